Source: an optimization exercise on an open RTL-to-GDS flow (aim: small area, a short achievable clock period and few clock cycles per item). Production flows keep margins and buffers that such runs may drop. RTL that was checked went through simulation tests only; none was proved equivalent to the original. Runs are listed by start time; runs that overlapped did not see each other's results, and the first one shown may already differ from the original design. Some runs may be left out. An edit can pass the tests and still lose a function that they never use. Function not checked in runs 12 and 15 to 18: the RTL went through the layout flow alone. No activity file was given, so power comes from the tool's default toggle rates.

[design/flow/config.mk]
export PLATFORM = sky130hd
export DESIGN_NAME = dns_query_echo_answer_builder_unit
export DESIGN_NICKNAME = dns_query_echo_answer_builder_unit
export VERILOG_FILES = /design/flow/design.v
export SDC_FILE = /design/flow/constraint.sdc
export NUM_CORES = 4
export LEC_CHECK = 0
export CAP_MARGIN = 20
export CORE_MARGIN = 2
export CORE_UTILIZATION = 40
export SLEW_MARGIN = 20
[design/flow/constraint.sdc]
create_clock -name core_clock -period 6.0 [get_ports {clk}]
set_input_delay 1.2000 -clock core_clock [delete_from_list [all_inputs] [get_ports {clk}]]
set_output_delay 1.2000 -clock core_clock [all_outputs]
set_load 0.01 [all_outputs]
[design/flow/design.v]
package dnsqeab_pkg;
  localparam int MaxQueryBytes = 512;
  localparam int CountWidth    = $clog2(MaxQueryBytes + 1);
  localparam int QueueDepth    = 4;
  localparam int QueuePtrWidth = $clog2(QueueDepth);
  localparam int QueueCntWidth = $clog2(QueueDepth + 1);
  localparam logic [15:0] QtypeA    = 16'h0001;
  localparam logic [15:0] QtypeAaaa = 16'h001C;
  localparam logic [15:0] ResetReplyFlags = 16'h8180;
  localparam logic [31:0] ResetAnswerTtl  = 32'd30;
  localparam logic CfgReplyFlags = 1'b0;
  localparam logic CfgAnswerTtl  = 1'b1;
  localparam logic [2:0] RecNone   = 3'd0;
  localparam logic [2:0] RecLen0   = 3'd1;
  localparam logic [2:0] RecA      = 3'd2;
  localparam logic [2:0] RecMapped = 3'd3;
  localparam logic [2:0] RecV6     = 3'd4;
  typedef struct packed {
    logic [7:0]  data;
    logic        last;
    logic        error;
    logic [2:0]  kind;
    logic [15:0] qtype;
    logic [7:0]  class_hi;
    logic [63:0] addr_hi;
    logic [63:0] addr_lo;
  } entry_t;
  localparam int EntryWidth = 8 + 1 + 1 + 3 + 16 + 8 + 64 + 64;
endpackage
module dnsqeab_front (
  input  logic                  clk,
  input  logic                  rst,
  input  logic                  in_valid,
  output logic                  in_stall,
  input  logic [7:0]            query_byte,
  input  logic                  query_last,
  input  logic                  client_is_v6,
  input  logic [63:0]           client_addr_hi,
  input  logic [63:0]           client_addr_lo,
  input  logic [15:0]           reply_flags,
  input  logic                  queue_full,
  output logic                  push,
  output dnsqeab_pkg::entry_t   push_entry
);
  localparam logic [2:0] PhHeader  = 3'd0;
  localparam logic [2:0] PhLen     = 3'd1;
  localparam logic [2:0] PhBody    = 3'd2;
  localparam logic [2:0] PhTypeHi  = 3'd3;
  localparam logic [2:0] PhTypeLo  = 3'd4;
  localparam logic [2:0] PhClassHi = 3'd5;
  localparam logic [2:0] PhClassLo = 3'd6;
  localparam logic [2:0] PhDrop    = 3'd7;
  localparam logic [3:0] HdrFlagsHi = 4'd2;
  localparam logic [3:0] HdrFlagsLo = 4'd3;
  localparam logic [3:0] HdrAnCntHi = 4'd6;
  localparam logic [3:0] HdrAnCntLo = 4'd7;
  localparam logic [3:0] HdrLength  = 4'd12;
  logic [2:0]  phase, phase_next;
  logic [3:0]  hdr_pos, hdr_pos_next;
  logic [7:0]  label_left, label_left_next;
  logic [15:0] qtype, qtype_next;
  logic [7:0]  class_hi, class_hi_next;
  logic [dnsqeab_pkg::CountWidth-1:0] count, count_next;
  logic        accept;
  assign in_stall = queue_full;
  assign accept   = in_valid && !queue_full;
  always_comb begin
    phase_next      = phase;
    hdr_pos_next    = hdr_pos;
    label_left_next = label_left;
    qtype_next      = qtype;
    class_hi_next   = class_hi;
    count_next      = count;
    push            = 1'b0;
    push_entry.data     = query_byte;
    push_entry.last     = 1'b0;
    push_entry.error    = 1'b0;
    push_entry.kind     = dnsqeab_pkg::RecNone;
    push_entry.qtype    = qtype;
    push_entry.class_hi = class_hi;
    push_entry.addr_hi  = client_addr_hi;
    push_entry.addr_lo  = client_addr_lo;
    if (accept) begin
      if (phase == PhDrop) begin
        if (query_last) begin
          phase_next = PhHeader;
        end
      end else if ((count >= dnsqeab_pkg::CountWidth'(dnsqeab_pkg::MaxQueryBytes)) ||
                   (query_last && (phase != PhClassLo))) begin
        push             = 1'b1;
        push_entry.data  = 8'h00;
        push_entry.last  = 1'b1;
        push_entry.error = 1'b1;
        phase_next       = query_last ? PhHeader : PhDrop;
      end else begin
        push       = 1'b1;
        count_next = count + 1'b1;
        case (phase)
          PhHeader: begin
            case (hdr_pos)
              HdrFlagsHi: push_entry.data = reply_flags[15:8];
              HdrFlagsLo: push_entry.data = reply_flags[7:0];
              HdrAnCntHi: push_entry.data = 8'h00;
              HdrAnCntLo: push_entry.data = 8'h01;
              default:    push_entry.data = query_byte;
            endcase
            hdr_pos_next = hdr_pos + 1'b1;
            if (hdr_pos_next >= HdrLength) begin
              phase_next = PhLen;
            end
          end
          PhLen: begin
            if (query_byte == 8'h00) begin
              phase_next = PhTypeHi;
            end else begin
              label_left_next = query_byte;
              phase_next      = PhBody;
            end
          end
          PhBody: begin
            label_left_next = label_left - 1'b1;
            if (label_left_next == 8'h00) begin
              phase_next = PhLen;
            end
          end
          PhTypeHi: begin
            qtype_next = {query_byte, 8'h00};
            phase_next = PhTypeLo;
          end
          PhTypeLo: begin
            qtype_next = {qtype[15:8], query_byte};
            phase_next = PhClassHi;
          end
          PhClassHi: begin
            class_hi_next = query_byte;
            phase_next    = PhClassLo;
          end
          default: begin
            if (!client_is_v6) begin
              if (qtype == dnsqeab_pkg::QtypeA) begin
                push_entry.kind = dnsqeab_pkg::RecA;
              end else if (qtype == dnsqeab_pkg::QtypeAaaa) begin
                push_entry.kind = dnsqeab_pkg::RecMapped;
              end else begin
                push_entry.kind = dnsqeab_pkg::RecLen0;
              end
            end else if (qtype == dnsqeab_pkg::QtypeAaaa) begin
              push_entry.kind = dnsqeab_pkg::RecV6;
            end else begin
              push_entry.kind = dnsqeab_pkg::RecNone;
            end
            push_entry.last = (push_entry.kind == dnsqeab_pkg::RecNone);
            phase_next      = query_last ? PhHeader : PhDrop;
          end
        endcase
      end
      if (query_last && (phase_next == PhHeader)) begin
        hdr_pos_next    = '0;
        label_left_next = '0;
        qtype_next      = '0;
        class_hi_next   = '0;
        count_next      = '0;
      end
    end
  end
  always_ff @(posedge clk) begin
    if (rst) begin
      phase      <= PhHeader;
      hdr_pos    <= '0;
      label_left <= '0;
      qtype      <= '0;
      class_hi   <= '0;
      count      <= '0;
    end else begin
      phase      <= phase_next;
      hdr_pos    <= hdr_pos_next;
      label_left <= label_left_next;
      qtype      <= qtype_next;
      class_hi   <= class_hi_next;
      count      <= count_next;
    end
  end
endmodule
module dnsqeab_queue (
  input  logic                  clk,
  input  logic                  rst,
  input  logic                  push,
  input  dnsqeab_pkg::entry_t   push_entry,
  output logic                  full,
  output logic                  head_valid,
  output dnsqeab_pkg::entry_t   head_entry,
  input  logic                  pop
);
  logic [dnsqeab_pkg::EntryWidth-1:0] slots [0:dnsqeab_pkg::QueueDepth-1];
  logic [dnsqeab_pkg::QueuePtrWidth-1:0] wr_ptr;
  logic [dnsqeab_pkg::QueuePtrWidth-1:0] rd_ptr;
  logic [dnsqeab_pkg::QueueCntWidth-1:0] count;
  assign full       = (count == dnsqeab_pkg::QueueCntWidth'(dnsqeab_pkg::QueueDepth));
  assign head_valid = (count != '0);
  assign head_entry = slots[rd_ptr];
  always_ff @(posedge clk) begin
    if (push) begin
      slots[wr_ptr] <= push_entry;
    end
  end
  always_ff @(posedge clk) begin
    if (rst) begin
      wr_ptr <= '0;
      rd_ptr <= '0;
      count  <= '0;
    end else begin
      if (push) begin
        wr_ptr <= wr_ptr + 1'b1;
      end
      if (pop) begin
        rd_ptr <= rd_ptr + 1'b1;
      end
      case ({push, pop})
        2'b10:   count <= count + 1'b1;
        2'b01:   count <= count - 1'b1;
        default: count <= count;
      endcase
    end
  end
endmodule
module dnsqeab_back (
  input  logic                  clk,
  input  logic                  rst,
  input  logic                  head_valid,
  input  dnsqeab_pkg::entry_t   head_entry,
  output logic                  pop,
  input  logic [31:0]           answer_ttl,
  output logic                  out_valid,
  input  logic                  out_stall,
  output logic [7:0]            reply_byte,
  output logic                  reply_last,
  output logic                  reply_error
);
  logic [4:0]   pos;
  logic [4:0]   rec_idx;
  logic [4:0]   rec_end;
  logic [3:0]   data_idx;
  logic [15:0]  dlen;
  logic [127:0] data_word;
  logic [127:0] data_shift;
  logic         advance;
  logic         done;
  logic [7:0]   byte_sel;
  assign advance  = !out_valid || !out_stall;
  assign rec_idx  = pos - 5'd1;
  assign data_idx = 4'(rec_idx - 5'd12);
  always_comb begin
    case (head_entry.kind)
      dnsqeab_pkg::RecA: begin
        dlen      = 16'd4;
        rec_end   = 5'd15;
        data_word = {head_entry.addr_lo[31:0], 96'h0};
      end
      dnsqeab_pkg::RecMapped: begin
        dlen      = 16'd16;
        rec_end   = 5'd27;
        data_word = {80'h0, 16'hFFFF, head_entry.addr_lo[31:0]};
      end
      dnsqeab_pkg::RecV6: begin
        dlen      = 16'd16;
        rec_end   = 5'd27;
        data_word = {head_entry.addr_hi, head_entry.addr_lo};
      end
      default: begin
        dlen      = 16'd0;
        rec_end   = 5'd11;
        data_word = '0;
      end
    endcase
  end
  assign data_shift = data_word << {data_idx, 3'b000};
  always_comb begin
    case (rec_idx)
      5'd0:    byte_sel = 8'hC0;
      5'd1:    byte_sel = 8'h0C;
      5'd2:    byte_sel = head_entry.qtype[15:8];
      5'd3:    byte_sel = head_entry.qtype[7:0];
      5'd4:    byte_sel = head_entry.class_hi;
      5'd5:    byte_sel = head_entry.data;
      5'd6:    byte_sel = answer_ttl[31:24];
      5'd7:    byte_sel = answer_ttl[23:16];
      5'd8:    byte_sel = answer_ttl[15:8];
      5'd9:    byte_sel = answer_ttl[7:0];
      5'd10:   byte_sel = dlen[15:8];
      5'd11:   byte_sel = dlen[7:0];
      default: byte_sel = data_shift[127:120];
    endcase
  end
  assign done = (pos == 5'd0) ? (head_entry.kind == dnsqeab_pkg::RecNone)
                              : (rec_idx == rec_end);
  assign pop  = advance && head_valid && done;
  always_ff @(posedge clk) begin
    if (advance) begin
      if (pos == 5'd0) begin
        reply_byte  <= head_entry.data;
        reply_last  <= head_entry.last;
        reply_error <= head_entry.error;
      end else begin
        reply_byte  <= byte_sel;
        reply_last  <= done;
        reply_error <= 1'b0;
      end
    end
  end
  always_ff @(posedge clk) begin
    if (rst) begin
      out_valid <= 1'b0;
      pos       <= '0;
    end else if (advance) begin
      out_valid <= head_valid;
      if (head_valid) begin
        pos <= done ? 5'd0 : pos + 5'd1;
      end
    end
  end
endmodule
module dns_query_echo_answer_builder_unit (
  input  logic        clk,
  input  logic        rst,
  input  logic        cfg_write,
  input  logic        cfg_index,
  input  logic [31:0] cfg_data,
  input  logic        in_valid,
  output logic        in_stall,
  input  logic [7:0]  query_byte,
  input  logic        query_last,
  input  logic        client_is_v6,
  input  logic [63:0] client_addr_hi,
  input  logic [63:0] client_addr_lo,
  output logic        out_valid,
  input  logic        out_stall,
  output logic [7:0]  reply_byte,
  output logic        reply_last,
  output logic        reply_error
);
  logic [15:0]         reply_flags;
  logic [31:0]         answer_ttl;
  logic                push;
  dnsqeab_pkg::entry_t push_entry;
  logic                queue_full;
  logic                head_valid;
  dnsqeab_pkg::entry_t head_entry;
  logic                pop;
  always_ff @(posedge clk) begin
    if (rst) begin
      reply_flags <= dnsqeab_pkg::ResetReplyFlags;
      answer_ttl  <= dnsqeab_pkg::ResetAnswerTtl;
    end else if (cfg_write) begin
      case (cfg_index)
        dnsqeab_pkg::CfgReplyFlags: reply_flags <= cfg_data[15:0];
        dnsqeab_pkg::CfgAnswerTtl:  answer_ttl  <= cfg_data;
        default:                    answer_ttl  <= answer_ttl;
      endcase
    end
  end
  dnsqeab_front u_front (
    .clk            (clk),
    .rst            (rst),
    .in_valid       (in_valid),
    .in_stall       (in_stall),
    .query_byte     (query_byte),
    .query_last     (query_last),
    .client_is_v6   (client_is_v6),
    .client_addr_hi (client_addr_hi),
    .client_addr_lo (client_addr_lo),
    .reply_flags    (reply_flags),
    .queue_full     (queue_full),
    .push           (push),
    .push_entry     (push_entry)
  );
  dnsqeab_queue u_queue (
    .clk        (clk),
    .rst        (rst),
    .push       (push),
    .push_entry (push_entry),
    .full       (queue_full),
    .head_valid (head_valid),
    .head_entry (head_entry),
    .pop        (pop)
  );
  dnsqeab_back u_back (
    .clk         (clk),
    .rst         (rst),
    .head_valid  (head_valid),
    .head_entry  (head_entry),
    .pop         (pop),
    .answer_ttl  (answer_ttl),
    .out_valid   (out_valid),
    .out_stall   (out_stall),
    .reply_byte  (reply_byte),
    .reply_last  (reply_last),
    .reply_error (reply_error)
  );
endmodule
[design/flow/run.sh]
#!/bin/bash
# synth_recipe.tcl (not shown) runs the flow's synth.tcl, then flattens the netlist and writes it again
# the make line also repeats each setting of config.mk as NAME=value (left out here)
make -C /OpenROAD-flow-scripts/flow DESIGN_CONFIG=/design/flow/config.mk WORK_HOME=/design/flow/orfs CLKGATE_MAP_FILE= SYNTH_SCRIPT=/design/flow/synth_recipe.tcl finish
==> results of run 1 <==
-- flip-flops by register name (all words and copies together), names as in the netlist, named ones only --
name                flops
u_queue.wr_ptr          2
u_queue.rd_ptr          2
u_front.qtype          16
u_back.reply_byte       8
u_queue.count           3
u_back.reply_last       1
u_queue.slots         660
u_back.pos              5
u_front.phase           3
u_front.label_left      8
u_front.class_hi        8
u_back.out_valid        1
answer_ttl             32
u_front.count          10
u_back.reply_error      1
u_front.hdr_pos         4
reply_flags            16
-- kinds of logic after synthesis --
logic type | after synthesis | share of synthesized area [%]
AOI/OAI and AO/OA | 305 | 6.37
xor gates and xnor gates | 22 | 0.618
and+or+nand+nor | 415 | 6.29
adders and majority gates | 21 | 0.866
buffers and inverters | 129 | 1.80
muxes | 199 | 12.4
DFF | 782 | 71.7
-- placed cells by master (no fill, tap or decap), types with 7 or more instances in the layout --
cell type                         count
sky130_fd_sc_hd__a22o_1              20
sky130_fd_sc_hd__nand3b_1            10
sky130_fd_sc_hd__o21ai_0             30
sky130_fd_sc_hd__xor2_1              13
sky130_fd_sc_hd__clkbuf_16           84
sky130_fd_sc_hd__clkinv_1            22
sky130_fd_sc_hd__o22ai_1             12
sky130_fd_sc_hd__dfxtp_1            110
sky130_fd_sc_hd__clkinv_2            13
sky130_fd_sc_hd__xnor2_1              8
sky130_fd_sc_hd__clkdlybuf4s50_1    186
sky130_fd_sc_hd__mux4_2             147
sky130_fd_sc_hd__o221ai_1             7
sky130_fd_sc_hd__clkbuf_1            19
sky130_fd_sc_hd__buf_4               24
sky130_fd_sc_hd__inv_1               23
sky130_fd_sc_hd__mux2i_1             30
sky130_fd_sc_hd__nand2b_1            13
sky130_fd_sc_hd__ha_1                19
sky130_fd_sc_hd__nand2_1            169
sky130_fd_sc_hd__a31oi_1              9
sky130_fd_sc_hd__mux2_2              22
sky130_fd_sc_hd__nor2_1              84
sky130_fd_sc_hd__nor3_1              17
sky130_fd_sc_hd__a21oi_1            109
sky130_fd_sc_hd__nand3_1             33
sky130_fd_sc_hd__and3_1              15
sky130_fd_sc_hd__and2_1               9
sky130_fd_sc_hd__nand4_1              8
sky130_fd_sc_hd__a22oi_1             57
sky130_fd_sc_hd__a211oi_1            11
sky130_fd_sc_hd__nor2b_1             13
sky130_fd_sc_hd__or3_1                7
sky130_fd_sc_hd__edfxtp_1           670
sky130_fd_sc_hd__buf_12               8
sky130_fd_sc_hd__nor4_1               9
-- worst reg2reg max path, cell delays in order (launching register included) --
cell and delay, ns:
sky130_fd_sc_hd__dfxtp_4 0.64, sky130_fd_sc_hd__mux4_2 0.63, sky130_fd_sc_hd__nor3b_1 0.48, sky130_fd_sc_hd__mux2i_1 0.30, sky130_fd_sc_hd__a31oi_1 0.14, sky130_fd_sc_hd__nor2b_1 0.62, sky130_fd_sc_hd__ha_1 0.32, sky130_fd_sc_hd__inv_1 0.07
sky130_fd_sc_hd__fa_1 0.43, sky130_fd_sc_hd__xor2_1 0.16, sky130_fd_sc_hd__or3_1 0.31, sky130_fd_sc_hd__a21oi_1 0.16
-- final cells by class --
class                   instances  area [sq um]  area share, %
clock buffers                 109          2260           6.12
clock inverters                45           302          0.819
diodes                          1          2.50        0.00679
multi-input cells             962          8300           22.5
repair buffers                219          2210           5.99
flip-flops and latches        782         22400           60.7
well taps                    1040          1300           3.53
inverters                      24          90.1          0.245
-- layer usage --
metal	wire length, um	vias to the layer above	global-route usage (%)
met5	60	-	0
met4	2210	10	6.38
met3	5060	146	4.31
met2	37600	564	31.1
met1	33300	9069	26.0
li1	-	7835	-
-- report_power, final --
part	internal (mW)	total, mW	switching, mW
logic	1.14	2.86	1.72
registers	6.37	6.53	0.158
clock network	2.74	4.83	2.09
total	10.3	14.2	3.96
-- worst min-delay path by stage --
stage	startpoint	to	slack, ns	cells after the start
after CTS	reply_flags[5]	reply_flags[5]	0.46	2
after global routing	reply_flags[5]	reply_flags[5]	0.47	2
after global placement	reply_flags[11]	reply_flags[11]	0.44	2
final	reply_flags[12]	reply_flags[12]	0.46	2
after detailed placement	reply_flags[5]	reply_flags[5]	0.45	2
after floorplan	answer_ttl[10]	answer_ttl[10]	0.43	2
==> Implementation_results.wiki, run 1 <==
{| class="wikitable"
! Metric !! Value
|-
| Clock transition at the register clock pins on the worst setup and hold paths after CTS || 0.06 ns
|-
| Global-route congestion overflow total || 0
|-
| Final design utilization || 47.6%
|-
| Antenna violations before repair || 7
|-
| Cell area after layout || 36,800 sq um
|-
| Total number of vias || 17,624
|-
| Filler cell count || 6,607
|-
| Critical path, cell by cell || mux4_2 > nor3b_1 > mux2i_1 > a31oi_1 > nor2b_1 > ha_1 > inv_1 > fa_1 > xor2_1 > or3_1 > a21oi_1
|-
| Clock tree from TritonCTS || done
|-
| Status || timing/DRC/antenna clean
|-
| CTS-repair resized insts || 0
|-
| Kind of start point of the critical path || flop
|-
| Fraction of the cycle the final worst path needs || 71.9%
|-
| Final count of negative-setup-slack endpoints || 0
|-
| Cts bufs inserted || 82
|-
| Input/output buffers || 187
|-
| Share of synthesized area occupied by flip-flops and latches || 71.7%
|-
| Max VDD drop || 0.210 mV
|-
| Number of global-route vias before repair || 18,010
|-
| Worst rel slew slack || 29.7%
|-
| Clk sink count || 782
|-
| Critical setup path kind || reg -> reg
|-
| Pwr/cell area || 386 nW/um^2
|-
| Endpoint of the lowest-slack register-to-register path || u_queue.count[2]
|-
| Data arrival at the endpoint of the critical path || 4.88 ns
|-
| Largest clock skew in the final design || 0.0361 ns
|-
| Row count || 102
|-
| Least setup slack across all paths after layout || 1.69 ns
|-
| Worst Max-Slew Pin Slew || 1.05 ns
|-
| Type of the most critical hold path || reg -> reg
|-
| # nets final || 2,268
|-
| Count of endpoints failing hold in the final timing report || 0
|-
| Fraction of post-synthesis cell area in the top cell type by area || 64.5%
|-
| Leading post-synthesis cells by cell area || sky130_fd_sc_hd__edfxtp_1 65%, sky130_fd_sc_hd__mux4_2 11%, sky130_fd_sc_hd__dfxtp_1 7.2%
|-
| Instance count on the critical path || 11
|-
| Post-Place Worst Slack || 1.48 ns
|-
| Total track usage || 19.3%
|-
| Die width || 283 um
|-
| Overall die area || 80,200 sq um
|-
| Number of remaining DRC errors || 0
|-
| Deepest clock path buffer count || 3
|-
| Data required time at the worst endpoint || 6.56 ns
|-
| Post-CTS setup buffer count || 0
|-
| Iteration count of the initial detailed-routing pass || 5
|-
| DR iter-0 viols || 1,464
|-
| Crit path capture || u_queue.count[2]
|-
| Number of nets with antenna violations after detailed routing || 0
|-
| Via-to-Cell Ratio || 5.54
|-
| Final Hold Slack || 0.457 ns
|-
| Reg2reg path depth || 11
|-
| Synth cell types || 68
|-
| Setup repair after global routing missed its margin || false
|-
| Non-filler cells, final || 3,182
|-
| Min Clock Period, post-route || 4.31 ns
|-
| Largest net degree at the start of global routing || 101
|-
| Root Buffer || sky130_fd_sc_hd__clkbuf_16
|-
| Critical path capture point type || flop
|-
| CTS Hold Buffers Added || 0
|-
| Post-Syn Nets || 2,070
|-
| Leading area contributor after synthesis || sky130_fd_sc_hd__edfxtp_1
|-
| Max Clock Freq || 232 MHz
|-
| Synth Register Bits || 782
|-
| Leakage dissipation || 11.8 nW
|-
| Most repeated cell in the gate-level netlist after synthesis || sky130_fd_sc_hd__edfxtp_1
|-
| Maximum fanout along the worst path || 21
|-
| H-tree levels || 3
|-
| Post-synth EDFFs || 670
|-
| Critical-path top delay cell || sky130_fd_sc_hd__dfxtp_4
|-
| Clock latency on the worst-skew pair || 0.65 ns
|-
| Ys Warns || 4
|-
| Share of layout cells above drive strength 1 || 15.6%
|-
| Floorplan die height || 283 um
|-
| Tot Pwr || 14.2 mW
|-
| Top cells by instance count after synthesis || 670 x sky130_fd_sc_hd__edfxtp_1, 169 x sky130_fd_sc_hd__nand2_1, 147 x sky130_fd_sc_hd__mux4_2
|-
| Placed Instance Area || 34,300 sq um
|-
| Post-synthesis cell count || 1,873
|-
| Total Neg Setup Slack || 0 ns
|-
| Area of the mapped netlist || 31,200 sq um
|-
| Family with the most delay on the worst path || simple AND/OR/NAND/NOR gates
|-
| I/O pins || 188
|-
| DP Wirelength || 50.7 mm
|-
| Placeable core area || 77,300 sq um
|-
| Wire length of the first global-routing pass || 116 mm
|-
| Sum of routed wire length over all layers || 78.2 mm
|-
| Wirelength per Cell || 24.6 um
|-
| Synth async-reset ratio || 0%
|-
| Gp weighted congestion || 0.809
|-
| Pins Over Slew Limit || 0
|-
| Max capacitance violation total || 0
|-
| Synth-to-layout area growth || 18.1%
|-
| Avg Inst Size Synth || 16.7 sq um
|-
| Slowest Stage Delay on Critical Path || 0.64 ns
|-
| Post-placement cell count || 3,027
|-
| Post-synth top flop || sky130_fd_sc_hd__edfxtp_1
|-
| Combined buffer and inverter count along the critical path || 1
|-
| Starting Density || 40.3%
|-
| Internal reg-to-reg setup slack || 1.69 ns
|}
Testbench counts, summed over its fixed seeds: cycles 28,190, queries 512.
==> inputs of run 2 (changes only) <==
==> design/flow/design.v (replaced) <==
package dnsqeab_pkg;
  localparam int MaxQueryBytes = 512;
  localparam int CountWidth    = $clog2(MaxQueryBytes + 1);
  localparam logic [15:0] QtypeA    = 16'h0001;
  localparam logic [15:0] QtypeAaaa = 16'h001C;
  localparam logic [15:0] ResetReplyFlags = 16'h8180;
  localparam logic [31:0] ResetAnswerTtl  = 32'd30;
  localparam logic CfgReplyFlags = 1'b0;
  localparam logic CfgAnswerTtl  = 1'b1;
  localparam logic [2:0] PhHeader  = 3'd0;
  localparam logic [2:0] PhLen     = 3'd1;
  localparam logic [2:0] PhBody    = 3'd2;
  localparam logic [2:0] PhTypeHi  = 3'd3;
  localparam logic [2:0] PhTypeLo  = 3'd4;
  localparam logic [2:0] PhClassHi = 3'd5;
  localparam logic [2:0] PhClassLo = 3'd6;
  localparam logic [2:0] PhDrop    = 3'd7;
  localparam logic [4:0] RecFirst   = 5'd4;
  localparam logic [4:0] RecDlenLo  = 5'd15;
  localparam logic [4:0] RecV4Addr  = 5'd28;
endpackage
module dns_query_echo_answer_builder_unit (
  input  logic        clk,
  input  logic        rst,
  input  logic        cfg_write,
  input  logic        cfg_index,
  input  logic [31:0] cfg_data,
  input  logic        in_valid,
  output logic        in_stall,
  input  logic [7:0]  query_byte,
  input  logic        query_last,
  input  logic        client_is_v6,
  input  logic [63:0] client_addr_hi,
  input  logic [63:0] client_addr_lo,
  output logic        out_valid,
  input  logic        out_stall,
  output logic [7:0]  reply_byte,
  output logic        reply_last,
  output logic        reply_error
);
  logic [15:0] reply_flags;
  logic [31:0] answer_ttl;
  always_ff @(posedge clk) begin
    if (rst) begin
      reply_flags <= dnsqeab_pkg::ResetReplyFlags;
      answer_ttl  <= dnsqeab_pkg::ResetAnswerTtl;
    end else if (cfg_write) begin
      if (cfg_index == dnsqeab_pkg::CfgReplyFlags) reply_flags <= cfg_data[15:0];
      else                            answer_ttl  <= cfg_data;
    end
  end
  logic [2:0]            phase;
  logic [dnsqeab_pkg::CountWidth-1:0] count;       
  logic [7:0]            label_pos;   
  logic                  skid_valid;
  logic                  accept;
  logic                  produce;
  logic                  err;
  logic                  has_rec;
  logic                  push;
  logic [7:0]            e_data;
  logic                  e_last;
  logic                  e_rec;
  logic [7:0]            hdr_const;
  logic                  hdr_over;
  assign in_stall = skid_valid;
  assign accept   = in_valid && !skid_valid;
  assign produce  = (phase != dnsqeab_pkg::PhDrop);
  assign push     = accept && produce;
  assign err      = count[dnsqeab_pkg::CountWidth-1] || (query_last && (phase != dnsqeab_pkg::PhClassLo));
  logic [7:0]   qtype_hi, qtype_lo, class_hi, class_lo;
  logic [63:0]  addr_hi, addr_lo;
  logic         cap_v6, cap_a, cap_aaaa;
  assign has_rec = !client_is_v6 || ({qtype_hi, qtype_lo} == dnsqeab_pkg::QtypeAaaa);
  assign hdr_over  = (phase == dnsqeab_pkg::PhHeader) && !count[3] && count[1];
  assign hdr_const = count[2] ? {7'd0, count[0]}
                              : (count[0] ? reply_flags[7:0] : reply_flags[15:8]);
  always_comb begin
    if (err)           e_data = 8'h00;
    else if (hdr_over) e_data = hdr_const;
    else               e_data = query_byte;
  end
  assign e_last = err || ((phase == dnsqeab_pkg::PhClassLo) && !has_rec);
  assign e_rec  = !err && (phase == dnsqeab_pkg::PhClassLo) && has_rec;
  always_ff @(posedge clk) begin
    if (phase == dnsqeab_pkg::PhTypeHi)  qtype_hi <= query_byte;
    if (phase == dnsqeab_pkg::PhTypeLo)  qtype_lo <= query_byte;
    if (phase == dnsqeab_pkg::PhClassHi) class_hi <= query_byte;
    if (phase == dnsqeab_pkg::PhClassLo) begin
      class_lo <= query_byte;
      addr_hi  <= client_addr_hi;
      addr_lo  <= client_addr_lo;
      cap_v6   <= client_is_v6;
      cap_a    <= !client_is_v6 && ({qtype_hi, qtype_lo} == dnsqeab_pkg::QtypeA);
      cap_aaaa <= ({qtype_hi, qtype_lo} == dnsqeab_pkg::QtypeAaaa);
    end
  end
  always_ff @(posedge clk) begin
    if (rst) begin
      phase <= dnsqeab_pkg::PhHeader;
      count <= '0;
    end else if (accept) begin
      if (query_last) begin
        phase <= dnsqeab_pkg::PhHeader;
        count <= '0;
      end else if (produce) begin
        count <= count + 1'b1;
        if (err) begin
          phase <= dnsqeab_pkg::PhDrop;
        end else begin
          case (phase)
            dnsqeab_pkg::PhHeader: if (count[3:0] == 4'd11) phase <= dnsqeab_pkg::PhLen;
            dnsqeab_pkg::PhLen:    phase <= (query_byte == 8'h00) ? dnsqeab_pkg::PhTypeHi : dnsqeab_pkg::PhBody;
            dnsqeab_pkg::PhBody:   if (label_pos == 8'd1) phase <= dnsqeab_pkg::PhLen;
            dnsqeab_pkg::PhTypeHi: phase <= dnsqeab_pkg::PhTypeLo;
            dnsqeab_pkg::PhTypeLo: phase <= dnsqeab_pkg::PhClassHi;
            dnsqeab_pkg::PhClassHi: phase <= dnsqeab_pkg::PhClassLo;
            default:  phase <= dnsqeab_pkg::PhDrop;
          endcase
        end
      end
    end
  end
  logic       rec_active;
  logic [7:0] skid_data;
  logic       skid_last, skid_err, skid_rec;
  logic       advance;
  logic       rec_start;
  logic [4:0] rec_pos;
  logic [7:0] rec_byte;
  logic       rec_end;
  logic [3:0] ai;
  logic [7:0] addr_byte;
  logic [127:0] addr_all;
  assign advance   = !out_valid || !out_stall;
  assign rec_pos   = label_pos[4:0];
  assign rec_start = advance && !rec_active && (skid_valid ? skid_rec : (push && e_rec));
  assign ai        = rec_pos[3:0];
  assign addr_all = {addr_hi, addr_lo};
  always_comb begin
    addr_byte = addr_all[8*(15 - ai) +: 8];
    if (!cap_v6 && ai < 4'd12) addr_byte = (ai >= 4'd10) ? 8'hFF : 8'h00;
  end
  always_comb begin
    if (rec_pos[4]) begin
      rec_byte = addr_byte;
    end else begin
      case (rec_pos[3:0])
        4'd4:    rec_byte = 8'hC0;
        4'd5:    rec_byte = 8'h0C;
        4'd6:    rec_byte = qtype_hi;
        4'd7:    rec_byte = qtype_lo;
        4'd8:    rec_byte = class_hi;
        4'd9:    rec_byte = class_lo;
        4'd10:   rec_byte = answer_ttl[31:24];
        4'd11:   rec_byte = answer_ttl[23:16];
        4'd12:   rec_byte = answer_ttl[15:8];
        4'd13:   rec_byte = answer_ttl[7:0];
        4'd15:   rec_byte = cap_a ? 8'h04 : (cap_aaaa ? 8'h10 : 8'h00);
        default: rec_byte = 8'h00;
      endcase
    end
  end
  assign rec_end = (rec_pos == 5'd31) || ((rec_pos == dnsqeab_pkg::RecDlenLo) && !cap_a && !cap_aaaa);
  always_ff @(posedge clk) begin
    if (rec_start) begin
      label_pos <= {3'd0, dnsqeab_pkg::RecFirst};
    end else if (advance && rec_active) begin
      label_pos <= {3'd0, ((rec_pos == dnsqeab_pkg::RecDlenLo) && cap_a) ? dnsqeab_pkg::RecV4Addr : rec_pos + 1'b1};
    end else if (accept && (phase == dnsqeab_pkg::PhLen)) begin
      label_pos <= query_byte;
    end else if (accept && (phase == dnsqeab_pkg::PhBody)) begin
      label_pos <= label_pos - 1'b1;
    end
  end
  always_ff @(posedge clk) begin
    if (!skid_valid) begin
      skid_data <= e_data;
      skid_last <= e_last;
      skid_err  <= err;
      skid_rec  <= e_rec;
    end
  end
  always_ff @(posedge clk) begin
    if (advance) begin
      if (rec_active) begin
        reply_byte  <= rec_byte;
        reply_last  <= rec_end;
        reply_error <= 1'b0;
      end else if (skid_valid) begin
        reply_byte  <= skid_data;
        reply_last  <= skid_last;
        reply_error <= skid_err;
      end else begin
        reply_byte  <= e_data;
        reply_last  <= e_last;
        reply_error <= err;
      end
    end
  end
  always_ff @(posedge clk) begin
    if (rst) begin
      out_valid  <= 1'b0;
      skid_valid <= 1'b0;
      rec_active <= 1'b0;
    end else begin
      if (!skid_valid) skid_valid <= push && (!advance || rec_active);
      else if (advance && !rec_active) skid_valid <= 1'b0;
      if (advance) begin
        out_valid <= rec_active || skid_valid || push;
        if (rec_start) rec_active <= 1'b1;
        else if (rec_active && rec_end) rec_active <= 1'b0;
      end
    end
  end
endmodule
==> Implementation_results.wiki, run 2 <==
{| class="wikitable"
! Metric !! Value
|-
| Adder-cell area share of the yosys netlist || 0.801%
|-
| Start point of the worst min-delay path || skid_err
|-
| Maximum fanout along the worst path || 40
|-
| DP Wirelength || 20.9 mm
|-
| Via-to-Cell Ratio || 5.49
|-
| Synth cell types || 73
|-
| Pins Over Slew Limit || 0
|-
| Met1 demand-to-capacity share in global routing || 28.9%
|-
| Post-synth EDFFs || 174
|-
| Wire length of the first global-routing pass || 44.4 mm
|-
| Commonest cells after routing, fill and taps aside || 186 x sky130_fd_sc_hd__clkdlybuf4s50_1, 174 x sky130_fd_sc_hd__edfxtp_1, 125 x sky130_fd_sc_hd__nand2_1
|-
| Number of remaining DRC errors || 0
|-
| Post-synthesis cell count || 896
|-
| Synthesized-area fraction occupied by ao, oa, aoi and oai cells || 12.9%
|-
| CTS Hold Buffers Added || 0
|-
| Number of nets with antenna violations after detailed routing || 0
|-
| Registers with the most flip-flops || addr_hi x64, addr_lo x64, answer_ttl x32
|-
| Avg Inst Size Synth || 12.2 sq um
|-
| Pwr/cell area || 356 nW/um^2
|-
| Busiest metal layer after global routing || met2
|-
| Worst Max-Slew Pin Slew || 0.978 ns
|-
| Fraction of the cycle the final worst path needs || 56.2%
|-
| Share of layout cells above drive strength 1 || 9.51%
|-
| Synth async-reset ratio || 0%
|-
| Type of the most critical hold path || reg -> reg
|-
| Simple-gate portion of the synthesized area || 12.6%
|-
| Critical path capture point type || flop
|-
| Synth-to-layout area growth || 27.9%
|-
| Cts bufs inserted || 28
|-
| Leading post-synthesis cells by cell area || sky130_fd_sc_hd__edfxtp_1 48%, sky130_fd_sc_hd__dfxtp_1 15%, sky130_fd_sc_hd__nand2_1 4.3%
|-
| Hold path endpoint || skid_err
|-
| Max capacitance violation total || 0
|-
| Die width || 169 um
|-
| Sum of routed wire length over all layers || 29.8 mm
|-
| Internal reg-to-reg setup slack || 2.63 ns
|-
| Data required time at the worst endpoint || 6.39 ns
|-
| CTS-repair resized insts || 0
|-
| Ys Warns || 1
|-
| Total track usage || 20.2%
|-
| Deepest clock path buffer count || 3
|-
| Multiplexer area fraction after synthesis || 7.22%
|-
| Clock latency on the worst-skew pair || 0.54 ns
|-
| Storage element area || 6870 sq um
|-
| Critical setup path kind || reg -> reg
|-
| Top cells by instance count after synthesis || 174 x sky130_fd_sc_hd__edfxtp_1, 125 x sky130_fd_sc_hd__nand2_1, 82 x sky130_fd_sc_hd__dfxtp_1
|-
| Placeable core area || 26,900 sq um
|-
| I/O pins || 188
|-
| Data arrival at the endpoint of the critical path || 3.76 ns
|-
| Synth Register Bits || 256
|-
| Max VDD drop || 0.179 mV
|-
| Largest clock skew in the final design || 0.0154 ns
|-
| Count of endpoints failing hold in the final timing report || 0
|-
| Total inserted antenna cells || 0
|-
| Kind of start point of the critical path || flop
|-
| Area of the mapped netlist || 10,900 sq um
|-
| Max Clock Freq || 296 MHz
|-
| Iteration count of the initial detailed-routing pass || 5
|-
| Overall die area || 28,700 sq um
|-
| Post-CTS setup buffer count || 0
|-
| Met2 Usage GRT || 32.2%
|-
| Number of global-route vias before repair || 7,641
|-
| Min Clock Period, post-route || 3.37 ns
|-
| Row count || 60
|-
| Worst rel slew slack || 34.8%
|-
| Most repeated cell in the gate-level netlist after synthesis || sky130_fd_sc_hd__edfxtp_1
|-
| Antenna violations before repair || 0
|-
| Final design utilization || 52.0%
|-
| Starting Density || 40.7%
|-
| Total Neg Setup Slack || 0 ns
|-
| Floorplan die height || 169 um
|-
| Largest net degree at the start of global routing || 89
|-
| Status || timing/DRC/antenna clean
|-
| Instance count along the most critical hold path || 1
|-
| Global routing usage on met3 || 3.61%
|-
| Area of the multi-input gates || 3760 sq um
|-
| Leakage dissipation || 4.77 nW
|-
| Input/output buffers || 187
|-
| Xor-xnor portion of the synthesized cell area || 0.720%
|-
| Wirelength per Cell || 21.0 um
|-
| Reg2reg path depth || 7
|-
| Fraction of post-synthesis cell area in the top cell type by area || 47.8%
|-
| Final count of negative-setup-slack endpoints || 0
|-
| Launching point of the worst reg2reg path || label_pos[1]
|-
| Gp weighted congestion || 0.863
|-
| Main combinational cell family by area after synthesis || compound AO/OA/AOI/OAI gates
|-
| Most common cell after layout, fill and taps aside || sky130_fd_sc_hd__clkdlybuf4s50_1
|-
| Post-synth top flop || sky130_fd_sc_hd__edfxtp_1
|-
| Setup repair after global routing missed its margin || false
|-
| Endpoint of the lowest-slack register-to-register path || reply_byte[6]
|-
| Clock tree from TritonCTS || done
|-
| Clock transition at the register clock pins on the worst setup and hold paths after CTS || 0.06 ns
|-
| Total number of vias || 7,819
|-
| DR iter-0 viols || 655
|-
| Share of synthesized area occupied by flip-flops and latches || 62.8%
|-
| Leading area contributor after synthesis || sky130_fd_sc_hd__edfxtp_1
|-
| Global-route congestion overflow total || 0
|-
| Filler cell count || 2,331
|-
| Root Buffer || sky130_fd_sc_hd__clkbuf_16
|-
| H-tree levels || 1
|-
| Post-Syn Nets || 1,079
|-
| Clk sink count || 256
|-
| # nets final || 1,244
|}
## run 2: changes by cell type in the layout (fill, tap and decap cells not counted), sizes merged, moves of 15 or more
cell	previous run	this run
buf	33	11
nand3	33	18
nand2	169	125
clkinv	38	6
dfxtp	112	82
inv	29	10
nor2	84	35
a22oi	57	7
clkbuf	109	44
mux4	147	13
edfxtp	670	174
a21oi	109	64
## run 2: cell type report
class | instances | share of cell area [%]
Clock buffer | 44 | 5.95
Timing Repair Buffer | 197 | 14.1
Multi-Input combinational cell | 567 | 26.9
Tap cell | 341 | 3.05
Clock inverter | 8 | 0.653
Inverter | 11 | 0.295
Sequential cell | 256 | 49.1
## run 2: worst max-delay path by stage
stage | startpoint | end | slack [ns] | depth (start not counted)
finish | label_pos[1] | reply_byte[6] | 2.63 | 7
global route | label_pos[1] | reply_byte[2] | 2.33 | 7
CTS | label_pos[1] | reply_byte[4] | 2.65 | 7
detailed placement | label_pos[1] | reply_byte[4] | 2.69 | 7
global placement | label_pos[1] | reply_byte[6] | 2.74 | 7
floorplan | phase[1] | reply_error | 0.31 | 6
## run 2: kinds of logic after synthesis
| logic type | after synthesis |
|---|---|
| buffers and inverters | 73 |
| adders and majority gates | 7 |
| and+or+nand+nor | 278 |
| xor gates and xnor gates | 9 |
| AOI/OAI and AO/OA | 213 |
| muxes | 60 |
| DFF | 256 |
## run 2: power by group
part | internal [mW] | total [mW] | switching, mW
combinational | 0.540 | 1.20 | 0.662
clock | 1.03 | 1.71 | 0.682
sequential | 1.94 | 2.06 | 0.122
## run 2: per-layer routing
| layer | part of all wire, % | vias up |
|---|---|---|
| met5 | 0 | - |
| li1 | - | 3721 |
| met4 | 1.7 | 0 |
| met1 | 45 | 3790 |
| met2 | 47 | 276 |
| met3 | 6.8 | 32 |
## run 2: through the flow
step | power [mW] | cell area, sq um | std cells | hold slack [ns] | setup slack (ns)
global placement | 3.28 | 13000 | 1370 | 0.428 | 2.74
CTS | 5.00 | 13900 | 1422 | 0.449 | 2.65
finish | 4.98 | 14000 | 1424 | 0.448 | 2.63
detailed placement | 3.29 | 13000 | 1370 | 0.435 | 2.69
global route | 5.18 | 14000 | 1424 | 0.461 | 2.33
floorplan | 2.85 | 10900 | 896 | 0.420 | 0.313
## run 2: worst max-delay path, stage by stage, from the launching register on
cell,delay (ns)
sky130_fd_sc_hd__dfxtp_4,0.67
sky130_fd_sc_hd__buf_4,0.50
sky130_fd_sc_hd__ha_1,0.46
sky130_fd_sc_hd__nor2b_1,0.17
sky130_fd_sc_hd__o21ai_0,0.09
sky130_fd_sc_hd__a311oi_1,0.83
sky130_fd_sc_hd__o21ai_0,0.26
sky130_fd_sc_hd__a31oi_1,0.22
Testbench counts for the RTL of run 2, summed over its fixed seeds: cycles 28,244, queries 512.
==> inputs of run 3 (changes only) <==
--- a/design/flow/config.mk
+++ b/design/flow/config.mk
@@ -7,2 +7,3 @@
 export LEC_CHECK = 0
+export ABC_CLOCK_PERIOD_IN_PS = 2000
 export CAP_MARGIN = 20
@@ -10,2 +11,4 @@
 export CORE_UTILIZATION = 40
+export CTS_BUF_LIST = sky130_fd_sc_hd__clkbuf_4 sky130_fd_sc_hd__clkbuf_8
+export SETUP_SLACK_MARGIN = 3.5
 export SLEW_MARGIN = 20
==> Implementation_results.wiki, run 3 <==
{| class="wikitable"
! Metric !! Value
|-
| Data arrival at the endpoint of the critical path || 2.73 ns
|-
| Count of endpoints failing hold in the final timing report || 0
|-
| Instance count along the most critical hold path || 2
|-
| Post-synth top flop || sky130_fd_sc_hd__edfxtp_1
|-
| Overall die area || 28,700 sq um
|-
| Launching point of the worst reg2reg path || label_pos[1]
|-
| Share of layout cells above drive strength 1 || 16.6%
|-
| Input/output buffers || 187
|-
| DR iter-0 viols || 722
|-
| Cell area after layout || 14,300 sq um
|-
| Clock transition at the register clock pins on the worst setup and hold paths after CTS || 0.06 ns
|-
| Die width || 169 um
|-
| Met3 routed wirelength || 2.36 mm
|-
| Total Neg Setup Slack || 0 ns
|-
| Filler cell count || 2,358
|-
| Largest net degree at the start of global routing || 77
|-
| Maximum fanout along the worst path || 7
|-
| Global-route congestion overflow total || 0
|-
| Most repeated cell in the gate-level netlist after synthesis || sky130_fd_sc_hd__edfxtp_1
|-
| Min Clock Period, post-route || 2.51 ns
|-
| Most common cell after layout, fill and taps aside || sky130_fd_sc_hd__edfxtp_1
|-
| I/O pins || 188
|-
| Total routed wire length on the met1 layer || 13.1 mm
|-
| Type of the most critical hold path || reg -> reg
|-
| Registers with the most flip-flops || addr_hi x64, addr_lo x64, answer_ttl x32
|-
| Synth Register Bits || 256
|-
| Post-synth EDFFs || 174
|-
| Number of remaining DRC errors || 0
|-
| Max capacitance violation total || 0
|-
| # nets final || 1,267
|-
| Clock tree from TritonCTS || done
|-
| Slowest Stage Delay on Critical Path || 0.66 ns
|-
| Cts bufs inserted || 43
|-
| Family with the most delay on the worst path || compound AO/OA/AOI/OAI gates
|-
| Met2 layer wire length in the routed design || 14.5 mm
|-
| Number of nets with antenna violations after detailed routing || 0
|-
| Combined buffer and inverter count along the critical path || 1
|-
| Start point of the worst min-delay path || reply_flags[14]
|-
| Top layer used by detailed routing || met5
|-
| Avg Inst Size Synth || 12.2 sq um
|-
| Max VDD drop || 0.164 mV
|-
| Deepest clock path buffer count || 3
|-
| Max Clock Freq || 399 MHz
|-
| Synth cell types || 73
|-
| Status || timing/DRC/antenna clean
|-
| Critical path capture point type || flop
|-
| Ys Warns || 1
|-
| Placeable core area || 26,900 sq um
|-
| Critical setup path kind || in -> reg
|-
| Synth async-reset ratio || 0%
|-
| Share of synthesized area occupied by flip-flops and latches || 62.8%
|-
| Data required time at the worst endpoint || 6.23 ns
|-
| Internal reg-to-reg setup slack || 3.57 ns
|-
| H-tree levels || 2
|-
| Area of the mapped netlist || 10,900 sq um
|-
| Setup repair after global routing missed its margin || false
|-
| Commonest cells after routing, fill and taps aside || 174 x sky130_fd_sc_hd__edfxtp_1, 173 x sky130_fd_sc_hd__clkdlybuf4s50_1, 122 x sky130_fd_sc_hd__nand2_1
|-
| Instance count on the critical path || 5
|-
| Leading area contributor after synthesis || sky130_fd_sc_hd__edfxtp_1
|-
| Total number of vias || 8,053
|-
| Synth-to-layout area growth || 30.4%
|-
| Fraction of post-synthesis cell area in the top cell type by area || 47.8%
|-
| Via-to-Cell Ratio || 5.52
|-
| Post-Place Worst Slack || 2.68 ns
|-
| Wirelength per Cell || 21.1 um
|-
| Least setup slack across all paths after layout || 3.49 ns
|-
| Post-synthesis cell count || 896
|-
| Clock latency on the worst-skew pair || 0.57 ns
|-
| Gp weighted congestion || 0.872
|-
| Leading post-synthesis cells by cell area || sky130_fd_sc_hd__edfxtp_1 48%, sky130_fd_sc_hd__dfxtp_1 15%, sky130_fd_sc_hd__nand2_1 4.3%
|-
| Top cells by instance count after synthesis || 174 x sky130_fd_sc_hd__edfxtp_1, 125 x sky130_fd_sc_hd__nand2_1, 82 x sky130_fd_sc_hd__dfxtp_1
|-
| Largest clock skew in the final design || 0.0403 ns
|-
| Critical-path top delay cell || sky130_fd_sc_hd__clkdlybuf4s50_1
|-
| Wire length of the first global-routing pass || 46.6 mm
|-
| Reg2reg path depth || 6
|-
| Critical path, cell by cell || clkdlybuf4s50_1 > o21ai_0 > o31ai_4 > a221oi_2 > a31oi_1
|-
| Total inserted antenna cells || 0
|-
| Total track usage || 21.3%
|-
| Worst Max-Slew Pin Slew || 0.793 ns
|-
| Setup crit start || query_byte[1]
|-
| Row count || 60
|-
| DP Wirelength || 21.2 mm
|-
| Post-Syn Nets || 1,079
|-
| Final design utilization || 53.1%
|-
| Starting Density || 40.7%
|-
| Kind of start point of the critical path || input port
|-
| Pins Over Slew Limit || 0
|-
| Antenna violations before repair || 2
|-
| Final count of negative-setup-slack endpoints || 0
|-
| Placed Instance Area || 13,000 sq um
|-
| Iteration count of the initial detailed-routing pass || 4
|-
| Worst rel slew slack || 46.7%
|-
| Leakage dissipation || 4.94 nW
|-
| Floorplan die height || 169 um
|-
| Number of global-route vias before repair || 8,041
|-
| Fraction of the cycle the final worst path needs || 41.8%
|-
| Final Hold Slack || 0.457 ns
|-
| Root Buffer || sky130_fd_sc_hd__clkbuf_8
|-
| Clk sink count || 256
|-
| Sum of routed wire length over all layers || 30.8 mm
|-
| Pwr/cell area || 347 nW/um^2
|}
-- run 3: cell count changes in the layout (fill, tap and decap cells not counted), moves of 7 or more --
cell,change
sky130_fd_sc_hd__clkbuf_4,+15
sky130_fd_sc_hd__clkdlybuf4s50_1,-13
sky130_fd_sc_hd__dfxtp_1,-7
sky130_fd_sc_hd__clkbuf_1,-10
sky130_fd_sc_hd__clkbuf_8,+42
sky130_fd_sc_hd__clkbuf_16,-29
-- run 3: area by class of cell --
class | count | area (sq um) | share of cell area [%]
clock buffer | 62 | 759 | 5.32
clock inverter | 17 | 120 | 0.842
inverter | 11 | 45.0 | 0.316
multi-input combinational | 567 | 3980 | 27.9
sequential | 256 | 6880 | 48.2
tap | 341 | 427 | 2.99
timing repair buffer | 205 | 2060 | 14.4
-- run 3: cell families (layout without fill, tap and decap cells) --
logic type	count (synthesis)	in the layout	share of synthesized area, %
adders and majority gates	7	7	0.801
muxes	60	60	7.22
DFF	256	256	62.8
xor gates and xnor gates	9	9	0.721
AOI/OAI and AO/OA	213	213	12.9
buffers and inverters	73	295	3.00
and+or+nand+nor	278	278	12.6
-- run 3: timing repair --
action	CTS	global route
pin swaps	2	2
setup endpoints to repair	116	104
setup buffers	6	6
hold buffers	0	0
resized for setup	41	37
-- run 3: worst min-delay path, stage by stage, from the launching register on --
cell and delay (ns):
sky130_fd_sc_hd__dfxtp_1 0.31, sky130_fd_sc_hd__nand2_1 0.05, sky130_fd_sc_hd__a21oi_1 0.05
-- run 3: where the power goes --
group / leakage, nW / switching (mW) / internal, mW
clock network: 0.469 / 0.718 / 0.864
registers: 2.26 / 0.121 / 1.94
logic: 2.21 / 0.695 / 0.618
total: 4.94 / 1.53 / 3.42
-- run 3: per-layer routing --
layer	vias up	track usage, %
met2	335	34.8
li1	3772	-
met3	59	5.08
met5	-	0
met1	3883	28.3
met4	4	6.21
-- run 3: final timing paths --
kind / to
setup reg to reg: reply_byte[4]
setup / recovery: reply_byte[1]
hold reg to reg: reply_flags[14]
hold / removal: reply_flags[14]
-- run 3: through the flow --
stage	total power [mW]	std cells
CTS	4.93	1453
finish	4.96	1459
global route	5.17	1459
global placement	3.27	1368
floorplan	2.85	896
detailed placement	3.27	1368
==> inputs of run 4 (changes only) <==
--- a/design/flow/config.mk
+++ b/design/flow/config.mk
@@ -7,3 +7,3 @@
 export LEC_CHECK = 0
-export ABC_CLOCK_PERIOD_IN_PS = 2000
+export ABC_AREA = 1
 export CAP_MARGIN = 20
==> Implementation_results.wiki, run 4 <==
{| class="wikitable"
! Metric !! Value
|-
| Status || timing/DRC/antenna clean
|-
| Max VDD drop || 0.181 mV
|-
| Post-Place Worst Slack || 2.72 ns
|-
| Root Buffer || sky130_fd_sc_hd__clkbuf_8
|-
| Starting Density || 40.6%
|-
| Share of synthesized area occupied by flip-flops and latches || 59.0%
|-
| Commonest cells after routing, fill and taps aside || 372 x sky130_fd_sc_hd__nand2_1, 191 x sky130_fd_sc_hd__nor2_1, 175 x sky130_fd_sc_hd__clkdlybuf4s50_1
|-
| # nets final || 1,708
|-
| Clk sink count || 256
|-
| Floorplan die height || 175 um
|-
| Least setup slack across all paths after layout || 3.52 ns
|-
| Internal reg-to-reg setup slack || 3.66 ns
|-
| Global-route congestion overflow total || 0
|-
| Synth-to-layout area growth || 26.8%
|-
| Adder-cell area share of the yosys netlist || 0.752%
|-
| Most repeated cell in the gate-level netlist after synthesis || sky130_fd_sc_hd__nand2_1
|-
| Number of global-route vias before repair || 9,362
|-
| Total inserted antenna cells || 0
|-
| Leakage dissipation || 6.18 nW
|-
| Clock transition at the register clock pins on the worst setup and hold paths after CTS || 0.06 ns
|-
| Largest net degree at the start of global routing || 77
|-
| Total Neg Setup Slack || 0 ns
|-
| Leading post-synthesis cells by cell area || sky130_fd_sc_hd__edfxtp_1 45%, sky130_fd_sc_hd__dfxtp_1 14%, sky130_fd_sc_hd__nand2_1 12%
|-
| Post-synth EDFFs || 174
|-
| Placeable core area || 28,700 sq um
|-
| Registers with the most flip-flops || addr_hi x64, addr_lo x64, answer_ttl x32
|-
| Wire length of the first global-routing pass || 51.5 mm
|-
| Critical path, cell by cell || dlygate4sd2_1
|-
| Top cells by instance count after synthesis || 373 x sky130_fd_sc_hd__nand2_1, 196 x sky130_fd_sc_hd__nor2_1, 174 x sky130_fd_sc_hd__edfxtp_1
|-
| Critical path capture point type || output pin
|-
| Sum of routed wire length over all layers || 33.1 mm
|-
| Synth Register Bits || 256
|-
| Post-synth top flop || sky130_fd_sc_hd__edfxtp_1
|-
| Data arrival at the endpoint of the critical path || 1.28 ns
|-
| Number of remaining DRC errors || 0
|-
| Simple-gate portion of the synthesized area || 25.4%
|-
| Tot Pwr || 5.11 mW
|-
| Launching point of the worst reg2reg path || label_pos[0]
|-
| Max Clock Freq || 404 MHz
|-
| Pins Over Slew Limit || 0
|-
| I/O pins || 188
|-
| Storage element area || 6880 sq um
|-
| Endpoint of the lowest-slack register-to-register path || reply_byte[2]
|-
| Critical-path top delay cell || sky130_fd_sc_hd__edfxtp_1
|-
| Antenna violations before repair || 0
|-
| Maximum fanout along the worst path || 1
|-
| Avg Inst Size Synth || 8.73 sq um
|-
| Instance count on the critical path || 1
|-
| Die width || 175 um
|-
| Combined buffer and inverter count along the critical path || 1
|-
| Post-Syn Nets || 1,517
|-
| Type of the most critical hold path || reg -> reg
|-
| Largest clock skew in the final design || 0.0154 ns
|-
| Reg2reg path depth || 10
|-
| Synth cell types || 45
|-
| Crit path capture || reply_byte[6]
|-
| Max capacitance violation total || 0
|-
| Setup crit start || reply_byte[6]
|-
| Filler cell count || 2,712
|-
| Xor-xnor portion of the synthesized cell area || 0.301%
|-
| DR iter-0 viols || 871
|-
| Via-to-Cell Ratio || 4.93
|-
| Synth async-reset ratio || 0%
|-
| Min Clock Period, post-route || 2.48 ns
|-
| DP Wirelength || 23.0 mm
|-
| Cts bufs inserted || 46
|-
| Total number of vias || 9,592
|-
| Iteration count of the initial detailed-routing pass || 5
|-
| Cell area after layout || 14,800 sq um
|-
| Overall die area || 30,500 sq um
|-
| Area of the mapped netlist || 11,600 sq um
|-
| Final design utilization || 51.4%
|-
| Leading area contributor after synthesis || sky130_fd_sc_hd__edfxtp_1
|-
| H-tree levels || 2
|-
| Setup repair after global routing missed its margin || true
|-
| Kind of start point of the critical path || flop
|-
| Ys Warns || 1
|-
| Count of endpoints failing hold in the final timing report || 0
|-
| Row count || 62
|-
| Placed Instance Area || 13,800 sq um
|-
| Main combinational cell family by area after synthesis || simple AND/OR/NAND/NOR gates
|-
| Multiplexer area fraction after synthesis || 0%
|-
| Data required time at the worst endpoint || 4.80 ns
|-
| Post-synthesis cell count || 1,334
|-
| Slowest Stage Delay on Critical Path || 0.42 ns
|-
| Fraction of the cycle the final worst path needs || 41.3%
|-
| Clock latency on the worst-skew pair || 0.55 ns
|-
| Wirelength per Cell || 17.0 um
|-
| Worst Max-Slew Pin Slew || 0.870 ns
|-
| Pwr/cell area || 346 nW/um^2
|-
| Clock tree from TritonCTS || done
|-
| Family with the most delay on the worst path || flip-flops
|-
| Input/output buffers || 187
|-
| Deepest clock path buffer count || 3
|-
| Worst rel slew slack || 41.8%
|-
| Number of nets with antenna violations after detailed routing || 0
|-
| Most common cell after layout, fill and taps aside || sky130_fd_sc_hd__nand2_1
|-
| Critical setup path kind || reg -> out
|-
| Gp weighted congestion || 0.881
|-
| Share of layout cells above drive strength 1 || 8.91%
|-
| Final count of negative-setup-slack endpoints || 0
|-
| Synthesized-area fraction occupied by ao, oa, aoi and oai cells || 7.58%
|-
| Area of the multi-input gates || 4010 sq um
|-
| Fraction of post-synthesis cell area in the top cell type by area || 44.9%
|-
| Total track usage || 21.7%
|}
run 4: cell count changes in the layout (fill, tap and decap cells not counted), sizes merged, moves of 13 or more:
cell	before	now
nand2	125	379
nor2	35	202
inv	10	138
nand3	18	96
o21ai	37	95
mux2i	26	0
mux2	21	0
nor2b	15	0
mux4	13	0
run 4: where the power goes:
group	leakage [nW]	total, mW	switching (mW)	internal, mW
registers	2.27	2.07	0.0886	1.98
clock network	0.476	1.58	0.707	0.872
logic	3.43	1.46	0.967	0.489
run 4: final cells by class:
type                       instances  area share (%)
sequential                       256            46.6
multi-input combinational        886            27.2
timing repair buffer             196            13.3
clock buffer                      67            5.53
inverter                         139            3.67
tap                              384            3.25
clock inverter                    16           0.500
run 4: per-layer routing:
layer / share of wire (%) / GRT usage, %
met1: 45 / 30.0
met2: 46 / 34.9
met3: 6.8 / 3.76
met4: 2.7 / 6.67
met5: 0 / 0
run 4: cell families after synthesis:
logic type,Yosys count
buffers and inverters,192
XOR/XNOR,4
flip-flops,256
adder cells (fa/ha/maj),7
AND/OR/NAND/NOR,710
AO/OA/AOI/OAI,165
run 4: repair_timing:
item	in CTS	in global routing
setup buffers	1	1
cloned	0	0
hold buffers	0	0
resized for setup	29	17
setup endpoints to repair	106	75
run 4: worst min path at each step:
stage | from | endpoint | slack [ns] | cells after the start
floorplan | skid_data[1] | skid_data[1] | 0.42 | 2
global placement | skid_data[5] | skid_data[5] | 0.44 | 2
detailed placement | skid_data[3] | skid_data[3] | 0.44 | 2
CTS | skid_data[2] | skid_data[2] | 0.46 | 2
global route | answer_ttl[31] | answer_ttl[31] | 0.48 | 2
finish | skid_data[2] | skid_data[2] | 0.45 | 2
run 4: stage by stage:
step / hold WS, ns / std cells
2_1_floorplan: 0.423 / 1334
3_3_place_gp: 0.436 / 1859
3_5_place_dp: 0.439 / 1859
4_1_cts: 0.456 / 1943
5_1_grt: 0.479 / 1944
6_report: 0.453 / 1944
==> inputs of run 5 (changes only) <==
==> design/flow/flow/run.sh (new file) <==
#!/bin/bash
# Standard ORFS layout, with plain buffers (instead of the tool's default
# delay-cell pick) on the input and output ports.
set -euo pipefail
export BUFFER_PORTS_ARGS="-buffer_cell sky130_fd_sc_hd__buf_1"
bash standard.sh finish > flow_standard.log 2>&1
==> design/flow/standard.sh (new file) <==
#!/bin/bash
# synth_recipe.tcl (not shown) runs the flow's synth.tcl, then flattens the netlist and writes it again
# the make line also repeats each setting of config.mk as NAME=value (left out here)
make -C /OpenROAD-flow-scripts/flow DESIGN_CONFIG=/design/flow/config.mk WORK_HOME=/design/flow/orfs CLKGATE_MAP_FILE= SYNTH_SCRIPT=/design/flow/synth_recipe.tcl "${@:-finish}"
--- a/design/flow/config.mk
+++ b/design/flow/config.mk
@@ -7,8 +7,6 @@
 export LEC_CHECK = 0
-export ABC_AREA = 1
 export CAP_MARGIN = 20
 export CORE_MARGIN = 2
-export CORE_UTILIZATION = 40
-export CTS_BUF_LIST = sky130_fd_sc_hd__clkbuf_4 sky130_fd_sc_hd__clkbuf_8
-export SETUP_SLACK_MARGIN = 3.5
+export CORE_UTILIZATION = 60
+export SETUP_SLACK_MARGIN = 3.7
 export SLEW_MARGIN = 20
removed: design/flow/run.sh
==> Implementation_results.wiki, run 5 <==
{| class="wikitable"
! Metric !! Value
|-
| DR iter-0 viols || 720
|-
| Cts bufs inserted || 26
|-
| DP Wirelength || 18.3 mm
|-
| Clock tree from TritonCTS || done
|-
| Pins Over Slew Limit || 0
|-
| Post-synth EDFFs || 174
|-
| Least setup slack across all paths after layout || 3.61 ns
|-
| Sum of routed wire length over all layers || 28.0 mm
|-
| Input/output buffers || 187
|-
| Total track usage || 27.7%
|-
| Wirelength per Cell || 21.0 um
|-
| Wire length of the first global-routing pass || 41.8 mm
|-
| Number of remaining DRC errors || 0
|-
| Internal reg-to-reg setup slack || 3.64 ns
|-
| Total inserted antenna cells || 0
|-
| Via-to-Cell Ratio || 6.03
|-
| Row count || 49
|-
| Reg2reg path depth || 7
|-
| CTS Hold Buffers Added || 0
|-
| Worst rel slew slack || 42.7%
|-
| Starting Density || 61.1%
|-
| Share of layout cells above drive strength 1 || 16.5%
|-
| Largest net degree at the start of global routing || 114
|-
| Setup repair after global routing missed its margin || true
|-
| Synth cell types || 73
|-
| # nets final || 1,268
|-
| Share of power burned in the clock network || 33.5%
|-
| Largest clock skew in the final design || 0.0150 ns
|-
| Type of the most critical hold path || reg -> reg
|-
| Launching point of the worst reg2reg path || label_pos[0]
|-
| Clock latency on the worst-skew pair || 0.55 ns
|-
| Area of the multi-input gates || 4000 sq um
|-
| Max Clock Freq || 419 MHz
|-
| Cell internal pwr || 3.66 mW
|-
| Share of synthesized area occupied by flip-flops and latches || 62.8%
|-
| Post-Syn Nets || 1,079
|-
| Instance count along the most critical hold path || 2
|-
| Status || timing/DRC/antenna clean
|-
| Die width || 139 um
|-
| Worst Max-Slew Pin Slew || 0.857 ns
|-
| Area of the mapped netlist || 10,900 sq um
|-
| Fraction of the cycle the final worst path needs || 39.8%
|-
| Antenna violations before repair || 0
|-
| Min Clock Period, post-route || 2.39 ns
|-
| Tot Pwr || 5.21 mW
|-
| Number of global-route vias before repair || 7,683
|-
| Net Sw Frac || 29.8%
|-
| Maximum fanout along the worst path || 1
|-
| I/O pins || 188
|-
| Post-synth top flop || sky130_fd_sc_hd__edfxtp_1
|-
| Clock transition at the register clock pins on the worst setup and hold paths after CTS || 0.07 ns
|-
| Filler cell count || 1,293
|-
| Kind of start point of the critical path || flop
|-
| Crit path capture || reply_byte[5]
|-
| Met2 Usage GRT || 44.3%
|-
| Final Hold Slack || 0.456 ns
|-
| Post-synthesis cell count || 896
|-
| Instance count on the critical path || 1
|-
| Max capacitance violation total || 0
|-
| Most repeated cell in the gate-level netlist after synthesis || sky130_fd_sc_hd__edfxtp_1
|-
| Data arrival at the endpoint of the critical path || 1.19 ns
|-
| Top cells by instance count after synthesis || 174 x sky130_fd_sc_hd__edfxtp_1, 125 x sky130_fd_sc_hd__nand2_1, 82 x sky130_fd_sc_hd__dfxtp_1
|-
| Reg power frac || 38.8%
|-
| Fraction of post-synthesis cell area in the top cell type by area || 47.8%
|-
| Met1 demand-to-capacity share in global routing || 37.7%
|-
| Endpoint of the lowest-slack register-to-register path || label_pos[3]
|-
| Leakage dissipation || 4.52 nW
|-
| Avg Inst Size Synth || 12.2 sq um
|-
| Slowest Stage Delay on Critical Path || 0.47 ns
|-
| Synth-to-layout area growth || 20.9%
|-
| Critical setup path kind || reg -> out
|-
| Placeable core area || 17,900 sq um
|-
| Total Neg Setup Slack || 0 ns
|-
| Synth async-reset ratio || 0%
|-
| H-tree levels || 1
|-
| Max VDD drop || 0.320 mV
|-
| Root Buffer || sky130_fd_sc_hd__clkbuf_16
|-
| Ys Warns || 1
|-
| Post-Place Worst Slack || 2.98 ns
|-
| Net Sw Power || 1.55 mW
|-
| Data required time at the worst endpoint || 4.80 ns
|-
| Clk sink count || 256
|-
| Family with the most delay on the worst path || flip-flops
|-
| Combined buffer and inverter count along the critical path || 1
|-
| Synth Register Bits || 256
|-
| Registers with the most flip-flops || addr_hi x64, addr_lo x64, answer_ttl x32
|-
| Overall die area || 19,300 sq um
|-
| Final count of negative-setup-slack endpoints || 0
|-
| Leading area contributor after synthesis || sky130_fd_sc_hd__edfxtp_1
|-
| Count of endpoints failing hold in the final timing report || 0
|-
| Gp weighted congestion || 0.931
|-
| Pwr/cell area || 394 nW/um^2
|-
| Global routing usage on met3 || 5.32%
|-
| Leading post-synthesis cells by cell area || sky130_fd_sc_hd__edfxtp_1 48%, sky130_fd_sc_hd__dfxtp_1 15%, sky130_fd_sc_hd__nand2_1 4.3%
|-
| Critical path capture point type || output pin
|-
| Busiest metal layer after global routing || met2
|-
| Total number of vias || 8,047
|-
| Critical path, cell by cell || clkbuf_2
|-
| Critical-path top delay cell || sky130_fd_sc_hd__edfxtp_1
|-
| Logic pwr share || 27.7%
|-
| Commonest cells after routing, fill and taps aside || 178 x sky130_fd_sc_hd__buf_1, 174 x sky130_fd_sc_hd__edfxtp_1, 123 x sky130_fd_sc_hd__nand2_1
|-
| Storage element area || 6890 sq um
|-
| Floorplan die height || 139 um
|-
| Setup crit start || reply_byte[5]
|-
| Deepest clock path buffer count || 3
|-
| Iteration count of the initial detailed-routing pass || 7
|-
| Number of nets with antenna violations after detailed routing || 0
|-
| Most common cell after layout, fill and taps aside || sky130_fd_sc_hd__buf_1
|-
| Global-route congestion overflow total || 0
|}
==> run 5: through the flow <==
step / instance area, sq um / std cells / util (%)
6_report: 13200 / 1334 / 73.9
5_1_grt: 13200 / 1334 / 73.9
4_1_cts: 12900 / 1314 / 72.3
3_5_place_dp: 11800 / 1257 / 65.7
3_3_place_gp: 11800 / 1257 / 65.7
2_1_floorplan: 11000 / 896 / -
==> run 5: how the worst min path moves through the flow <==
stage                               from             end
after floorplan                 skid_err        skid_err
after global placement    reply_flags[0]  reply_flags[0]
after detailed placement        skid_err        skid_err
after CTS                  answer_ttl[5]   answer_ttl[5]
after global routing      reply_flags[1]  reply_flags[1]
final                     reply_flags[0]  reply_flags[0]
==> run 5: area by class of cell <==
type                    count  share of cell area (%)
flip-flops and latches    256                    52.1
multi-input cells         569                    30.2
repair buffers            221                    8.06
clock buffers              28                    4.98
well taps                 229                    2.17
clock inverters            20                    2.09
inverters                  11                   0.379
==> run 5: timing repair <==
action,CTS,global route
pin swaps,4,7
endpoints found under the setup margin,148,23
gates resized for setup,41,28
setup buffers,6,19
gates cloned,3,1
==> run 5: cells by family after synthesis <==
| group | Yosys count | share of synthesized area, % |
|---|---|---|
| multiplexers | 60 | 7.22 |
| buffers and inverters | 73 | 3.00 |
| AO/OA/AOI/OAI | 213 | 12.9 |
| AND/OR/NAND/NOR | 278 | 12.6 |
| flip-flops | 256 | 62.8 |
| adder cells (fa/ha/maj) | 7 | 0.801 |
| XOR/XNOR | 9 | 0.721 |
==> run 5: metal layers <==
metal | vias up | share of wire [%]
met3 | 96 | 7.7
met4 | 0 | 4.9
met1 | 3766 | 41
met2 | 412 | 46
li1 | 3773 | -
met5 | - | 0
==> run 5: power by group through the flow <==
stage	Combinational [mW]	Clock (mW)	Sequential, mW
3_3_place_gp	1.12	0	2.04
2_1_floorplan	0.845	0	2.00
5_1_grt	1.53	1.83	2.03
6_report	1.45	1.74	2.02
3_5_place_dp	1.12	0	2.04
4_1_cts	1.25	1.76	2.01
==> inputs of run 6 (changes only) <==
--- a/design/flow/config.mk
+++ b/design/flow/config.mk
@@ -10,2 +10,5 @@
 export CORE_UTILIZATION = 60
+export CTS_BUF_LIST = sky130_fd_sc_hd__clkbuf_8 sky130_fd_sc_hd__clkbuf_16
+export CTS_CLUSTER_DIAMETER = 50
+export CTS_CLUSTER_SIZE = 20
 export SETUP_SLACK_MARGIN = 3.7
==> Implementation_results.wiki, run 6 <==
{| class="wikitable"
! Metric !! Value
|-
| Setup repair after global routing missed its margin || true
|-
| Commonest cells after routing, fill and taps aside || 178 x sky130_fd_sc_hd__buf_1, 174 x sky130_fd_sc_hd__edfxtp_1, 123 x sky130_fd_sc_hd__nand2_1
|-
| Largest clock skew in the final design || 0.0124 ns
|-
| Most common cell after layout, fill and taps aside || sky130_fd_sc_hd__buf_1
|-
| Clock transition at the register clock pins on the worst setup and hold paths after CTS || 0.07 ns
|-
| Share of layout cells above drive strength 1 || 17.1%
|-
| Synth-to-layout area growth || 20.9%
|-
| Clock latency on the worst-skew pair || 0.54 ns
|-
| Cell internal pwr || 3.49 mW
|-
| Leading post-synthesis cells by cell area || sky130_fd_sc_hd__edfxtp_1 48%, sky130_fd_sc_hd__dfxtp_1 15%, sky130_fd_sc_hd__nand2_1 4.3%
|-
| Avg Inst Size Synth || 12.2 sq um
|-
| Root Buffer || sky130_fd_sc_hd__clkbuf_16
|-
| Hold path endpoint || reply_flags[0]
|-
| Iteration count of the initial detailed-routing pass || 5
|-
| Maximum fanout along the worst path || 1
|-
| Clock tree from TritonCTS || done
|-
| Final design utilization || 73.9%
|-
| Row count || 49
|-
| Endpoint of the lowest-slack register-to-register path || label_pos[7]
|-
| Met3 routed wirelength || 2.26 mm
|-
| Starting Density || 61.1%
|-
| Max capacitance violation total || 0
|-
| Share of power burned in the clock network || 33.2%
|-
| Reg power frac || 39.2%
|-
| Non-filler cells, final || 1,337
|-
| Registers with the most flip-flops || addr_hi x64, addr_lo x64, answer_ttl x32
|-
| Launching point of the worst reg2reg path || qtype_lo[6]
|-
| Overall die area || 19,300 sq um
|-
| Kind of start point of the critical path || flop
|-
| Leakage dissipation || 4.54 nW
|-
| Top layer used by detailed routing || met4
|-
| Post-Syn Nets || 1,079
|-
| Synth cell types || 73
|-
| Leading area contributor after synthesis || sky130_fd_sc_hd__edfxtp_1
|-
| Logic pwr share || 27.7%
|-
| DR iter-0 viols || 811
|-
| Instance count along the most critical hold path || 2
|-
| Start point of the worst min-delay path || reply_flags[0]
|-
| Total track usage || 27.7%
|-
| Fraction of post-synthesis cell area in the top cell type by area || 47.8%
|-
| Total number of vias || 8,047
|-
| Floorplan die height || 139 um
|-
| Total routed wire length on the met1 layer || 11.4 mm
|-
| Post-synthesis cell count || 896
|-
| # nets final || 1,270
|-
| Data arrival at the endpoint of the critical path || 1.16 ns
|-
| Total Neg Setup Slack || 0 ns
|-
| Sum of routed wire length over all layers || 27.9 mm
|-
| Net Sw Power || 1.67 mW
|-
| Critical path, cell by cell || clkbuf_2
|-
| Cts bufs inserted || 27
|-
| Pwr/cell area || 390 nW/um^2
|-
| Status || timing/DRC/antenna clean
|-
| Placeable core area || 17,900 sq um
|-
| Critical path capture point type || output pin
|-
| Deepest clock path buffer count || 3
|-
| H-tree levels || 1
|-
| Count of endpoints failing hold in the final timing report || 0
|-
| Number of nets with antenna violations after detailed routing || 0
|-
| I/O pins || 188
|-
| Critical setup path kind || reg -> out
|-
| Area of the mapped netlist || 10,900 sq um
|-
| Filler cell count || 1,292
|-
| Storage element area || 6890 sq um
|-
| Family with the most delay on the worst path || flip-flops
|-
| Final count of negative-setup-slack endpoints || 0
|-
| Ys Warns || 1
|-
| Wirelength per Cell || 20.9 um
|-
| Global-route congestion overflow total || 0
|-
| Total inserted antenna cells || 0
|-
| Worst Max-Slew Pin Slew || 0.849 ns
|-
| Most repeated cell in the gate-level netlist after synthesis || sky130_fd_sc_hd__edfxtp_1
|-
| Die width || 139 um
|-
| Post-placement cell count || 1,257
|-
| Input/output buffers || 187
|-
| Net Sw Frac || 32.4%
|-
| Synth async-reset ratio || 0%
|-
| Largest net degree at the start of global routing || 114
|-
| Via-to-Cell Ratio || 6.02
|-
| Worst rel slew slack || 43.3%
|-
| Reg2reg path depth || 5
|-
| Fraction of the cycle the final worst path needs || 39.3%
|-
| Combined buffer and inverter count along the critical path || 1
|-
| Type of the most critical hold path || reg -> reg
|-
| Antenna violations before repair || 0
|-
| Met2 layer wire length in the routed design || 13.1 mm
|-
| Wire length of the first global-routing pass || 41.8 mm
|-
| Max Clock Freq || 424 MHz
|-
| Synth Register Bits || 256
|-
| Final Hold Slack || 0.456 ns
|-
| Clk sink count || 256
|-
| DP Wirelength || 18.3 mm
|-
| Critical-path top delay cell || sky130_fd_sc_hd__edfxtp_1
|-
| Slowest Stage Delay on Critical Path || 0.46 ns
|-
| Gp weighted congestion || 0.931
|-
| Top cells by instance count after synthesis || 174 x sky130_fd_sc_hd__edfxtp_1, 125 x sky130_fd_sc_hd__nand2_1, 82 x sky130_fd_sc_hd__dfxtp_1
|-
| Number of remaining DRC errors || 0
|-
| Area of the multi-input gates || 3980 sq um
|-
| Number of global-route vias before repair || 7,624
|-
| Share of synthesized area occupied by flip-flops and latches || 62.8%
|-
| Min Clock Period, post-route || 2.36 ns
|-
| Internal reg-to-reg setup slack || 3.71 ns
|-
| Max VDD drop || 0.327 mV
|-
| Post-synth top flop || sky130_fd_sc_hd__edfxtp_1
|-
| Pins Over Slew Limit || 0
|-
| Data required time at the worst endpoint || 4.80 ns
|-
| Post-synth EDFFs || 174
|}
[run 6: changes by cell type in the layout (fill, tap and decap cells not counted), sizes merged]
cell	delta
buf	+1
clkbuf	-1
clkinv	-7
bufinv	-6
inv	+16
[run 6: kinds of logic (layout without fill, tap and decap cells)]
family,after synthesis,after routing,synth area share [%]
AO/OA/AOI/OAI,213,214,12.9
XOR/XNOR,9,9,0.721
adder cells (fa/ha/maj),7,7,0.801
buffers and inverters,73,283,3.00
flip-flops,256,256,62.8
multiplexers,60,60,7.22
AND/OR/NAND/NOR,278,279,12.6
[run 6: cell type report]
| type | count | share of cell area [%] |
|---|---|---|
| Sequential cell | 256 | 52.1 |
| Inverter | 11 | 0.350 |
| Tap cell | 229 | 2.17 |
| Clock buffer | 27 | 5.11 |
| Multi-Input combinational cell | 569 | 30.1 |
| Timing Repair Buffer | 222 | 8.25 |
| Clock inverter | 23 | 2.00 |
[run 6: layer usage]
| metal | vias to the layer above | track usage, % |
|---|---|---|
| met4 | 0 | 11.0 |
| met5 | - | 0 |
| met3 | 70 | 4.90 |
| li1 | 3780 | - |
| met2 | 417 | 44.9 |
| met1 | 3780 | 37.8 |
[run 6: timing repair]
item                                    CTS  global route
pin swaps                                 3             5
gates resized for setup                  40            27
endpoints found under the setup margin  149            26
gates cloned                              3             2
hold buffers                              0             0
setup buffers                             6            19
[run 6: worst max-delay path by stage]
stage,startpoint,end,cells after the start
4_1_cts,reply_byte[5],reply_byte[5],1
3_3_place_gp,label_pos[0],reply_byte[5],7
2_1_floorplan,phase[1],reply_byte[0],6
5_1_grt,reply_byte[5],reply_byte[5],1
3_5_place_dp,label_pos[0],reply_byte[5],6
6_report,reply_byte[5],reply_byte[5],1
[run 6: power groups by stage]
stage,Combinational (mW),Clock (mW),Sequential (mW)
6_report,1.43,1.71,2.02
5_1_grt,1.52,1.79,2.03
4_1_cts,1.25,1.73,2.01
3_5_place_dp,1.12,0,2.04
3_3_place_gp,1.12,0,2.04
2_1_floorplan,0.845,0,2.00
[run 6: through the flow]
step	total power, mW	setup slack [ns]	cell area, sq um
finish	5.16	3.64	13200
floorplan	2.85	2.26	11000
global route	5.34	3.62	13200
CTS	4.99	3.63	12900
global placement	3.16	3.03	11800
detailed placement	3.16	2.98	11800
==> inputs of run 7 (changes only) <==
--- a/design/flow/design.v
+++ b/design/flow/design.v
@@ -48,3 +48,3 @@
       if (cfg_index == dnsqeab_pkg::CfgReplyFlags) reply_flags <= cfg_data[15:0];
-      else                            answer_ttl  <= cfg_data;
+      else                                         answer_ttl  <= cfg_data;
     end
@@ -52,4 +52,6 @@
   logic [2:0]            phase;
+  logic [2:0]            phase_next;
   logic [dnsqeab_pkg::CountWidth-1:0] count;       
   logic [7:0]            label_pos;   
+  logic                  stall_q;
   logic                  skid_valid;
@@ -65,11 +67,16 @@
   logic                  hdr_over;
-  assign in_stall = skid_valid;
-  assign accept   = in_valid && !skid_valid;
-  assign produce  = (phase != dnsqeab_pkg::PhDrop);
-  assign push     = accept && produce;
-  assign err      = count[dnsqeab_pkg::CountWidth-1] || (query_last && (phase != dnsqeab_pkg::PhClassLo));
-  logic [7:0]   qtype_hi, qtype_lo, class_hi, class_lo;
+  logic                  at_class_lo;
+  assign in_stall    = stall_q;
+  assign accept      = in_valid && !stall_q;
+  assign produce     = (phase != dnsqeab_pkg::PhDrop);
+  assign push        = accept && produce;
+  assign at_class_lo = (phase == dnsqeab_pkg::PhClassLo);
+  assign err         = count[dnsqeab_pkg::CountWidth-1] || (query_last && !at_class_lo);
+  logic [7:0]   qtype_hi, qtype_lo, class_hi;
   logic [63:0]  addr_hi, addr_lo;
-  logic         cap_v6, cap_a, cap_aaaa;
-  assign has_rec = !client_is_v6 || ({qtype_hi, qtype_lo} == dnsqeab_pkg::QtypeAaaa);
+  logic         cap_v6;
+  logic         is_aaaa, is_a;
+  assign is_aaaa = ({qtype_hi, qtype_lo} == dnsqeab_pkg::QtypeAaaa);
+  assign is_a    = ({qtype_hi, qtype_lo} == dnsqeab_pkg::QtypeA);
+  assign has_rec = !client_is_v6 || is_aaaa;
   assign hdr_over  = (phase == dnsqeab_pkg::PhHeader) && !count[3] && count[1];
@@ -82,4 +89,4 @@
   end
-  assign e_last = err || ((phase == dnsqeab_pkg::PhClassLo) && !has_rec);
-  assign e_rec  = !err && (phase == dnsqeab_pkg::PhClassLo) && has_rec;
+  assign e_last = err || (at_class_lo && !has_rec);
+  assign e_rec  = !err && at_class_lo && has_rec;
   always_ff @(posedge clk) begin
@@ -88,9 +95,29 @@
     if (phase == dnsqeab_pkg::PhClassHi) class_hi <= query_byte;
-    if (phase == dnsqeab_pkg::PhClassLo) begin
-      class_lo <= query_byte;
-      addr_hi  <= client_addr_hi;
-      addr_lo  <= client_addr_lo;
-      cap_v6   <= client_is_v6;
-      cap_a    <= !client_is_v6 && ({qtype_hi, qtype_lo} == dnsqeab_pkg::QtypeA);
-      cap_aaaa <= ({qtype_hi, qtype_lo} == dnsqeab_pkg::QtypeAaaa);
+    if (at_class_lo) begin
+      addr_hi <= client_addr_hi;
+      addr_lo <= client_addr_lo;
+      cap_v6  <= client_is_v6;
+    end
+  end
+  always_comb begin
+    phase_next = phase;
+    if (accept) begin
+      if (query_last) begin
+        phase_next = dnsqeab_pkg::PhHeader;
+      end else if (produce) begin
+        if (err) begin
+          phase_next = dnsqeab_pkg::PhDrop;
+        end else begin
+          case (phase)
+            dnsqeab_pkg::PhHeader:  if (count[3:0] == 4'd11) phase_next = dnsqeab_pkg::PhLen;
+            dnsqeab_pkg::PhLen:     phase_next = (query_byte == 8'h00) ? dnsqeab_pkg::PhTypeHi
+                                                                       : dnsqeab_pkg::PhBody;
+            dnsqeab_pkg::PhBody:    if (label_pos == 8'd1) phase_next = dnsqeab_pkg::PhLen;
+            dnsqeab_pkg::PhTypeHi:  phase_next = dnsqeab_pkg::PhTypeLo;
+            dnsqeab_pkg::PhTypeLo:  phase_next = dnsqeab_pkg::PhClassHi;
+            dnsqeab_pkg::PhClassHi: phase_next = dnsqeab_pkg::PhClassLo;
+            default:                phase_next = dnsqeab_pkg::PhDrop;
+          endcase
+        end
+      end
     end
@@ -101,21 +128,7 @@
       count <= '0;
-    end else if (accept) begin
-      if (query_last) begin
-        phase <= dnsqeab_pkg::PhHeader;
-        count <= '0;
-      end else if (produce) begin
-        count <= count + 1'b1;
-        if (err) begin
-          phase <= dnsqeab_pkg::PhDrop;
-        end else begin
-          case (phase)
-            dnsqeab_pkg::PhHeader: if (count[3:0] == 4'd11) phase <= dnsqeab_pkg::PhLen;
-            dnsqeab_pkg::PhLen:    phase <= (query_byte == 8'h00) ? dnsqeab_pkg::PhTypeHi : dnsqeab_pkg::PhBody;
-            dnsqeab_pkg::PhBody:   if (label_pos == 8'd1) phase <= dnsqeab_pkg::PhLen;
-            dnsqeab_pkg::PhTypeHi: phase <= dnsqeab_pkg::PhTypeLo;
-            dnsqeab_pkg::PhTypeLo: phase <= dnsqeab_pkg::PhClassHi;
-            dnsqeab_pkg::PhClassHi: phase <= dnsqeab_pkg::PhClassLo;
-            default:  phase <= dnsqeab_pkg::PhDrop;
-          endcase
-        end
+    end else begin
+      phase <= phase_next;
+      if (accept) begin
+        if (query_last)   count <= '0;
+        else if (produce) count <= count + 1'b1;
       end
@@ -124,2 +137,4 @@
   logic       rec_active;
+  logic       rec_active_next;
+  logic       skid_valid_next;
   logic [7:0] skid_data;
@@ -138,3 +153,3 @@
   assign ai        = rec_pos[3:0];
-  assign addr_all = {addr_hi, addr_lo};
+  assign addr_all  = {addr_hi, addr_lo};
   always_comb begin
@@ -153,3 +168,3 @@
         4'd8:    rec_byte = class_hi;
-        4'd9:    rec_byte = class_lo;
+        4'd9:    rec_byte = skid_data;
         4'd10:   rec_byte = answer_ttl[31:24];
@@ -158,3 +173,3 @@
         4'd13:   rec_byte = answer_ttl[7:0];
-        4'd15:   rec_byte = cap_a ? 8'h04 : (cap_aaaa ? 8'h10 : 8'h00);
+        4'd15:   rec_byte = (is_a && !cap_v6) ? 8'h04 : (is_aaaa ? 8'h10 : 8'h00);
         default: rec_byte = 8'h00;
@@ -163,3 +178,4 @@
   end
-  assign rec_end = (rec_pos == 5'd31) || ((rec_pos == dnsqeab_pkg::RecDlenLo) && !cap_a && !cap_aaaa);
+  assign rec_end = (rec_pos == 5'd31) ||
+                   ((rec_pos == dnsqeab_pkg::RecDlenLo) && !(is_a && !cap_v6) && !is_aaaa);
   always_ff @(posedge clk) begin
@@ -168,3 +184,4 @@
     end else if (advance && rec_active) begin
-      label_pos <= {3'd0, ((rec_pos == dnsqeab_pkg::RecDlenLo) && cap_a) ? dnsqeab_pkg::RecV4Addr : rec_pos + 1'b1};
+      label_pos <= {3'd0, ((rec_pos == dnsqeab_pkg::RecDlenLo) && is_a && !cap_v6)
+                          ? dnsqeab_pkg::RecV4Addr : rec_pos + 1'b1};
     end else if (accept && (phase == dnsqeab_pkg::PhLen)) begin
@@ -176,3 +193,3 @@
   always_ff @(posedge clk) begin
-    if (!skid_valid) begin
+    if (!skid_valid && !rec_active) begin
       skid_data <= e_data;
@@ -200,2 +217,12 @@
   end
+  always_comb begin
+    skid_valid_next = skid_valid;
+    if (!skid_valid) skid_valid_next = push && (!advance || rec_active);
+    else if (advance && !rec_active) skid_valid_next = 1'b0;
+    rec_active_next = rec_active;
+    if (advance) begin
+      if (rec_start) rec_active_next = 1'b1;
+      else if (rec_active && rec_end) rec_active_next = 1'b0;
+    end
+  end
   always_ff @(posedge clk) begin
@@ -205,10 +232,8 @@
       rec_active <= 1'b0;
+      stall_q    <= 1'b0;
     end else begin
-      if (!skid_valid) skid_valid <= push && (!advance || rec_active);
-      else if (advance && !rec_active) skid_valid <= 1'b0;
-      if (advance) begin
-        out_valid <= rec_active || skid_valid || push;
-        if (rec_start) rec_active <= 1'b1;
-        else if (rec_active && rec_end) rec_active <= 1'b0;
-      end
+      skid_valid <= skid_valid_next;
+      rec_active <= rec_active_next;
+      stall_q    <= skid_valid_next || (rec_active_next && (phase_next != dnsqeab_pkg::PhDrop));
+      if (advance) out_valid <= rec_active || skid_valid || push;
     end
==> design/flow/flow/run.sh (replaced) <==
#!/bin/bash
# Standard ORFS layout, with plain buffers (instead of the tool's default
# delay-cell pick) on the input and output ports, and no dummy clock loads.
set -euo pipefail
export BUFFER_PORTS_ARGS="-buffer_cell sky130_fd_sc_hd__buf_1"
export CTS_ARGS="-sink_clustering_enable -repair_clock_nets -sink_clustering_size 35 -sink_clustering_max_diameter 100 -buf_list sky130_fd_sc_hd__clkbuf_16 -dont_use_dummy_load"
bash standard.sh finish > flow_standard.log 2>&1
--- a/design/flow/config.mk
+++ b/design/flow/config.mk
@@ -10,5 +10,5 @@
 export CORE_UTILIZATION = 60
-export CTS_BUF_LIST = sky130_fd_sc_hd__clkbuf_8 sky130_fd_sc_hd__clkbuf_16
-export CTS_CLUSTER_DIAMETER = 50
-export CTS_CLUSTER_SIZE = 20
+export CTS_BUF_LIST = sky130_fd_sc_hd__clkbuf_16
+export CTS_CLUSTER_DIAMETER = 100
+export CTS_CLUSTER_SIZE = 35
 export SETUP_SLACK_MARGIN = 3.7
==> Implementation_results.wiki, run 7 <==
{| class="wikitable"
! Metric !! Value
|-
| Status || timing/DRC/antenna clean
|-
| I/O pins || 188
|-
| Number of nets with antenna violations after detailed routing || 0
|-
| Top cells by instance count after synthesis || 174 x sky130_fd_sc_hd__edfxtp_1, 137 x sky130_fd_sc_hd__nand2_1, 76 x sky130_fd_sc_hd__a21oi_1
|-
| Wire length of the first global-routing pass || 40.8 mm
|-
| H-tree levels || 1
|-
| Global-route congestion overflow total || 0
|-
| Post-synth top flop || sky130_fd_sc_hd__edfxtp_1
|-
| Input/output buffers || 187
|-
| Critical path, cell by cell || buf_1 > nand2b_1 > a2111oi_0 > a31oi_1 > a311oi_1
|-
| Total number of vias || 7,864
|-
| Maximum fanout along the worst path || 5
|-
| Max VDD drop || 0.309 mV
|-
| Clock tree from TritonCTS || done
|-
| Final Hold Slack || 0.459 ns
|-
| Share of layout cells above drive strength 1 || 10.5%
|-
| Via-to-Cell Ratio || 6.31
|-
| Leading post-synthesis cells by cell area || sky130_fd_sc_hd__edfxtp_1 49%, sky130_fd_sc_hd__dfxtp_1 14%, sky130_fd_sc_hd__mux4_2 6.1%
|-
| Ys Warns || 1
|-
| Count of endpoints failing hold in the final timing report || 0
|-
| Type of the most critical hold path || reg -> reg
|-
| Gp weighted congestion || 0.913
|-
| # nets final || 1,207
|-
| Synth cell types || 66
|-
| Synth-to-layout area growth || 12.7%
|-
| Most repeated cell in the gate-level netlist after synthesis || sky130_fd_sc_hd__edfxtp_1
|-
| Placed Instance Area || 11,500 sq um
|-
| Iteration count of the initial detailed-routing pass || 5
|-
| Synth Register Bits || 247
|-
| Deepest clock path buffer count || 3
|-
| Clk sink count || 247
|-
| Fraction of the cycle the final worst path needs || 38.6%
|-
| Share of synthesized area occupied by flip-flops and latches || 62.6%
|-
| Cts bufs inserted || 11
|-
| Wirelength per Cell || 22.0 um
|-
| Avg Inst Size Synth || 12.3 sq um
|-
| Kind of start point of the critical path || input port
|-
| Post-synth EDFFs || 174
|-
| Min Clock Period, post-route || 2.32 ns
|-
| Die width || 137 um
|-
| Critical path capture point type || flop
|-
| Total track usage || 28.4%
|-
| Cell area after layout || 12,000 sq um
|-
| Pwr/cell area || 322 nW/um^2
|-
| Area of the multi-input gates || 3880 sq um
|-
| DP Wirelength || 19.5 mm
|-
| DR iter-0 viols || 951
|-
| Worst Max-Slew Pin Slew || 1.02 ns
|-
| Number of remaining DRC errors || 0
|-
| Most common cell after layout, fill and taps aside || sky130_fd_sc_hd__buf_1
|-
| Placeable core area || 17,400 sq um
|-
| Clock transition at the register clock pins on the worst setup and hold paths after CTS || 0.12 ns
|-
| Post-Syn Nets || 1,052
|-
| Post-placement cell count || 1,227
|-
| Storage element area || 6700 sq um
|-
| Final design utilization || 69.4%
|-
| Total inserted antenna cells || 0
|-
| Starting Density || 61.6%
|-
| Floorplan die height || 137 um
|-
| Non-filler cells, final || 1,247
|-
| Tot Pwr || 3.88 mW
|-
| Leading area contributor after synthesis || sky130_fd_sc_hd__edfxtp_1
|-
| Least setup slack across all paths after layout || 3.68 ns
|-
| Data required time at the worst endpoint || 6.40 ns
|-
| Number of global-route vias before repair || 7,492
|-
| Final count of negative-setup-slack endpoints || 0
|-
| Sum of routed wire length over all layers || 27.4 mm
|-
| Leakage dissipation || 3.83 nW
|-
| Fraction of post-synthesis cell area in the top cell type by area || 48.9%
|-
| Worst rel slew slack || 31.8%
|-
| Max Clock Freq || 431 MHz
|-
| Area of the mapped netlist || 10,700 sq um
|-
| Post-synthesis cell count || 869
|-
| Total Neg Setup Slack || 0 ns
|-
| Data arrival at the endpoint of the critical path || 2.72 ns
|-
| Slowest Stage Delay on Critical Path || 0.69 ns
|-
| Largest clock skew in the final design || 0.0445 ns
|-
| Root Buffer || sky130_fd_sc_hd__clkbuf_16
|-
| Pins Over Slew Limit || 0
|-
| Row count || 48
|-
| Filler cell count || 1,285
|-
| Max capacitance violation total || 0
|-
| Synth async-reset ratio || 0%
|-
| Setup repair after global routing missed its margin || true
|-
| Critical-path top delay cell || sky130_fd_sc_hd__a2111oi_0
|-
| Registers with the most flip-flops || addr_hi x64, addr_lo x64, answer_ttl x32
|-
| Critical setup path kind || in -> reg
|-
| Antenna violations before repair || 2
|-
| Overall die area || 18,900 sq um
|-
| Post-Place Worst Slack || 3.13 ns
|-
| Clock latency on the worst-skew pair || 0.49 ns
|-
| Largest net degree at the start of global routing || 59
|-
| Commonest cells after routing, fill and taps aside || 186 x sky130_fd_sc_hd__buf_1, 174 x sky130_fd_sc_hd__edfxtp_1, 136 x sky130_fd_sc_hd__nand2_1
|}
-- run 7: cell types whose count changed after synthesis, moves of 7 or more --
cell,change
sky130_fd_sc_hd__mux2_2,-16
sky130_fd_sc_hd__mux4_2,+16
sky130_fd_sc_hd__a22oi_1,+14
sky130_fd_sc_hd__a21oi_1,+12
sky130_fd_sc_hd__nand2_1,+12
sky130_fd_sc_hd__dfxtp_1,-9
sky130_fd_sc_hd__o22ai_1,-9
sky130_fd_sc_hd__o41ai_1,-9
sky130_fd_sc_hd__o21ai_0,-8
sky130_fd_sc_hd__a22o_1,-7
-- run 7: logic make-up (layout without fill, tap and decap cells) --
| kind of cell | after synthesis | in the layout | synth area share [%] |
|---|---|---|---|
| adder cells (fa/ha/maj) | 7 | 7 | 0.820 |
| flip-flops | 247 | 247 | 62.6 |
| buffers and inverters | 71 | 222 | 2.86 |
| multiplexers | 54 | 54 | 8.51 |
| AO/OA/AOI/OAI | 207 | 207 | 12.6 |
| AND/OR/NAND/NOR | 277 | 279 | 12.1 |
| XOR/XNOR | 6 | 6 | 0.492 |
-- run 7: cell type report --
cell class	instances	share of cell area [%]
clock buffer	11	2.29
inverter	11	0.353
sequential	247	55.7
multi-input combinational	553	32.2
tap	225	2.34
timing repair buffer	200	7.12
-- run 7: power breakdown --
group / switching (mW) / internal [mW] / total [mW]
clock network: 0.482 / 0.334 / 0.816
logic: 0.632 / 0.481 / 1.11
registers: 0.0695 / 1.88 / 1.95
total: 1.18 / 2.69 / 3.88
-- run 7: repair_timing --
| action | CTS | global route |
|---|---|---|
| endpoints found under the setup margin | 85 | 77 |
| gates resized for setup | 27 | 17 |
| hold buffers | 0 | 0 |
| gates cloned | 1 | 1 |
| setup buffers | 2 | 4 |
| pin swaps | 2 | 3 |
-- run 7: path summary, 6_finish.rpt --
kind | end | cells past startpoint | start | slack, ns
max | stall_q | 5 | in_valid | 3.68
min | answer_ttl[0] | 2 | answer_ttl[0] | 0.46
min reg2reg | answer_ttl[0] | 2 | answer_ttl[0] | 0.46
max reg2reg | reply_byte[7] | 5 | phase[1] | 3.71
-- run 7: critical path: cells and delay by family --
kind,cells,cell delay (ns)
AND/OR/NAND/NOR,1,0.14
buffers and inverters,1,0.14
AO/OA/AOI/OAI,3,1.22
-- run 7: layer usage --
layer / vias up / track usage (%) / part of all wire, %
met1: 3811 / 40.6 / 41
met5: - / 0 / 0.098
li1: 3603 / - / -
met4: 4 / 7.67 / 2.3
met2: 397 / 46.3 / 48
met3: 49 / 3.64 / 8.3
Testbench counts for the RTL of run 7, summed over its fixed seeds: cycles 28,244, queries 512.
==> inputs of run 8 (changes only) <==
==> design/flow/flow/run.sh (replaced) <==
#!/bin/bash
# The standard ORFS layout (standard.sh), with two changes:
#  - plain buffers (buf_1, sized up later by repair) on the input and output
#    ports instead of the delay cell that buffer_ports picks by default;
#  - clock tree synthesis without dummy loads (same clustering and buffer
#    settings as config.mk).
# make's full output goes to flow_standard.log; ORFS keeps each step's log
# under orfs/logs/.
set -euo pipefail
export BUFFER_PORTS_ARGS="-buffer_cell sky130_fd_sc_hd__buf_1"
export CTS_ARGS="-sink_clustering_enable -repair_clock_nets -sink_clustering_size 30 -sink_clustering_max_diameter 80 -buf_list sky130_fd_sc_hd__clkbuf_16 -dont_use_dummy_load"
bash standard.sh finish > flow_standard.log 2>&1
--- a/design/flow/config.mk
+++ b/design/flow/config.mk
@@ -11,4 +11,4 @@
 export CTS_BUF_LIST = sky130_fd_sc_hd__clkbuf_16
-export CTS_CLUSTER_DIAMETER = 100
-export CTS_CLUSTER_SIZE = 35
+export CTS_CLUSTER_DIAMETER = 80
+export CTS_CLUSTER_SIZE = 30
 export SETUP_SLACK_MARGIN = 3.7
==> Implementation_results.wiki, run 8 <==
{| class="wikitable"
! Metric !! Value
|-
| Final design utilization || 69.6%
|-
| Simple-gate portion of the synthesized area || 12.1%
|-
| Pins Over Slew Limit || 0
|-
| Largest net degree at the start of global routing || 59
|-
| Critical path, cell by cell || buf_1
|-
| Final count of negative-setup-slack endpoints || 0
|-
| Reg power frac || 49.5%
|-
| H-tree levels || 1
|-
| Slowest Stage Delay on Critical Path || 0.45 ns
|-
| Root Buffer || sky130_fd_sc_hd__clkbuf_16
|-
| Synth async-reset ratio || 0%
|-
| Total inserted antenna cells || 0
|-
| Gp weighted congestion || 0.913
|-
| Leakage dissipation || 3.85 nW
|-
| Leading post-synthesis cells by cell area || sky130_fd_sc_hd__edfxtp_1 49%, sky130_fd_sc_hd__dfxtp_1 14%, sky130_fd_sc_hd__mux4_2 6.1%
|-
| Xor-xnor portion of the synthesized cell area || 0.492%
|-
| Area of the mapped netlist || 10,700 sq um
|-
| Max capacitance violation total || 0
|-
| Placed Instance Area || 11,500 sq um
|-
| Sum of routed wire length over all layers || 27.6 mm
|-
| Commonest cells after routing, fill and taps aside || 186 x sky130_fd_sc_hd__buf_1, 174 x sky130_fd_sc_hd__edfxtp_1, 136 x sky130_fd_sc_hd__nand2_1
|-
| Clock transition at the register clock pins on the worst setup and hold paths after CTS || 0.11 ns
|-
| Wirelength per Cell || 22.1 um
|-
| Status || timing/DRC/antenna clean
|-
| Synth cell types || 66
|-
| Wire length of the first global-routing pass || 40.6 mm
|-
| Number of nets with antenna violations after detailed routing || 0
|-
| Die width || 137 um
|-
| Total track usage || 28.4%
|-
| Post-synth top flop || sky130_fd_sc_hd__edfxtp_1
|-
| Max VDD drop || 0.303 mV
|-
| Avg Inst Size Synth || 12.3 sq um
|-
| Via-to-Cell Ratio || 6.30
|-
| Top cells by instance count after synthesis || 174 x sky130_fd_sc_hd__edfxtp_1, 137 x sky130_fd_sc_hd__nand2_1, 76 x sky130_fd_sc_hd__a21oi_1
|-
| Number of global-route vias before repair || 7,466
|-
| Setup repair after global routing missed its margin || true
|-
| Largest clock skew in the final design || 0.0346 ns
|-
| # nets final || 1,210
|-
| Kind of start point of the critical path || flop
|-
| Registers with the most flip-flops || addr_hi x64, addr_lo x64, answer_ttl x32
|-
| Starting Density || 61.6%
|-
| Total number of vias || 7,873
|-
| Filler cell count || 1,286
|-
| Post-synth EDFFs || 174
|-
| Clock tree from TritonCTS || done
|-
| Most repeated cell in the gate-level netlist after synthesis || sky130_fd_sc_hd__edfxtp_1
|-
| Least setup slack across all paths after layout || 3.68 ns
|-
| Post-synthesis cell count || 869
|-
| Net Sw Power || 1.20 mW
|-
| Post-Syn Nets || 1,052
|-
| Maximum fanout along the worst path || 5
|-
| Cts bufs inserted || 12
|-
| Antenna violations before repair || 2
|-
| DR iter-0 viols || 864
|-
| Pwr/cell area || 326 nW/um^2
|-
| Critical setup path kind || reg -> out
|-
| Tot Pwr || 3.93 mW
|-
| Area of the multi-input gates || 3880 sq um
|-
| Synth Register Bits || 247
|-
| Fraction of post-synthesis cell area in the top cell type by area || 48.9%
|-
| Multiplexer area fraction after synthesis || 8.51%
|-
| Overall die area || 18,900 sq um
|-
| Family with the most delay on the worst path || flip-flops
|-
| Worst rel slew slack || 30.4%
|-
| Min Clock Period, post-route || 2.32 ns
|-
| Row count || 48
|-
| Count of endpoints failing hold in the final timing report || 0
|-
| Storage element area || 6700 sq um
|-
| Adder-cell area share of the yosys netlist || 0.820%
|-
| Total Neg Setup Slack || 0 ns
|-
| CTS Hold Buffers Added || 0
|-
| Cell area after layout || 12,100 sq um
|-
| Fraction of the cycle the final worst path needs || 38.7%
|-
| Critical path capture point type || output pin
|-
| Combined buffer and inverter count along the critical path || 1
|-
| Share of synthesized area occupied by flip-flops and latches || 62.6%
|-
| Cell internal pwr || 2.73 mW
|-
| Iteration count of the initial detailed-routing pass || 5
|-
| Input/output buffers || 187
|-
| Placeable core area || 17,400 sq um
|-
| Synthesized-area fraction occupied by ao, oa, aoi and oai cells || 12.6%
|-
| Clk sink count || 247
|-
| Floorplan die height || 137 um
|-
| Synth-to-layout area growth || 13.0%
|-
| Critical-path top delay cell || sky130_fd_sc_hd__dfxtp_1
|-
| I/O pins || 188
|-
| Global-route congestion overflow total || 0
|-
| Share of power burned in the clock network || 21.8%
|-
| Post-Place Worst Slack || 3.13 ns
|-
| Type of the most critical hold path || reg -> reg
|-
| Share of layout cells above drive strength 1 || 10.7%
|-
| Deepest clock path buffer count || 3
|-
| Most common cell after layout, fill and taps aside || sky130_fd_sc_hd__buf_1
|-
| Data arrival at the endpoint of the critical path || 1.12 ns
|-
| Worst Max-Slew Pin Slew || 1.04 ns
|-
| Max Clock Freq || 430 MHz
|-
| Clock latency on the worst-skew pair || 0.48 ns
|-
| Ys Warns || 1
|-
| Main combinational cell family by area after synthesis || compound AO/OA/AOI/OAI gates
|-
| Logic pwr share || 28.6%
|-
| DP Wirelength || 19.5 mm
|-
| Leading area contributor after synthesis || sky130_fd_sc_hd__edfxtp_1
|-
| Data required time at the worst endpoint || 4.80 ns
|-
| Number of remaining DRC errors || 0
|-
| Net Sw Frac || 30.6%
|}
==> run 8: cell counts after synthesis <==
No cell type changed its count.
==> run 8: cells by family after synthesis <==
group                      after synthesis
xor gates and xnor gates                 6
DFF                                    247
AOI/OAI and AO/OA                      207
and+or+nand+nor                        277
adders and majority gates                7
muxes                                   54
buffers and inverters                   71
==> run 8: repair_timing <==
action / CTS / global route
setup buffers: 2 / 6
pin swaps: 2 / 3
gates cloned: 1 / 1
resized for setup: 18 / 26
setup endpoints to repair: 84 / 40
==> run 8: cell type report <==
class                   count  area share, %
clock buffers              12           2.49
inverters                  11          0.363
multi-input cells         553           32.1
flip-flops and latches    247           55.5
well taps                 225           2.33
repair buffers            202           7.22
==> run 8: final timing paths <==
| kind | slack, ns | to | depth (start not counted) | from |
|---|---|---|---|---|
| min reg2reg | 0.46 | reply_flags[6] | 2 | reply_flags[6] |
| max | 3.68 | in_stall | 1 | stall_q |
| min | 0.46 | reply_flags[6] | 2 | reply_flags[6] |
| max reg2reg | 3.79 | reply_byte[2] | 5 | phase[1] |
==> run 8: stage by stage <==
stage,hold slack (ns),instances
after floorplan,0.433,869
after global placement,0.444,1227
after detailed placement,0.451,1227
after CTS,0.466,1242
after global routing,0.485,1250
final,0.465,1250
==> run 8: layer usage <==
layer	share of wire, %	GRT usage, %	wire length, um	vias to the layer above
met3	8.1	3.86	2240	54
met1	42	40.5	11600	3829
met2	47	46.3	13000	378
met4	2.3	7.50	635	4
li1	-	-	-	3608
met5	0.087	0	24	-
==> run 8: power groups by stage <==
stage / clock network [mW] / registers, mW / logic, mW
finish: 0.859 / 1.95 / 1.13
global route: 0.927 / 1.96 / 1.21
CTS: 0.873 / 1.94 / 1.06
detailed placement: 0 / 1.99 / 0.994
global placement: 0 / 1.99 / 0.991
floorplan: 0 / 1.94 / 0.769
==> inputs of run 9 (changes only) <==
--- a/design/flow/config.mk
+++ b/design/flow/config.mk
@@ -13,3 +13,3 @@
 export CTS_CLUSTER_SIZE = 30
-export SETUP_SLACK_MARGIN = 3.7
+export SETUP_SLACK_MARGIN = 4.0
 export SLEW_MARGIN = 20
==> Implementation_results.wiki, run 9 <==
{| class="wikitable"
! Metric !! Value
|-
| Status || timing/DRC/antenna clean
|-
| Synth async-reset ratio || 0%
|-
| Total inserted antenna cells || 0
|-
| Clock latency on the worst-skew pair || 0.48 ns
|-
| Tot Pwr || 4.39 mW
|-
| Max Clock Freq || 440 MHz
|-
| Pwr/cell area || 331 nW/um^2
|-
| Top cells by instance count after synthesis || 174 x sky130_fd_sc_hd__edfxtp_1, 137 x sky130_fd_sc_hd__nand2_1, 76 x sky130_fd_sc_hd__a21oi_1
|-
| Worst Max-Slew Pin Slew || 1.02 ns
|-
| Min Clock Period, post-route || 2.27 ns
|-
| Critical path capture point type || output pin
|-
| Ys Warns || 1
|-
| Post-synthesis cell count || 869
|-
| Post-synth top flop || sky130_fd_sc_hd__edfxtp_1
|-
| Final design utilization || 76.4%
|-
| Leakage dissipation || 4.34 nW
|-
| Synth-to-layout area growth || 24.1%
|-
| Endpoint of the lowest-slack register-to-register path || reply_byte[4]
|-
| Critical-path top delay cell || sky130_fd_sc_hd__edfxtp_1
|-
| Type of the most critical hold path || reg -> reg
|-
| Critical setup path kind || reg -> out
|-
| Internal reg-to-reg setup slack || 3.87 ns
|-
| Most common cell after layout, fill and taps aside || sky130_fd_sc_hd__edfxtp_1
|-
| Largest net degree at the start of global routing || 87
|-
| Sum of routed wire length over all layers || 29.5 mm
|-
| Slowest Stage Delay on Critical Path || 0.44 ns
|-
| Maximum fanout along the worst path || 1
|-
| Via-to-Cell Ratio || 6.34
|-
| Deepest clock path buffer count || 3
|-
| DR iter-0 viols || 885
|-
| Total track usage || 30.1%
|-
| Start point of the worst min-delay path || reply_flags[13]
|-
| # nets final || 1,270
|-
| Global-route congestion overflow total || 0
|-
| Root Buffer || sky130_fd_sc_hd__clkbuf_16
|-
| Area of the mapped netlist || 10,700 sq um
|-
| Instance count along the most critical hold path || 2
|-
| Iteration count of the initial detailed-routing pass || 8
|-
| Launching point of the worst reg2reg path || phase[2]
|-
| Registers with the most flip-flops || addr_hi x64, addr_lo x64, answer_ttl x32
|-
| Total number of vias || 8,302
|-
| Post-synth EDFFs || 174
|-
| Most repeated cell in the gate-level netlist after synthesis || sky130_fd_sc_hd__edfxtp_1
|-
| Clock tree from TritonCTS || done
|-
| Overall die area || 18,900 sq um
|-
| Placeable core area || 17,400 sq um
|-
| Pins Over Slew Limit || 0
|-
| Max VDD drop || 0.370 mV
|-
| Max capacitance violation total || 0
|-
| Fraction of post-synthesis cell area in the top cell type by area || 48.9%
|-
| Combined buffer and inverter count along the critical path || 1
|-
| Final count of negative-setup-slack endpoints || 0
|-
| Synth cell types || 66
|-
| Floorplan die height || 137 um
|-
| I/O pins || 188
|-
| Clock transition at the register clock pins on the worst setup and hold paths after CTS || 0.11 ns
|-
| Post-Syn Nets || 1,052
|-
| Data arrival at the endpoint of the critical path || 1.07 ns
|-
| Leading area contributor after synthesis || sky130_fd_sc_hd__edfxtp_1
|-
| Share of synthesized area occupied by flip-flops and latches || 62.6%
|-
| Largest clock skew in the final design || 0.0629 ns
|-
| Cts bufs inserted || 13
|-
| DP Wirelength || 19.2 mm
|-
| Final Hold Slack || 0.464 ns
|-
| Hold path endpoint || reply_flags[13]
|-
| Number of global-route vias before repair || 7,821
|-
| Antenna violations before repair || 0
|-
| Gp weighted congestion || 0.903
|-
| Row count || 48
|-
| Synth Register Bits || 247
|-
| Family with the most delay on the worst path || flip-flops
|-
| Critical path, cell by cell || clkbuf_2
|-
| Fraction of the cycle the final worst path needs || 37.9%
|-
| Share of layout cells above drive strength 1 || 21.9%
|-
| Filler cell count || 1,118
|-
| Data required time at the worst endpoint || 4.80 ns
|-
| Input/output buffers || 187
|-
| Count of endpoints failing hold in the final timing report || 0
|-
| Leading post-synthesis cells by cell area || sky130_fd_sc_hd__edfxtp_1 49%, sky130_fd_sc_hd__dfxtp_1 14%, sky130_fd_sc_hd__mux4_2 6.1%
|-
| Wirelength per Cell || 22.5 um
|-
| Number of remaining DRC errors || 0
|-
| Number of nets with antenna violations after detailed routing || 0
|-
| Clk sink count || 247
|-
| Worst rel slew slack || 32.1%
|-
| Commonest cells after routing, fill and taps aside || 174 x sky130_fd_sc_hd__edfxtp_1, 172 x sky130_fd_sc_hd__buf_1, 134 x sky130_fd_sc_hd__nand2_1
|-
| Setup repair after global routing missed its margin || true
|-
| Kind of start point of the critical path || flop
|-
| Avg Inst Size Synth || 12.3 sq um
|-
| CTS Hold Buffers Added || 0
|-
| Die width || 137 um
|-
| Wire length of the first global-routing pass || 42.6 mm
|-
| Total Neg Setup Slack || 0 ns
|-
| H-tree levels || 1
|-
| Starting Density || 61.6%
|-
| Reg2reg path depth || 6
|}
[run 9: cell types whose count changed in the layout (fill, tap and decap cells not counted), sizes merged]
cell      before  now
buf          201  253
clkbuf        13   20
inv           11    9
bufbuf         0    1
clkinv         0    1
clkinvlp       0    1
[run 9: per-layer routing]
metal  wire, um  GRT usage (%)  up-vias
met4       1040           10.9        0
met1      11900           42.9     4045
met5          0              0        -
met3       2580           4.19       82
met2      14000           47.7      451
li1           -              -     3724
[run 9: layout make-up]
cell class | instances | area (sq um) | share of cell area (%)
tap | 225 | 282 | 2.12
sequential | 247 | 6720 | 50.7
timing repair buffer | 261 | 1540 | 11.6
inverter | 11 | 57.6 | 0.434
clock buffer | 13 | 325 | 2.45
multi-input combinational | 553 | 4340 | 32.7
[run 9: report_power, final]
group          switching (mW)  leakage (nW)  internal, mW  total (mW)
combinational           0.812          1.97         0.747        1.56
clock                   0.499         0.160         0.390       0.890
sequential             0.0602          2.21          1.88        1.94
total                    1.37          4.34          3.01        4.39
[run 9: logic make-up after synthesis]
| group | share of synthesized area (%) |
|---|---|
| muxes | 8.51 |
| xor gates and xnor gates | 0.492 |
| buffers and inverters | 2.86 |
| AOI/OAI and AO/OA | 12.6 |
| and+or+nand+nor | 12.1 |
| adders and majority gates | 0.820 |
| DFF | 62.6 |
[run 9: how the worst max path moves through the flow]
stage | start | end | slack [ns] | cells past startpoint
2_1_floorplan | phase[0] | reply_last | 3.43 | 6
3_3_place_gp | in_valid | stall_q | 3.18 | 6
3_5_place_dp | in_valid | stall_q | 3.11 | 6
4_1_cts | reply_byte[7] | reply_byte[7] | 3.72 | 1
5_1_grt | reply_byte[7] | reply_byte[7] | 3.69 | 1
6_report | reply_byte[2] | reply_byte[2] | 3.73 | 1
[run 9: what timing repair did]
action,CTS,global route
cloned,5,1
setup buffers,31,33
gates resized for setup,110,58
pin swaps,24,33
setup endpoints to repair,183,41
[run 9: tightest hold or removal path, cell delays in order, from the launching register on]
cell and delay (ns):
sky130_fd_sc_hd__dfxtp_1 0.32, sky130_fd_sc_hd__nand2_1 0.05, sky130_fd_sc_hd__a21oi_1 0.05
[run 9: through the flow]
stage                     area, sq um  instances  worst slack (ns)
after global placement          11500       1227              3.18
after global routing            13300       1310              3.69
final                           13300       1310              3.73
after detailed placement        11500       1227              3.11
after CTS                       12700       1276              3.72
after floorplan                 10800        869              3.43
==> inputs of run 10 (changes only) <==
--- a/design/flow/config.mk
+++ b/design/flow/config.mk
@@ -13,3 +13,3 @@
 export CTS_CLUSTER_SIZE = 30
-export SETUP_SLACK_MARGIN = 4.0
+export SETUP_SLACK_MARGIN = 3.4
 export SLEW_MARGIN = 20
==> Implementation_results.wiki, run 10 <==
{| class="wikitable"
! Metric !! Value
|-
| Cell area after layout || 11,900 sq um
|-
| Filler cell count || 1,310
|-
| Root Buffer || sky130_fd_sc_hd__clkbuf_16
|-
| Floorplan die height || 137 um
|-
| Number of remaining DRC errors || 0
|-
| Input/output buffers || 187
|-
| H-tree levels || 1
|-
| Reg power frac || 50.7%
|-
| Setup repair after global routing missed its margin || true
|-
| Critical setup path kind || in -> reg
|-
| Placeable core area || 17,400 sq um
|-
| Final design utilization || 68.5%
|-
| Iteration count of the initial detailed-routing pass || 5
|-
| Wirelength per Cell || 21.8 um
|-
| Top cells by instance count after synthesis || 174 x sky130_fd_sc_hd__edfxtp_1, 137 x sky130_fd_sc_hd__nand2_1, 76 x sky130_fd_sc_hd__a21oi_1
|-
| Number of global-route vias before repair || 7,535
|-
| Total number of vias || 7,844
|-
| Clk sink count || 247
|-
| Total inserted antenna cells || 0
|-
| Antenna violations before repair || 0
|-
| Largest net degree at the start of global routing || 105
|-
| Sum of routed wire length over all layers || 27.2 mm
|-
| Registers with the most flip-flops || addr_hi x64, addr_lo x64, answer_ttl x32
|-
| Synthesized-area fraction occupied by ao, oa, aoi and oai cells || 12.6%
|-
| Xor-xnor portion of the synthesized cell area || 0.492%
|-
| Kind of start point of the critical path || input port
|-
| Synth cell types || 66
|-
| Global-route congestion overflow total || 0
|-
| Data arrival at the endpoint of the critical path || 2.79 ns
|-
| Critical path, cell by cell || buf_1 > or3b_2 > a21oi_2 > o21ai_0 > a21oi_1 > o21ai_0
|-
| Placed Instance Area || 11,500 sq um
|-
| Overall die area || 18,900 sq um
|-
| Synth async-reset ratio || 0%
|-
| Post-synthesis cell count || 869
|-
| Die width || 137 um
|-
| Leading area contributor after synthesis || sky130_fd_sc_hd__edfxtp_1
|-
| Ys Warns || 1
|-
| Pins Over Slew Limit || 0
|-
| Min Clock Period, post-route || 2.46 ns
|-
| Final count of negative-setup-slack endpoints || 0
|-
| Fraction of the cycle the final worst path needs || 41.1%
|-
| Synth Register Bits || 247
|-
| Max VDD drop || 0.380 mV
|-
| Multiplexer area fraction after synthesis || 8.51%
|-
| Starting Density || 61.6%
|-
| Net Sw Frac || 30.3%
|-
| Avg Inst Size Synth || 12.3 sq um
|-
| Max Clock Freq || 406 MHz
|-
| Main combinational cell family by area after synthesis || compound AO/OA/AOI/OAI gates
|-
| Number of nets with antenna violations after detailed routing || 0
|-
| Leading post-synthesis cells by cell area || sky130_fd_sc_hd__edfxtp_1 49%, sky130_fd_sc_hd__dfxtp_1 14%, sky130_fd_sc_hd__mux4_2 6.1%
|-
| Adder-cell area share of the yosys netlist || 0.820%
|-
| Simple-gate portion of the synthesized area || 12.1%
|-
| Library cell appearing most often on the critical path || sky130_fd_sc_hd__o21ai_0
|-
| Max capacitance violation total || 0
|-
| Commonest cells after routing, fill and taps aside || 186 x sky130_fd_sc_hd__buf_1, 174 x sky130_fd_sc_hd__edfxtp_1, 137 x sky130_fd_sc_hd__nand2_1
|-
| Cell internal pwr || 2.70 mW
|-
| Share of synthesized area occupied by flip-flops and latches || 62.6%
|-
| Critical-path top delay cell || sky130_fd_sc_hd__or3b_2
|-
| Fraction of post-synthesis cell area in the top cell type by area || 48.9%
|-
| Pwr/cell area || 326 nW/um^2
|-
| Share of power burned in the clock network || 21.9%
|-
| Gp weighted congestion || 0.960
|-
| # nets final || 1,207
|-
| Most repeated cell in the gate-level netlist after synthesis || sky130_fd_sc_hd__edfxtp_1
|-
| Share of layout cells above drive strength 1 || 8.12%
|-
| Post-synth EDFFs || 174
|-
| I/O pins || 188
|-
| Leakage dissipation || 3.79 nW
|-
| Least setup slack across all paths after layout || 3.54 ns
|-
| Area of the mapped netlist || 10,700 sq um
|-
| DP Wirelength || 19.7 mm
|-
| Most common cell after layout, fill and taps aside || sky130_fd_sc_hd__buf_1
|-
| DR iter-0 viols || 1,069
|-
| Final Hold Slack || 0.460 ns
|-
| Combined buffer and inverter count along the critical path || 1
|-
| Critical path capture point type || flop
|-
| Worst Max-Slew Pin Slew || 1.04 ns
|-
| Wire length of the first global-routing pass || 40.4 mm
|-
| Count of endpoints failing hold in the final timing report || 0
|-
| Row count || 48
|-
| Total track usage || 28.4%
|-
| Net Sw Power || 1.18 mW
|-
| Post-Place Worst Slack || 2.77 ns
|-
| Family with the most delay on the worst path || compound AO/OA/AOI/OAI gates
|-
| Cts bufs inserted || 12
|-
| Post-synth top flop || sky130_fd_sc_hd__edfxtp_1
|-
| Slowest Stage Delay on Critical Path || 0.54 ns
|-
| Largest clock skew in the final design || 0.0312 ns
|-
| Synth-to-layout area growth || 11.2%
|-
| Clock transition at the register clock pins on the worst setup and hold paths after CTS || 0.09 ns
|-
| Post-Syn Nets || 1,052
|-
| Logic pwr share || 27.4%
|-
| Clock latency on the worst-skew pair || 0.48 ns
|-
| Clock tree from TritonCTS || done
|-
| Deepest clock path buffer count || 3
|-
| Status || timing/DRC/antenna clean
|-
| Worst rel slew slack || 30.5%
|-
| Via-to-Cell Ratio || 6.29
|-
| Maximum fanout along the worst path || 8
|-
| Type of the most critical hold path || reg -> reg
|-
| Data required time at the worst endpoint || 6.33 ns
|-
| Total Neg Setup Slack || 0 ns
|}
[run 10: cell types whose count changed in the layout (fill, tap and decap cells not counted), moves of 9 or more]
cell	change
sky130_fd_sc_hd__o21ai_0	+11
sky130_fd_sc_hd__a22oi_1	+10
sky130_fd_sc_hd__a21oi_1	+12
sky130_fd_sc_hd__buf_1	+14
sky130_fd_sc_hd__a22oi_2	-10
sky130_fd_sc_hd__nor4_1	+10
sky130_fd_sc_hd__dfxtp_1	+9
sky130_fd_sc_hd__buf_4	-41
sky130_fd_sc_hd__buf_12	-9
[run 10: power by group through the flow]
stage | Combinational, mW | Sequential, mW | Clock, mW
2_1_floorplan | 0.748 | 1.94 | 0
3_3_place_gp | 0.952 | 2.01 | 0
3_5_place_dp | 0.962 | 2.01 | 0
4_1_cts | 0.989 | 1.98 | 0.867
5_1_grt | 1.15 | 1.97 | 0.920
6_report | 1.06 | 1.97 | 0.850
[run 10: cells by family (layout without fill, tap and decap cells)]
group / count (synthesis) / count (layout)
and+or+nand+nor: 277 / 277
adders and majority gates: 7 / 7
DFF: 247 / 247
muxes: 54 / 54
buffers and inverters: 71 / 224
AOI/OAI and AO/OA: 207 / 207
xor gates and xnor gates: 6 / 6
[run 10: path summary, 6_finish.rpt]
path / from / slack (ns) / cells after the start / endpoint
worst min register to register: reply_flags[10] / 0.46 / 2 / reply_flags[10]
worst min-delay path: reply_flags[10] / 0.46 / 2 / reply_flags[10]
worst max-delay path: in_valid / 3.54 / 6 / label_pos[2]
worst max register to register: label_pos[0] / 3.54 / 7 / reply_byte[7]
[run 10: repair_timing]
item,4_1_cts,5_1_grt
endpoints found under the setup margin,123,15
hold buffers,0,0
setup buffers,0,8
resized for setup,12,3
pin swaps,0,1
[run 10: layout make-up]
cell class	count	area [sq um]	area share, %
tap	225	282	2.37
multi-input combinational	551	3740	31.5
inverter	11	41.3	0.347
clock buffer	12	300	2.53
sequential	247	6700	56.3
timing repair buffer	201	823	6.93
[run 10: metal layers]
layer,wire length (um),global-route usage [%]
met3,2190,3.50
met2,13200,46.6
met5,0,0
met4,694,7.50
met1,11100,40.5
[run 10: worst register-to-register path: cells and delay by family, from the launching register on]
family,cells,cell delay [ns]
buf+inv,1,0.32
flops,1,0.35
simple gates,1,0.11
compound gates,4,1.01
fa+ha+maj,1,0.46
[run 10: through the flow]
step | std cells | power (mW)
2_1_floorplan | 869 | 2.69
3_3_place_gp | 1227 | 2.96
3_5_place_dp | 1227 | 2.98
4_1_cts | 1239 | 3.84
5_1_grt | 1247 | 4.04
6_report | 1247 | 3.87
==> inputs of run 11 (changes only) <==
--- a/design/flow/config.mk
+++ b/design/flow/config.mk
@@ -13,3 +13,4 @@
 export CTS_CLUSTER_SIZE = 30
-export SETUP_SLACK_MARGIN = 3.4
+export SETUP_SLACK_MARGIN = 4.4
 export SLEW_MARGIN = 20
+export TNS_END_PERCENT = 0
==> Implementation_results.wiki, run 11 <==
{| class="wikitable"
! Metric !! Value
|-
| Critical path capture point type || output pin
|-
| Synth cell types || 66
|-
| Pwr/cell area || 329 nW/um^2
|-
| Synth async-reset ratio || 0%
|-
| Final design utilization || 69.9%
|-
| Family with the most delay on the worst path || flip-flops
|-
| Clk sink count || 247
|-
| Final count of negative-setup-slack endpoints || 0
|-
| Iteration count of the initial detailed-routing pass || 6
|-
| Total inserted antenna cells || 0
|-
| Largest net degree at the start of global routing || 85
|-
| Post-Syn Nets || 1,052
|-
| Leakage dissipation || 3.89 nW
|-
| # nets final || 1,215
|-
| Max VDD drop || 0.237 mV
|-
| Total number of vias || 8,049
|-
| Starting Density || 61.6%
|-
| Synth-to-layout area growth || 13.5%
|-
| Global-route congestion overflow total || 0
|-
| Global routing usage on met3 || 3.68%
|-
| Top cells by instance count after synthesis || 174 x sky130_fd_sc_hd__edfxtp_1, 137 x sky130_fd_sc_hd__nand2_1, 76 x sky130_fd_sc_hd__a21oi_1
|-
| Wire length of the first global-routing pass || 40.0 mm
|-
| Gp weighted congestion || 0.935
|-
| Type of the most critical hold path || reg -> reg
|-
| Critical path, cell by cell || buf_6
|-
| Kind of start point of the critical path || flop
|-
| Post-placement cell count || 1,227
|-
| Slowest Stage Delay on Critical Path || 0.43 ns
|-
| Root Buffer || sky130_fd_sc_hd__clkbuf_16
|-
| Number of nets with antenna violations after detailed routing || 0
|-
| Setup repair after global routing missed its margin || true
|-
| Post-synth EDFFs || 174
|-
| Maximum fanout along the worst path || 1
|-
| Status || timing/DRC/antenna clean
|-
| Floorplan die height || 137 um
|-
| Synth Register Bits || 247
|-
| Leading post-synthesis cells by cell area || sky130_fd_sc_hd__edfxtp_1 49%, sky130_fd_sc_hd__dfxtp_1 14%, sky130_fd_sc_hd__mux4_2 6.1%
|-
| Share of synthesized area occupied by flip-flops and latches || 62.6%
|-
| Post-Place Worst Slack || 2.76 ns
|-
| Clock transition at the register clock pins on the worst setup and hold paths after CTS || 0.11 ns
|-
| Min Clock Period, post-route || 2.28 ns
|-
| I/O pins || 188
|-
| Total Neg Setup Slack || 0 ns
|-
| Input/output buffers || 187
|-
| Critical-path top delay cell || sky130_fd_sc_hd__edfxtp_1
|-
| Pins Over Slew Limit || 0
|-
| Antenna violations before repair || 0
|-
| Overall die area || 18,900 sq um
|-
| Via-to-Cell Ratio || 6.41
|-
| Avg Inst Size Synth || 12.3 sq um
|-
| Critical setup path kind || reg -> out
|-
| Most common cell after layout, fill and taps aside || sky130_fd_sc_hd__buf_1
|-
| Commonest cells after routing, fill and taps aside || 184 x sky130_fd_sc_hd__buf_1, 174 x sky130_fd_sc_hd__edfxtp_1, 136 x sky130_fd_sc_hd__nand2_1
|-
| Sum of routed wire length over all layers || 27.5 mm
|-
| Clock latency on the worst-skew pair || 0.49 ns
|-
| Fraction of post-synthesis cell area in the top cell type by area || 48.9%
|-
| Cts bufs inserted || 13
|-
| Data required time at the worst endpoint || 4.80 ns
|-
| Placeable core area || 17,400 sq um
|-
| Number of global-route vias before repair || 7,424
|-
| DP Wirelength || 19.4 mm
|-
| Area of the mapped netlist || 10,700 sq um
|-
| Total track usage || 28.3%
|-
| Post-synthesis cell count || 869
|-
| Deepest clock path buffer count || 3
|-
| DR iter-0 viols || 867
|-
| Least setup slack across all paths after layout || 3.72 ns
|-
| Ys Warns || 1
|-
| Die width || 137 um
|-
| Met1 demand-to-capacity share in global routing || 40.8%
|-
| Worst rel slew slack || 28.5%
|-
| Non-filler cells, final || 1,255
|-
| Data arrival at the endpoint of the critical path || 1.08 ns
|-
| Max Clock Freq || 439 MHz
|-
| H-tree levels || 1
|-
| Fraction of the cycle the final worst path needs || 37.9%
|-
| Filler cell count || 1,236
|-
| Wirelength per Cell || 21.9 um
|-
| Combined buffer and inverter count along the critical path || 1
|-
| Met2 Usage GRT || 44.9%
|-
| Worst Max-Slew Pin Slew || 1.07 ns
|-
| Most repeated cell in the gate-level netlist after synthesis || sky130_fd_sc_hd__edfxtp_1
|-
| Number of remaining DRC errors || 0
|-
| Post-synth top flop || sky130_fd_sc_hd__edfxtp_1
|-
| Registers with the most flip-flops || addr_hi x64, addr_lo x64, answer_ttl x32
|-
| Count of endpoints failing hold in the final timing report || 0
|-
| Clock tree from TritonCTS || done
|-
| Share of layout cells above drive strength 1 || 10.6%
|-
| Max capacitance violation total || 0
|-
| Leading area contributor after synthesis || sky130_fd_sc_hd__edfxtp_1
|-
| Row count || 48
|-
| Busiest metal layer after global routing || met2
|-
| Largest clock skew in the final design || 0.0482 ns
|-
| CTS Hold Buffers Added || 0
|}
-- run 11: power breakdown --
part           leakage, nW  internal (mW)  total, mW  switching (mW)
Sequential            2.21           1.88       1.94          0.0606
Combinational         1.53          0.509       1.17           0.657
Clock                0.160          0.391      0.889           0.498
Total                 3.89           2.78       3.99            1.22
-- run 11: final timing paths --
| kind | startpoint | slack, ns | cells past startpoint | endpoint |
|---|---|---|---|---|
| setup / recovery | reply_byte[3] | 3.72 | 1 | reply_byte[3] |
| hold / removal | reply_flags[1] | 0.46 | 2 | reply_flags[1] |
| setup reg to reg | phase[1] | 3.77 | 5 | reply_byte[6] |
| hold reg to reg | reply_flags[1] | 0.46 | 2 | reply_flags[1] |
-- run 11: through the flow --
stage	instance area, sq um	hold WS, ns	power (mW)
3_5_place_dp	11500	0.449	2.96
3_3_place_gp	11500	0.446	2.96
6_report	12100	0.462	3.99
2_1_floorplan	10700	0.433	2.69
5_1_grt	12100	0.489	4.15
4_1_cts	12000	0.460	3.93
-- run 11: worst reg2reg max path, stage by stage (launching register included) --
cell and delay, ns:
sky130_fd_sc_hd__dfxtp_1 0.45, sky130_fd_sc_hd__or4b_4 0.68, sky130_fd_sc_hd__or2_4 0.34, sky130_fd_sc_hd__a21oi_1 0.28, sky130_fd_sc_hd__o311ai_1 0.14, sky130_fd_sc_hd__o21a_1 0.15
-- run 11: cells by family after synthesis --
| family | Yosys count | share of synthesized area, % |
|---|---|---|
| DFF | 247 | 62.6 |
| and+or+nand+nor | 277 | 12.1 |
| AOI/OAI and AO/OA | 207 | 12.6 |
| muxes | 54 | 8.51 |
| adders and majority gates | 7 | 0.820 |
| buffers and inverters | 71 | 2.86 |
| xor gates and xnor gates | 6 | 0.492 |
-- run 11: layout make-up --
cell class | instances | area (sq um) | share of cell area [%]
sequential | 247 | 6700 | 55.2
tap | 225 | 282 | 2.32
multi-input combinational | 552 | 3850 | 31.7
clock buffer | 13 | 325 | 2.68
inverter | 11 | 42.5 | 0.351
timing repair buffer | 207 | 935 | 7.71
-- run 11: layer usage --
layer	share of wire, %	wire, um
met2	46	12700
met1	41	11200
met5	0	0
met4	3.6	1000
met3	9.1	2490
-- run 11: timing repair --
action,in CTS,in global routing
setup buffers,7,6
pin swaps,3,3
cloned,1,1
resized for setup,33,15
setup endpoints to repair,263,273
hold endpoints to repair,0,0
==> inputs of run 12 (changes only) <==
--- a/design/flow/design.v
+++ b/design/flow/design.v
@@ -139,2 +139,3 @@
   logic       skid_valid_next;
+  logic       stall_next;
   logic [7:0] skid_data;
@@ -227,2 +228,13 @@
   end
+  always_comb begin
+    if (stall_q) begin
+      if (skid_valid) stall_next = !advance || (skid_rec && produce);
+      else            stall_next = !(advance && rec_end);
+    end else if (in_valid) begin
+      if (rec_active) stall_next = query_last && !(advance && rec_end);
+      else            stall_next = produce && (!advance || (e_rec && query_last));
+    end else begin
+      stall_next = 1'b0;
+    end
+  end
   always_ff @(posedge clk) begin
@@ -236,3 +248,3 @@
       rec_active <= rec_active_next;
-      stall_q    <= skid_valid_next || (rec_active_next && (phase_next != dnsqeab_pkg::PhDrop));
+      stall_q    <= stall_next;
       if (advance) out_valid <= rec_active || skid_valid || push;
--- a/design/flow/config.mk
+++ b/design/flow/config.mk
@@ -13,3 +13,3 @@
 export CTS_CLUSTER_SIZE = 30
-export SETUP_SLACK_MARGIN = 4.4
+export SETUP_SLACK_MARGIN = 4.0
 export SLEW_MARGIN = 20
==> Implementation_results.wiki, run 12 <==
{| class="wikitable"
! Metric !! Value
|-
| Status || timing/DRC/antenna clean
|-
| Critical path, cell by cell || buf_1
|-
| Max capacitance violation total || 0
|-
| H-tree levels || 1
|-
| Die width || 138 um
|-
| Synth Register Bits || 247
|-
| Input/output buffers || 187
|-
| Total track usage || 27.3%
|-
| Floorplan die height || 138 um
|-
| Combined buffer and inverter count along the critical path || 1
|-
| Cts bufs inserted || 13
|-
| Post-placement cell count || 1,243
|-
| Row count || 49
|-
| Number of nets with antenna violations after detailed routing || 0
|-
| Data required time at the worst endpoint || 4.80 ns
|-
| Critical path capture point type || output pin
|-
| Data arrival at the endpoint of the critical path || 1.09 ns
|-
| Worst Max-Slew Pin Slew || 1.08 ns
|-
| Share of layout cells above drive strength 1 || 10.8%
|-
| Critical setup path kind || reg -> out
|-
| Least setup slack across all paths after layout || 3.71 ns
|-
| Commonest cells after routing, fill and taps aside || 185 x sky130_fd_sc_hd__buf_1, 174 x sky130_fd_sc_hd__edfxtp_1, 129 x sky130_fd_sc_hd__nand2_1
|-
| Reg power frac || 47.9%
|-
| Number of global-route vias before repair || 7,324
|-
| Total number of vias || 7,808
|-
| Maximum fanout along the worst path || 1
|-
| Internal reg-to-reg setup slack || 3.73 ns
|-
| Pins Over Slew Limit || 0
|-
| Cell internal pwr || 2.83 mW
|-
| Gp weighted congestion || 0.911
|-
| Post-synth top flop || sky130_fd_sc_hd__edfxtp_1
|-
| Clock latency on the worst-skew pair || 0.49 ns
|-
| Wirelength per Cell || 21.1 um
|-
| Clock transition at the register clock pins on the worst setup and hold paths after CTS || 0.12 ns
|-
| Cell area after layout || 12,300 sq um
|-
| Net Sw Power || 1.27 mW
|-
| Fraction of post-synthesis cell area in the top cell type by area || 48.4%
|-
| Iteration count of the initial detailed-routing pass || 5
|-
| Antenna violations before repair || 0
|-
| DR iter-0 viols || 717
|-
| Setup crit start || reply_byte[2]
|-
| Synth async-reset ratio || 0%
|-
| Launching point of the worst reg2reg path || label_pos[0]
|-
| Final count of negative-setup-slack endpoints || 0
|-
| Share of power burned in the clock network || 21.5%
|-
| Endpoint of the lowest-slack register-to-register path || reply_byte[1]
|-
| Ys Warns || 1
|-
| Fraction of the cycle the final worst path needs || 38.1%
|-
| Share of synthesized area occupied by flip-flops and latches || 61.9%
|-
| Most repeated cell in the gate-level netlist after synthesis || sky130_fd_sc_hd__edfxtp_1
|-
| Total Neg Setup Slack || 0 ns
|-
| Via-to-Cell Ratio || 6.13
|-
| Count of endpoints failing hold in the final timing report || 0
|-
| Number of remaining DRC errors || 0
|-
| Largest clock skew in the final design || 0.0647 ns
|-
| Instance count on the critical path || 1
|-
| Leading post-synthesis cells by cell area || sky130_fd_sc_hd__edfxtp_1 48%, sky130_fd_sc_hd__dfxtp_1 14%, sky130_fd_sc_hd__mux4_2 5.0%
|-
| Kind of start point of the critical path || flop
|-
| CTS Hold Buffers Added || 0
|-
| Leakage dissipation || 3.97 nW
|-
| Family with the most delay on the worst path || flip-flops
|-
| Max VDD drop || 0.326 mV
|-
| Post-Place Worst Slack || 2.98 ns
|-
| Setup repair after global routing missed its margin || true
|-
| I/O pins || 188
|-
| Start point of the worst min-delay path || reply_flags[2]
|-
| Most common cell after layout, fill and taps aside || sky130_fd_sc_hd__buf_1
|-
| Slowest Stage Delay on Critical Path || 0.46 ns
|-
| Overall die area || 19,100 sq um
|-
| Net Sw Frac || 31.0%
|-
| Synth cell types || 71
|-
| Worst rel slew slack || 27.7%
|-
| Min Clock Period, post-route || 2.29 ns
|-
| Wire length of the first global-routing pass || 40.9 mm
|-
| Placed Instance Area || 11,600 sq um
|-
| Registers with the most flip-flops || addr_hi x64, addr_lo x64, answer_ttl x32
|-
| Pwr/cell area || 333 nW/um^2
|-
| Post-synthesis cell count || 881
|-
| Placeable core area || 17,800 sq um
|-
| Max Clock Freq || 438 MHz
|-
| Logic pwr share || 30.6%
|-
| Critical-path top delay cell || sky130_fd_sc_hd__edfxtp_1
|-
| Top cells by instance count after synthesis || 174 x sky130_fd_sc_hd__edfxtp_1, 131 x sky130_fd_sc_hd__nand2_1, 73 x sky130_fd_sc_hd__dfxtp_1
|-
| Hold path endpoint || reply_flags[2]
|-
| Deepest clock path buffer count || 3
|-
| Instance count along the most critical hold path || 2
|-
| Root Buffer || sky130_fd_sc_hd__clkbuf_16
|-
| Clk sink count || 247
|-
| Leading area contributor after synthesis || sky130_fd_sc_hd__edfxtp_1
|-
| DP Wirelength || 18.7 mm
|-
| Clock tree from TritonCTS || done
|-
| Synth-to-layout area growth || 14.0%
|-
| Post-Syn Nets || 1,065
|-
| # nets final || 1,231
|-
| Type of the most critical hold path || reg -> reg
|-
| Total inserted antenna cells || 0
|-
| Reg2reg path depth || 6
|-
| Area of the mapped netlist || 10,800 sq um
|-
| Post-synth EDFFs || 174
|-
| Starting Density || 60.6%
|-
| Largest net degree at the start of global routing || 73
|-
| Sum of routed wire length over all layers || 26.9 mm
|-
| Avg Inst Size Synth || 12.3 sq um
|-
| Global-route congestion overflow total || 0
|-
| Filler cell count || 1,351
|-
| Final Hold Slack || 0.457 ns
|-
| Non-filler cells, final || 1,274
|}
[run 12: cell count changes after synthesis, moves of 7 or more]
cell / previous run / this run
sky130_fd_sc_hd__a22oi_1: 21 / 8
sky130_fd_sc_hd__mux2i_1: 20 / 31
sky130_fd_sc_hd__a21oi_1: 76 / 67
sky130_fd_sc_hd__o21a_1: 8 / 1
sky130_fd_sc_hd__nor2_1: 39 / 47
sky130_fd_sc_hd__a32o_1: 0 / 7
[run 12: kinds of logic after synthesis]
kind of cell	share of synthesized area (%)
AO/OA/AOI/OAI	13.0
XOR/XNOR	0.811
adder cells (fa/ha/maj)	0.926
buffers and inverters	2.98
flip-flops	61.9
multiplexers	8.08
AND/OR/NAND/NOR	12.3
[run 12: worst max path at each step]
| stage | slack [ns] | end |
|---|---|---|
| after floorplan | 2.73 | reply_last |
| after global placement | 3.05 | addr_hi[49] |
| after detailed placement | 2.98 | label_pos[0] |
| after CTS | 3.72 | reply_byte[2] |
| after global routing | 3.69 | reply_byte[1] |
| final | 3.71 | reply_byte[2] |
[run 12: through the flow]
| step | utilization, % | power [mW] |
|---|---|---|
| floorplan | - | 2.74 |
| CTS | 68.3 | 4.06 |
| global route | 69.0 | 4.26 |
| global placement | 65.0 | 3.05 |
| finish | 69.0 | 4.10 |
| detailed placement | 65.0 | 3.05 |
[run 12: cell type report]
type | count | area (sq um) | area share (%)
inverters | 15 | 70.1 | 0.569
clock buffers | 13 | 325 | 2.64
multi-input cells | 556 | 3940 | 32.0
repair buffers | 214 | 993 | 8.07
flip-flops and latches | 247 | 6700 | 54.4
well taps | 229 | 287 | 2.33
[run 12: tightest hold or removal path, delay by kind of cell, from the launching register on]
family,cells,cell delay (ns)
AO/OA/AOI/OAI,1,0.05
AND/OR/NAND/NOR,1,0.05
flip-flops,1,0.32
[run 12: layer usage]
layer	wire, um	track usage (%)	vias up
met5	0	0	-
met4	633	6.18	0
met3	2070	3.78	39
met2	12800	44.5	359
met1	11400	39.8	3742
li1	-	-	3668
[run 12: power by group through the flow]
stage	Sequential (mW)	Combinational, mW	Clock (mW)
2_1_floorplan	1.95	0.794	0
3_3_place_gp	2.00	1.06	0
3_5_place_dp	2.00	1.06	0
4_1_cts	1.96	1.20	0.900
5_1_grt	1.97	1.34	0.947
6_report	1.96	1.26	0.883
[run 12: timing repair]
item / CTS / global route
gates resized for setup: 35 / 20
endpoints found under the setup margin: 210 / 158
cloned: 1 / 0
pin swaps: 5 / 2
setup buffers: 12 / 5
==> inputs of run 13 (changes only) <==
--- a/design/flow/design.v
+++ b/design/flow/design.v
@@ -139,3 +139,2 @@
   logic       skid_valid_next;
-  logic       stall_next;
   logic [7:0] skid_data;
@@ -228,13 +227,2 @@
   end
-  always_comb begin
-    if (stall_q) begin
-      if (skid_valid) stall_next = !advance || (skid_rec && produce);
-      else            stall_next = !(advance && rec_end);
-    end else if (in_valid) begin
-      if (rec_active) stall_next = query_last && !(advance && rec_end);
-      else            stall_next = produce && (!advance || (e_rec && query_last));
-    end else begin
-      stall_next = 1'b0;
-    end
-  end
   always_ff @(posedge clk) begin
@@ -248,3 +236,3 @@
       rec_active <= rec_active_next;
-      stall_q    <= stall_next;
+      stall_q    <= skid_valid_next || (rec_active_next && (phase_next != dnsqeab_pkg::PhDrop));
       if (advance) out_valid <= rec_active || skid_valid || push;
==> Implementation_results.wiki, run 13 <==
{| class="wikitable"
! Metric !! Value
|-
| Deepest clock path buffer count || 3
|-
| Antenna violations before repair || 0
|-
| Share of layout cells above drive strength 1 || 10.6%
|-
| Critical setup path kind || reg -> out
|-
| Share of synthesized area occupied by flip-flops and latches || 62.6%
|-
| Max capacitance violation total || 0
|-
| Maximum fanout along the worst path || 1
|-
| Setup repair after global routing missed its margin || true
|-
| Total number of vias || 8,049
|-
| Input/output buffers || 187
|-
| Area of the mapped netlist || 10,700 sq um
|-
| Family with the most delay on the worst path || flip-flops
|-
| Pwr/cell area || 329 nW/um^2
|-
| Overall die area || 18,900 sq um
|-
| Iteration count of the initial detailed-routing pass || 6
|-
| Post-placement cell count || 1,227
|-
| Final Hold Slack || 0.462 ns
|-
| Internal reg-to-reg setup slack || 3.77 ns
|-
| Leading post-synthesis cells by cell area || sky130_fd_sc_hd__edfxtp_1 49%, sky130_fd_sc_hd__dfxtp_1 14%, sky130_fd_sc_hd__mux4_2 6.1%
|-
| Endpoint of the lowest-slack register-to-register path || reply_byte[6]
|-
| Post-Place Worst Slack || 2.76 ns
|-
| Avg Inst Size Synth || 12.3 sq um
|-
| Launching point of the worst reg2reg path || phase[1]
|-
| Commonest cells after routing, fill and taps aside || 184 x sky130_fd_sc_hd__buf_1, 174 x sky130_fd_sc_hd__edfxtp_1, 136 x sky130_fd_sc_hd__nand2_1
|-
| Synth-to-layout area growth || 13.5%
|-
| Post-synthesis cell count || 869
|-
| Total inserted antenna cells || 0
|-
| Largest net degree at the start of global routing || 85
|-
| Critical-path top delay cell || sky130_fd_sc_hd__edfxtp_1
|-
| Via-to-Cell Ratio || 6.41
|-
| Gp weighted congestion || 0.935
|-
| Placeable core area || 17,400 sq um
|-
| Clock transition at the register clock pins on the worst setup and hold paths after CTS || 0.11 ns
|-
| Max Clock Freq || 439 MHz
|-
| Total Neg Setup Slack || 0 ns
|-
| Data required time at the worst endpoint || 4.80 ns
|-
| Slowest Stage Delay on Critical Path || 0.43 ns
|-
| Die width || 137 um
|-
| Ys Warns || 1
|-
| Synth async-reset ratio || 0%
|-
| Worst rel slew slack || 28.5%
|-
| Kind of start point of the critical path || flop
|-
| Most common cell after layout, fill and taps aside || sky130_fd_sc_hd__buf_1
|-
| Critical path capture point type || output pin
|-
| Root Buffer || sky130_fd_sc_hd__clkbuf_16
|-
| Synth Register Bits || 247
|-
| Post-synth top flop || sky130_fd_sc_hd__edfxtp_1
|-
| H-tree levels || 1
|-
| Cts bufs inserted || 13
|-
| Clk sink count || 247
|-
| Worst Max-Slew Pin Slew || 1.07 ns
|-
| Start point of the worst min-delay path || reply_flags[1]
|-
| Clock tree from TritonCTS || done
|-
| Count of endpoints failing hold in the final timing report || 0
|-
| Top cells by instance count after synthesis || 174 x sky130_fd_sc_hd__edfxtp_1, 137 x sky130_fd_sc_hd__nand2_1, 76 x sky130_fd_sc_hd__a21oi_1
|-
| Synth cell types || 66
|-
| Leading area contributor after synthesis || sky130_fd_sc_hd__edfxtp_1
|-
| Number of nets with antenna violations after detailed routing || 0
|-
| # nets final || 1,215
|-
| Hold path endpoint || reply_flags[1]
|-
| Number of global-route vias before repair || 7,424
|-
| Combined buffer and inverter count along the critical path || 1
|-
| Min Clock Period, post-route || 2.28 ns
|-
| Number of remaining DRC errors || 0
|-
| Pins Over Slew Limit || 0
|-
| Max VDD drop || 0.237 mV
|-
| Sum of routed wire length over all layers || 27.5 mm
|-
| Wirelength per Cell || 21.9 um
|-
| Instance count along the most critical hold path || 2
|-
| I/O pins || 188
|-
| Data arrival at the endpoint of the critical path || 1.08 ns
|-
| Floorplan die height || 137 um
|-
| Wire length of the first global-routing pass || 40.0 mm
|-
| Starting Density || 61.6%
|-
| Registers with the most flip-flops || addr_hi x64, addr_lo x64, answer_ttl x32
|-
| Most repeated cell in the gate-level netlist after synthesis || sky130_fd_sc_hd__edfxtp_1
|-
| Total track usage || 28.3%
|-
| Largest clock skew in the final design || 0.0482 ns
|-
| DP Wirelength || 19.4 mm
|-
| DR iter-0 viols || 867
|-
| Least setup slack across all paths after layout || 3.72 ns
|-
| Post-Syn Nets || 1,052
|-
| Final count of negative-setup-slack endpoints || 0
|-
| Non-filler cells, final || 1,255
|-
| CTS Hold Buffers Added || 0
|-
| Fraction of the cycle the final worst path needs || 37.9%
|-
| Leakage dissipation || 3.89 nW
|-
| Reg2reg path depth || 5
|-
| Fraction of post-synthesis cell area in the top cell type by area || 48.9%
|-
| Critical path, cell by cell || buf_6
|-
| Status || timing/DRC/antenna clean
|-
| Row count || 48
|-
| Type of the most critical hold path || reg -> reg
|-
| Post-synth EDFFs || 174
|-
| Clock latency on the worst-skew pair || 0.49 ns
|-
| Global-route congestion overflow total || 0
|}
-- run 13: worst max-delay path by stage --
stage / slack, ns / startpoint / cells past startpoint / endpoint
3_5_place_dp: 2.76 / label_pos[1] / 8 / reply_byte[1]
2_1_floorplan: 3.40 / phase[2] / 6 / reply_last
4_1_cts: 3.72 / reply_byte[3] / 1 / reply_byte[3]
6_report: 3.72 / reply_byte[3] / 1 / reply_byte[3]
5_1_grt: 3.68 / in_valid / 6 / label_pos[4]
3_3_place_gp: 2.82 / label_pos[1] / 8 / reply_byte[1]
-- run 13: metal layers --
layer | vias to the layer above | share of wire (%) | global-route usage, %
met5 | - | 0 | 0
met4 | 0 | 3.6 | 9.79
met3 | 60 | 9.1 | 3.68
met2 | 465 | 46 | 44.9
met1 | 3918 | 41 | 40.8
li1 | 3606 | - | -
-- run 13: repair_timing --
| item | in CTS | in global routing |
|---|---|---|
| gates resized for setup | 33 | 15 |
| setup buffers | 7 | 6 |
| cloned | 1 | 1 |
| endpoints found under the setup margin | 181 | 191 |
| pin swaps | 3 | 3 |
-- run 13: through the flow --
step / utilization, % / power [mW] / cell area [sq um]
after floorplan: - / 2.69 / 10700
after global placement: 66.1 / 2.96 / 11500
after detailed placement: 66.1 / 2.96 / 11500
after CTS: 69.1 / 3.93 / 12000
after global routing: 69.9 / 4.15 / 12100
final: 69.9 / 3.99 / 12100
-- run 13: cells by family after synthesis --
kind of cell	count (synthesis)	synth area share [%]
simple gates	277	12.1
flops	247	62.6
compound gates	207	12.6
buf+inv	71	2.86
mux	54	8.51
fa+ha+maj	7	0.820
xor+xnor	6	0.492
-- run 13: report_power, final --
| part | leakage [nW] | switching (mW) | internal, mW |
|---|---|---|---|
| Sequential | 2.21 | 0.0606 | 1.88 |
| Clock | 0.160 | 0.498 | 0.391 |
| Combinational | 1.53 | 0.657 | 0.509 |
| Total | 3.89 | 1.22 | 2.78 |
-- run 13: layout make-up --
cell class                      count  area [sq um]
Multi-Input combinational cell    552          3850
Tap cell                          225           282
Sequential cell                   247          6700
Timing Repair Buffer              207           935
Clock buffer                       13           325
Fill cell                        1236          5230
Inverter                           11          42.5
-- run 13: worst register-to-register path: stages, from the launching register on --
cell                       delay, ns
sky130_fd_sc_hd__dfxtp_1        0.45
sky130_fd_sc_hd__or4b_4         0.68
sky130_fd_sc_hd__or2_4          0.34
sky130_fd_sc_hd__a21oi_1        0.28
sky130_fd_sc_hd__o311ai_1       0.14
sky130_fd_sc_hd__o21a_1         0.15
Testbench counts for the RTL of run 13, summed over its fixed seeds: cycles 28,244, queries 512.
==> inputs of run 14 (changes only) <==
--- a/design/flow/config.mk
+++ b/design/flow/config.mk
@@ -9,3 +9,3 @@
 export CORE_MARGIN = 2
-export CORE_UTILIZATION = 60
+export CORE_UTILIZATION = 70
 export CTS_BUF_LIST = sky130_fd_sc_hd__clkbuf_16
==> Implementation_results.wiki, run 14 <==
{| class="wikitable"
! Metric !! Value
|-
| Filler cell count || 913
|-
| Post-placement cell count || 1,190
|-
| Non-filler cells, final || 1,219
|-
| # nets final || 1,214
|-
| Maximum fanout along the worst path || 1
|-
| Cell area after layout || 12,100 sq um
|-
| Clk sink count || 247
|-
| Fraction of post-synthesis cell area in the top cell type by area || 48.9%
|-
| Area of the multi-input gates || 3890 sq um
|-
| Final Hold Slack || 0.454 ns
|-
| Share of layout cells above drive strength 1 || 11.2%
|-
| Storage element area || 6700 sq um
|-
| Iteration count of the initial detailed-routing pass || 8
|-
| Area of the mapped netlist || 10,700 sq um
|-
| Gp weighted congestion || 0.954
|-
| Clock transition at the register clock pins on the worst setup and hold paths after CTS || 0.10 ns
|-
| Critical path capture point type || output pin
|-
| Floorplan die height || 128 um
|-
| H-tree levels || 1
|-
| Overall die area || 16,300 sq um
|-
| Max capacitance violation total || 0
|-
| Post-Syn Nets || 1,052
|-
| Ys Warns || 1
|-
| Slowest Stage Delay on Critical Path || 0.43 ns
|-
| Critical path, cell by cell || buf_1
|-
| Data required time at the worst endpoint || 4.80 ns
|-
| Synth cell types || 66
|-
| Most repeated cell in the gate-level netlist after synthesis || sky130_fd_sc_hd__edfxtp_1
|-
| Setup repair after global routing missed its margin || true
|-
| Post-Place Worst Slack || 3.07 ns
|-
| Final count of negative-setup-slack endpoints || 0
|-
| Family with the most delay on the worst path || flip-flops
|-
| Cts bufs inserted || 12
|-
| Post-synth top flop || sky130_fd_sc_hd__edfxtp_1
|-
| Fraction of the cycle the final worst path needs || 37.5%
|-
| Share of synthesized area occupied by flip-flops and latches || 62.6%
|-
| Number of nets with antenna violations after detailed routing || 0
|-
| Final design utilization || 80.3%
|-
| Deepest clock path buffer count || 3
|-
| Post-synthesis cell count || 869
|-
| Post-synth EDFFs || 174
|-
| Wire length of the first global-routing pass || 40.9 mm
|-
| Row count || 45
|-
| Type of the most critical hold path || reg -> reg
|-
| Largest clock skew in the final design || 0.0374 ns
|-
| Input/output buffers || 187
|-
| Avg Inst Size Synth || 12.3 sq um
|-
| Placed Instance Area || 11,400 sq um
|-
| Clock tree from TritonCTS || done
|-
| Global-route congestion overflow total || 0
|-
| Placeable core area || 15,000 sq um
|-
| Synth-to-layout area growth || 13.0%
|-
| Root Buffer || sky130_fd_sc_hd__clkbuf_16
|-
| Sum of routed wire length over all layers || 27.2 mm
|-
| Least setup slack across all paths after layout || 3.75 ns
|-
| Clock latency on the worst-skew pair || 0.48 ns
|-
| Total Neg Setup Slack || 0 ns
|-
| Starting Density || 71.1%
|-
| Pins Over Slew Limit || 0
|-
| Registers with the most flip-flops || addr_hi x64, addr_lo x64, answer_ttl x32
|-
| Combined buffer and inverter count along the critical path || 1
|-
| Number of global-route vias before repair || 7,873
|-
| Antenna violations before repair || 1
|-
| CTS Hold Buffers Added || 0
|-
| Worst Max-Slew Pin Slew || 0.998 ns
|-
| Critical-path top delay cell || sky130_fd_sc_hd__edfxtp_1
|-
| Leading post-synthesis cells by cell area || sky130_fd_sc_hd__edfxtp_1 49%, sky130_fd_sc_hd__dfxtp_1 14%, sky130_fd_sc_hd__mux4_2 6.1%
|-
| Most common cell after layout, fill and taps aside || sky130_fd_sc_hd__buf_1
|-
| Pwr/cell area || 326 nW/um^2
|-
| Top cells by instance count after synthesis || 174 x sky130_fd_sc_hd__edfxtp_1, 137 x sky130_fd_sc_hd__nand2_1, 76 x sky130_fd_sc_hd__a21oi_1
|-
| Total number of vias || 8,072
|-
| Wirelength per Cell || 22.3 um
|-
| Max VDD drop || 0.215 mV
|-
| Max Clock Freq || 445 MHz
|-
| Kind of start point of the critical path || flop
|-
| Count of endpoints failing hold in the final timing report || 0
|-
| Total track usage || 32.8%
|-
| Status || timing/DRC/antenna clean
|-
| Die width || 128 um
|-
| Commonest cells after routing, fill and taps aside || 186 x sky130_fd_sc_hd__buf_1, 174 x sky130_fd_sc_hd__edfxtp_1, 136 x sky130_fd_sc_hd__nand2_1
|-
| Via-to-Cell Ratio || 6.62
|-
| I/O pins || 188
|-
| Synth async-reset ratio || 0%
|-
| Largest net degree at the start of global routing || 75
|-
| Data arrival at the endpoint of the critical path || 1.05 ns
|-
| Synth Register Bits || 247
|-
| Critical setup path kind || reg -> out
|-
| Leakage dissipation || 3.87 nW
|-
| Leading area contributor after synthesis || sky130_fd_sc_hd__edfxtp_1
|-
| DR iter-0 viols || 1,016
|-
| DP Wirelength || 19.0 mm
|-
| Worst rel slew slack || 33.3%
|-
| Tot Pwr || 3.94 mW
|-
| Min Clock Period, post-route || 2.25 ns
|-
| Number of remaining DRC errors || 0
|}
## run 14: cells by family after synthesis
group	count (synthesis)	synth area share (%)
and+or+nand+nor	277	12.1
DFF	247	62.6
AOI/OAI and AO/OA	207	12.6
buffers and inverters	71	2.86
muxes	54	8.51
adders and majority gates	7	0.820
xor gates and xnor gates	6	0.492
## run 14: path summary, 6_finish.rpt
check / start / to / slack, ns / cells past startpoint
setup / recovery: reply_byte[4] / reply_byte[4] / 3.75 / 1
hold / removal: reply_flags[12] / reply_flags[12] / 0.45 / 2
setup reg to reg: label_pos[0] / stall_q / 3.77 / 8
hold reg to reg: reply_flags[12] / reply_flags[12] / 0.45 / 2
## run 14: cell type report
cell class,instances,area share (%)
flip-flops and latches,247,55.5
multi-input cells,553,32.2
repair buffers,206,7.51
clock buffers,12,2.49
well taps,188,1.95
inverters,11,0.363
diodes,2,0.0414
## run 14: layer usage
layer | global-route usage (%) | vias up | routed length [um]
met3 | 6.87 | 77 | 2830
met2 | 53.1 | 534 | 12900
met4 | 11.8 | 2 | 936
met5 | 0 | - | 13
met1 | 44.8 | 3844 | 10400
li1 | - | 3615 | -
## run 14: worst register-to-register path: cells and delay by family, from the launching register on
family,cells,cell delay [ns]
fa+ha+maj,2,0.42
flops,1,0.45
simple gates,2,0.29
buf+inv,1,0.22
compound gates,3,0.68
## run 14: repair_timing
action / CTS / global route
resized for setup: 30 / 21
setup endpoints to repair: 174 / 173
pin swaps: 2 / 2
gates cloned: 2 / 1
setup buffers: 6 / 5
## run 14: power breakdown
part / switching (mW) / total, mW / internal [mW]
Combinational: 0.656 / 1.15 / 0.498
Clock: 0.481 / 0.843 / 0.362
Sequential: 0.0678 / 1.94 / 1.88
==> inputs of run 15 (changes only) <==
--- a/design/flow/design.v
+++ b/design/flow/design.v
@@ -181,11 +181,13 @@
   always_ff @(posedge clk) begin
-    if (rec_start) begin
+    if (rec_active) begin
+      if (advance) begin
+        label_pos <= {3'd0, ((rec_pos == dnsqeab_pkg::RecDlenLo) && is_a && !cap_v6)
+                            ? dnsqeab_pkg::RecV4Addr : rec_pos + 1'b1};
+      end
+    end else if (phase == dnsqeab_pkg::PhLen) begin
+      label_pos <= query_byte;
+    end else if (phase == dnsqeab_pkg::PhBody) begin
+      if (accept) label_pos <= label_pos - 1'b1;
+    end else begin
       label_pos <= {3'd0, dnsqeab_pkg::RecFirst};
-    end else if (advance && rec_active) begin
-      label_pos <= {3'd0, ((rec_pos == dnsqeab_pkg::RecDlenLo) && is_a && !cap_v6)
-                          ? dnsqeab_pkg::RecV4Addr : rec_pos + 1'b1};
-    end else if (accept && (phase == dnsqeab_pkg::PhLen)) begin
-      label_pos <= query_byte;
-    end else if (accept && (phase == dnsqeab_pkg::PhBody)) begin
-      label_pos <= label_pos - 1'b1;
     end
--- a/design/flow/config.mk
+++ b/design/flow/config.mk
@@ -9,3 +9,3 @@
 export CORE_MARGIN = 2
-export CORE_UTILIZATION = 70
+export CORE_UTILIZATION = 60
 export CTS_BUF_LIST = sky130_fd_sc_hd__clkbuf_16
==> Implementation_results.wiki, run 15 <==
{| class="wikitable"
! Metric !! Value
|-
| Placeable core area || 17,400 sq um
|-
| Iteration count of the initial detailed-routing pass || 6
|-
| Synth-to-layout area growth || 13.9%
|-
| Largest clock skew in the final design || 0.0475 ns
|-
| Post-Syn Nets || 1,013
|-
| Cts bufs inserted || 13
|-
| Starting Density || 61.4%
|-
| Synth cell types || 58
|-
| Post-Place Worst Slack || 2.59 ns
|-
| Cell internal pwr || 2.50 mW
|-
| DR iter-0 viols || 857
|-
| Global-route congestion overflow total || 0
|-
| Floorplan die height || 137 um
|-
| Placed Instance Area || 11,400 sq um
|-
| Kind of start point of the critical path || flop
|-
| Input/output buffers || 187
|-
| Clock tree from TritonCTS || done
|-
| Clk sink count || 247
|-
| Registers with the most flip-flops || addr_hi x64, addr_lo x64, answer_ttl x32
|-
| Largest net degree at the start of global routing || 79
|-
| Net Sw Frac || 24.9%
|-
| Max Clock Freq || 420 MHz
|-
| Type of the most critical hold path || reg -> reg
|-
| Final design utilization || 70.0%
|-
| Total inserted antenna cells || 0
|-
| Critical path capture point type || flop
|-
| Max VDD drop || 0.308 mV
|-
| Wirelength per Cell || 21.6 um
|-
| Leakage dissipation || 3.99 nW
|-
| Leading post-synthesis cells by cell area || sky130_fd_sc_hd__edfxtp_1 51%, sky130_fd_sc_hd__dfxtp_1 12%, sky130_fd_sc_hd__mux4_1 4.7%
|-
| Adder-cell area share of the yosys netlist || 0.939%
|-
| Count of endpoints failing hold in the final timing report || 0
|-
| Logic pwr share || 16.0%
|-
| Synth Register Bits || 247
|-
| Clock latency on the worst-skew pair || 0.49 ns
|-
| Critical setup path kind || reg -> reg
|-
| Xor-xnor portion of the synthesized cell area || 1.07%
|-
| Fraction of the cycle the final worst path needs || 39.6%
|-
| Min Clock Period, post-route || 2.38 ns
|-
| Antenna violations before repair || 0
|-
| Sum of routed wire length over all layers || 26.5 mm
|-
| Root Buffer || sky130_fd_sc_hd__clkbuf_16
|-
| Worst Max-Slew Pin Slew || 1.07 ns
|-
| DP Wirelength || 18.4 mm
|-
| Number of global-route vias before repair || 7,304
|-
| Reg power frac || 57.5%
|-
| Number of nets with antenna violations after detailed routing || 0
|-
| Setup repair after global routing missed its margin || true
|-
| Gp weighted congestion || 0.928
|-
| Maximum fanout along the worst path || 9
|-
| CTS Hold Buffers Added || 0
|-
| Die width || 137 um
|-
| Total Neg Setup Slack || 0 ns
|-
| Total track usage || 27.9%
|-
| Final count of negative-setup-slack endpoints || 0
|-
| Least setup slack across all paths after layout || 3.62 ns
|-
| Deepest clock path buffer count || 3
|-
| Post-synth EDFFs || 182
|-
| Avg Inst Size Synth || 12.9 sq um
|-
| Pwr/cell area || 274 nW/um^2
|-
| Multiplexer area fraction after synthesis || 9.53%
|-
| # nets final || 1,185
|-
| Most repeated cell in the gate-level netlist after synthesis || sky130_fd_sc_hd__edfxtp_1
|-
| Synthesized-area fraction occupied by ao, oa, aoi and oai cells || 10.8%
|-
| Clock transition at the register clock pins on the worst setup and hold paths after CTS || 0.09 ns
|-
| Row count || 48
|-
| Data arrival at the endpoint of the critical path || 2.60 ns
|-
| Overall die area || 18,800 sq um
|-
| Main combinational cell family by area after synthesis || simple AND/OR/NAND/NOR gates
|-
| Top cells by instance count after synthesis || 182 x sky130_fd_sc_hd__edfxtp_1, 130 x sky130_fd_sc_hd__nand2_1, 73 x sky130_fd_sc_hd__a21oi_1
|-
| Commonest cells after routing, fill and taps aside || 186 x sky130_fd_sc_hd__buf_1, 182 x sky130_fd_sc_hd__edfxtp_1, 130 x sky130_fd_sc_hd__nand2_1
|-
| Synth async-reset ratio || 0%
|-
| Fraction of post-synthesis cell area in the top cell type by area || 51.3%
|-
| Simple-gate portion of the synthesized area || 11.3%
|-
| Cell area after layout || 12,100 sq um
|-
| Share of layout cells above drive strength 1 || 9.11%
|-
| Total number of vias || 7,583
|-
| Most common cell after layout, fill and taps aside || sky130_fd_sc_hd__buf_1
|-
| Number of remaining DRC errors || 0
|-
| Leading area contributor after synthesis || sky130_fd_sc_hd__edfxtp_1
|-
| Worst rel slew slack || 28.9%
|-
| Share of power burned in the clock network || 26.6%
|-
| Net Sw Power || 0.829 mW
|-
| Area of the mapped netlist || 10,700 sq um
|-
| Post-synthesis cell count || 829
|-
| Max capacitance violation total || 0
|-
| Share of synthesized area occupied by flip-flops and latches || 63.5%
|-
| Via-to-Cell Ratio || 6.20
|-
| Ys Warns || 1
|-
| Final Hold Slack || 0.459 ns
|-
| Data required time at the worst endpoint || 6.22 ns
|-
| Post-synth top flop || sky130_fd_sc_hd__edfxtp_1
|-
| Wire length of the first global-routing pass || 39.6 mm
|-
| I/O pins || 188
|-
| Pins Over Slew Limit || 0
|-
| H-tree levels || 1
|-
| Status || timing/DRC/antenna clean
|}
[run 15: final timing paths]
path                        from        endpoint  slack [ns]  depth (start not counted)
hold reg to reg   reply_flags[0]  reply_flags[0]        0.46                          2
setup reg to reg          cap_v6      reply_last        3.62                          4
setup / recovery          cap_v6      reply_last        3.62                          4
hold / removal    reply_flags[0]  reply_flags[0]        0.46                          2
[run 15: per-layer routing]
| metal | up-vias | GRT usage, % | routed length [um] |
|---|---|---|---|
| met4 | 0 | 7.39 | 761 |
| met2 | 375 | 47.5 | 13000 |
| met1 | 3654 | 38.2 | 10800 |
| met5 | - | 0 | 0 |
| met3 | 65 | 3.86 | 1890 |
| li1 | 3489 | - | - |
[run 15: cell type report]
cell class              instances  area (sq um)
clock buffers                  13           325
fillers                      1265          5210
inverters                       7          28.8
multi-input cells             517          3740
flip-flops and latches        247          6770
well taps                     225           282
repair buffers                215          1000
[run 15: logic make-up (layout without fill, tap and decap cells)]
| kind of cell | count (synthesis) | in the layout |
|---|---|---|
| AOI/OAI and AO/OA | 177 | 177 |
| xor gates and xnor gates | 13 | 13 |
| adders and majority gates | 8 | 8 |
| buffers and inverters | 67 | 235 |
| DFF | 247 | 247 |
| muxes | 54 | 54 |
| and+or+nand+nor | 263 | 265 |
[run 15: power by group through the flow]
stage	Sequential, mW	Combinational [mW]	Clock (mW)
finish	1.91	0.531	0.884
global route	1.92	0.570	0.953
CTS	1.91	0.519	0.902
detailed placement	1.96	0.439	0
global placement	1.96	0.432	0
floorplan	1.93	0.337	0
[run 15: metrics by stage]
stage | instances | power (mW)
2_1_floorplan | 829 | 2.27
3_3_place_gp | 1189 | 2.39
6_report | 1224 | 3.33
5_1_grt | 1224 | 3.44
3_5_place_dp | 1189 | 2.40
4_1_cts | 1217 | 3.33
[run 15: what timing repair did]
action / in CTS / in global routing
cloned: 3 / 1
endpoints found under the setup margin: 184 / 177
setup buffers: 12 / 6
pin swaps: 15 / 2
resized for setup: 34 / 7
[run 15: critical path, stage by stage (launching register included)]
cell and delay (ns):
sky130_fd_sc_hd__edfxtp_1 0.62, sky130_fd_sc_hd__nor4_1 0.89, sky130_fd_sc_hd__o21ai_0 0.22, sky130_fd_sc_hd__a21oi_1 0.26, sky130_fd_sc_hd__mux2i_1 0.11
==> inputs of run 16 (changes only) <==
--- a/design/flow/design.v
+++ b/design/flow/design.v
@@ -77,6 +77,5 @@
   logic         cap_v6;
-  logic         is_aaaa, is_a;
-  assign is_aaaa = ({qtype_hi, qtype_lo} == dnsqeab_pkg::QtypeAaaa);
-  assign is_a    = ({qtype_hi, qtype_lo} == dnsqeab_pkg::QtypeA);
-  assign has_rec = !client_is_v6 || is_aaaa;
+  logic         cap_a;      
+  logic         cap_aaaa;   
+  assign has_rec = !client_is_v6 || ({qtype_hi, qtype_lo} == dnsqeab_pkg::QtypeAaaa);
   assign hdr_over  = (phase == dnsqeab_pkg::PhHeader) && !count[3] && count[1];
@@ -98,3 +97,5 @@
       addr_lo <= client_addr_lo;
-      cap_v6  <= client_is_v6;
+      cap_v6   <= client_is_v6;
+      cap_a    <= !client_is_v6 && ({qtype_hi, qtype_lo} == dnsqeab_pkg::QtypeA);
+      cap_aaaa <= ({qtype_hi, qtype_lo} == dnsqeab_pkg::QtypeAaaa);
     end
@@ -139,2 +140,3 @@
   logic       skid_valid_next;
+  logic       stall_next;
   logic [7:0] skid_data;
@@ -173,3 +175,3 @@
         4'd13:   rec_byte = answer_ttl[7:0];
-        4'd15:   rec_byte = (is_a && !cap_v6) ? 8'h04 : (is_aaaa ? 8'h10 : 8'h00);
+        4'd15:   rec_byte = cap_a ? 8'h04 : (cap_aaaa ? 8'h10 : 8'h00);
         default: rec_byte = 8'h00;
@@ -179,3 +181,3 @@
   assign rec_end = (rec_pos == 5'd31) ||
-                   ((rec_pos == dnsqeab_pkg::RecDlenLo) && !(is_a && !cap_v6) && !is_aaaa);
+                   ((rec_pos == dnsqeab_pkg::RecDlenLo) && !cap_a && !cap_aaaa);
   always_ff @(posedge clk) begin
@@ -183,3 +185,3 @@
       if (advance) begin
-        label_pos <= {3'd0, ((rec_pos == dnsqeab_pkg::RecDlenLo) && is_a && !cap_v6)
+        label_pos <= {3'd0, ((rec_pos == dnsqeab_pkg::RecDlenLo) && cap_a)
                             ? dnsqeab_pkg::RecV4Addr : rec_pos + 1'b1};
@@ -229,2 +231,13 @@
   end
+  always_comb begin
+    if (stall_q) begin
+      if (skid_valid) stall_next = !advance || (skid_rec && produce);
+      else            stall_next = !(advance && rec_end);
+    end else if (in_valid) begin
+      if (rec_active) stall_next = query_last && !(advance && rec_end);
+      else            stall_next = produce && (!advance || (e_rec && query_last));
+    end else begin
+      stall_next = 1'b0;
+    end
+  end
   always_ff @(posedge clk) begin
@@ -238,3 +251,3 @@
       rec_active <= rec_active_next;
-      stall_q    <= skid_valid_next || (rec_active_next && (phase_next != dnsqeab_pkg::PhDrop));
+      stall_q    <= stall_next;
       if (advance) out_valid <= rec_active || skid_valid || push;
==> Implementation_results.wiki, run 16 <==
{| class="wikitable"
! Metric !! Value
|-
| Critical-path top delay cell || sky130_fd_sc_hd__or4_4
|-
| Total inserted antenna cells || 0
|-
| Filler cell count || 1,240
|-
| Total track usage || 28.3%
|-
| Gp weighted congestion || 0.933
|-
| Cell internal pwr || 2.40 mW
|-
| Placeable core area || 17,400 sq um
|-
| Post-Syn Nets || 1,018
|-
| DR iter-0 viols || 804
|-
| Critical path, cell by cell || buf_6 > buf_12 > ha_4 > or4_4 > o21ai_4 > buf_12 > a21oi_2 > o31a_1
|-
| Worst rel slew slack || 27.8%
|-
| Cts bufs inserted || 13
|-
| Registers with the most flip-flops || addr_hi x64, addr_lo x64, answer_ttl x32
|-
| Starting Density || 61.5%
|-
| Input/output buffers || 187
|-
| Maximum fanout along the worst path || 8
|-
| Root Buffer || sky130_fd_sc_hd__clkbuf_16
|-
| Top cells by instance count after synthesis || 184 x sky130_fd_sc_hd__edfxtp_1, 129 x sky130_fd_sc_hd__nand2_1, 76 x sky130_fd_sc_hd__a21oi_1
|-
| Synth Register Bits || 249
|-
| Number of nets with antenna violations after detailed routing || 0
|-
| Status || timing/DRC/antenna clean
|-
| Number of global-route vias before repair || 7,156
|-
| Clock latency on the worst-skew pair || 0.49 ns
|-
| Min Clock Period, post-route || 2.37 ns
|-
| Synth-to-layout area growth || 15.3%
|-
| Share of power burned in the clock network || 28.8%
|-
| Via-to-Cell Ratio || 6.22
|-
| Leading area contributor after synthesis || sky130_fd_sc_hd__edfxtp_1
|-
| Synth async-reset ratio || 0%
|-
| Instance count on the critical path || 8
|-
| Pwr/cell area || 252 nW/um^2
|-
| Share of synthesized area occupied by flip-flops and latches || 63.9%
|-
| Number of remaining DRC errors || 0
|-
| Worst Max-Slew Pin Slew || 1.07 ns
|-
| Kind of start point of the critical path || flop
|-
| Deepest clock path buffer count || 3
|-
| I/O pins || 188
|-
| Family with the most delay on the worst path || simple AND/OR/NAND/NOR gates
|-
| Area of the mapped netlist || 10,700 sq um
|-
| Wirelength per Cell || 22.1 um
|-
| Post-synthesis cell count || 834
|-
| Avg Inst Size Synth || 12.8 sq um
|-
| Clock transition at the register clock pins on the worst setup and hold paths after CTS || 0.11 ns
|-
| Instance count along the most critical hold path || 2
|-
| Commonest cells after routing, fill and taps aside || 184 x sky130_fd_sc_hd__edfxtp_1, 184 x sky130_fd_sc_hd__buf_1, 129 x sky130_fd_sc_hd__nand2_1
|-
| Wire length of the first global-routing pass || 39.7 mm
|-
| Logic pwr share || 9.6%
|-
| Reg power frac || 61.6%
|-
| Max capacitance violation total || 0
|-
| Type of the most critical hold path || reg -> reg
|-
| Post-synth top flop || sky130_fd_sc_hd__edfxtp_1
|-
| Data arrival at the endpoint of the critical path || 2.61 ns
|-
| Storage element area || 6830 sq um
|-
| Data required time at the worst endpoint || 6.24 ns
|-
| Most repeated cell in the gate-level netlist after synthesis || sky130_fd_sc_hd__edfxtp_1
|-
| Pins Over Slew Limit || 0
|-
| Net Sw Power || 0.701 mW
|-
| Slowest Stage Delay on Critical Path || 0.55 ns
|-
| Critical setup path kind || reg -> reg
|-
| Total number of vias || 7,705
|-
| Antenna violations before repair || 0
|-
| Ys Warns || 1
|-
| Clk sink count || 249
|-
| Die width || 137 um
|-
| Sum of routed wire length over all layers || 27.4 mm
|-
| Row count || 48
|-
| Area of the multi-input gates || 3700 sq um
|-
| Fraction of the cycle the final worst path needs || 39.5%
|-
| Iteration count of the initial detailed-routing pass || 7
|-
| Tot Pwr || 3.10 mW
|-
| Clock tree from TritonCTS || done
|-
| Synth cell types || 65
|-
| Post-synth EDFFs || 184
|-
| Global-route congestion overflow total || 0
|-
| Max Clock Freq || 422 MHz
|-
| Final Hold Slack || 0.461 ns
|-
| DP Wirelength || 18.8 mm
|-
| Floorplan die height || 137 um
|-
| Net Sw Frac || 22.6%
|-
| Total Neg Setup Slack || 0 ns
|-
| Max VDD drop || 0.303 mV
|-
| Leakage dissipation || 3.98 nW
|-
| Library cell appearing most often on the critical path || sky130_fd_sc_hd__buf_12
|-
| Final count of negative-setup-slack endpoints || 0
|-
| Fraction of post-synthesis cell area in the top cell type by area || 51.7%
|-
| Reg2reg path depth || 8
|-
| # nets final || 1,199
|-
| Critical path capture point type || flop
|-
| H-tree levels || 1
|-
| Count of endpoints failing hold in the final timing report || 0
|-
| Overall die area || 18,900 sq um
|-
| Share of layout cells above drive strength 1 || 11.9%
|-
| Leading post-synthesis cells by cell area || sky130_fd_sc_hd__edfxtp_1 52%, sky130_fd_sc_hd__dfxtp_1 12%, sky130_fd_sc_hd__mux4_2 6.5%
|-
| Setup repair after global routing missed its margin || true
|-
| Combined buffer and inverter count along the critical path || 3
|-
| Largest net degree at the start of global routing || 132
|-
| Largest clock skew in the final design || 0.0369 ns
|}
-- run 16: power groups by stage --
stage	registers [mW]	clock network (mW)	logic (mW)
finish	1.91	0.894	0.297
global route	1.92	0.961	0.319
CTS	1.91	0.908	0.274
detailed placement	1.95	0	0.250
global placement	1.95	0	0.245
floorplan	1.94	0	0.157
-- run 16: final timing paths --
kind / slack, ns / startpoint / to
worst min register to register: 0.46 / reply_flags[5] / reply_flags[5]
worst max register to register: 3.63 / label_pos[0] / reply_byte[0]
worst min-delay path: 0.46 / reply_flags[5] / reply_flags[5]
worst max-delay path: 3.63 / label_pos[0] / reply_byte[0]
-- run 16: cell families after synthesis --
group,after synthesis,synth area share (%)
xor+xnor,14,1.15
fa+ha+maj,8,0.937
compound gates,187,11.5
flops,249,63.9
mux,52,8.53
buf+inv,69,2.75
simple gates,255,11.2
-- run 16: worst min-delay path, delay by kind of cell, from the launching register on --
family	cells	cell delay (ns)
AOI/OAI and AO/OA	1	0.05
DFF	1	0.32
and+or+nand+nor	1	0.05
-- run 16: what timing repair did --
action | 4_1_cts | 5_1_grt
setup endpoints to repair | 88 | 108
cloned | 0 | 0
endpoints found under the hold margin | 0 | 0
gates resized for setup | 28 | 24
hold buffers | 0 | 0
setup buffers | 9 | 20
pin swaps | 5 | 7
-- run 16: layout make-up --
type | count | area share [%]
timing repair buffer | 225 | 9.19
clock buffer | 13 | 2.64
multi-input combinational | 516 | 30.1
inverter | 10 | 0.366
sequential | 249 | 55.5
tap | 225 | 2.29
-- run 16: through the flow --
step / setup WS [ns] / std cells / util, % / cell area (sq um)
after floorplan: 3.01 / 834 / - / 10700
after global placement: 2.38 / 1195 / 66.2 / 11500
after detailed placement: 2.33 / 1195 / 66.2 / 11500
after CTS: 3.59 / 1217 / 69.3 / 12000
after global routing: 3.62 / 1238 / 70.9 / 12300
final: 3.63 / 1238 / 70.9 / 12300
-- run 16: routing by layer --
layer,GRT usage [%],wire [um],vias to the layer above
li1,-,-,3504
met1,39.4,10900,3753
met2,44.8,13100,405
met3,6.99,2620,43
met4,7.96,771,0
met5,0,0,-
==> inputs of run 17 (changes only) <==
--- a/design/flow/config.mk
+++ b/design/flow/config.mk
@@ -15,2 +15,2 @@
 export SLEW_MARGIN = 20
-export TNS_END_PERCENT = 0
+export TNS_END_PERCENT = 10
==> Implementation_results.wiki, run 17 <==
{| class="wikitable"
! Metric !! Value
|-
| Number of remaining DRC errors || 0
|-
| Post-Syn Nets || 1,018
|-
| Max capacitance violation total || 0
|-
| Combined buffer and inverter count along the critical path || 3
|-
| Post-synthesis cell count || 834
|-
| Critical path, cell by cell || buf_12 > clkinvlp_4 > ha_4 > nor2b_4 > or4_4 > o21ai_4 > buf_12 > a31oi_1 > o31a_1
|-
| Status || timing/DRC/antenna clean
|-
| Sum of routed wire length over all layers || 27.1 mm
|-
| Library cell appearing most often on the critical path || sky130_fd_sc_hd__buf_12
|-
| Antenna violations before repair || 0
|-
| Internal reg-to-reg setup slack || 3.60 ns
|-
| Clock latency on the worst-skew pair || 0.49 ns
|-
| Area of the mapped netlist || 10,700 sq um
|-
| Cell internal pwr || 2.39 mW
|-
| Net Sw Frac || 22.6%
|-
| Total Neg Setup Slack || 0 ns
|-
| # nets final || 1,190
|-
| Type of the most critical hold path || reg -> reg
|-
| Row count || 48
|-
| Leading area contributor after synthesis || sky130_fd_sc_hd__edfxtp_1
|-
| Largest clock skew in the final design || 0.0360 ns
|-
| Input/output buffers || 187
|-
| Kind of start point of the critical path || flop
|-
| Critical path capture point type || flop
|-
| Maximum fanout along the worst path || 8
|-
| Filler cell count || 1,245
|-
| Post-synth top flop || sky130_fd_sc_hd__edfxtp_1
|-
| Net Sw Power || 0.701 mW
|-
| Critical setup path kind || reg -> reg
|-
| Total track usage || 28.3%
|-
| Placeable core area || 17,400 sq um
|-
| Largest net degree at the start of global routing || 132
|-
| Adder-cell area share of the yosys netlist || 0.937%
|-
| Synth Register Bits || 249
|-
| Slowest Stage Delay on Critical Path || 0.50 ns
|-
| Total number of vias || 7,628
|-
| Reg power frac || 61.8%
|-
| Setup repair after global routing missed its margin || true
|-
| Max Clock Freq || 417 MHz
|-
| Multiplexer area fraction after synthesis || 8.53%
|-
| Most repeated cell in the gate-level netlist after synthesis || sky130_fd_sc_hd__edfxtp_1
|-
| Tot Pwr || 3.10 mW
|-
| Count of endpoints failing hold in the final timing report || 0
|-
| Starting Density || 61.5%
|-
| Data required time at the worst endpoint || 6.24 ns
|-
| H-tree levels || 1
|-
| Family with the most delay on the worst path || simple AND/OR/NAND/NOR gates
|-
| Clock tree from TritonCTS || done
|-
| Critical-path top delay cell || sky130_fd_sc_hd__edfxtp_1
|-
| Wirelength per Cell || 22.1 um
|-
| Logic pwr share || 9.3%
|-
| Synth-to-layout area growth || 14.2%
|-
| Pins Over Slew Limit || 0
|-
| Worst Max-Slew Pin Slew || 1.11 ns
|-
| Synth async-reset ratio || 0%
|-
| Cts bufs inserted || 13
|-
| I/O pins || 188
|-
| Leading post-synthesis cells by cell area || sky130_fd_sc_hd__edfxtp_1 52%, sky130_fd_sc_hd__dfxtp_1 12%, sky130_fd_sc_hd__mux4_2 6.5%
|-
| Die width || 137 um
|-
| Pwr/cell area || 254 nW/um^2
|-
| Worst rel slew slack || 25.2%
|-
| Number of nets with antenna violations after detailed routing || 0
|-
| Floorplan die height || 137 um
|-
| Commonest cells after routing, fill and taps aside || 184 x sky130_fd_sc_hd__edfxtp_1, 184 x sky130_fd_sc_hd__buf_1, 129 x sky130_fd_sc_hd__nand2_1
|-
| Clock transition at the register clock pins on the worst setup and hold paths after CTS || 0.11 ns
|-
| Gp weighted congestion || 0.933
|-
| Fraction of post-synthesis cell area in the top cell type by area || 51.7%
|-
| Synthesized-area fraction occupied by ao, oa, aoi and oai cells || 11.5%
|-
| Total inserted antenna cells || 0
|-
| Main combinational cell family by area after synthesis || compound AO/OA/AOI/OAI gates
|-
| Iteration count of the initial detailed-routing pass || 7
|-
| Clk sink count || 249
|-
| Final count of negative-setup-slack endpoints || 0
|-
| Share of synthesized area occupied by flip-flops and latches || 63.9%
|-
| CTS Hold Buffers Added || 0
|-
| Max VDD drop || 0.303 mV
|-
| Top cells by instance count after synthesis || 184 x sky130_fd_sc_hd__edfxtp_1, 129 x sky130_fd_sc_hd__nand2_1, 76 x sky130_fd_sc_hd__a21oi_1
|-
| DP Wirelength || 18.8 mm
|-
| DR iter-0 viols || 781
|-
| Deepest clock path buffer count || 3
|-
| Synth cell types || 65
|-
| Root Buffer || sky130_fd_sc_hd__clkbuf_16
|-
| Overall die area || 18,900 sq um
|-
| Registers with the most flip-flops || addr_hi x64, addr_lo x64, answer_ttl x32
|-
| Ys Warns || 1
|-
| Post-synth EDFFs || 184
|-
| Data arrival at the endpoint of the critical path || 2.64 ns
|-
| Final Hold Slack || 0.461 ns
|-
| Number of global-route vias before repair || 7,154
|-
| Xor-xnor portion of the synthesized cell area || 1.15%
|-
| Share of layout cells above drive strength 1 || 11.3%
|-
| Fraction of the cycle the final worst path needs || 39.9%
|-
| Min Clock Period, post-route || 2.40 ns
|-
| Share of power burned in the clock network || 29.0%
|-
| Wire length of the first global-routing pass || 39.7 mm
|-
| Avg Inst Size Synth || 12.8 sq um
|-
| Via-to-Cell Ratio || 6.21
|-
| Leakage dissipation || 3.91 nW
|-
| Global-route congestion overflow total || 0
|-
| Simple-gate portion of the synthesized area || 11.2%
|}
## run 17: worst min-delay path, cell delays in order, from the launching register on
cell and delay (ns):
sky130_fd_sc_hd__dfxtp_1 0.32, sky130_fd_sc_hd__nand2_1 0.05, sky130_fd_sc_hd__a21oi_1 0.05
## run 17: layout make-up
type                       instances  area, sq um  share of cell area, %
timing repair buffer             216         1000                   8.22
tap                              225          282                   2.31
clock buffer                      13          325                   2.67
multi-input combinational        516         3720                   30.5
inverter                          10         45.0                  0.369
sequential                       249         6830                   56.0
## run 17: repair_timing
item	4_1_cts	5_1_grt
endpoints found under the setup margin	88	108
setup buffers	9	11
gates resized for setup	29	18
pin swaps	6	9
## run 17: path summary, 6_finish.rpt
path             startpoint             end  depth (start not counted)
min reg2reg  reply_flags[5]  reply_flags[5]                          2
max            label_pos[0]   reply_byte[4]                          9
max reg2reg    label_pos[0]   reply_byte[4]                          9
min          reply_flags[5]  reply_flags[5]                          2
## run 17: metrics by stage
stage | cell area [sq um] | worst slack (ns) | instances | utilization, %
global placement | 11500 | 2.38 | 1195 | 66.2
global route | 12200 | 3.56 | 1229 | 70.3
detailed placement | 11500 | 2.33 | 1195 | 66.2
finish | 12200 | 3.60 | 1229 | 70.3
floorplan | 10700 | 3.01 | 834 | -
CTS | 12000 | 3.59 | 1217 | 69.3
## run 17: cell families after synthesis
kind of cell,Yosys count
AND/OR/NAND/NOR,255
adder cells (fa/ha/maj),8
buffers and inverters,69
flip-flops,249
XOR/XNOR,14
multiplexers,52
AO/OA/AOI/OAI,187
## run 17: power by group through the flow
| stage | registers, mW | clock network, mW | logic, mW |
|---|---|---|---|
| after floorplan | 1.94 | 0 | 0.157 |
| after global placement | 1.95 | 0 | 0.245 |
| after detailed placement | 1.95 | 0 | 0.250 |
| after CTS | 1.91 | 0.908 | 0.275 |
| after global routing | 1.92 | 0.960 | 0.309 |
| final | 1.91 | 0.897 | 0.287 |
## run 17: routing by layer
layer	track usage, %	share of wire, %	vias to the layer above
li1	-	-	3492
met1	39.7	40	3704
met2	44.6	47	379
met3	6.66	9.1	53
met4	8.36	3.4	0
met5	0	0	-
==> inputs of run 18 (changes only) <==
--- a/design/flow/design.v
+++ b/design/flow/design.v
@@ -183,13 +183,11 @@
   always_ff @(posedge clk) begin
-    if (rec_active) begin
-      if (advance) begin
-        label_pos <= {3'd0, ((rec_pos == dnsqeab_pkg::RecDlenLo) && cap_a)
-                            ? dnsqeab_pkg::RecV4Addr : rec_pos + 1'b1};
-      end
-    end else if (phase == dnsqeab_pkg::PhLen) begin
+    if (rec_start) begin
+      label_pos <= {3'd0, dnsqeab_pkg::RecFirst};
+    end else if (advance && rec_active) begin
+      label_pos <= {3'd0, ((rec_pos == dnsqeab_pkg::RecDlenLo) && cap_a)
+                          ? dnsqeab_pkg::RecV4Addr : rec_pos + 1'b1};
+    end else if (accept && (phase == dnsqeab_pkg::PhLen)) begin
       label_pos <= query_byte;
-    end else if (phase == dnsqeab_pkg::PhBody) begin
-      if (accept) label_pos <= label_pos - 1'b1;
-    end else begin
-      label_pos <= {3'd0, dnsqeab_pkg::RecFirst};
+    end else if (accept && (phase == dnsqeab_pkg::PhBody)) begin
+      label_pos <= label_pos - 1'b1;
     end
--- a/design/flow/config.mk
+++ b/design/flow/config.mk
@@ -15,2 +15,2 @@
 export SLEW_MARGIN = 20
-export TNS_END_PERCENT = 10
+export TNS_END_PERCENT = 0
==> Implementation_results.wiki, run 18 <==
{| class="wikitable"
! Metric !! Value
|-
| Status || timing/DRC/antenna clean
|-
| Post-placement cell count || 1,227
|-
| Number of remaining DRC errors || 0
|-
| Min Clock Period, post-route || 2.29 ns
|-
| Worst rel slew slack || 29.5%
|-
| Synth-to-layout area growth || 15.0%
|-
| Placeable core area || 17,800 sq um
|-
| Combined buffer and inverter count along the critical path || 1
|-
| Max Clock Freq || 437 MHz
|-
| Top layer used by detailed routing || met4
|-
| Critical path, cell by cell || buf_6
|-
| Number of global-route vias before repair || 7,820
|-
| Placed Instance Area || 11,600 sq um
|-
| Met3 routed wirelength || 3.03 mm
|-
| Total track usage || 29.2%
|-
| Input/output buffers || 187
|-
| Gp weighted congestion || 0.933
|-
| Final count of negative-setup-slack endpoints || 0
|-
| Antenna violations before repair || 0
|-
| Overall die area || 19,100 sq um
|-
| Clock latency on the worst-skew pair || 0.49 ns
|-
| Starting Density || 60.7%
|-
| Kind of start point of the critical path || flop
|-
| Wire length of the first global-routing pass || 43.6 mm
|-
| Share of synthesized area occupied by flip-flops and latches || 62.3%
|-
| Share of layout cells above drive strength 1 || 12.9%
|-
| CTS Hold Buffers Added || 0
|-
| Setup repair after global routing missed its margin || true
|-
| Slowest Stage Delay on Critical Path || 0.44 ns
|-
| Share of power burned in the clock network || 25.2%
|-
| Data arrival at the endpoint of the critical path || 1.09 ns
|-
| Fraction of the cycle the final worst path needs || 38.1%
|-
| Cts bufs inserted || 13
|-
| Leading area contributor after synthesis || sky130_fd_sc_hd__edfxtp_1
|-
| Post-synthesis cell count || 863
|-
| Pins Over Slew Limit || 0
|-
| Synth async-reset ratio || 0%
|-
| Family with the most delay on the worst path || flip-flops
|-
| Total routed wire length on the met1 layer || 11.2 mm
|-
| Most common cell after layout, fill and taps aside || sky130_fd_sc_hd__buf_1
|-
| Area of the multi-input gates || 4000 sq um
|-
| Root Buffer || sky130_fd_sc_hd__clkbuf_16
|-
| Cell internal pwr || 2.62 mW
|-
| Clock tree from TritonCTS || done
|-
| I/O pins || 188
|-
| Net Sw Frac || 27.0%
|-
| Leakage dissipation || 4.01 nW
|-
| Global-route congestion overflow total || 0
|-
| Area of the mapped netlist || 10,800 sq um
|-
| Pwr/cell area || 288 nW/um^2
|-
| Die width || 138 um
|-
| Clock transition at the register clock pins on the worst setup and hold paths after CTS || 0.11 ns
|-
| Leading post-synthesis cells by cell area || sky130_fd_sc_hd__edfxtp_1 49%, sky130_fd_sc_hd__dfxtp_1 13%, sky130_fd_sc_hd__mux4_2 5.2%
|-
| Storage element area || 6770 sq um
|-
| Start point of the worst min-delay path || reply_flags[12]
|-
| Floorplan die height || 138 um
|-
| Reg power frac || 53.9%
|-
| Critical setup path kind || reg -> out
|-
| Largest net degree at the start of global routing || 82
|-
| Critical path capture point type || output pin
|-
| Data required time at the worst endpoint || 4.80 ns
|-
| Post-Syn Nets || 1,047
|-
| Most repeated cell in the gate-level netlist after synthesis || sky130_fd_sc_hd__edfxtp_1
|-
| Filler cell count || 1,308
|-
| Number of nets with antenna violations after detailed routing || 0
|-
| Critical-path top delay cell || sky130_fd_sc_hd__edfxtp_1
|-
| Met2 layer wire length in the routed design || 13.5 mm
|-
| Reg2reg path depth || 6
|-
| Total inserted antenna cells || 0
|-
| Hold path endpoint || reply_flags[12]
|-
| Max VDD drop || 0.357 mV
|-
| Deepest clock path buffer count || 3
|-
| Synth cell types || 76
|-
| DR iter-0 viols || 784
|-
| Launching point of the worst reg2reg path || label_pos[1]
|-
| Net Sw Power || 0.970 mW
|-
| Via-to-Cell Ratio || 6.31
|-
| Top cells by instance count after synthesis || 176 x sky130_fd_sc_hd__edfxtp_1, 138 x sky130_fd_sc_hd__nand2_1, 73 x sky130_fd_sc_hd__dfxtp_1
|-
| Clk sink count || 249
|-
| Total number of vias || 8,025
|-
| Sum of routed wire length over all layers || 28.5 mm
|-
| Post-synth top flop || sky130_fd_sc_hd__edfxtp_1
|-
| Total Neg Setup Slack || 0 ns
|-
| Fraction of post-synthesis cell area in the top cell type by area || 48.8%
|-
| Non-filler cells, final || 1,272
|-
| Commonest cells after routing, fill and taps aside || 183 x sky130_fd_sc_hd__buf_1, 176 x sky130_fd_sc_hd__edfxtp_1, 138 x sky130_fd_sc_hd__nand2_1
|-
| Registers with the most flip-flops || addr_hi x64, addr_lo x64, answer_ttl x32
|-
| Max capacitance violation total || 0
|-
| Cell area after layout || 12,500 sq um
|-
| Logic pwr share || 20.8%
|-
| Synth Register Bits || 249
|-
| Instance count along the most critical hold path || 2
|-
| Iteration count of the initial detailed-routing pass || 5
|-
| Row count || 49
|-
| Largest clock skew in the final design || 0.0403 ns
|-
| Endpoint of the lowest-slack register-to-register path || reply_byte[4]
|-
| DP Wirelength || 19.4 mm
|-
| Wirelength per Cell || 22.4 um
|-
| Type of the most critical hold path || reg -> reg
|-
| Count of endpoints failing hold in the final timing report || 0
|-
| Setup crit start || reply_byte[1]
|-
| Ys Warns || 1
|-
| # nets final || 1,229
|-
| Maximum fanout along the worst path || 1
|-
| Avg Inst Size Synth || 12.5 sq um
|-
| Worst Max-Slew Pin Slew || 1.05 ns
|-
| Post-synth EDFFs || 176
|-
| Internal reg-to-reg setup slack || 3.77 ns
|-
| H-tree levels || 1
|}
## run 18: cell count changes after synthesis, sizes merged, moves of 5 or more
cell	change
o32a	+5
or3	+5
a22o	-5
o31a	-5
dfxtp	+8
or4	-8
o31ai	+8
nand4	+8
o311ai	-5
edfxtp	-8
nand2	+10
mux2	+10
a21oi	-7
nor2	+8
## run 18: final cells by class
class                           count  share of cell area, %
Sequential cell                   249                   54.4
Multi-Input combinational cell    546                   32.1
Timing Repair Buffer              221                   8.17
Clock buffer                       13                   2.61
Tap cell                          229                   2.30
Inverter                           14                  0.452
## run 18: metrics by stage
step	hold slack, ns	power [mW]	utilization [%]	setup slack (ns)
after floorplan	0.432	2.43	-	3.54
after global placement	0.441	2.61	65.2	2.57
after detailed placement	0.452	2.62	65.2	2.53
after global routing	0.481	3.70	69.8	3.68
after CTS	0.465	3.56	68.4	3.71
final	0.468	3.59	69.8	3.71
## run 18: cell families (layout without fill, tap and decap cells)
family,Yosys count,after routing,synth area share [%]
AND/OR/NAND/NOR,277,279,12.1
flip-flops,249,249,62.3
AO/OA/AOI/OAI,189,189,11.6
buffers and inverters,70,248,2.76
multiplexers,61,61,9.57
XOR/XNOR,9,9,0.728
adder cells (fa/ha/maj),8,8,0.924
## run 18: worst max path at each step
| stage | depth (start not counted) | to | slack (ns) |
|---|---|---|---|
| floorplan | 5 | label_pos[4] | 3.54 |
| finish | 1 | reply_byte[1] | 3.71 |
| global route | 1 | reply_byte[3] | 3.68 |
| detailed placement | 7 | reply_byte[6] | 2.53 |
| CTS | 1 | reply_byte[1] | 3.71 |
| global placement | 7 | reply_byte[4] | 2.57 |
## run 18: power by group through the flow
stage | logic (mW) | clock network, mW | registers (mW)
finish | 0.747 | 0.904 | 1.93
floorplan | 0.471 | 0 | 1.96
global placement | 0.624 | 0 | 1.99
CTS | 0.711 | 0.913 | 1.93
detailed placement | 0.626 | 0 | 1.99
global route | 0.802 | 0.964 | 1.94
## run 18: timing repair
| action | in CTS | in global routing |
|---|---|---|
| resized for setup | 30 | 27 |
| setup buffers | 15 | 15 |
| endpoints found under the setup margin | 234 | 176 |
| hold endpoints to repair | 0 | 0 |
| gates cloned | 2 | 0 |
| pin swaps | 5 | 5 |
## run 18: routing by layer
layer | GRT usage, % | vias up
met1 | 40.1 | 3903
met2 | 47.7 | 436
met3 | 7.14 | 55
met4 | 7.30 | 0
met5 | 0 | -
li1 | - | 3631
==> inputs of run 19 (changes only) <==
--- a/design/flow/design.v
+++ b/design/flow/design.v
@@ -77,5 +77,6 @@
   logic         cap_v6;
-  logic         cap_a;      
-  logic         cap_aaaa;   
-  assign has_rec = !client_is_v6 || ({qtype_hi, qtype_lo} == dnsqeab_pkg::QtypeAaaa);
+  logic         is_aaaa, is_a;
+  assign is_aaaa = ({qtype_hi, qtype_lo} == dnsqeab_pkg::QtypeAaaa);
+  assign is_a    = ({qtype_hi, qtype_lo} == dnsqeab_pkg::QtypeA);
+  assign has_rec = !client_is_v6 || is_aaaa;
   assign hdr_over  = (phase == dnsqeab_pkg::PhHeader) && !count[3] && count[1];
@@ -97,5 +98,3 @@
       addr_lo <= client_addr_lo;
-      cap_v6   <= client_is_v6;
-      cap_a    <= !client_is_v6 && ({qtype_hi, qtype_lo} == dnsqeab_pkg::QtypeA);
-      cap_aaaa <= ({qtype_hi, qtype_lo} == dnsqeab_pkg::QtypeAaaa);
+      cap_v6  <= client_is_v6;
     end
@@ -140,3 +139,2 @@
   logic       skid_valid_next;
-  logic       stall_next;
   logic [7:0] skid_data;
@@ -175,3 +173,3 @@
         4'd13:   rec_byte = answer_ttl[7:0];
-        4'd15:   rec_byte = cap_a ? 8'h04 : (cap_aaaa ? 8'h10 : 8'h00);
+        4'd15:   rec_byte = (is_a && !cap_v6) ? 8'h04 : (is_aaaa ? 8'h10 : 8'h00);
         default: rec_byte = 8'h00;
@@ -181,3 +179,3 @@
   assign rec_end = (rec_pos == 5'd31) ||
-                   ((rec_pos == dnsqeab_pkg::RecDlenLo) && !cap_a && !cap_aaaa);
+                   ((rec_pos == dnsqeab_pkg::RecDlenLo) && !(is_a && !cap_v6) && !is_aaaa);
   always_ff @(posedge clk) begin
@@ -186,3 +184,3 @@
     end else if (advance && rec_active) begin
-      label_pos <= {3'd0, ((rec_pos == dnsqeab_pkg::RecDlenLo) && cap_a)
+      label_pos <= {3'd0, ((rec_pos == dnsqeab_pkg::RecDlenLo) && is_a && !cap_v6)
                           ? dnsqeab_pkg::RecV4Addr : rec_pos + 1'b1};
@@ -229,13 +227,2 @@
   end
-  always_comb begin
-    if (stall_q) begin
-      if (skid_valid) stall_next = !advance || (skid_rec && produce);
-      else            stall_next = !(advance && rec_end);
-    end else if (in_valid) begin
-      if (rec_active) stall_next = query_last && !(advance && rec_end);
-      else            stall_next = produce && (!advance || (e_rec && query_last));
-    end else begin
-      stall_next = 1'b0;
-    end
-  end
   always_ff @(posedge clk) begin
@@ -249,3 +236,3 @@
       rec_active <= rec_active_next;
-      stall_q    <= stall_next;
+      stall_q    <= skid_valid_next || (rec_active_next && (phase_next != dnsqeab_pkg::PhDrop));
       if (advance) out_valid <= rec_active || skid_valid || push;
--- a/design/flow/config.mk
+++ b/design/flow/config.mk
@@ -13,2 +13,4 @@
 export CTS_CLUSTER_SIZE = 30
+export GPL_ROUTABILITY_DRIVEN = 0
+export GPL_TIMING_DRIVEN = 0
 export SETUP_SLACK_MARGIN = 4.0
==> Implementation_results.wiki, run 19 <==
{| class="wikitable"
! Metric !! Value
|-
| Count of endpoints failing hold in the final timing report || 0
|-
| H-tree levels || 1
|-
| Cts bufs inserted || 13
|-
| Via-to-Cell Ratio || 6.13
|-
| Overall die area || 18,900 sq um
|-
| Ys Warns || 1
|-
| Fraction of the cycle the final worst path needs || 40.1%
|-
| Clock latency on the worst-skew pair || 0.50 ns
|-
| Pins Over Slew Limit || 0
|-
| Final count of negative-setup-slack endpoints || 0
|-
| Largest clock skew in the final design || 0.0558 ns
|-
| Status || timing/DRC/antenna clean
|-
| Share of synthesized area occupied by flip-flops and latches || 62.6%
|-
| Floorplan die height || 137 um
|-
| DR iter-0 viols || 787
|-
| Max Clock Freq || 416 MHz
|-
| Critical path, cell by cell || clkbuf_8 > buf_12 > buf_12 > clkinvlp_4 > ha_2 > clkbuf_8 > a22oi_1 > mux2i_1 > a22oi_1 > a31o_2 > a31oi_1
|-
| Synth cell types || 66
|-
| Min Clock Period, post-route || 2.40 ns
|-
| Max VDD drop || 0.326 mV
|-
| Total inserted antenna cells || 0
|-
| Clock tree from TritonCTS || done
|-
| Max capacitance violation total || 0
|-
| Logic pwr share || 31.2%
|-
| Share of layout cells above drive strength 1 || 10.7%
|-
| Synth-to-layout area growth || 15.6%
|-
| Net Sw Power || 1.28 mW
|-
| Iteration count of the initial detailed-routing pass || 5
|-
| Input/output buffers || 186
|-
| Type of the most critical hold path || reg -> reg
|-
| Synth Register Bits || 247
|-
| Worst rel slew slack || 50.2%
|-
| Post-synth EDFFs || 174
|-
| Synth async-reset ratio || 0%
|-
| Placeable core area || 17,400 sq um
|-
| Filler cell count || 1,317
|-
| Slowest Stage Delay on Critical Path || 0.34 ns
|-
| Row count || 48
|-
| Leading post-synthesis cells by cell area || sky130_fd_sc_hd__edfxtp_1 49%, sky130_fd_sc_hd__dfxtp_1 14%, sky130_fd_sc_hd__mux4_2 6.1%
|-
| Antenna violations before repair || 2
|-
| Leakage dissipation || 4.00 nW
|-
| Die width || 137 um
|-
| Critical setup path kind || reg -> reg
|-
| Data required time at the worst endpoint || 6.19 ns
|-
| Pwr/cell area || 331 nW/um^2
|-
| Total number of vias || 8,003
|-
| Most repeated cell in the gate-level netlist after synthesis || sky130_fd_sc_hd__edfxtp_1
|-
| Wirelength per Cell || 21.4 um
|-
| Root Buffer || sky130_fd_sc_hd__clkbuf_16
|-
| Global-route congestion overflow total || 0
|-
| DP Wirelength || 20.8 mm
|-
| Clock transition at the register clock pins on the worst setup and hold paths after CTS || 0.10 ns
|-
| Post-synth top flop || sky130_fd_sc_hd__edfxtp_1
|-
| Maximum fanout along the worst path || 10
|-
| Total track usage || 29.6%
|-
| Critical-path top delay cell || sky130_fd_sc_hd__dfxtp_2
|-
| Registers with the most flip-flops || addr_hi x64, addr_lo x64, answer_ttl x32
|-
| Deepest clock path buffer count || 3
|-
| Setup repair after global routing missed its margin || true
|-
| Number of global-route vias before repair || 7,511
|-
| Wire length of the first global-routing pass || 41.4 mm
|-
| Clk sink count || 247
|-
| Cell internal pwr || 2.81 mW
|-
| Largest net degree at the start of global routing || 50
|-
| Critical path capture point type || flop
|-
| Starting Density || 61.6%
|-
| Number of nets with antenna violations after detailed routing || 0
|-
| Most common cell after layout, fill and taps aside || sky130_fd_sc_hd__buf_1
|-
| Leading area contributor after synthesis || sky130_fd_sc_hd__edfxtp_1
|-
| I/O pins || 188
|-
| Total Neg Setup Slack || 0 ns
|-
| Area of the mapped netlist || 10,700 sq um
|-
| Fraction of post-synthesis cell area in the top cell type by area || 48.9%
|-
| CTS Hold Buffers Added || 0
|-
| Number of remaining DRC errors || 0
|-
| Net Sw Frac || 31.3%
|-
| # nets final || 1,266
|-
| Final Hold Slack || 0.463 ns
|-
| Post-synthesis cell count || 869
|-
| Top cells by instance count after synthesis || 174 x sky130_fd_sc_hd__edfxtp_1, 137 x sky130_fd_sc_hd__nand2_1, 76 x sky130_fd_sc_hd__a21oi_1
|-
| Sum of routed wire length over all layers || 27.9 mm
|-
| Kind of start point of the critical path || flop
|-
| Post-Syn Nets || 1,052
|-
| Worst Max-Slew Pin Slew || 0.744 ns
|-
| Data arrival at the endpoint of the critical path || 2.60 ns
|-
| Share of power burned in the clock network || 21.7%
|-
| Avg Inst Size Synth || 12.3 sq um
|-
| Reg power frac || 47.0%
|-
| Commonest cells after routing, fill and taps aside || 189 x sky130_fd_sc_hd__buf_1, 174 x sky130_fd_sc_hd__edfxtp_1, 137 x sky130_fd_sc_hd__nand2_1
|}
run 19: changes by cell type after synthesis, sizes merged, moves of 6 or more:
cell	delta
a21oi	+7
mux2	-7
nor2	-10
nor2b	+6
nor4	+7
o21a	+6
o32a	-6
run 19: cell families (layout without fill, tap and decap cells):
logic type	Yosys count	in the layout	synth area share (%)
compound gates	207	207	12.6
xor+xnor	6	6	0.492
fa+ha+maj	7	7	0.820
buf+inv	71	283	2.86
flops	247	247	62.6
mux	54	54	8.51
simple gates	277	277	12.1
run 19: area by class of cell:
| cell class | instances | area (sq um) | area share [%] |
|---|---|---|---|
| Buffer | 60 | 377 | 3.05 |
| Sequential cell | 247 | 6690 | 54.2 |
| Timing Repair Buffer | 199 | 848 | 6.87 |
| Inverter | 11 | 50.0 | 0.405 |
| Multi-Input combinational cell | 551 | 3780 | 30.6 |
| Tap cell | 225 | 282 | 2.28 |
| Clock buffer | 13 | 325 | 2.63 |
run 19: power groups by stage:
stage / Sequential (mW) / Combinational (mW) / Clock [mW]
floorplan: 1.94 / 0.748 / 0
global placement: 1.95 / 1.09 / 0
detailed placement: 1.95 / 1.10 / 0
CTS: 1.92 / 1.25 / 0.900
global route: 1.93 / 1.36 / 0.954
finish: 1.92 / 1.28 / 0.889
run 19: path summary, 6_finish.rpt:
check	start	endpoint	slack, ns	depth (start not counted)
min	reply_flags[6]	reply_flags[6]	0.46	2
max reg2reg	label_pos[1]	reply_byte[4]	3.60	11
min reg2reg	reply_flags[6]	reply_flags[6]	0.46	2
max	label_pos[1]	reply_byte[4]	3.60	11
run 19: worst max-delay path: cells and delay by family (launching register included):
| family | cells | cell delay, ns |
|---|---|---|
| AOI/OAI and AO/OA | 4 | 0.76 |
| buffers and inverters | 5 | 0.68 |
| DFF | 1 | 0.34 |
| adders and majority gates | 1 | 0.27 |
| muxes | 1 | 0.11 |
run 19: stage by stage:
stage / instance area [sq um] / total power, mW / setup slack, ns / util, % / instances
after global placement: 11700 / 3.04 / 2.44 / 67.3 / 1280
after floorplan: 10700 / 2.69 / 3.40 / - / 869
after global routing: 12400 / 4.24 / 3.55 / 71.2 / 1306
after detailed placement: 11800 / 3.06 / 2.39 / 67.8 / 1283
after CTS: 12300 / 4.07 / 3.69 / 71.1 / 1306
final: 12400 / 4.09 / 3.60 / 71.2 / 1306
run 19: routing by layer:
metal / up-vias / global-route usage [%] / wire length [um]
met5: - / 0 / 11
met4: 2 / 9.05 / 878
met3: 64 / 5.11 / 2490
met2: 384 / 45.4 / 12500
met1: 3837 / 43.5 / 12000
li1: 3716 / - / -
run 19: repair_timing:
action | in CTS | in global routing
setup buffers | 10 | 0
pin swaps | 4 | 2
gates resized for setup | 51 | 5
endpoints found under the setup margin | 114 | 122
Testbench counts for the RTL of run 19, summed over its fixed seeds: cycles 28,244, queries 512.
==> inputs of run 20 (changes only) <==
--- a/design/flow/config.mk
+++ b/design/flow/config.mk
@@ -13,4 +13,3 @@
 export CTS_CLUSTER_SIZE = 30
-export GPL_ROUTABILITY_DRIVEN = 0
-export GPL_TIMING_DRIVEN = 0
+export PLACE_DENSITY = 0.8
 export SETUP_SLACK_MARGIN = 4.0
==> Implementation_results.wiki, run 20 <==
{| class="wikitable"
! Metric !! Value
|-
| I/O pins || 188
|-
| Max capacitance violation total || 0
|-
| Kind of start point of the critical path || flop
|-
| Number of global-route vias before repair || 7,547
|-
| Input/output buffers || 187
|-
| Synth async-reset ratio || 0%
|-
| DP Wirelength || 18.9 mm
|-
| # nets final || 1,214
|-
| Sum of routed wire length over all layers || 26.7 mm
|-
| Data arrival at the endpoint of the critical path || 1.09 ns
|-
| Final count of negative-setup-slack endpoints || 0
|-
| Clock transition at the register clock pins on the worst setup and hold paths after CTS || 0.12 ns
|-
| DR iter-0 viols || 873
|-
| Setup repair after global routing missed its margin || true
|-
| Min Clock Period, post-route || 2.29 ns
|-
| Total track usage || 27.9%
|-
| Synth Register Bits || 247
|-
| Post-synthesis cell count || 869
|-
| H-tree levels || 1
|-
| Critical setup path kind || reg -> out
|-
| Row count || 48
|-
| Die width || 137 um
|-
| Avg Inst Size Synth || 12.3 sq um
|-
| Number of remaining DRC errors || 0
|-
| Post-placement cell count || 1,228
|-
| Placeable core area || 17,400 sq um
|-
| Post-synth EDFFs || 174
|-
| Clock tree from TritonCTS || done
|-
| Post-Syn Nets || 1,052
|-
| Family with the most delay on the worst path || flip-flops
|-
| Worst rel slew slack || 28.0%
|-
| Overall die area || 18,900 sq um
|-
| Fraction of the cycle the final worst path needs || 38.2%
|-
| Tot Pwr || 3.95 mW
|-
| Type of the most critical hold path || reg -> reg
|-
| Synth-to-layout area growth || 13.3%
|-
| Share of layout cells above drive strength 1 || 10.6%
|-
| Least setup slack across all paths after layout || 3.71 ns
|-
| Worst Max-Slew Pin Slew || 1.08 ns
|-
| Floorplan die height || 137 um
|-
| Post-synth top flop || sky130_fd_sc_hd__edfxtp_1
|-
| Pins Over Slew Limit || 0
|-
| Internal reg-to-reg setup slack || 3.76 ns
|-
| Leading post-synthesis cells by cell area || sky130_fd_sc_hd__edfxtp_1 49%, sky130_fd_sc_hd__dfxtp_1 14%, sky130_fd_sc_hd__mux4_2 6.1%
|-
| Max VDD drop || 0.339 mV
|-
| Pwr/cell area || 326 nW/um^2
|-
| Count of endpoints failing hold in the final timing report || 0
|-
| Combined buffer and inverter count along the critical path || 1
|-
| Post-Place Worst Slack || 2.65 ns
|-
| Fraction of post-synthesis cell area in the top cell type by area || 48.9%
|-
| Storage element area || 6700 sq um
|-
| Status || timing/DRC/antenna clean
|-
| Most repeated cell in the gate-level netlist after synthesis || sky130_fd_sc_hd__edfxtp_1
|-
| Largest clock skew in the final design || 0.0489 ns
|-
| Non-filler cells, final || 1,254
|-
| Clock latency on the worst-skew pair || 0.50 ns
|-
| Cts bufs inserted || 12
|-
| Starting Density || 61.6%
|-
| Final design utilization || 69.8%
|-
| Registers with the most flip-flops || addr_hi x64, addr_lo x64, answer_ttl x32
|-
| Via-to-Cell Ratio || 6.28
|-
| Most common cell after layout, fill and taps aside || sky130_fd_sc_hd__buf_1
|-
| Antenna violations before repair || 0
|-
| Clk sink count || 247
|-
| Top cells by instance count after synthesis || 174 x sky130_fd_sc_hd__edfxtp_1, 137 x sky130_fd_sc_hd__nand2_1, 76 x sky130_fd_sc_hd__a21oi_1
|-
| Max Clock Freq || 436 MHz
|-
| Maximum fanout along the worst path || 1
|-
| Ys Warns || 1
|-
| Area of the multi-input gates || 3820 sq um
|-
| Gp weighted congestion || 0.940
|-
| Data required time at the worst endpoint || 4.80 ns
|-
| Critical path capture point type || output pin
|-
| Filler cell count || 1,260
|-
| Area of the mapped netlist || 10,700 sq um
|-
| Synth cell types || 66
|-
| Iteration count of the initial detailed-routing pass || 6
|-
| Largest net degree at the start of global routing || 78
|-
| Critical-path top delay cell || sky130_fd_sc_hd__edfxtp_1
|-
| Total Neg Setup Slack || 0 ns
|-
| Wirelength per Cell || 21.3 um
|-
| Number of nets with antenna violations after detailed routing || 0
|-
| Critical path, cell by cell || clkbuf_2
|-
| Share of synthesized area occupied by flip-flops and latches || 62.6%
|-
| Leakage dissipation || 3.88 nW
|-
| Commonest cells after routing, fill and taps aside || 184 x sky130_fd_sc_hd__buf_1, 174 x sky130_fd_sc_hd__edfxtp_1, 136 x sky130_fd_sc_hd__nand2_1
|-
| Deepest clock path buffer count || 3
|-
| Wire length of the first global-routing pass || 39.8 mm
|-
| Slowest Stage Delay on Critical Path || 0.44 ns
|-
| Global-route congestion overflow total || 0
|-
| Root Buffer || sky130_fd_sc_hd__clkbuf_16
|-
| Leading area contributor after synthesis || sky130_fd_sc_hd__edfxtp_1
|-
| Total number of vias || 7,873
|-
| Total inserted antenna cells || 0
|}
run 20: cell types whose count changed in the layout (fill, tap and decap cells not counted), sizes merged:
| cell | previous run | this run |
|---|---|---|
| clkinvlp | 1 | 0 |
| inv | 9 | 10 |
| clkbuf | 54 | 14 |
| buf | 218 | 205 |
| bufbuf | 0 | 1 |
run 20: layout make-up:
class / instances / area share [%]
flip-flops and latches: 247 / 55.3
inverters: 11 / 0.382
well taps: 225 / 2.32
repair buffers: 208 / 7.95
multi-input cells: 551 / 31.5
clock buffers: 12 / 2.48
run 20: timing repair:
item / in CTS / in global routing
gates cloned: 1 / 0
setup buffers: 4 / 9
endpoints found under the setup margin: 228 / 142
pin swaps: 1 / 1
resized for setup: 31 / 12
hold buffers: 0 / 0
run 20: cell families (layout without fill, tap and decap cells):
| kind of cell | count (synthesis) | in the layout | synth area share, % |
|---|---|---|---|
| flip-flops | 247 | 247 | 62.6 |
| multiplexers | 54 | 54 | 8.51 |
| buffers and inverters | 71 | 231 | 2.86 |
| AND/OR/NAND/NOR | 277 | 277 | 12.1 |
| AO/OA/AOI/OAI | 207 | 207 | 12.6 |
| XOR/XNOR | 6 | 6 | 0.492 |
| adder cells (fa/ha/maj) | 7 | 7 | 0.820 |
run 20: path summary, 6_finish.rpt:
kind / endpoint / cells past startpoint / start
worst max-delay path: reply_byte[4] / 1 / reply_byte[4]
worst min-delay path: reply_flags[12] / 2 / reply_flags[12]
worst max register to register: stall_q / 5 / qtype_lo[1]
worst min register to register: reply_flags[12] / 2 / reply_flags[12]
run 20: stage by stage:
step	instance area (sq um)	hold WS, ns
global route	12100	0.479
floorplan	10700	0.433
finish	12100	0.462
detailed placement	11500	0.444
CTS	12000	0.459
global placement	11500	0.440
run 20: routing by layer:
metal | wire length [um] | vias up | track usage (%) | part of all wire, %
met5 | 0 | - | 0 | 0
met4 | 931 | 0 | 9.79 | 3.5
met3 | 2500 | 72 | 4.08 | 9.4
met2 | 13200 | 458 | 46.3 | 49
met1 | 10100 | 3734 | 37.9 | 38
li1 | - | 3609 | - | -
run 20: power by group:
group          internal, mW  switching [mW]  leakage (nW)
registers              1.88          0.0513          2.21
logic                 0.520           0.650          1.52
clock network         0.363           0.494         0.148
total                  2.76            1.19          3.88
==> inputs of run 21 (changes only) <==
--- a/design/flow/flow/run.sh
+++ b/design/flow/flow/run.sh
@@ -10,3 +10,3 @@
 export BUFFER_PORTS_ARGS="-buffer_cell sky130_fd_sc_hd__buf_1"
-export CTS_ARGS="-sink_clustering_enable -repair_clock_nets -sink_clustering_size 30 -sink_clustering_max_diameter 80 -buf_list sky130_fd_sc_hd__clkbuf_16 -dont_use_dummy_load"
+export CTS_ARGS="-sink_clustering_enable -repair_clock_nets -sink_clustering_size 20 -sink_clustering_max_diameter 60 -buf_list sky130_fd_sc_hd__clkbuf_8 -dont_use_dummy_load"
 bash standard.sh finish > flow_standard.log 2>&1
--- a/design/flow/config.mk
+++ b/design/flow/config.mk
@@ -10,6 +10,5 @@
 export CORE_UTILIZATION = 60
-export CTS_BUF_LIST = sky130_fd_sc_hd__clkbuf_16
-export CTS_CLUSTER_DIAMETER = 80
-export CTS_CLUSTER_SIZE = 30
-export PLACE_DENSITY = 0.8
+export CTS_BUF_LIST = sky130_fd_sc_hd__clkbuf_8
+export CTS_CLUSTER_DIAMETER = 60
+export CTS_CLUSTER_SIZE = 20
 export SETUP_SLACK_MARGIN = 4.0
==> Implementation_results.wiki, run 21 <==
{| class="wikitable"
! Metric !! Value
|-
| Leading post-synthesis cells by cell area || sky130_fd_sc_hd__edfxtp_1 49%, sky130_fd_sc_hd__dfxtp_1 14%, sky130_fd_sc_hd__mux4_2 6.1%
|-
| Number of remaining DRC errors || 0
|-
| Internal reg-to-reg setup slack || 3.74 ns
|-
| Min Clock Period, post-route || 2.32 ns
|-
| Wire length of the first global-routing pass || 39.8 mm
|-
| Worst rel slew slack || 30.7%
|-
| Type of the most critical hold path || reg -> reg
|-
| DR iter-0 viols || 870
|-
| Pwr/cell area || 320 nW/um^2
|-
| Combined buffer and inverter count along the critical path || 1
|-
| Fraction of post-synthesis cell area in the top cell type by area || 48.9%
|-
| Commonest cells after routing, fill and taps aside || 184 x sky130_fd_sc_hd__buf_1, 174 x sky130_fd_sc_hd__edfxtp_1, 137 x sky130_fd_sc_hd__nand2_1
|-
| Total inserted antenna cells || 0
|-
| Endpoint of the lowest-slack register-to-register path || reply_byte[6]
|-
| Leakage dissipation || 3.82 nW
|-
| Kind of start point of the critical path || flop
|-
| Setup repair after global routing missed its margin || true
|-
| Max capacitance violation total || 0
|-
| Critical path, cell by cell || buf_6
|-
| Worst Max-Slew Pin Slew || 1.04 ns
|-
| Starting Density || 61.6%
|-
| Non-filler cells, final || 1,254
|-
| Synth async-reset ratio || 0%
|-
| Critical-path top delay cell || sky130_fd_sc_hd__edfxtp_1
|-
| Row count || 48
|-
| Largest net degree at the start of global routing || 85
|-
| Clk sink count || 247
|-
| Reg2reg path depth || 5
|-
| Post-placement cell count || 1,227
|-
| Input/output buffers || 187
|-
| Synth cell types || 66
|-
| Leading area contributor after synthesis || sky130_fd_sc_hd__edfxtp_1
|-
| Placeable core area || 17,400 sq um
|-
| Final count of negative-setup-slack endpoints || 0
|-
| Registers with the most flip-flops || addr_hi x64, addr_lo x64, answer_ttl x32
|-
| Overall die area || 18,900 sq um
|-
| Count of endpoints failing hold in the final timing report || 0
|-
| Critical setup path kind || reg -> out
|-
| Max VDD drop || 0.244 mV
|-
| Clock transition at the register clock pins on the worst setup and hold paths after CTS || 0.12 ns
|-
| Slowest Stage Delay on Critical Path || 0.45 ns
|-
| Post-Syn Nets || 1,052
|-
| Maximum fanout along the worst path || 1
|-
| Top cells by instance count after synthesis || 174 x sky130_fd_sc_hd__edfxtp_1, 137 x sky130_fd_sc_hd__nand2_1, 76 x sky130_fd_sc_hd__a21oi_1
|-
| Status || timing/DRC/antenna clean
|-
| Via-to-Cell Ratio || 6.41
|-
| Start point of the worst min-delay path || reply_flags[0]
|-
| Synth Register Bits || 247
|-
| Launching point of the worst reg2reg path || phase[1]
|-
| Cts bufs inserted || 17
|-
| Area of the mapped netlist || 10,700 sq um
|-
| Ys Warns || 1
|-
| Sum of routed wire length over all layers || 27.4 mm
|-
| Avg Inst Size Synth || 12.3 sq um
|-
| Synth-to-layout area growth || 11.9%
|-
| Gp weighted congestion || 0.935
|-
| Critical path capture point type || output pin
|-
| Root Buffer || sky130_fd_sc_hd__clkbuf_8
|-
| I/O pins || 188
|-
| Pins Over Slew Limit || 0
|-
| Total number of vias || 8,036
|-
| Iteration count of the initial detailed-routing pass || 8
|-
| Clock latency on the worst-skew pair || 0.53 ns
|-
| Antenna violations before repair || 0
|-
| Largest clock skew in the final design || 0.0456 ns
|-
| Number of nets with antenna violations after detailed routing || 0
|-
| Data required time at the worst endpoint || 4.80 ns
|-
| Wirelength per Cell || 21.8 um
|-
| Instance count along the most critical hold path || 2
|-
| Post-synthesis cell count || 869
|-
| Die width || 137 um
|-
| Total track usage || 28.1%
|-
| # nets final || 1,214
|-
| Max Clock Freq || 431 MHz
|-
| Floorplan die height || 137 um
|-
| Area of the multi-input gates || 3830 sq um
|-
| Number of global-route vias before repair || 7,461
|-
| Final Hold Slack || 0.467 ns
|-
| Most repeated cell in the gate-level netlist after synthesis || sky130_fd_sc_hd__edfxtp_1
|-
| DP Wirelength || 19.4 mm
|-
| H-tree levels || 1
|-
| Clock tree from TritonCTS || done
|-
| Hold path endpoint || reply_flags[0]
|-
| Fraction of the cycle the final worst path needs || 38.7%
|-
| Final design utilization || 68.9%
|-
| Share of synthesized area occupied by flip-flops and latches || 62.6%
|-
| Most common cell after layout, fill and taps aside || sky130_fd_sc_hd__buf_1
|-
| Data arrival at the endpoint of the critical path || 1.12 ns
|-
| Share of layout cells above drive strength 1 || 10.1%
|-
| Post-synth EDFFs || 174
|-
| Family with the most delay on the worst path || flip-flops
|-
| Storage element area || 6700 sq um
|-
| Total Neg Setup Slack || 0 ns
|-
| Global-route congestion overflow total || 0
|-
| CTS Hold Buffers Added || 0
|-
| Filler cell count || 1,271
|-
| Deepest clock path buffer count || 3
|-
| Post-synth top flop || sky130_fd_sc_hd__edfxtp_1
|}
## run 21: area by class of cell
type | instances | share of cell area [%]
Timing Repair Buffer | 202 | 7.36
Sequential cell | 247 | 56.0
Multi-Input combinational cell | 552 | 32.0
Inverter | 11 | 0.356
Tap cell | 225 | 2.35
Clock buffer | 17 | 1.96
## run 21: how the worst max path moves through the flow
stage	to	slack [ns]	cells past startpoint	start
after floorplan	reply_last	3.40	6	phase[2]
after global placement	reply_byte[1]	2.82	8	label_pos[1]
after detailed placement	reply_byte[1]	2.76	8	label_pos[1]
after CTS	reply_byte[6]	3.66	1	reply_byte[6]
after global routing	reply_byte[3]	3.64	1	reply_byte[3]
final	reply_byte[6]	3.68	1	reply_byte[6]
## run 21: cell families after synthesis
group,count (synthesis),synth area share [%]
AO/OA/AOI/OAI,207,12.6
XOR/XNOR,6,0.492
adder cells (fa/ha/maj),7,0.820
buffers and inverters,71,2.86
flip-flops,247,62.6
multiplexers,54,8.51
AND/OR/NAND/NOR,277,12.1
## run 21: power breakdown
group	switching (mW)	leakage [nW]	internal, mW
clock network	0.497	0.122	0.258
registers	0.0590	2.21	1.88
logic	0.643	1.49	0.499
## run 21: through the flow
step	total power, mW	area [sq um]	setup WS, ns
floorplan	2.69	10700	3.40
global placement	2.96	11500	2.82
detailed placement	2.96	11500	2.76
CTS	3.77	11800	3.66
global route	3.99	12000	3.64
finish	3.83	12000	3.68
## run 21: what timing repair did
item	4_1_cts	5_1_grt
pin swaps	2	2
setup buffers	3	5
gates resized for setup	23	19
gates cloned	1	1
endpoints found under the setup margin	155	194
## run 21: per-layer routing
metal  track usage (%)  share of wire [%]
met1              40.0                 40
met2              44.8                 47
met3              3.75                9.2
met4              9.62                3.3
met5                 0                  0
==> inputs of run 22 (changes only) <==
--- a/design/flow/flow/run.sh
+++ b/design/flow/flow/run.sh
@@ -10,3 +10,3 @@
 export BUFFER_PORTS_ARGS="-buffer_cell sky130_fd_sc_hd__buf_1"
-export CTS_ARGS="-sink_clustering_enable -repair_clock_nets -sink_clustering_size 20 -sink_clustering_max_diameter 60 -buf_list sky130_fd_sc_hd__clkbuf_8 -dont_use_dummy_load"
+export CTS_ARGS="-sink_clustering_enable -repair_clock_nets -sink_clustering_size 30 -sink_clustering_max_diameter 80 -buf_list sky130_fd_sc_hd__clkbuf_16 -dont_use_dummy_load"
 bash standard.sh finish > flow_standard.log 2>&1
--- a/design/flow/config.mk
+++ b/design/flow/config.mk
@@ -9,6 +9,6 @@
 export CORE_MARGIN = 2
-export CORE_UTILIZATION = 60
-export CTS_BUF_LIST = sky130_fd_sc_hd__clkbuf_8
-export CTS_CLUSTER_DIAMETER = 60
-export CTS_CLUSTER_SIZE = 20
+export CORE_UTILIZATION = 66
+export CTS_BUF_LIST = sky130_fd_sc_hd__clkbuf_16
+export CTS_CLUSTER_DIAMETER = 80
+export CTS_CLUSTER_SIZE = 30
 export SETUP_SLACK_MARGIN = 4.0
==> Implementation_results.wiki, run 22 <==
{| class="wikitable"
! Metric !! Value
|-
| Kind of start point of the critical path || flop
|-
| Gp weighted congestion || 0.935
|-
| Global-route congestion overflow total || 0
|-
| Starting Density || 67.5%
|-
| Met1 demand-to-capacity share in global routing || 43.5%
|-
| Share of synthesized area occupied by flip-flops and latches || 62.6%
|-
| Data required time at the worst endpoint || 4.80 ns
|-
| Filler cell count || 1,092
|-
| Maximum fanout along the worst path || 1
|-
| Total Neg Setup Slack || 0 ns
|-
| Share of layout cells above drive strength 1 || 10.9%
|-
| Leading area contributor after synthesis || sky130_fd_sc_hd__edfxtp_1
|-
| Critical path capture point type || output pin
|-
| Number of global-route vias before repair || 7,629
|-
| Combined buffer and inverter count along the critical path || 1
|-
| Number of remaining DRC errors || 0
|-
| Die width || 131 um
|-
| Storage element area || 6700 sq um
|-
| Area of the mapped netlist || 10,700 sq um
|-
| Leading post-synthesis cells by cell area || sky130_fd_sc_hd__edfxtp_1 49%, sky130_fd_sc_hd__dfxtp_1 14%, sky130_fd_sc_hd__mux4_2 6.1%
|-
| Clock tree from TritonCTS || done
|-
| Floorplan die height || 131 um
|-
| Post-synthesis cell count || 869
|-
| Registers with the most flip-flops || addr_hi x64, addr_lo x64, answer_ttl x32
|-
| Placeable core area || 15,800 sq um
|-
| Status || timing/DRC/antenna clean
|-
| Final count of negative-setup-slack endpoints || 0
|-
| Critical path, cell by cell || clkbuf_2
|-
| Area of the multi-input gates || 3880 sq um
|-
| Input/output buffers || 187
|-
| Clock transition at the register clock pins on the worst setup and hold paths after CTS || 0.11 ns
|-
| # nets final || 1,211
|-
| Most repeated cell in the gate-level netlist after synthesis || sky130_fd_sc_hd__edfxtp_1
|-
| Busiest metal layer after global routing || met2
|-
| Setup repair after global routing missed its margin || true
|-
| Worst Max-Slew Pin Slew || 1.08 ns
|-
| Ys Warns || 1
|-
| Data arrival at the endpoint of the critical path || 1.05 ns
|-
| Row count || 46
|-
| Post-Syn Nets || 1,052
|-
| Commonest cells after routing, fill and taps aside || 183 x sky130_fd_sc_hd__buf_1, 174 x sky130_fd_sc_hd__edfxtp_1, 136 x sky130_fd_sc_hd__nand2_1
|-
| DP Wirelength || 18.2 mm
|-
| Sum of routed wire length over all layers || 26.3 mm
|-
| Synth-to-layout area growth || 13.1%
|-
| I/O pins || 188
|-
| Wirelength per Cell || 21.2 um
|-
| Pwr/cell area || 326 nW/um^2
|-
| Top cells by instance count after synthesis || 174 x sky130_fd_sc_hd__edfxtp_1, 137 x sky130_fd_sc_hd__nand2_1, 76 x sky130_fd_sc_hd__a21oi_1
|-
| Root Buffer || sky130_fd_sc_hd__clkbuf_16
|-
| Wire length of the first global-routing pass || 40.5 mm
|-
| Max Clock Freq || 445 MHz
|-
| Total inserted antenna cells || 0
|-
| Family with the most delay on the worst path || flip-flops
|-
| Via-to-Cell Ratio || 6.39
|-
| Critical-path top delay cell || sky130_fd_sc_hd__edfxtp_1
|-
| Iteration count of the initial detailed-routing pass || 6
|-
| Clock latency on the worst-skew pair || 0.50 ns
|-
| Internal reg-to-reg setup slack || 3.77 ns
|-
| Count of endpoints failing hold in the final timing report || 0
|-
| Fraction of post-synthesis cell area in the top cell type by area || 48.9%
|-
| Total track usage || 30.2%
|-
| Largest net degree at the start of global routing || 83
|-
| Synth async-reset ratio || 0%
|-
| Max capacitance violation total || 0
|-
| Post-synth EDFFs || 174
|-
| Least setup slack across all paths after layout || 3.75 ns
|-
| DR iter-0 viols || 1,038
|-
| Slowest Stage Delay on Critical Path || 0.43 ns
|-
| Worst rel slew slack || 27.9%
|-
| Leakage dissipation || 3.87 nW
|-
| CTS Hold Buffers Added || 0
|-
| Synth cell types || 66
|-
| Largest clock skew in the final design || 0.0633 ns
|-
| Most common cell after layout, fill and taps aside || sky130_fd_sc_hd__buf_1
|-
| Type of the most critical hold path || reg -> reg
|-
| Total number of vias || 7,941
|-
| Global routing usage on met3 || 4.13%
|-
| Min Clock Period, post-route || 2.25 ns
|-
| Deepest clock path buffer count || 3
|-
| Critical setup path kind || reg -> out
|-
| Overall die area || 17,200 sq um
|-
| Number of nets with antenna violations after detailed routing || 0
|-
| Post-Place Worst Slack || 2.97 ns
|-
| Met2 Usage GRT || 46.9%
|-
| Avg Inst Size Synth || 12.3 sq um
|-
| Synth Register Bits || 247
|-
| H-tree levels || 1
|-
| Antenna violations before repair || 0
|-
| Clk sink count || 247
|-
| Post-synth top flop || sky130_fd_sc_hd__edfxtp_1
|-
| Pins Over Slew Limit || 0
|-
| Cts bufs inserted || 13
|-
| Max VDD drop || 0.335 mV
|-
| Fraction of the cycle the final worst path needs || 37.5%
|}
## run 22: worst paths after layout
path,start,endpoint,cells after the start
max,reply_byte[4],reply_byte[4],1
min,reply_flags[0],reply_flags[0],2
max reg2reg,label_pos[1],reply_byte[7],7
min reg2reg,reply_flags[0],reply_flags[0],2
## run 22: repair_timing
action / in CTS / in global routing
pin swaps: 1 / 2
setup endpoints to repair: 177 / 133
cloned: 2 / 0
setup buffers: 4 / 4
resized for setup: 32 / 20
## run 22: stage by stage
| stage | utilization [%] | hold WS (ns) | instances | instance area, sq um | power, mW |
|---|---|---|---|---|---|
| after floorplan | - | 0.433 | 869 | 10700 | 2.69 |
| after global placement | 72.4 | 0.442 | 1218 | 11500 | 2.95 |
| after detailed placement | 72.4 | 0.446 | 1218 | 11500 | 2.96 |
| after CTS | 75.5 | 0.461 | 1237 | 12000 | 3.90 |
| after global routing | 76.4 | 0.486 | 1242 | 12100 | 4.08 |
| final | 76.4 | 0.460 | 1242 | 12100 | 3.94 |
## run 22: cells by family (layout without fill, tap and decap cells)
kind of cell	count (synthesis)	count (layout)	share of synthesized area [%]
AOI/OAI and AO/OA	207	207	12.6
xor gates and xnor gates	6	6	0.492
adders and majority gates	7	7	0.820
buffers and inverters	71	226	2.86
DFF	247	247	62.6
muxes	54	54	8.51
and+or+nand+nor	277	279	12.1
## run 22: power by group
group | internal [mW] | switching (mW) | leakage, nW
Sequential | 1.88 | 0.0684 | 2.21
Clock | 0.391 | 0.495 | 0.160
Combinational | 0.475 | 0.630 | 1.50
## run 22: worst min-delay path, delay by kind of cell, from the launching register on
kind	cells	cell delay, ns
AOI/OAI and AO/OA	1	0.05
DFF	1	0.32
and+or+nand+nor	1	0.05
## run 22: final cells by class
cell class              instances  area share [%]
inverters                      11           0.352
well taps                     216            2.24
clock buffers                  13            2.69
flip-flops and latches        247            55.4
repair buffers                202            7.22
multi-input cells             553            32.1
## run 22: routing by layer
| layer | wire, um | vias up |
|---|---|---|
| li1 | - | 3615 |
| met1 | 10800 | 3821 |
| met2 | 12200 | 431 |
| met3 | 2150 | 74 |
| met4 | 1180 | 0 |
| met5 | 0 | - |
==> inputs of run 23 (changes only) <==
--- a/design/flow/config.mk
+++ b/design/flow/config.mk
@@ -7,3 +7,3 @@
 export LEC_CHECK = 0
-export CAP_MARGIN = 20
+export CAP_MARGIN = 0
 export CORE_MARGIN = 2
@@ -14,3 +14,3 @@
 export SETUP_SLACK_MARGIN = 4.0
-export SLEW_MARGIN = 20
+export SLEW_MARGIN = 0
 export TNS_END_PERCENT = 0
==> Implementation_results.wiki, run 23 <==
{| class="wikitable"
! Metric !! Value
|-
| Overall die area || 17,200 sq um
|-
| Leading post-synthesis cells by cell area || sky130_fd_sc_hd__edfxtp_1 49%, sky130_fd_sc_hd__dfxtp_1 14%, sky130_fd_sc_hd__mux4_2 6.1%
|-
| Via-to-Cell Ratio || 6.40
|-
| Fraction of post-synthesis cell area in the top cell type by area || 48.9%
|-
| Iteration count of the initial detailed-routing pass || 6
|-
| Number of nets with antenna violations after detailed routing || 0
|-
| Antenna violations before repair || 0
|-
| Placed Instance Area || 11,500 sq um
|-
| Cts bufs inserted || 13
|-
| Floorplan die height || 131 um
|-
| Critical setup path kind || reg -> out
|-
| Data required time at the worst endpoint || 4.80 ns
|-
| Setup repair after global routing missed its margin || true
|-
| Clk sink count || 247
|-
| Wirelength per Cell || 21.1 um
|-
| Critical path capture point type || output pin
|-
| Kind of start point of the critical path || flop
|-
| Post-Syn Nets || 1,052
|-
| Global-route congestion overflow total || 0
|-
| Number of global-route vias before repair || 7,629
|-
| Leading area contributor after synthesis || sky130_fd_sc_hd__edfxtp_1
|-
| Input/output buffers || 187
|-
| H-tree levels || 1
|-
| I/O pins || 188
|-
| Ys Warns || 1
|-
| Total Neg Setup Slack || 0 ns
|-
| Net Sw Power || 1.20 mW
|-
| Cell area after layout || 12,100 sq um
|-
| Commonest cells after routing, fill and taps aside || 183 x sky130_fd_sc_hd__buf_1, 174 x sky130_fd_sc_hd__edfxtp_1, 136 x sky130_fd_sc_hd__nand2_1
|-
| Gp weighted congestion || 0.935
|-
| Clock latency on the worst-skew pair || 0.50 ns
|-
| Total number of vias || 7,947
|-
| Share of layout cells above drive strength 1 || 10.6%
|-
| Data arrival at the endpoint of the critical path || 1.06 ns
|-
| Area of the mapped netlist || 10,700 sq um
|-
| Max VDD drop || 0.337 mV
|-
| Final count of negative-setup-slack endpoints || 0
|-
| Family with the most delay on the worst path || flip-flops
|-
| Combined buffer and inverter count along the critical path || 1
|-
| Number of remaining DRC errors || 0
|-
| Post-Place Worst Slack || 2.97 ns
|-
| Synth-to-layout area growth || 12.9%
|-
| Top cells by instance count after synthesis || 174 x sky130_fd_sc_hd__edfxtp_1, 137 x sky130_fd_sc_hd__nand2_1, 76 x sky130_fd_sc_hd__a21oi_1
|-
| Largest clock skew in the final design || 0.0623 ns
|-
| Critical-path top delay cell || sky130_fd_sc_hd__edfxtp_1
|-
| Post-synth EDFFs || 174
|-
| Share of synthesized area occupied by flip-flops and latches || 62.6%
|-
| Starting Density || 67.5%
|-
| Reg power frac || 49.4%
|-
| Fraction of the cycle the final worst path needs || 37.6%
|-
| Most repeated cell in the gate-level netlist after synthesis || sky130_fd_sc_hd__edfxtp_1
|-
| Placeable core area || 15,800 sq um
|-
| Type of the most critical hold path || reg -> reg
|-
| Root Buffer || sky130_fd_sc_hd__clkbuf_16
|-
| Min Clock Period, post-route || 2.26 ns
|-
| Synth cell types || 66
|-
| Synth async-reset ratio || 0%
|-
| # nets final || 1,210
|-
| Die width || 131 um
|-
| Share of power burned in the clock network || 22.6%
|-
| Status || timing/DRC/antenna clean
|-
| Sum of routed wire length over all layers || 26.2 mm
|-
| Post-synth top flop || sky130_fd_sc_hd__edfxtp_1
|-
| Tot Pwr || 3.94 mW
|-
| Logic pwr share || 28.0%
|-
| Worst Max-Slew Pin Slew || 1.14 ns
|-
| Max Clock Freq || 443 MHz
|-
| Avg Inst Size Synth || 12.3 sq um
|-
| Leakage dissipation || 3.86 nW
|-
| Cell internal pwr || 2.74 mW
|-
| DP Wirelength || 18.2 mm
|-
| Maximum fanout along the worst path || 1
|-
| Pwr/cell area || 326 nW/um^2
|-
| Most common cell after layout, fill and taps aside || sky130_fd_sc_hd__buf_1
|-
| Slowest Stage Delay on Critical Path || 0.44 ns
|-
| Largest net degree at the start of global routing || 83
|-
| Total track usage || 30.2%
|-
| Count of endpoints failing hold in the final timing report || 0
|-
| Deepest clock path buffer count || 3
|-
| Pins Over Slew Limit || 0
|-
| Row count || 46
|-
| Registers with the most flip-flops || addr_hi x64, addr_lo x64, answer_ttl x32
|-
| Synth Register Bits || 247
|-
| Least setup slack across all paths after layout || 3.74 ns
|-
| Clock tree from TritonCTS || done
|-
| Max capacitance violation total || 0
|-
| Clock transition at the register clock pins on the worst setup and hold paths after CTS || 0.11 ns
|-
| Post-synthesis cell count || 869
|-
| DR iter-0 viols || 1,005
|-
| Worst rel slew slack || 23.8%
|-
| Total inserted antenna cells || 0
|-
| Wire length of the first global-routing pass || 40.5 mm
|-
| Net Sw Frac || 30.4%
|-
| Critical path, cell by cell || clkbuf_2
|}
## run 23: changes by cell type in the layout (fill, tap and decap cells not counted)
| cell | before | now |
|---|---|---|
| sky130_fd_sc_hd__and3b_2 | 1 | 0 |
| sky130_fd_sc_hd__nor2b_2 | 2 | 1 |
| sky130_fd_sc_hd__nor2b_1 | 10 | 11 |
| sky130_fd_sc_hd__buf_8 | 2 | 1 |
| sky130_fd_sc_hd__and3b_1 | 1 | 2 |
## run 23: final cells by class
class / count / area (sq um)
flip-flops and latches: 247 / 6700
multi-input cells: 553 / 3870
fillers: 1093 / 3760
repair buffers: 201 / 857
clock buffers: 13 / 325
well taps: 216 / 270
inverters: 11 / 42.5
## run 23: logic make-up (layout without fill, tap and decap cells)
logic type	after synthesis	in the layout	share of synthesized area, %
DFF	247	247	62.6
buffers and inverters	71	225	2.86
muxes	54	54	8.51
adders and majority gates	7	7	0.820
and+or+nand+nor	277	279	12.1
xor gates and xnor gates	6	6	0.492
AOI/OAI and AO/OA	207	207	12.6
## run 23: power by group through the flow
stage / sequential, mW / clock, mW / combinational, mW
CTS: 1.94 / 0.895 / 1.06
global placement: 1.97 / 0 / 0.984
global route: 1.95 / 0.950 / 1.18
finish: 1.94 / 0.891 / 1.10
floorplan: 1.94 / 0 / 0.748
detailed placement: 1.97 / 0 / 0.988
## run 23: path summary, 6_finish.rpt
path                            cells after the start        endpoint  slack, ns            from
worst min-delay path                                2  reply_flags[0]       0.46  reply_flags[0]
worst max-delay path                                1   reply_byte[4]       3.74   reply_byte[4]
worst max register to register                      7   reply_byte[7]       3.77    label_pos[1]
worst min register to register                      2  reply_flags[0]       0.46  reply_flags[0]
## run 23: what timing repair did
item,4_1_cts,5_1_grt
setup endpoints to repair,177,206
endpoints found under the hold margin,0,0
gates resized for setup,32,21
hold buffers,0,0
gates cloned,2,0
pin swaps,1,2
setup buffers,4,4
## run 23: metal layers
metal / track usage, % / up-vias / wire length (um)
met3: 4.13 / 78 / 2230
met2: 46.9 / 434 / 12000
li1: - / 3618 / -
met5: 0 / - / 0
met4: 12.7 / 0 / 1180
met1: 43.5 / 3817 / 10800
## run 23: stage by stage
stage / util, % / cells / hold slack, ns
after floorplan: - / 869 / 0.433
after global placement: 72.4 / 1218 / 0.442
after detailed placement: 72.4 / 1218 / 0.446
after CTS: 75.5 / 1237 / 0.461
after global routing: 76.2 / 1241 / 0.486
final: 76.2 / 1241 / 0.460

==> afterwards: timing with drivers on the ports <==
In the flow no input, the clock included, has a driving cell. The finished layouts below were timed again as built, in two steps. Step 1 sets driving cells, clkbuf_16 on the clock port and buf_2 on the other inputs (assumed; they add their load-dependent delay and slew). Step 2 times the ports against the registers' clock, not the clock port: input delays grow and output delays shrink by t, the midpoint of the rising clock arrivals with the driver on. Slacks: no drivers / after step 1 / after step 2; pairs: no drivers / after step 1.
| run | shift t [ns] | setup WS [ns] | worst data-port slew with drivers (ns) | cell pins on the clock port's net |
|---|---|---|---|---|
| run 1 | 0.698 | 1.686 / 1.686 / 1.438 | 0.12 | 1 |
| run 2 | 0.577 | 2.626 / 2.626 / 2.626 | 0.07 | 1 |
| run 3 | 0.591 | 3.493 / 3.493 / 2.925 | 0.08 | 1 |
| run 4 | 0.583 | 3.522 / 3.479 / 3.055 | 0.07 | 1 |
| run 5 | 0.589 | 3.613 / 3.566 / 3.150 | 0.05 | 1 |
| run 6 | 0.583 | 3.640 / 3.592 / 3.247 | 0.05 | 1 |
| run 7 | 0.511 | 3.682 / 3.664 / 3.185 | 0.06 | 1 |
| run 8 | 0.506 | 3.677 / 3.633 / 3.190 | 0.06 | 1 |
| run 9 | 0.501 | 3.726 / 3.681 / 3.447 | 0.05 | 1 |
| run 10 | 0.510 | 3.535 / 3.538 / 3.045 | 0.06 | 1 |
| run 11 | 0.516 | 3.723 / 3.676 / 3.268 | 0.06 | 1 |
| run 12 | 0.510 | 3.714 / 3.666 / 3.324 | 0.06 | 1 |
| run 13 | 0.516 | 3.723 / 3.676 / 3.268 | 0.06 | 1 |
| run 14 | 0.502 | 3.750 / 3.706 / 3.284 | 0.06 | 1 |
| run 15 | 0.511 | 3.621 / 3.621 / 3.179 | 0.05 | 1 |
| run 16 | 0.516 | 3.628 / 3.619 / 3.297 | 0.04 | 1 |
| run 17 | 0.516 | 3.603 / 3.603 / 3.150 | 0.04 | 1 |
| run 18 | 0.520 | 3.711 / 3.666 / 3.271 | 0.04 | 1 |
| run 19 | 0.520 | 3.596 / 3.596 / 3.191 | 0.06 | 1 |
| run 20 | 0.516 | 3.709 / 3.667 / 3.240 | 0.06 | 1 |
| run 21 | 0.553 | 3.681 / 3.640 / 3.196 | 0.06 | 1 |
| run 22 | 0.513 | 3.753 / 3.711 / 3.326 | 0.06 | 1 |
| run 23 | 0.514 | 3.742 / 3.701 / 3.323 | 0.06 | 1 |
After both steps every run listed still meets setup and hold. For run 3, which loses most, drivers alone change the setup slack by 0.000 ns; drivers and shift together by -0.568 ns.
